Context: an optimization exercise on an open-source flow, tuned for a short achievable clock period, few clock cycles per item and low power. The choices shown serve that exercise and are no tape-out recipe.
Only simulation tests tie the RTL to the original design; equivalence was not proved.
Runs are listed by start time; runs that overlapped did not see each other's results, and the first one shown may already differ from the original design.
The series may have gaps, and a smaller design here may also do less where the tests do not look.
Power is estimated from default activity; no workload was simulated.

File: flow/config.mk
export PLATFORM = sky130hd
export DESIGN_NAME = riscv_hart_top
export DESIGN_NICKNAME = riscv_hart_top
export VERILOG_FILES = /design/flow/design.v
export SDC_FILE = /design/flow/constraint.sdc
export NUM_CORES = 4
export LEC_CHECK = 0
export CAP_MARGIN = 20
export CORE_MARGIN = 2
export CORE_UTILIZATION = 40
export SLEW_MARGIN = 20
File: flow/constraint.sdc
create_clock -name core_clock -period 9.0 [get_ports {clock_bus_i}]
set_input_delay 1.8000 -clock core_clock [delete_from_list [all_inputs] [get_ports {clock_bus_i}]]
set_output_delay 1.8000 -clock core_clock [all_outputs]
set_load 0.01 [all_outputs]
File: flow/design.v
package riscv_hart_pkg;
	localparam int XLEN = 32;
	localparam logic [31:0] PER_BASE = 32'h8000_0000;
	typedef enum logic [6:0] {
		OP     = 7'b0110011,
		OP_IMM = 7'b0010011,
		LUI    = 7'b0110111,
		LOAD   = 7'b0000011,
		STORE  = 7'b0100011,
		BRANCH = 7'b1100011,
		JAL    = 7'b1101111
	} opcode_e;
	typedef enum logic [3:0] {
		ALU_ADD,
		ALU_SUB,
		ALU_AND,
		ALU_OR,
		ALU_XOR,
		ALU_SLT,
		ALU_PASSB,
		ALU_EQ
	} alu_op_e;
	typedef enum logic [3:0] {
		EXC_NONE,
		EXC_ILLEGAL,
		EXC_LOAD_MISALIGN,
		EXC_STORE_MISALIGN
	} exc_e;
	typedef enum logic [2:0] {S_FETCH, S_EXEC, S_MEM, S_WB, S_HALT} core_state_e;
endpackage
`timescale 1ns/1ps
import riscv_hart_pkg::*;
module riscv_alu (
	input  logic [3:0]      op_i,
	input  logic [XLEN-1:0] a_i,
	input  logic [XLEN-1:0] b_i,
	output logic [XLEN-1:0] result_o,
	output logic            equal_o
);
	logic [XLEN-1:0] sum;
	logic [XLEN-1:0] diff;
	logic            less;
	assign sum  = a_i + b_i;
	assign diff = a_i - b_i;
	assign less = $signed(a_i) < $signed(b_i);
	assign equal_o = (a_i == b_i);
	always_comb begin
		case (op_i)
			ALU_ADD:   result_o = sum;
			ALU_SUB:   result_o = diff;
			ALU_AND:   result_o = a_i & b_i;
			ALU_OR:    result_o = a_i | b_i;
			ALU_XOR:   result_o = a_i ^ b_i;
			ALU_SLT:   result_o = {{(XLEN-1){1'b0}}, less};
			ALU_PASSB: result_o = b_i;
			ALU_EQ:    result_o = {{(XLEN-1){1'b0}}, equal_o};
			default:   result_o = sum;
		endcase
	end
endmodule
`timescale 1ns/1ps
import riscv_hart_pkg::*;
module riscv_regfile (
	input  logic            clock_bus_i,
	input  logic [4:0]      rs1_addr_i,
	input  logic [4:0]      rs2_addr_i,
	output logic [XLEN-1:0] rs1_data_o,
	output logic [XLEN-1:0] rs2_data_o,
	input  logic            rd_we_i,
	input  logic [4:0]      rd_addr_i,
	input  logic [XLEN-1:0] rd_data_i
);
	logic [XLEN-1:0] regs [1:31];
	always_ff @(posedge clock_bus_i) begin
		if (rd_we_i && rd_addr_i != 5'd0)
			regs[rd_addr_i] <= rd_data_i;
	end
	assign rs1_data_o = (rs1_addr_i == 5'd0) ? '0 : regs[rs1_addr_i];
	assign rs2_data_o = (rs2_addr_i == 5'd0) ? '0 : regs[rs2_addr_i];
endmodule
`timescale 1ns/1ps
import riscv_hart_pkg::*;
module riscv_hart_core #(
	parameter logic [XLEN-1:0] RESET_PC = 32'h0000_0000
) (
	input  logic            clock_bus_i,
	input  logic            reset_i,
	output logic            inst_req_o,
	output logic [XLEN-1:0] inst_addr_o,
	input  logic [XLEN-1:0] inst_data_i,
	input  logic            inst_done_i,
	output logic            data_req_o,
	output logic            data_wren_o,
	output logic [XLEN-1:0] data_addr_o,
	output logic [XLEN-1:0] data_data_o,
	input  logic [XLEN-1:0] data_data_i,
	input  logic            data_done_i,
	output logic [XLEN-1:0] data_ref_addr_o,
	output logic [3:0]      exception_o
);
	logic [2:0]      state;
	logic [XLEN-1:0] pc;
	logic [XLEN-1:0] ir;
	logic [XLEN-1:0] load_q;
	logic            inst_req;
	logic            data_req;
	logic            data_wren;
	logic [XLEN-1:0] data_addr;
	logic [XLEN-1:0] data_wdata;
	logic [3:0]      exc;
	logic [6:0]      opcode;
	logic [2:0]      funct3;
	logic [XLEN-1:0] imm_i, imm_s, imm_b, imm_u, imm_j;
	assign opcode = ir[6:0];
	assign funct3 = ir[14:12];
	assign imm_i  = {{20{ir[31]}}, ir[31:20]};
	assign imm_s  = {{20{ir[31]}}, ir[31:25], ir[11:7]};
	assign imm_b  = {{19{ir[31]}}, ir[31], ir[7], ir[30:25], ir[11:8], 1'b0};
	assign imm_u  = {ir[31:12], 12'b0};
	assign imm_j  = {{11{ir[31]}}, ir[31], ir[19:12], ir[20], ir[30:21], 1'b0};
	logic [3:0]      alu_op;
	logic            use_rs2;
	logic            writes_rd;
	logic            illegal;
	logic [XLEN-1:0] imm;
	always_comb begin
		alu_op    = ALU_ADD;
		use_rs2   = 1'b0;
		writes_rd = 1'b0;
		illegal   = 1'b0;
		imm       = imm_i;
		case (opcode)
			OP: begin
				use_rs2   = 1'b1;
				writes_rd = 1'b1;
				case (funct3)
					3'b000:  alu_op = ir[30] ? ALU_SUB : ALU_ADD;
					3'b010:  alu_op = ALU_SLT;
					3'b100:  alu_op = ALU_XOR;
					3'b110:  alu_op = ALU_OR;
					3'b111:  alu_op = ALU_AND;
					default: illegal = 1'b1;
				endcase
			end
			OP_IMM: begin
				writes_rd = 1'b1;
				case (funct3)
					3'b000:  alu_op = ALU_ADD;
					3'b100:  alu_op = ALU_XOR;
					3'b110:  alu_op = ALU_OR;
					3'b111:  alu_op = ALU_AND;
					default: illegal = 1'b1;
				endcase
			end
			LUI: begin
				alu_op    = ALU_PASSB;
				writes_rd = 1'b1;
				imm       = imm_u;
			end
			LOAD: begin
				writes_rd = 1'b1;
				illegal   = (funct3 != 3'b010);
			end
			STORE: begin
				imm     = imm_s;
				illegal = (funct3 != 3'b010);
			end
			BRANCH: begin
				alu_op  = ALU_EQ;
				use_rs2 = 1'b1;
				illegal = (funct3[2:1] != 2'b00);
			end
			JAL:     writes_rd = 1'b1;
			default: illegal = 1'b1;
		endcase
	end
	logic [XLEN-1:0] rs1_data, rs2_data;
	logic [XLEN-1:0] alu_result;
	logic            alu_equal;
	logic            rd_we;
	logic [XLEN-1:0] wb_data;
	logic [XLEN-1:0] pc_plus4;
	logic [XLEN-1:0] next_pc;
	logic            branch_taken;
	logic            is_mem;
	logic            misaligned;
	riscv_regfile regfile_inst (
		.clock_bus_i (clock_bus_i),
		.rs1_addr_i  (ir[19:15]),
		.rs2_addr_i  (ir[24:20]),
		.rs1_data_o  (rs1_data),
		.rs2_data_o  (rs2_data),
		.rd_we_i     (rd_we),
		.rd_addr_i   (ir[11:7]),
		.rd_data_i   (wb_data)
	);
	riscv_alu alu_inst (
		.op_i     (alu_op),
		.a_i      (rs1_data),
		.b_i      (use_rs2 ? rs2_data : imm),
		.result_o (alu_result),
		.equal_o  (alu_equal)
	);
	assign rd_we   = (state == S_WB) && writes_rd;
	assign wb_data = (opcode == LOAD) ? load_q : (opcode == JAL) ? pc_plus4 : alu_result;
	assign pc_plus4     = pc + 32'd4;
	assign branch_taken = (opcode == BRANCH) && (funct3[0] ? !alu_equal : alu_equal);
	assign next_pc      = (opcode == JAL) ? pc + imm_j :
	                      branch_taken ? pc + imm_b : pc_plus4;
	assign is_mem     = (opcode == LOAD) || (opcode == STORE);
	assign misaligned = (alu_result[1:0] != 2'b00);
	always_ff @(posedge clock_bus_i) begin
		if (reset_i) begin
			state     <= S_FETCH;
			pc        <= RESET_PC;
			inst_req  <= 1'b0;
			data_req  <= 1'b0;
			data_wren <= 1'b0;
			exc       <= EXC_NONE;
		end else begin
			case (state)
				S_FETCH: begin
					if (inst_req && inst_done_i) begin
						inst_req <= 1'b0;
						state    <= S_EXEC;
					end else begin
						inst_req <= 1'b1;
					end
				end
				S_EXEC: begin
					if (illegal) begin
						exc   <= EXC_ILLEGAL;
						state <= S_HALT;
					end else if (is_mem && misaligned) begin
						exc   <= (opcode == LOAD) ? EXC_LOAD_MISALIGN : EXC_STORE_MISALIGN;
						state <= S_HALT;
					end else if (is_mem) begin
						data_req  <= 1'b1;
						data_wren <= (opcode == STORE);
						state     <= S_MEM;
					end else begin
						state <= S_WB;
					end
				end
				S_MEM: begin
					if (data_done_i) begin
						data_req <= 1'b0;
						state    <= S_WB;
					end
				end
				S_WB: begin
					pc       <= next_pc;
					inst_req <= 1'b1;
					state    <= S_FETCH;
				end
				default: state <= S_HALT;
			endcase
		end
	end
	always_ff @(posedge clock_bus_i) begin
		if (state == S_FETCH && inst_req && inst_done_i)
			ir <= inst_data_i;
		if (state == S_EXEC) begin
			data_addr  <= alu_result;
			data_wdata <= rs2_data;
		end
		if (state == S_MEM && data_done_i)
			load_q <= data_data_i;
	end
	assign inst_req_o      = inst_req;
	assign inst_addr_o     = pc;
	assign data_req_o      = data_req;
	assign data_wren_o     = data_wren;
	assign data_addr_o     = data_addr;
	assign data_data_o     = data_wdata;
	assign data_ref_addr_o = pc;
	assign exception_o     = exc;
endmodule
`timescale 1ns/1ps
import riscv_hart_pkg::*;
module port_switch (
	input  logic            clock_bus_i,
	input  logic            reset_i,
	input  logic            core_req_i,
	input  logic            core_wren_i,
	input  logic [XLEN-1:0] core_addr_i,
	input  logic [XLEN-1:0] core_data_i,
	output logic            core_done_o,
	output logic [XLEN-1:0] core_data_o,
	input  logic            memory_done_i,
	input  logic [XLEN-1:0] memory_data_i,
	output logic            memory_req_o,
	output logic            memory_wren_o,
	output logic [XLEN-1:0] memory_addr_o,
	output logic [XLEN-1:0] memory_data_o,
	input  logic [XLEN-1:0] peripheral_data_i,
	output logic            peripheral_req_o,
	output logic            peripheral_wren_o,
	output logic [XLEN-1:0] peripheral_addr_o,
	output logic [XLEN-1:0] peripheral_data_o
);
	logic            sel_per;
	logic            per_done_q;
	logic [XLEN-1:0] per_rdata_q;
	assign sel_per = (core_addr_i >= PER_BASE);
	assign memory_req_o  = core_req_i && !sel_per;
	assign memory_wren_o = core_wren_i;
	assign memory_addr_o = core_addr_i;
	assign memory_data_o = core_data_i;
	assign peripheral_req_o  = core_req_i && sel_per && !per_done_q;
	assign peripheral_wren_o = core_wren_i;
	assign peripheral_addr_o = core_addr_i;
	assign peripheral_data_o = core_data_i;
	always_ff @(posedge clock_bus_i) begin
		if (reset_i)
			per_done_q <= 1'b0;
		else
			per_done_q <= peripheral_req_o;
	end
	always_ff @(posedge clock_bus_i) begin
		if (peripheral_req_o)
			per_rdata_q <= peripheral_data_i;
	end
	assign core_done_o = sel_per ? per_done_q : memory_done_i;
	assign core_data_o = sel_per ? per_rdata_q : memory_data_i;
endmodule
`timescale 1ns/1ps
import riscv_hart_pkg::*;
module riscv_hart_top #(
	parameter logic [XLEN-1:0] RESET_PC = 32'h0000_0000
) (
	input  logic            clock_bus_i,
	input  logic            reset_i,
	output logic [3:0]      exception_bus_o,
	output logic [XLEN-1:0] inst_addr_o,
	output logic            mem_req0_o,
	output logic [XLEN-1:0] mem_add0_o,
	input  logic [XLEN-1:0] mem_data0_i,
	input  logic            mem_done0_i,
	output logic            mem_req1_o,
	output logic            mem_rw1_o,
	output logic [XLEN-1:0] mem_add1_o,
	output logic [XLEN-1:0] mem_data1_o,
	input  logic [XLEN-1:0] mem_data1_i,
	input  logic            mem_done1_i,
	output logic            per_req_o,
	output logic            per_rw_o,
	output logic [XLEN-1:0] per_add_o,
	output logic [XLEN-1:0] per_data_o,
	input  logic [XLEN-1:0] per_data_i
);
	logic            hart_data_req;
	logic            hart_data_rw;
	logic [XLEN-1:0] hart_data_add;
	logic [XLEN-1:0] hart_data_wdata;
	logic [XLEN-1:0] hart_data_rdata;
	logic            hart_data_done;
	riscv_hart_core #(
		.RESET_PC (RESET_PC)
	) hart_inst (
		.clock_bus_i     (clock_bus_i),
		.reset_i         (reset_i),
		.inst_req_o      (mem_req0_o),
		.inst_addr_o     (mem_add0_o),
		.inst_data_i     (mem_data0_i),
		.inst_done_i     (mem_done0_i),
		.data_req_o      (hart_data_req),
		.data_wren_o     (hart_data_rw),
		.data_addr_o     (hart_data_add),
		.data_data_o     (hart_data_wdata),
		.data_data_i     (hart_data_rdata),
		.data_done_i     (hart_data_done),
		.data_ref_addr_o (inst_addr_o),
		.exception_o     (exception_bus_o)
	);
	port_switch peripheral_switch_inst (
		.clock_bus_i       (clock_bus_i),
		.reset_i           (reset_i),
		.core_req_i        (hart_data_req),
		.core_wren_i       (hart_data_rw),
		.core_addr_i       (hart_data_add),
		.core_data_i       (hart_data_wdata),
		.core_done_o       (hart_data_done),
		.core_data_o       (hart_data_rdata),
		.memory_done_i     (mem_done1_i),
		.memory_data_i     (mem_data1_i),
		.memory_req_o      (mem_req1_o),
		.memory_wren_o     (mem_rw1_o),
		.memory_addr_o     (mem_add1_o),
		.memory_data_o     (mem_data1_o),
		.peripheral_data_i (per_data_i),
		.peripheral_req_o  (per_req_o),
		.peripheral_wren_o (per_rw_o),
		.peripheral_addr_o (per_add_o),
		.peripheral_data_o (per_data_o)
	);
endmodule
File: flow/run.sh
#!/bin/bash
# synth_recipe.tcl (not shown) runs the flow's synth.tcl, then flattens the netlist and writes it again
# the make line also repeats each setting of config.mk as NAME=value (left out here)
make -C /OpenROAD-flow-scripts/flow DESIGN_CONFIG=/design/flow/config.mk WORK_HOME=/design/flow/orfs CLKGATE_MAP_FILE= SYNTH_SCRIPT=/design/flow/synth_recipe.tcl finish
==> results.json, run 1 <==
{
  "numPortBuffers": 296,
  "crit_path_top_delay_cell": "dfxtp_4",
  "area_delta_synth_final_pct": 15.4,
  "synth_cell_types": 88,
  "finish.instance_area_sq_um": 73600,
  "synth_xor_area_share_pct": 1.00,
  "finalHoldViolations": 0,
  "critical_path.max_stage_delay_ps": 980,
  "synthSimpleGateAreaFrac_pct": 6.03,
  "max_slew_margin_pct": 19.1,
  "die_h_microns": 403,
  "synth_mux_area_share_pct": 22.7,
  "fillers": 13600,
  "cts.clk_slew.worst_paths_ps": 70,
  "async_flop_share_pct": 0,
  "cellPowerDensity_nw_per_um2": 210,
  "die_w_microns": 403,
  "final_cell_mix": "edfxtp_1 (1152), mux4_2 (576), nor2_1 (298), clkdlybuf4s50_1 (296), a21oi_1 (268)",
  "setup.worst_path.end": "hart_inst.regfile_inst.regs[20][22]$_DFFE_PP_",
  "route.detailed.drc": 0,
  "tritoncts": "built",
  "drtIter0Drc": 5828,
  "synth_fa_ha_area_share_pct": 2.89,
  "root_buffer": "clkbuf_16",
  "final-max-slew-violation-count": 0,
  "start_util_pct": 40.2,
  "cp_cell_sequence": "buf_12 -> buf_4 -> mux4_2 -> mux4_2 -> mux2i_1 -> nor2_1 -> nor2_1 -> a21oi_1 -> ha_1 -> and3_1 -> nand4_1 -> a2111oi_0 -> nor2_1 -> o21ai_0 -> o221a_2 -> nor2_1 -> o41ai_1 -> a21oi_2 -> buf_4",
  "postCtsSetupBuffers": 0,
  "wl_per_cell_microns": 34.8,
  "power_leakage_nw": 24.4,
  "cts_buffers": 133,
  "final_layout_size_suffix_gt1_share_pct": 23.2,
  "cts_resized": 0,
  "r2r_end": "hart_inst.regfile_inst.regs[20][22]$_DFFE_PP_",
  "cp.depth": 19,
  "cts.sinks": 1202,
  "cp.required_ps": 9490,
  "avgSynthCellArea_sq_um": 15.0,
  "std_cell_rows": 146,
  "ant_nets": 0,
  "yosysWarnings": 4,
  "overflow": 0,
  "yosysSeqAreaShare_pct": 55.8,
  "setup_viol": 0,
  "synth_comb_area_leader": "multiplexers",
  "finalClockSkew_ps": 35.0,
  "io_pins": 301,
  "die_area_sq_um": 163000,
  "ctsHoldBuffers": 0,
  "grt_max_degree": 68,
  "fin_nets": 4707,
  "finalCritPeriodShare_pct": 85.8,
  "grt_use_total_pct": 28.1,
  "tns_ps": 0,
  "antenna_found_initial": 7,
  "synth-edff-count": 1152,
  "firstDrtPassIters": 5,
  "clk_path_buf_depth": 3,
  "via_per_inst": 6.46,
  "worstPathMaxFanout": 34,
  "num_vias": 42900,
  "grt_pass1_vias": 41600,
  "place_area_sq_um": 69300,
  "min_path_type": "reg2reg",
  "worst-path-buf-inv": 3,
  "crit_family": "compound AO/OA/AOI/OAI gates",
  "ys.flop_type": "edfxtp_1",
  "rsz0062_at_grt": "false",
  "gp_congestion": 0.998,
  "peakVddDrop_mv": 0.193,
  "final_common_cell": "edfxtp_1",
  "maxCapViolations": 0,
  "worstSetupPathType": "reg2reg",
  "cp_common_cell": "nor2_1",
  "worst_slew_pin_slew_ps": 1210,
  "cp.arrival_ps": 8210,
  "core_sq_um": 158000,
  "max_freq_ghz": 0.129,
  "cp-start-kind": "flop",
  "clk_latency_ps": 800,
  "end_kind": "flop",
  "dp_hpwl_microns": 148000,
  "postSynthCellCount": 4250,
  "min_period_ps": 7720,
  "fin_util_pct": 46.5,
  "r2r_cells": 19,
  "synth-compound-area-share_pct": 7.90,
  "cts_max_level": 4,
  "yosys_register_bits": 1202,
  "power_mw": 15.5,
  "grt_pass1_wl_microns": 321000,
  "finalWirelength_microns": 231000,
  "regToRegSetupSlack_ps": 1280,
  "syn_area_sq_um": 63700,
  "status": "timing/DRC/antenna clean"
}
==> through the flow <==
step,instances,setup WS (ps),hold WS (ps)
floorplan,4253,2500,463
detailed placement,6398,1400,460
CTS,6631,1330,469
finish,6636,1280,463
global placement,6393,1500,446
global route,6634,1000,495
==> metal layers <==
layer	global-route usage (%)	vias to the layer above	routed length (microns)
met5	0	-	27
met3	5.64	465	21700
met4	11.9	4	10800
li1	-	17400	-
met2	44.6	2535	108000
met1	37.7	22500	90200
==> cell type report <==
class	instances	area, sq um	share of cell area, %
inverter	122	458	0.622
tap	2072	2590	3.52
antenna	4	10.0	0.0136
sequential	1202	35600	48.4
timing repair buffer	451	4400	5.98
multi-input combinational	2552	26300	35.7
clock buffer	156	3440	4.67
clock inverter	77	788	1.07
==> state kept, by name, indices dropped and copies added, names as in the netlist, named ones only <==
register / flops
peripheral_switch_inst.per_done_q: 1
peripheral_switch_inst.per_rdata_q: 32
hart_inst.inst_req: 1
hart_inst.pc: 31
hart_inst.exc: 2
hart_inst.data_wren: 1
hart_inst.regfile_inst.regs: 992
hart_inst.ir: 32
hart_inst.data_req: 1
hart_inst.data_addr: 32
hart_inst.load_q: 32
hart_inst.data_wdata: 32
hart_inst.state: 3
==> worst min-delay path by stage <==
stage | startpoint | cells after the start | slack, ps | end
global route | hart_inst.exc[1]$_SDFFE_PP0P_ | 2 | 500 | hart_inst.exc[1]$_SDFFE_PP0P_
CTS | hart_inst.exc[1]$_SDFFE_PP0P_ | 2 | 470 | hart_inst.exc[1]$_SDFFE_PP0P_
detailed placement | hart_inst.exc[1]$_SDFFE_PP0P_ | 2 | 460 | hart_inst.exc[1]$_SDFFE_PP0P_
global placement | hart_inst.exc[1]$_SDFFE_PP0P_ | 2 | 450 | hart_inst.exc[1]$_SDFFE_PP0P_
finish | hart_inst.exc[1]$_SDFFE_PP0P_ | 2 | 460 | hart_inst.exc[1]$_SDFFE_PP0P_
floorplan | hart_inst.data_req$_SDFFE_PP0P_ | 2 | 460 | hart_inst.data_req$_SDFFE_PP0P_
==> synth_stat cells, types with 43 or more instances <==
| cell | number | area, sq um |
|---|---|---|
| edfxtp_1 | 1152 | 34600 |
| mux4_2 | 576 | 13000 |
| nor2_1 | 338 | 1270 |
| a21oi_1 | 274 | 1370 |
| nand2_1 | 196 | 736 |
| clkbuf_1 | 182 | 683 |
| ha_1 | 141 | 1760 |
| inv_1 | 120 | 450 |
| o21ai_0 | 117 | 586 |
| mux2i_1 | 105 | 1050 |
| buf_4 | 100 | 751 |
| buf_1 | 73 | 274 |
| nand2b_1 | 55 | 344 |
| dfxtp_1 | 50 | 1000 |
| nand3_1 | 48 | 240 |
| a211oi_1 | 45 | 338 |
| xnor2_1 | 45 | 394 |
| nor3_1 | 43 | 215 |
==> where the power goes <==
group / switching, mW / leakage [nW] / total, mW / internal, mW
clock: 2.30 / 2.05 / 5.36 / 3.06
sequential: 0.140 / 10.8 / 6.95 / 6.81
combinational: 2.03 / 11.5 / 3.16 / 1.13
==> worst reg2reg max path: cells and delay by family, from the launching register on <==
family	cells	cell delay, ps
AO/OA/AOI/OAI	6	2530
AND/OR/NAND/NOR	6	960
flip-flops	1	980
adder cells (fa/ha/maj)	1	600
buffers and inverters	3	950
multiplexers	3	1380
==> cell families after synthesis <==
logic type | Yosys count
muxes | 723
other | 1
buffers and inverters | 499
DFF | 1202
xor gates and xnor gates | 73
adders and majority gates | 145
AOI/OAI and AO/OA | 777
and+or+nand+nor | 830
Testbench counts, summed over its fixed seeds: cycles 68,730, instrs 15,403.
==> inputs of run 2 (changes only) <==
==> flow/design.v (replaced) <==
package riscv_hart_pkg;
	localparam int XLEN = 32;
	localparam logic [31:0] PER_BASE = 32'h8000_0000;
	typedef enum logic [6:0] {
		OP     = 7'b0110011,
		OP_IMM = 7'b0010011,
		LUI    = 7'b0110111,
		LOAD   = 7'b0000011,
		STORE  = 7'b0100011,
		BRANCH = 7'b1100011,
		JAL    = 7'b1101111
	} opcode_e;
	typedef enum logic [3:0] {
		ALU_ADD,
		ALU_SUB,
		ALU_AND,
		ALU_OR,
		ALU_XOR,
		ALU_SLT,
		ALU_PASSB,
		ALU_EQ
	} alu_op_e;
	typedef enum logic [3:0] {
		EXC_NONE,
		EXC_ILLEGAL,
		EXC_LOAD_MISALIGN,
		EXC_STORE_MISALIGN
	} exc_e;
	typedef enum logic [2:0] {S_FETCH, S_EXEC, S_MEM, S_WB, S_HALT} core_state_e;
endpackage
`timescale 1ns/1ps
import riscv_hart_pkg::*;
module riscv_alu (
	input  logic            sub_i,    
	input  logic [3:0]      fn_i,     
	input  logic [XLEN-1:0] a_i,
	input  logic [XLEN-1:0] b_i,
	output logic [XLEN-1:0] result_o,
	output logic            equal_o
);
	logic [XLEN-1:0] sum;
	logic            less;
	assign sum     = a_i + (sub_i ? ~b_i : b_i) + {{(XLEN-1){1'b0}}, sub_i};
	assign less    = (a_i[XLEN-1] ^ b_i[XLEN-1]) ? a_i[XLEN-1] : sum[XLEN-1];
	assign equal_o = (a_i == b_i);
	always_comb begin
		case (fn_i)
			4'b0001: result_o = {{(XLEN-1){1'b0}}, less};
			4'b0010: result_o = a_i ^ b_i;
			4'b0100: result_o = a_i | b_i;
			4'b1000: result_o = a_i & b_i;
			default: result_o = sum;
		endcase
	end
endmodule
`timescale 1ns/1ps
import riscv_hart_pkg::*;
module riscv_regfile (
	input  logic            clock_bus_i,
	input  logic [4:0]      rs1_addr_i,
	input  logic [4:0]      rs2_addr_i,
	output logic [XLEN-1:0] rs1_data_o,
	output logic [XLEN-1:0] rs2_data_o,
	input  logic            rd_we_i,
	input  logic [4:0]      rd_addr_i,
	input  logic [XLEN-1:0] rd_data_i
);
	logic [XLEN-1:0] regs [1:31];
	always_ff @(posedge clock_bus_i) begin
		if (rd_we_i && rd_addr_i != 5'd0)
			regs[rd_addr_i] <= rd_data_i;
	end
	assign rs1_data_o = (rs1_addr_i == 5'd0) ? '0 : regs[rs1_addr_i];
	assign rs2_data_o = (rs2_addr_i == 5'd0) ? '0 : regs[rs2_addr_i];
endmodule
`timescale 1ns/1ps
import riscv_hart_pkg::*;
module riscv_hart_core #(
	parameter logic [XLEN-1:0] RESET_PC = 32'h0000_0000
) (
	input  logic            clock_bus_i,
	input  logic            reset_i,
	output logic            inst_req_o,
	output logic [XLEN-1:0] inst_addr_o,
	input  logic [XLEN-1:0] inst_data_i,
	input  logic            inst_done_i,
	output logic            data_mreq_o,
	output logic            data_preq_o,
	output logic            data_wren_o,
	output logic [XLEN-1:0] data_addr_o,
	output logic [XLEN-1:0] data_data_o,
	input  logic [XLEN-1:0] mem_data_i,
	input  logic            mem_done_i,
	input  logic [XLEN-1:0] per_data_i,
	output logic [XLEN-1:0] data_ref_addr_o,
	output logic [3:0]      exception_o
);
	logic            f_req;       
	logic            f_busy;      
	logic [XLEN-1:0] f_pc;        
	logic            d_valid;
	logic            d_redir;     
	logic [XLEN-1:0] ir;
	logic [XLEN-1:0] d_pc;
	logic            x_valid;
	logic [XLEN-1:0] x_a, x_b;
	logic [11:0]     x_imm;       
	logic [XLEN-1:0] x_pcx;       
	logic [4:0]      x_rd;
	logic            x_we;        
	logic            x_mem, x_st, x_br, x_pred, x_bne, x_sub;
	logic [3:0]      x_fn;
	logic            m_mreq;      
	logic            m_preq;      
	logic            m_rw;
	logic            m_we;        
	logic [4:0]      m_rd;
	logic [XLEN-1:0] m_addr, m_wdata, m_pc;
	logic [3:0]      exc;
	logic            m_valid;
	assign m_valid = m_mreq | m_preq;
	logic [6:0] opc;
	logic [2:0] f3;
	logic [4:0] rs1, rs2, rd;
	assign opc = ir[6:0];
	assign f3  = ir[14:12];
	assign rs1 = ir[19:15];
	assign rs2 = ir[24:20];
	assign rd  = ir[11:7];
	logic d_op, d_opi, d_lui, d_ld, d_st, d_br, d_jal;
	assign d_op  = (opc == OP);
	assign d_opi = (opc == OP_IMM);
	assign d_lui = (opc == LUI);
	assign d_ld  = (opc == LOAD);
	assign d_st  = (opc == STORE);
	assign d_br  = (opc == BRANCH);
	assign d_jal = (opc == JAL);
	logic d_illegal;
	assign d_illegal = !((d_op && f3 != 3'b001 && f3 != 3'b011 && f3 != 3'b101) ||
	                     (d_opi && (f3 == 3'b000 || f3 == 3'b100 || f3 == 3'b110 || f3 == 3'b111)) ||
	                     d_lui || d_jal ||
	                     ((d_ld || d_st) && f3 == 3'b010) ||
	                     (d_br && f3[2:1] == 2'b00));
	logic d_use1, d_use2, d_we;
	assign d_use1 = d_op | d_opi | d_ld | d_st | d_br;
	assign d_use2 = d_op | d_st | d_br;
	assign d_we   = (d_op | d_opi | d_lui | d_ld | d_jal) && (rd != 5'd0);
	logic [XLEN-1:0] imm_i, imm_u, imm_b, imm_j;
	assign imm_i = {{20{ir[31]}}, ir[31:20]};
	assign imm_u = {ir[31:12], 12'b0};
	assign imm_b = {{19{ir[31]}}, ir[31], ir[7], ir[30:25], ir[11:8], 1'b0};
	assign imm_j = {{11{ir[31]}}, ir[31], ir[19:12], ir[20], ir[30:21], 1'b0};
	logic [XLEN-1:0] d_tgt, d_pc4;
	assign d_tgt = d_pc + (d_jal ? imm_j : imm_b);
	assign d_pc4 = d_pc + 32'd4;
	logic [XLEN-1:0] rf_a, rf_b;
	logic            rf_we;
	logic [4:0]      rf_wa;
	logic [XLEN-1:0] rf_wd;
	riscv_regfile regfile_inst (
		.clock_bus_i (clock_bus_i),
		.rs1_addr_i  (rs1),
		.rs2_addr_i  (rs2),
		.rs1_data_o  (rf_a),
		.rs2_data_o  (rf_b),
		.rd_we_i     (rf_we),
		.rd_addr_i   (rf_wa),
		.rd_data_i   (rf_wd)
	);
	logic haz;
	assign haz = (x_valid && x_we && ((d_use1 && x_rd == rs1) || (d_use2 && x_rd == rs2))) ||
	             (m_we && ((d_use1 && m_rd == rs1) || (d_use2 && m_rd == rs2)));
	logic [XLEN-1:0] alu_res;
	logic            alu_eq;
	riscv_alu alu_inst (
		.sub_i    (x_sub),
		.fn_i     (x_fn),
		.a_i      (x_a),
		.b_i      (x_b),
		.result_o (alu_res),
		.equal_o  (alu_eq)
	);
	logic [XLEN-1:0] x_addr;
	logic            x_mis_al, x_mispred;
	assign x_addr    = x_a + {{20{x_imm[11]}}, x_imm};
	assign x_mis_al  = (x_addr[1:0] != 2'b00);
	assign x_mispred = x_br && ((alu_eq ^ x_bne) != x_pred);
	logic f_free, f_done;
	assign f_done = f_busy && inst_done_i;
	assign f_free = (!f_busy && !f_req) || f_done;
	logic m_free;
	assign m_free = !m_mreq;
	logic x_done, x_redirect, x_handoff, x_exc_pend;
	always_comb begin
		if (x_mem)
			x_done = m_free && !x_mis_al;
		else if (x_br)
			x_done = !x_mispred || f_free;
		else
			x_done = !(x_we && m_we);    
		x_done = x_valid && x_done && (exc == 4'd0);
	end
	assign x_redirect = x_done && x_br && x_mispred;
	assign x_handoff  = x_done && x_mem;
	assign x_exc_pend = x_valid && x_mem && x_mis_al;
	logic x_free, d_issue, d_redir_now;
	assign x_free      = !x_valid || (x_done && !x_br);
	assign d_issue     = d_valid && !d_illegal && !haz && x_free && !x_redirect && (exc == 4'd0);
	assign d_redir_now = d_valid && d_redir && !d_illegal && !x_redirect && (exc == 4'd0);
	logic x_wr;
	assign x_wr  = x_done && x_we && !x_mem;
	assign rf_we = m_we || x_wr;
	assign rf_wa = m_we ? m_rd : x_rd;
	assign rf_wd = m_we ? (m_preq ? per_data_i : mem_data_i) : alu_res;
	logic in_pred, accept, want, f_start, f_busy_n;
	assign in_pred = (inst_data_i[6:0] == JAL) || ((inst_data_i[6:0] == BRANCH) && inst_data_i[31]);
	assign accept  = f_done && (!d_valid || d_issue) && !x_redirect;
	assign f_start = f_req && !f_busy;
	assign f_busy_n = f_start || (f_busy && !inst_done_i);
	logic       exc_now;
	logic [3:0] exc_code;
	always_comb begin
		exc_now  = 1'b0;
		exc_code = EXC_NONE;
		if (!m_valid && !f_busy && !f_req && (exc == 4'd0)) begin
			if (x_exc_pend) begin
				exc_now  = 1'b1;
				exc_code = x_st ? EXC_STORE_MISALIGN : EXC_LOAD_MISALIGN;
			end else if (!x_valid && d_valid && d_illegal) begin
				exc_now  = 1'b1;
				exc_code = EXC_ILLEGAL;
			end
		end
	end
	assign want = (exc == 4'd0) && !x_exc_pend &&
	              !(d_valid && d_illegal && !x_redirect) &&
	              !(accept && in_pred);
	always_ff @(posedge clock_bus_i) begin
		if (reset_i) begin
			f_req   <= 1'b0;
			f_busy  <= 1'b0;
			f_pc    <= RESET_PC;
			d_valid <= 1'b0;
			d_redir <= 1'b0;
			x_valid <= 1'b0;
			m_mreq  <= 1'b0;
			m_preq  <= 1'b0;
			m_we    <= 1'b0;
			exc     <= EXC_NONE;
		end else begin
			f_busy <= f_busy_n;
			f_req  <= f_busy_n || want;
			if (x_redirect)
				f_pc <= x_pcx;
			else if (d_redir_now)
				f_pc <= d_tgt;
			else if (accept)
				f_pc <= f_pc + 32'd4;
			if (x_redirect) begin
				d_valid <= 1'b0;
				d_redir <= 1'b0;
			end else if (accept) begin
				d_valid <= 1'b1;
				d_redir <= in_pred;
			end else begin
				if (d_issue)
					d_valid <= 1'b0;
				if (d_redir_now)
					d_redir <= 1'b0;
			end
			x_valid <= d_issue || (x_valid && !x_done);
			if (x_handoff) begin
				m_mreq <= !x_addr[31];
				m_preq <= x_addr[31];
				m_we   <= x_we;
			end else if (m_preq || (m_mreq && mem_done_i)) begin
				m_mreq <= 1'b0;
				m_preq <= 1'b0;
				m_we   <= 1'b0;
			end
			if (exc_now)
				exc <= exc_code;
		end
	end
	always_ff @(posedge clock_bus_i) begin
		if (accept) begin
			ir   <= inst_data_i;
			d_pc <= f_pc;
		end
		if (x_free) begin
			x_a    <= (d_lui || d_jal) ? '0 : rf_a;
			x_b    <= d_use2 ? rf_b : d_lui ? imm_u : d_jal ? d_pc4 : imm_i;
			x_imm  <= d_st ? {ir[31:25], ir[11:7]} : ir[31:20];
			x_pcx  <= d_br ? (ir[31] ? d_pc4 : d_tgt) : d_pc;
			x_rd   <= rd;
			x_we   <= d_we;
			x_mem  <= d_ld || d_st;
			x_st   <= d_st;
			x_br   <= d_br;
			x_pred <= ir[31];
			x_bne  <= f3[0];
			x_sub  <= d_op && (f3 == 3'b010 || (f3 == 3'b000 && ir[30]));
			x_fn   <= !(d_op || d_opi)              ? 4'b0000 :
			          (f3 == 3'b010) ? 4'b0001 :
			          (f3 == 3'b100) ? 4'b0010 :
			          (f3 == 3'b110) ? 4'b0100 :
			          (f3 == 3'b111) ? 4'b1000 : 4'b0000;
		end
		if (x_handoff) begin
			m_rw    <= x_st;
			m_rd    <= x_rd;
			m_addr  <= x_addr;
			m_wdata <= x_b;
			m_pc    <= x_pcx;
		end
	end
	assign inst_req_o      = f_req;
	assign inst_addr_o     = f_pc;
	assign data_mreq_o     = m_mreq;
	assign data_preq_o     = m_preq;
	assign data_wren_o     = m_rw;
	assign data_addr_o     = m_addr;
	assign data_data_o     = m_wdata;
	assign data_ref_addr_o = m_pc;
	assign exception_o     = exc;
endmodule
`timescale 1ns/1ps
import riscv_hart_pkg::*;
module port_switch (
	input  logic            core_mreq_i,
	input  logic            core_preq_i,
	input  logic            core_wren_i,
	input  logic [XLEN-1:0] core_addr_i,
	input  logic [XLEN-1:0] core_data_i,
	output logic            memory_req_o,
	output logic            memory_wren_o,
	output logic [XLEN-1:0] memory_addr_o,
	output logic [XLEN-1:0] memory_data_o,
	output logic            peripheral_req_o,
	output logic            peripheral_wren_o,
	output logic [XLEN-1:0] peripheral_addr_o,
	output logic [XLEN-1:0] peripheral_data_o
);
	assign memory_req_o      = core_mreq_i;
	assign memory_wren_o     = core_wren_i;
	assign memory_addr_o     = core_addr_i;
	assign memory_data_o     = core_data_i;
	assign peripheral_req_o  = core_preq_i;
	assign peripheral_wren_o = core_wren_i;
	assign peripheral_addr_o = core_addr_i;
	assign peripheral_data_o = core_data_i;
endmodule
`timescale 1ns/1ps
import riscv_hart_pkg::*;
module riscv_hart_top #(
	parameter logic [XLEN-1:0] RESET_PC = 32'h0000_0000
) (
	input  logic            clock_bus_i,
	input  logic            reset_i,
	output logic [3:0]      exception_bus_o,
	output logic [XLEN-1:0] inst_addr_o,
	output logic            mem_req0_o,
	output logic [XLEN-1:0] mem_add0_o,
	input  logic [XLEN-1:0] mem_data0_i,
	input  logic            mem_done0_i,
	output logic            mem_req1_o,
	output logic            mem_rw1_o,
	output logic [XLEN-1:0] mem_add1_o,
	output logic [XLEN-1:0] mem_data1_o,
	input  logic [XLEN-1:0] mem_data1_i,
	input  logic            mem_done1_i,
	output logic            per_req_o,
	output logic            per_rw_o,
	output logic [XLEN-1:0] per_add_o,
	output logic [XLEN-1:0] per_data_o,
	input  logic [XLEN-1:0] per_data_i
);
	logic            hart_mreq;
	logic            hart_preq;
	logic            hart_rw;
	logic [XLEN-1:0] hart_add;
	logic [XLEN-1:0] hart_wdata;
	riscv_hart_core #(
		.RESET_PC (RESET_PC)
	) hart_inst (
		.clock_bus_i     (clock_bus_i),
		.reset_i         (reset_i),
		.inst_req_o      (mem_req0_o),
		.inst_addr_o     (mem_add0_o),
		.inst_data_i     (mem_data0_i),
		.inst_done_i     (mem_done0_i),
		.data_mreq_o     (hart_mreq),
		.data_preq_o     (hart_preq),
		.data_wren_o     (hart_rw),
		.data_addr_o     (hart_add),
		.data_data_o     (hart_wdata),
		.mem_data_i      (mem_data1_i),
		.mem_done_i      (mem_done1_i),
		.per_data_i      (per_data_i),
		.data_ref_addr_o (inst_addr_o),
		.exception_o     (exception_bus_o)
	);
	port_switch peripheral_switch_inst (
		.core_mreq_i       (hart_mreq),
		.core_preq_i       (hart_preq),
		.core_wren_i       (hart_rw),
		.core_addr_i       (hart_add),
		.core_data_i       (hart_wdata),
		.memory_req_o      (mem_req1_o),
		.memory_wren_o     (mem_rw1_o),
		.memory_addr_o     (mem_add1_o),
		.memory_data_o     (mem_data1_o),
		.peripheral_req_o  (per_req_o),
		.peripheral_wren_o (per_rw_o),
		.peripheral_addr_o (per_add_o),
		.peripheral_data_o (per_data_o)
	);
endmodule
==> run 2 against run 1 <==
Net effect: final cell count grew 3.6%; still clean on timing, DRC and antenna; via count shrank 0.88%; highest routed layer unchanged; sequential cell count grew 126; first-iteration DRC count shrank 7.0%.
==> results.json, run 2 <==
{
  "power_frac_clock_pct": 40.3,
  "setup_viol": 0,
  "synth_top_cells_by_count": "edfxtp_1 (1281), mux4_2 (566), nor2_1 (301)",
  "place_area_sq_um": 73400,
  "grt_pass1_wl_microns": 306000,
  "cp.required_ps": 9690,
  "power_leakage_nw": 26.0,
  "worstPathMaxFanout": 57,
  "route.detailed.drc": 0,
  "ctsHoldBuffers": 0,
  "max_freq_ghz": 0.183,
  "pwr-share-comb_pct": 11.3,
  "io_pins": 301,
  "firstDrtPassIters": 5,
  "netSwitchingPower_mw": 3.79,
  "synth-edff-count": 1281,
  "cts_max_level": 4,
  "clk_latency_ps": 810,
  "yosysSeqAreaShare_pct": 58.2,
  "place_ws_ps": 3280,
  "via_per_inst": 6.19,
  "fin_util_pct": 46.3,
  "grt_use_total_pct": 24.6,
  "status": "timing/DRC/antenna clean",
  "clk_path_buf_depth": 3,
  "async_flop_share_pct": 0,
  "p_seq_share_pct": 48.3,
  "postSynthCellCount": 4308,
  "worstSetupPathType": "reg2reg",
  "dp_hpwl_microns": 140000,
  "gp_congestion": 0.960,
  "final_common_cell": "edfxtp_1",
  "cp.arrival_ps": 6140,
  "start_util_pct": 40.1,
  "die_area_sq_um": 173000,
  "cellPowerDensity_nw_per_um2": 192,
  "maxCapViolations": 0,
  "num_vias": 42500,
  "crit_path_top_delay_cell": "nor2_4",
  "largest_register_ffs": 992,
  "yosysTopAreaCell": "edfxtp_1",
  "ys.flop_type": "edfxtp_1",
  "grt_max_degree": 141,
  "power_mw": 15.0,
  "final_layout_size_suffix_gt1_share_pct": 22.1,
  "tns_ps": 0,
  "cts.sinks": 1328,
  "root_buffer": "clkbuf_16",
  "top_register": "hart_inst.regfile_inst.regs",
  "critical_path.max_stage_delay_ps": 880,
  "overflow": 0,
  "switching_share_pct": 25.3,
  "cp_cell_sequence": "ha_1 -> inv_1 -> fa_1 -> nand2b_1 -> o21ai_0 -> o211ai_1 -> nand2_4 -> o211ai_2 -> a21o_1 -> nor2_4 -> buf_4 -> mux2_2",
  "yosysWarnings": 3,
  "post-synth-top-count-cell": "edfxtp_1",
  "wl_per_cell_microns": 31.2,
  "die_h_microns": 416,
  "worst_slew_pin_slew_ps": 1210,
  "min_path_type": "reg2reg",
  "synthTopCellsByArea": "edfxtp_1 (57%), mux4_2 (19%), ha_1 (2.9%), mux2i_1 (2.3%), a21oi_1 (2.0%)",
  "syn_area_sq_um": 67800,
  "final_cell_mix": "edfxtp_1 (1281), mux4_2 (566), clkdlybuf4s50_1 (297), nor2_1 (274), a21oi_1 (251)",
  "core_sq_um": 169000,
  "finalHoldViolations": 0,
  "min_period_ps": 5460,
  "postCtsSetupBuffers": 0,
  "peakVddDrop_mv": 0.214,
  "finalClockSkew_ps": 29.2,
  "finalWirelength_microns": 214000,
  "dp_cells": 6607,
  "die_w_microns": 416,
  "cts_resized": 0,
  "end_kind": "flop",
  "final-max-slew-violation-count": 0,
  "numPortBuffers": 298,
  "fin_ws_ps": 3540,
  "finish.instance_area_sq_um": 78100,
  "synth_cell_types": 94,
  "rsz0062_at_grt": "false",
  "std_cell_rows": 151,
  "max_slew_margin_pct": 18.6,
  "fin_nets": 4796,
  "fillers": 14600,
  "grt_pass1_vias": 41500,
  "area_delta_synth_final_pct": 15.3,
  "cts_buffers": 145,
  "drtIter0Drc": 5418,
  "synth_top_area_share_pct": 56.8,
  "cp-start-kind": "flop",
  "final_cells": 6872,
  "finalCritPeriodShare_pct": 60.6,
  "cts.clk_slew.worst_paths_ps": 60,
  "antenna_found_initial": 6,
  "yosys_register_bits": 1328,
  "avgSynthCellArea_sq_um": 15.7,
  "ant_nets": 0,
  "whs_ps": 455,
  "power.internal_mw": 11.2,
  "tritoncts": "built"
}
run 2: layout make-up:
| class | instances | area, sq um | area share, % |
|---|---|---|---|
| inverter | 95 | 359 | 0.460 |
| timing repair buffer | 417 | 3970 | 5.08 |
| tap | 2218 | 2780 | 3.55 |
| multi-input combinational | 2549 | 26800 | 34.3 |
| sequential | 1328 | 39400 | 50.5 |
| clock buffer | 179 | 3810 | 4.87 |
| clock inverter | 85 | 957 | 1.23 |
| antenna | 1 | 2.50 | 0.00320 |
run 2: cell families (layout without fill, tap and decap cells):
logic type	Yosys count	count (layout)	synth area share, %
flops	1328	1328	58.2
mux	738	738	21.4
compound gates	737	737	7.08
simple gates	728	728	5.12
buf+inv	432	776	2.88
xor+xnor	184	184	2.38
fa+ha+maj	160	160	2.99
other cells	1	3	0.00553
run 2: critical path, delay by kind of cell (launching register included):
family | cells | cell delay (ps)
flip-flops | 1 | 430
multiplexers | 1 | 410
AO/OA/AOI/OAI | 4 | 1110
buffers and inverters | 2 | 780
AND/OR/NAND/NOR | 3 | 1710
adder cells (fa/ha/maj) | 2 | 780
run 2: worst paths after layout:
| kind | slack (ps) | from | endpoint | cells after the start |
|---|---|---|---|---|
| hold reg to reg | 460 | hart_inst.x_pcx[6]$_DFFE_PN_ | hart_inst.m_pc[6]$_DFFE_PP_ | 0 |
| hold / removal | 460 | hart_inst.x_pcx[6]$_DFFE_PN_ | hart_inst.m_pc[6]$_DFFE_PP_ | 0 |
| setup / recovery | 3540 | hart_inst.x_a[0]$_SDFFCE_PP0N_ | flop | 12 |
| setup reg to reg | 3540 | hart_inst.x_a[0]$_SDFFCE_PP0N_ | flop | 12 |
run 2: layer usage:
layer	wire length [microns]	global-route usage, %	up-vias
li1	-	-	17900
met1	85800	33.1	22200
met2	102000	39.5	2091
met3	17300	4.24	329
met4	9010	9.96	2
met5	13	0	-
run 2: power by group through the flow:
stage	sequential, mW	combinational, mW	clock, mW
floorplan	7.34	1.01	0
CTS	7.24	1.69	6.12
finish	7.24	1.70	6.05
global route	7.25	1.82	6.35
global placement	7.37	1.66	0
detailed placement	7.37	1.68	0
Testbench counts for the RTL of run 2, summed over its fixed seeds: cycles 33,204, instrs 15,403.
==> inputs of run 3 (changes only) <==
--- a/flow/design.v
+++ b/flow/design.v
@@ -111,2 +111,3 @@
 	logic            x_mem, x_st, x_br, x_pred, x_bne, x_sub;
+	logic            x_misal;     
 	logic [3:0]      x_fn;
@@ -183,6 +184,5 @@
 	logic [XLEN-1:0] x_addr;
-	logic            x_mis_al, x_mispred;
+	logic            x_mispred;
 	assign x_addr    = x_a + {{20{x_imm[11]}}, x_imm};
-	assign x_mis_al  = (x_addr[1:0] != 2'b00);
-	assign x_mispred = x_br && ((alu_eq ^ x_bne) != x_pred);
+	assign x_mispred = (alu_eq ^ x_bne) != x_pred;
 	logic f_free, f_done;
@@ -192,21 +192,14 @@
 	assign m_free = !m_mreq;
-	logic x_done, x_redirect, x_handoff, x_exc_pend;
-	always_comb begin
-		if (x_mem)
-			x_done = m_free && !x_mis_al;
-		else if (x_br)
-			x_done = !x_mispred || f_free;
-		else
-			x_done = !(x_we && m_we);    
-		x_done = x_valid && x_done && (exc == 4'd0);
-	end
-	assign x_redirect = x_done && x_br && x_mispred;
-	assign x_handoff  = x_done && x_mem;
-	assign x_exc_pend = x_valid && x_mem && x_mis_al;
+	logic x_done_nb, x_done, x_redirect, x_handoff, x_exc_pend;
+	assign x_done_nb  = x_mem ? (m_free && !x_misal) : !(x_we && m_we);    
+	assign x_redirect = x_valid && x_br && x_mispred && f_free;
+	assign x_done     = x_valid && (x_br ? (!x_mispred || f_free) : x_done_nb);
+	assign x_handoff  = x_valid && x_mem && m_free && !x_misal;
+	assign x_exc_pend = x_valid && x_mem && x_misal;
 	logic x_free, d_issue, d_redir_now;
-	assign x_free      = !x_valid || (x_done && !x_br);
-	assign d_issue     = d_valid && !d_illegal && !haz && x_free && !x_redirect && (exc == 4'd0);
-	assign d_redir_now = d_valid && d_redir && !d_illegal && !x_redirect && (exc == 4'd0);
+	assign x_free      = !x_valid || (!x_br && x_done_nb);
+	assign d_issue     = d_valid && !d_illegal && !haz && x_free;
+	assign d_redir_now = d_valid && d_redir && !d_illegal;
 	logic x_wr;
-	assign x_wr  = x_done && x_we && !x_mem;
+	assign x_wr  = x_valid && x_we && !x_mem && !m_we;
 	assign rf_we = m_we || x_wr;
@@ -216,3 +209,3 @@
 	assign in_pred = (inst_data_i[6:0] == JAL) || ((inst_data_i[6:0] == BRANCH) && inst_data_i[31]);
-	assign accept  = f_done && (!d_valid || d_issue) && !x_redirect;
+	assign accept  = f_done && (!d_valid || d_issue);
 	assign f_start = f_req && !f_busy;
@@ -236,3 +229,3 @@
 	              !(d_valid && d_illegal && !x_redirect) &&
-	              !(accept && in_pred);
+	              !(accept && in_pred && !x_redirect);
 	always_ff @(posedge clock_bus_i) begin
@@ -300,2 +293,3 @@
 			x_pred <= ir[31];
+			x_misal <= (rf_a[1:0] + (d_st ? ir[8:7] : ir[21:20])) != 2'b00;
 			x_bne  <= f3[0];
==> run 3 against run 2 <==
Net effect: critical path type unchanged; via count grew 0.21%; sequential cell count grew 6; non-clock buffer count shrank 5.
==> results.json, run 3 <==
{
  "gp_congestion": 0.963,
  "grt_use_total_pct": 24.1,
  "async_flop_share_pct": 0,
  "yosys_register_bits": 1334,
  "met2_wirelength_microns": 101000,
  "hold_depth": 0,
  "fin_util_pct": 46.1,
  "fin_ws_ps": 4000,
  "largest_register_ffs": 992,
  "max_freq_ghz": 0.200,
  "overflow": 0,
  "place_ws_ps": 3880,
  "min_path_type": "reg2reg",
  "ys.flop_type": "edfxtp_1",
  "cellPowerDensity_nw_per_um2": 202,
  "drtIter0Drc": 4644,
  "via_per_inst": 6.16,
  "clk_latency_ps": 810,
  "place_area_sq_um": 73400,
  "routed.top_layer": "met4",
  "tns_ps": 0,
  "finish.instance_area_sq_um": 77900,
  "synth-edff-count": 1282,
  "power_frac_clock_pct": 36.3,
  "switching_share_pct": 26.8,
  "cts_buffers": 140,
  "power.internal_mw": 11.5,
  "cts.clk_slew.worst_paths_ps": 60,
  "grt_pass1_wl_microns": 302000,
  "worstPathMaxFanout": 32,
  "rsz0062_at_grt": "false",
  "pwr-share-comb_pct": 15.3,
  "maxCapViolations": 0,
  "cp.arrival_ps": 5440,
  "syn_area_sq_um": 68000,
  "synth_top_area_share_pct": 56.6,
  "final_layout_size_suffix_gt1_share_pct": 20.9,
  "die_w_microns": 416,
  "met3_length_microns": 16200,
  "grt_max_degree": 127,
  "finalHoldViolations": 0,
  "power_mw": 15.7,
  "cts.sinks": 1334,
  "ant_nets": 0,
  "die_area_sq_um": 173000,
  "wl_met1_microns": 85400,
  "finalCritPeriodShare_pct": 55.5,
  "final-max-slew-violation-count": 0,
  "synth_cell_types": 89,
  "p_seq_share_pct": 48.4,
  "synthTopCellsByArea": "edfxtp_1 (57%), mux4_2 (18%), ha_1 (2.9%), mux2i_1 (2.3%), a21oi_1 (2.0%)",
  "dp_cells": 6668,
  "avgSynthCellArea_sq_um": 15.5,
  "cts_resized": 0,
  "postCtsSetupBuffers": 0,
  "grt_pass1_vias": 41700,
  "netSwitchingPower_mw": 4.21,
  "postSynthCellCount": 4385,
  "setup_viol": 0,
  "min_period_ps": 5000,
  "tritoncts": "built",
  "finalWirelength_microns": 211000,
  "ctsHoldBuffers": 0,
  "cp.required_ps": 9440,
  "whs_ps": 455,
  "std_cell_rows": 151,
  "r2r_cells": 14,
  "io_pins": 301,
  "synth_top_cells_by_count": "edfxtp_1 (1282), mux4_2 (553), nor2_1 (287)",
  "start_util_pct": 40.2,
  "peakVddDrop_mv": 0.213,
  "route.detailed.drc": 0,
  "yosysWarnings": 3,
  "dp_hpwl_microns": 135000,
  "antenna_found_initial": 2,
  "cp-start-kind": "flop",
  "final_common_cell": "edfxtp_1",
  "die_h_microns": 416,
  "area_delta_synth_final_pct": 14.6,
  "top_register": "hart_inst.regfile_inst.regs",
  "yosysSeqAreaShare_pct": 58.1,
  "post-synth-top-count-cell": "edfxtp_1",
  "max_slew_margin_pct": 21.5,
  "wl_per_cell_microns": 30.5,
  "fin_nets": 4854,
  "yosysTopAreaCell": "edfxtp_1",
  "final_cells": 6922,
  "end_kind": "flop",
  "finalClockSkew_ps": 27.4,
  "num_vias": 42600,
  "cts_max_level": 4,
  "status": "timing/DRC/antenna clean",
  "final_cell_mix": "edfxtp_1 (1282), mux4_2 (553), clkdlybuf4s50_1 (297), nor2_1 (262), a21oi_1 (252)",
  "worst_slew_pin_slew_ps": 1140,
  "worstSetupPathType": "reg2reg",
  "root_buffer": "clkbuf_16",
  "numPortBuffers": 298,
  "core_sq_um": 169000,
  "power_leakage_nw": 25.8,
  "clk_path_buf_depth": 3,
  "firstDrtPassIters": 5
}
[run 3: cell count changes in the layout (fill, tap and decap cells not counted), sizes merged, moves of 8 or more]
cell    change
a211oi     +42
a221o      -15
a22oi      +27
a31oi       -9
and2       +12
mux4       -13
nand2      +20
nor2       -14
nor3       +12
nor4       -10
o21a        +8
xnor2      +21
xor2       -15
[run 3: layer usage]
layer | up-vias | GRT usage [%]
li1 | 18100 | -
met1 | 22200 | 33.3
met2 | 1985 | 39.0
met3 | 336 | 3.39
met4 | 0 | 9.07
met5 | - | 0
[run 3: final timing paths]
path | slack [ps] | end | from
setup / recovery | 4000 | hart_inst.regfile_inst.regs[22][20]$_DFFE_PP_ | hart_inst.x_sub$_DFFE_PN_
setup reg to reg | 4000 | hart_inst.regfile_inst.regs[22][20]$_DFFE_PP_ | hart_inst.x_sub$_DFFE_PN_
hold reg to reg | 450 | hart_inst.m_pc[9]$_DFFE_PP_ | hart_inst.x_pcx[9]$_DFFE_PN_
hold / removal | 450 | hart_inst.m_pc[9]$_DFFE_PP_ | hart_inst.x_pcx[9]$_DFFE_PN_
[run 3: power by group through the flow]
| stage | sequential, mW | combinational (mW) | clock, mW |
|---|---|---|---|
| final | 7.60 | 2.41 | 5.70 |
| after global routing | 7.61 | 2.59 | 6.02 |
| after CTS | 7.60 | 2.39 | 5.78 |
| after detailed placement | 7.73 | 2.39 | 0 |
| after global placement | 7.73 | 2.35 | 0 |
| after floorplan | 7.65 | 1.53 | 0 |
[run 3: cells by family (layout without fill, tap and decap cells)]
group,after synthesis,in the layout,share of synthesized area [%]
multiplexers,725,725,20.9
AO/OA/AOI/OAI,784,784,7.39
flip-flops,1334,1334,58.1
AND/OR/NAND/NOR,746,746,5.12
adder cells (fa/ha/maj),161,161,3.00
buffers and inverters,444,761,3.01
XOR/XNOR,190,190,2.45
other,1,3,0.00552
[run 3: critical path, cell delays in order (launching register included)]
cell and delay (ps):
edfxtp_1 350, buf_4 300, mux2i_1 320, inv_1 100, fa_1 440, a21oi_1 160, o21bai_1 140, a211o_1 360
a221oi_2 430, nor3b_1 130, o41ai_1 590, a21oi_1 180, xor2_1 190, a211oi_1 650, a21oi_4 280
[run 3: cell type report]
| class | count | area [sq um] |
|---|---|---|
| antenna | 1 | 2.50 |
| clock buffer | 176 | 3720 |
| clock inverter | 76 | 704 |
| fill | 14500 | 91200 |
| inverter | 97 | 367 |
| multi-input combinational | 2608 | 26900 |
| sequential | 1334 | 39600 |
| tap | 2218 | 2780 |
| timing repair buffer | 412 | 3900 |
Testbench counts for the RTL of run 3, summed over its fixed seeds: cycles 33,204, instrs 15,403.
==> inputs of run 4 (changes only) <==
--- a/flow/config.mk
+++ b/flow/config.mk
@@ -7,2 +7,3 @@
 export LEC_CHECK = 0
+export ABC_CLOCK_PERIOD_IN_PS = 3000
 export CAP_MARGIN = 20
@@ -10,2 +11,3 @@
 export CORE_UTILIZATION = 40
+export SETUP_SLACK_MARGIN = 5
 export SLEW_MARGIN = 20
==> run 4 against run 3 <==
Net effect: still clean on timing, DRC and antenna; global-route usage grew 1.0 points; fmax rose by 24%; sequential power hardly changed; synthesized area stayed put; register-to-register slack improved by 980 ps; via count is 2.9% higher; hold slack better by 2.4 ps; critical path depth up 1; critical path type unchanged; highest routed layer is now met5.
==> results.json, run 4 <==
{
  "power_leakage_nw": 26.8,
  "async_flop_share_pct": 0,
  "finalHoldViolations": 0,
  "rsz0062_at_grt": "true",
  "synth_top_cells_by_count": "edfxtp_1 (1282), mux4_2 (553), nor2_1 (287)",
  "yosysWarnings": 3,
  "yosysSeqAreaShare_pct": 58.1,
  "final-max-slew-violation-count": 0,
  "numPortBuffers": 298,
  "cts.clk_slew.worst_paths_ps": 60,
  "num_vias": 43900,
  "crit_family": "compound AO/OA/AOI/OAI gates",
  "min_period_ps": 4020,
  "cp.arrival_ps": 4570,
  "antenna_found_initial": 8,
  "clk_path_buf_depth": 3,
  "final_cell_mix": "edfxtp_1 (1282), mux4_2 (553), clkdlybuf4s50_1 (297), nor2_1 (258), a21oi_1 (242)",
  "postSynthCellCount": 4385,
  "ant_nets": 0,
  "overflow": 0,
  "cp_cell_sequence": "buf_12 -> xor2_1 -> ha_1 -> a21o_1 -> o21a_1 -> a211o_1 -> a22oi_2 -> o211ai_1 -> a311oi_2 -> xnor2_1 -> nor2_2 -> a21oi_4 -> o31ai_4 -> buf_12 -> clkbuf_16",
  "synthTopCellsByArea": "edfxtp_1 (57%), mux4_2 (18%), ha_1 (2.9%), mux2i_1 (2.3%), a21oi_1 (2.0%)",
  "status": "timing/DRC/antenna clean",
  "synth-edff-count": 1282,
  "finalWirelength_microns": 221000,
  "fillers": 14300,
  "end_kind": "flop",
  "grt_pass1_wl_microns": 311000,
  "cp_common_cell": "buf_12",
  "critical_path.max_stage_delay_ps": 440,
  "setup_viol": 0,
  "largest_register_ffs": 992,
  "route.detailed.drc": 0,
  "die_area_sq_um": 173000,
  "finalCritPeriodShare_pct": 44.7,
  "tritoncts": "built",
  "ctsHoldBuffers": 0,
  "dp_hpwl_microns": 134000,
  "io_pins": 301,
  "fin_nets": 4973,
  "cp-start-kind": "flop",
  "drtIter0Drc": 5500,
  "max_slew_margin_pct": 7.92,
  "die_w_microns": 416,
  "avgSynthCellArea_sq_um": 15.5,
  "worst-path-buf-inv": 3,
  "tns_ps": 0,
  "synth_cell_types": 89,
  "maxCapViolations": 0,
  "yosysTopAreaCell": "edfxtp_1",
  "cellPowerDensity_nw_per_um2": 204,
  "cts.sinks": 1334,
  "std_cell_rows": 151,
  "root_buffer": "clkbuf_16",
  "die_h_microns": 416,
  "max_freq_ghz": 0.249,
  "top_register": "hart_inst.regfile_inst.regs",
  "synth_top_area_share_pct": 56.6,
  "syn_area_sq_um": 68000,
  "worst_slew_pin_slew_ps": 1340,
  "ys.flop_type": "edfxtp_1",
  "worstPathMaxFanout": 14,
  "area_delta_synth_final_pct": 18.0,
  "final-seq-area_sq_um": 39600,
  "gp_congestion": 0.932,
  "finalClockSkew_ps": 25.3,
  "cts_max_level": 4,
  "final_common_cell": "edfxtp_1",
  "final_layout_size_suffix_gt1_share_pct": 24.6,
  "grt_use_total_pct": 25.2,
  "cp.required_ps": 9550,
  "crit_path_top_delay_cell": "edfxtp_1",
  "yosys_register_bits": 1334,
  "multi_input_area_sq_um": 27500,
  "worstSetupPathType": "reg2reg",
  "cts_buffers": 146,
  "post-synth-top-count-cell": "edfxtp_1",
  "core_sq_um": 169000,
  "dp_cells": 6661,
  "firstDrtPassIters": 6,
  "power_mw": 16.4,
  "clk_latency_ps": 820,
  "final_cells": 7053,
  "start_util_pct": 40.2,
  "grt_max_degree": 137,
  "grt_pass1_vias": 42600,
  "via_per_inst": 6.22,
  "wl_per_cell_microns": 31.4,
  "min_path_type": "reg2reg",
  "peakVddDrop_mv": 0.238
}
run 4: cells by family after synthesis:
group / synth area share (%)
simple gates: 5.12
xor+xnor: 2.45
flops: 58.1
other cells: 0.00552
fa+ha+maj: 3.00
compound gates: 7.39
mux: 20.9
buf+inv: 3.01
run 4: per-stage QoR:
stage	utilization, %	area [sq um]	hold WS (ps)	setup slack (ps)
6_report	47.4	80200	457	4980
5_1_grt	47.4	80200	478	4860
4_1_cts	46.9	79400	455	4950
3_5_place_dp	43.4	73500	441	4040
3_3_place_gp	43.4	73400	442	4010
2_1_floorplan	-	68100	421	4980
run 4: per-layer routing:
metal / wire (microns) / global-route usage [%]
met4: 9350 / 10.3
met2: 106000 / 40.5
met1: 84600 / 33.1
met3: 21600 / 5.49
met5: 69 / 0
run 4: final timing paths:
path              depth (start not counted)                                           end                          start  slack [ps]
setup reg to reg                         15  hart_inst.regfile_inst.regs[29][0]$_DFFE_PP_      hart_inst.x_sub$_DFFE_PN_        4980
hold / removal                            0                  hart_inst.m_pc[20]$_DFFE_PP_  hart_inst.x_pcx[20]$_DFFE_PN_         460
hold reg to reg                           0                  hart_inst.m_pc[20]$_DFFE_PP_  hart_inst.x_pcx[20]$_DFFE_PN_         460
setup / recovery                         15  hart_inst.regfile_inst.regs[29][0]$_DFFE_PP_      hart_inst.x_sub$_DFFE_PN_        4980
run 4: what timing repair did:
item,4_1_cts,5_1_grt
cloned,11,5
pin swaps,37,39
setup buffers,63,42
resized for setup,57,77
setup endpoints to repair,954,495
run 4: where the power goes:
part	internal (mW)	switching, mW	leakage, nW
combinational	1.05	1.67	12.3
sequential	7.44	0.158	12.2
clock	3.48	2.58	2.36
total	12.0	4.41	26.8
run 4: layout make-up:
type | instances | share of cell area (%)
Clock buffer | 183 | 4.92
Inverter | 97 | 0.460
Timing Repair Buffer | 514 | 6.41
Tap cell | 2218 | 3.46
Sequential cell | 1334 | 49.3
Clock inverter | 86 | 1.12
Antenna cell | 2 | 0.00624
Multi-Input combinational cell | 2619 | 34.3
==> inputs of run 5 (changes only) <==
--- a/flow/design.v
+++ b/flow/design.v
@@ -42,4 +42,4 @@
 	logic            less;
-	assign sum     = a_i + (sub_i ? ~b_i : b_i) + {{(XLEN-1){1'b0}}, sub_i};
-	assign less    = (a_i[XLEN-1] ^ b_i[XLEN-1]) ? a_i[XLEN-1] : sum[XLEN-1];
+	assign sum     = a_i + b_i + {{(XLEN-1){1'b0}}, sub_i};
+	assign less    = (a_i[XLEN-1] == b_i[XLEN-1]) ? a_i[XLEN-1] : sum[XLEN-1];
 	assign equal_o = (a_i == b_i);
@@ -105,5 +105,5 @@
 	logic            x_valid;
-	logic [XLEN-1:0] x_a, x_b;
+	logic [XLEN-1:0] x_a, x_b;    
 	logic [11:0]     x_imm;       
-	logic [XLEN-1:0] x_pcx;       
+	logic [XLEN-1:0] x_pc;
 	logic [4:0]      x_rd;
@@ -115,9 +115,6 @@
 	logic            m_preq;      
-	logic            m_rw;
-	logic            m_we;        
-	logic [4:0]      m_rd;
-	logic [XLEN-1:0] m_addr, m_wdata, m_pc;
+	logic [XLEN-1:0] m_addr;
 	logic [3:0]      exc;
-	logic            m_valid;
-	assign m_valid = m_mreq | m_preq;
+	logic            m_act;
+	assign m_act = m_mreq | m_preq;
 	logic [6:0] opc;
@@ -144,3 +141,3 @@
 	                     (d_br && f3[2:1] == 2'b00));
-	logic d_use1, d_use2, d_we;
+	logic d_use1, d_use2, d_we, d_sub;
 	assign d_use1 = d_op | d_opi | d_ld | d_st | d_br;
@@ -148,2 +145,3 @@
 	assign d_we   = (d_op | d_opi | d_lui | d_ld | d_jal) && (rd != 5'd0);
+	assign d_sub  = d_op && (f3 == 3'b010 || (f3 == 3'b000 && ir[30]));
 	logic [XLEN-1:0] imm_i, imm_u, imm_b, imm_j;
@@ -153,8 +151,6 @@
 	assign imm_j = {{11{ir[31]}}, ir[31], ir[19:12], ir[20], ir[30:21], 1'b0};
-	logic [XLEN-1:0] d_tgt, d_pc4;
+	logic [XLEN-1:0] d_tgt;
 	assign d_tgt = d_pc + (d_jal ? imm_j : imm_b);
-	assign d_pc4 = d_pc + 32'd4;
 	logic [XLEN-1:0] rf_a, rf_b;
 	logic            rf_we;
-	logic [4:0]      rf_wa;
 	logic [XLEN-1:0] rf_wd;
@@ -167,3 +163,3 @@
 		.rd_we_i     (rf_we),
-		.rd_addr_i   (rf_wa),
+		.rd_addr_i   (x_rd),
 		.rd_data_i   (rf_wd)
@@ -171,4 +167,3 @@
 	logic haz;
-	assign haz = (x_valid && x_we && ((d_use1 && x_rd == rs1) || (d_use2 && x_rd == rs2))) ||
-	             (m_we && ((d_use1 && m_rd == rs1) || (d_use2 && m_rd == rs2)));
+	assign haz = x_valid && x_we && ((d_use1 && x_rd == rs1) || (d_use2 && x_rd == rs2));
 	logic [XLEN-1:0] alu_res;
@@ -183,5 +178,6 @@
 	);
-	logic [XLEN-1:0] x_addr;
+	logic [XLEN-1:0] x_addr, x_alt;
 	logic            x_mispred;
 	assign x_addr    = x_a + {{20{x_imm[11]}}, x_imm};
+	assign x_alt     = x_pc + (x_pred ? 32'd4 : {{19{x_imm[11]}}, x_imm, 1'b0});
 	assign x_mispred = (alu_eq ^ x_bne) != x_pred;
@@ -190,10 +186,10 @@
 	assign f_free = (!f_busy && !f_req) || f_done;
-	logic m_free;
-	assign m_free = !m_mreq;
-	logic x_done_nb, x_done, x_redirect, x_handoff, x_exc_pend;
-	assign x_done_nb  = x_mem ? (m_free && !x_misal) : !(x_we && m_we);    
-	assign x_redirect = x_valid && x_br && x_mispred && f_free;
-	assign x_done     = x_valid && (x_br ? (!x_mispred || f_free) : x_done_nb);
-	assign x_handoff  = x_valid && x_mem && m_free && !x_misal;
-	assign x_exc_pend = x_valid && x_mem && x_misal;
+	logic m_end;
+	assign m_end = m_preq || (m_mreq && mem_done_i);
+	logic x_done_nb;
+	assign x_done_nb = x_mem ? m_end : 1'b1;
+	logic x_redirect, x_start_ref, x_exc_pend;
+	assign x_redirect  = x_valid && x_br && x_mispred && f_free;
+	assign x_start_ref = x_valid && x_mem && !m_act && !x_misal;
+	assign x_exc_pend  = x_valid && x_mem && x_misal;
 	logic x_free, d_issue, d_redir_now;
@@ -202,11 +198,8 @@
 	assign d_redir_now = d_valid && d_redir && !d_illegal;
-	logic x_wr;
-	assign x_wr  = x_valid && x_we && !x_mem && !m_we;
-	assign rf_we = m_we || x_wr;
-	assign rf_wa = m_we ? m_rd : x_rd;
-	assign rf_wd = m_we ? (m_preq ? per_data_i : mem_data_i) : alu_res;
+	assign rf_we = x_valid && x_we && (x_mem ? m_act : 1'b1);
+	assign rf_wd = x_mem ? (m_preq ? per_data_i : mem_data_i) : alu_res;
 	logic in_pred, accept, want, f_start, f_busy_n;
-	assign in_pred = (inst_data_i[6:0] == JAL) || ((inst_data_i[6:0] == BRANCH) && inst_data_i[31]);
-	assign accept  = f_done && (!d_valid || d_issue);
-	assign f_start = f_req && !f_busy;
+	assign in_pred  = (inst_data_i[6:0] == JAL) || ((inst_data_i[6:0] == BRANCH) && inst_data_i[31]);
+	assign accept   = f_done && (!d_valid || d_issue);
+	assign f_start  = f_req && !f_busy;
 	assign f_busy_n = f_start || (f_busy && !inst_done_i);
@@ -217,3 +210,3 @@
 		exc_code = EXC_NONE;
-		if (!m_valid && !f_busy && !f_req && (exc == 4'd0)) begin
+		if (!m_act && !f_busy && !f_req && (exc == 4'd0)) begin
 			if (x_exc_pend) begin
@@ -240,3 +233,2 @@
 			m_preq  <= 1'b0;
-			m_we    <= 1'b0;
 			exc     <= EXC_NONE;
@@ -246,3 +238,3 @@
 			if (x_redirect)
-				f_pc <= x_pcx;
+				f_pc <= x_alt;
 			else if (d_redir_now)
@@ -263,11 +255,12 @@
 			end
-			x_valid <= d_issue || (x_valid && !x_done);
-			if (x_handoff) begin
+			if (x_free)
+				x_valid <= d_issue;
+			else if (x_redirect || (x_br && !x_mispred))
+				x_valid <= 1'b0;
+			if (x_start_ref) begin
 				m_mreq <= !x_addr[31];
 				m_preq <= x_addr[31];
-				m_we   <= x_we;
-			end else if (m_preq || (m_mreq && mem_done_i)) begin
+			end else if (m_end) begin
 				m_mreq <= 1'b0;
 				m_preq <= 1'b0;
-				m_we   <= 1'b0;
 			end
@@ -283,28 +276,23 @@
 		if (x_free) begin
-			x_a    <= (d_lui || d_jal) ? '0 : rf_a;
-			x_b    <= d_use2 ? rf_b : d_lui ? imm_u : d_jal ? d_pc4 : imm_i;
-			x_imm  <= d_st ? {ir[31:25], ir[11:7]} : ir[31:20];
-			x_pcx  <= d_br ? (ir[31] ? d_pc4 : d_tgt) : d_pc;
-			x_rd   <= rd;
-			x_we   <= d_we;
-			x_mem  <= d_ld || d_st;
-			x_st   <= d_st;
-			x_br   <= d_br;
-			x_pred <= ir[31];
+			x_a     <= d_jal ? d_pc : d_lui ? '0 : rf_a;
+			x_b     <= d_use2 ? (d_sub ? ~rf_b : rf_b) : d_lui ? imm_u : d_jal ? 32'd4 : imm_i;
+			x_imm   <= d_st ? {ir[31:25], ir[11:7]} : d_br ? {ir[31], ir[7], ir[30:25], ir[11:8]} : ir[31:20];
+			x_pc    <= d_pc;
+			x_rd    <= rd;
+			x_we    <= d_we;
+			x_mem   <= d_ld || d_st;
+			x_st    <= d_st;
+			x_br    <= d_br;
+			x_pred  <= ir[31];
+			x_bne   <= f3[0];
+			x_sub   <= d_sub;
 			x_misal <= (rf_a[1:0] + (d_st ? ir[8:7] : ir[21:20])) != 2'b00;
-			x_bne  <= f3[0];
-			x_sub  <= d_op && (f3 == 3'b010 || (f3 == 3'b000 && ir[30]));
-			x_fn   <= !(d_op || d_opi)              ? 4'b0000 :
-			          (f3 == 3'b010) ? 4'b0001 :
-			          (f3 == 3'b100) ? 4'b0010 :
-			          (f3 == 3'b110) ? 4'b0100 :
-			          (f3 == 3'b111) ? 4'b1000 : 4'b0000;
-		end
-		if (x_handoff) begin
-			m_rw    <= x_st;
-			m_rd    <= x_rd;
-			m_addr  <= x_addr;
-			m_wdata <= x_b;
-			m_pc    <= x_pcx;
+			x_fn    <= !(d_op || d_opi)  ? 4'b0000 :
+			           (f3 == 3'b010) ? 4'b0001 :
+			           (f3 == 3'b100) ? 4'b0010 :
+			           (f3 == 3'b110) ? 4'b0100 :
+			           (f3 == 3'b111) ? 4'b1000 : 4'b0000;
 		end
+		if (x_start_ref)
+			m_addr <= x_addr;
 	end
@@ -314,6 +302,6 @@
 	assign data_preq_o     = m_preq;
-	assign data_wren_o     = m_rw;
+	assign data_wren_o     = x_st;
 	assign data_addr_o     = m_addr;
-	assign data_data_o     = m_wdata;
-	assign data_ref_addr_o = m_pc;
+	assign data_data_o     = x_b;
+	assign data_ref_addr_o = x_pc;
 	assign exception_o     = exc;
==> run 5 against run 4 <==
Net effect: sequential power shrank 2%; first-iteration DRC count is 9.8% lower; fmax grew 0.93%; power is 0.58% lower; critical path depth down 14; register-to-register slack better by 50 ps; still clean on timing, DRC and antenna; combinational power is 26% higher; sequential cell count shrank 71; sequential share of layout area up 0.12 points; worst setup slack improved by 37 ps; critical endpoint is now per_data_o[12]; critical path type is now reg2out; cell area shrank 5.6%; largest cell class unchanged.
==> results.json, run 5 <==
{
  "final-max-slew-violation-count": 0,
  "numPortBuffers": 298,
  "top_register": "hart_inst.regfile_inst.regs",
  "finish.instance_area_sq_um": 75700,
  "max_slew_margin_pct": 17.9,
  "cts_buffers": 130,
  "yosys_register_bits": 1263,
  "clk_path_buf_depth": 3,
  "clk_latency_ps": 780,
  "rsz0062_at_grt": "true",
  "crit_path_top_delay_cell": "clkdlybuf4s50_1",
  "fin_ws_ps": 5020,
  "power_leakage_nw": 25.2,
  "setup_viol": 0,
  "cts.sinks": 1263,
  "whs_ps": 473,
  "route.detailed.drc": 0,
  "worst-path-buf-inv": 1,
  "synthTopCellsByArea": "edfxtp_1 (56%), mux4_2 (20%), ha_1 (2.7%), mux2i_1 (2.5%), a21oi_1 (1.6%)",
  "largest_register_ffs": 992,
  "end_kind": "output port",
  "cts_max_level": 4,
  "area_delta_synth_final_pct": 16.7,
  "final_common_cell": "edfxtp_1",
  "cellPowerDensity_nw_per_um2": 215,
  "crit_family": "buffers and inverters",
  "rr_startpoint": "hart_inst.ir[5]$_DFFE_PN_",
  "synth_top_cells_by_count": "edfxtp_1 (1212), mux4_2 (576), nor2_1 (241)",
  "firstDrtPassIters": 6,
  "worst_slew_pin_slew_ps": 1220,
  "worstPathMaxFanout": 4,
  "min_period_ps": 3980,
  "root_buffer": "clkbuf_16",
  "syn_area_sq_um": 64900,
  "tns_ps": 0,
  "wl_per_cell_microns": 32.9,
  "gp_congestion": 0.963,
  "io_pins": 301,
  "synth_top_area_share_pct": 56.1,
  "final-seq-area_sq_um": 37500,
  "yosysSeqAreaShare_pct": 57.7,
  "die_h_microns": 407,
  "grt_pass1_vias": 40000,
  "place_ws_ps": 3790,
  "finalHoldViolations": 0,
  "place_area_sq_um": 70400,
  "final_cell_mix": "edfxtp_1 (1212), mux4_2 (576), clkdlybuf4s50_1 (298), nor2_1 (222), nand2_1 (185)",
  "yosysWarnings": 3,
  "cp_cell_sequence": "clkdlybuf4s50_1",
  "postSynthCellCount": 4091,
  "grt_pass1_wl_microns": 303000,
  "yosysTopAreaCell": "edfxtp_1",
  "drtIter0Drc": 4959,
  "min_path_type": "reg2reg",
  "std_cell_rows": 147,
  "tritoncts": "built",
  "cp-start-kind": "flop",
  "via_per_inst": 6.24,
  "synth-edff-count": 1212,
  "final_layout_size_suffix_gt1_share_pct": 24.7,
  "power.internal_mw": 11.7,
  "fillers": 13700,
  "cp-startpoint": "hart_inst.x_b[12]$_DFFE_PN_",
  "worstSetupPathType": "reg2out",
  "max_freq_ghz": 0.251,
  "cp.arrival_ps": 2180,
  "power_frac_clock_pct": 33.2,
  "die_area_sq_um": 165000,
  "overflow": 0,
  "critical_path.max_stage_delay_ps": 840,
  "async_flop_share_pct": 0,
  "status": "timing/DRC/antenna clean",
  "grt_use_total_pct": 26.1,
  "pwr-share-comb_pct": 21.0,
  "grt_max_degree": 134,
  "maxCapViolations": 0,
  "netSwitchingPower_mw": 4.65,
  "peakVddDrop_mv": 0.206,
  "start_util_pct": 40.3,
  "cp.required_ps": 7200,
  "multi_input_area_sq_um": 26500,
  "p_seq_share_pct": 45.8,
  "cts.clk_slew.worst_paths_ps": 60,
  "finalCritPeriodShare_pct": 44.2,
  "ys.flop_type": "edfxtp_1",
  "post-synth-top-count-cell": "edfxtp_1",
  "fin_nets": 4603,
  "ant_nets": 0,
  "dp_hpwl_microns": 134000,
  "switching_share_pct": 28.5,
  "synth_cell_types": 89,
  "finalClockSkew_ps": 28.9,
  "avgSynthCellArea_sq_um": 15.9,
  "core_sq_um": 161000,
  "finalWirelength_microns": 218000,
  "hp-start": "hart_inst.f_pc[0]$_SDFFE_PP0P_",
  "num_vias": 41300,
  "die_w_microns": 407,
  "antenna_found_initial": 11
}
run 5: cell count changes in the layout (fill, tap and decap cells not counted), sizes merged, moves of 20 or more:
cell / change
nand3: -28
a21oi: -62
buf: -55
a211oi: -58
mux4: +23
o22ai: -23
clkbuf: -25
edfxtp: -70
ha: -20
xor2: -21
nor2: -49
nand2: +22
run 5: layout make-up:
type                       instances  share of cell area (%)
antenna                            6                  0.0198
clock buffer                     157                    4.53
sequential                      1263                    49.4
tap                             2160                    3.57
multi-input combinational       2407                    34.9
clock inverter                    78                    1.01
timing repair buffer             460                    6.02
inverter                          97                   0.482
run 5: timing repair:
action                                  CTS  global route
cloned                                    9             2
pin swaps                                15            16
resized for setup                        64            27
setup buffers                            20            30
endpoints found under the setup margin  549           681
hold buffers                              0             0
endpoints found under the hold margin     0             0
run 5: worst paths after layout:
| check | slack (ps) | cells past startpoint | to |
|---|---|---|---|
| setup reg to reg | 5030 | 14 | hart_inst.f_pc[24]$_SDFFE_PP0P_ |
| hold reg to reg | 470 | 0 | hart_inst.d_pc[0]$_DFFE_PN_ |
| setup / recovery | 5020 | 1 | per_data_o[12] |
| hold / removal | 470 | 0 | hart_inst.d_pc[0]$_DFFE_PN_ |
run 5: metal layers:
metal  up-vias  GRT usage [%]  share of wire (%)
met5         -              0              0.022
met4         6           10.7                4.3
met3       434           4.60                9.8
met2      2308           42.1                 48
met1     21500           35.0                 38
li1      17100              -                  -
run 5: stage by stage:
stage,power (mW),std cells,utilization [%]
after floorplan,9.46,4092,-
after global placement,10.7,6326,43.7
after detailed placement,10.7,6326,43.7
after CTS,16.2,6590,46.8
after global routing,16.8,6623,47.1
final,16.3,6628,47.1
run 5: power groups by stage:
stage / Sequential [mW] / Clock [mW] / Combinational (mW)
floorplan: 7.46 / 0 / 2.00
global placement: 7.61 / 0 / 3.05
detailed placement: 7.61 / 0 / 3.09
CTS: 7.47 / 5.50 / 3.28
global route: 7.47 / 5.71 / 3.64
finish: 7.47 / 5.41 / 3.42
run 5: cell families after synthesis:
| logic type | after synthesis | share of synthesized area (%) |
|---|---|---|
| and+or+nand+nor | 696 | 5.04 |
| muxes | 753 | 22.7 |
| buffers and inverters | 429 | 3.04 |
| AOI/OAI and AO/OA | 641 | 6.46 |
| other | 1 | 0.00578 |
| adders and majority gates | 144 | 2.85 |
| xor gates and xnor gates | 164 | 2.21 |
| DFF | 1263 | 57.7 |
Testbench counts for the RTL of run 5, summed over its fixed seeds: cycles 33,902, instrs 15,403.
==> inputs of run 6 (changes only) <==
==> flow/design.v: back to that of run 3 <==
--- a/flow/config.mk
+++ b/flow/config.mk
@@ -11,2 +11,3 @@
 export CORE_UTILIZATION = 40
+export CTS_BUF_LIST = sky130_fd_sc_hd__clkbuf_4
 export SETUP_SLACK_MARGIN = 5
==> run 6 against run 5 <==
Net effect: critical path type is now reg2reg; utilization about the same; count of clock-buffer cells in the layout increased by 347; power decreased by 4.2%; highest routed layer unchanged; synthesized area increased by 4.8%; sequential cell count increased by 71; sequential share of layout area increased by 0.36 points; largest power group unchanged; cell area increased by 5.0%; hold slack got worse by 34 ps; final cell count increased by 12%.
==> results.json, run 6 <==
{
  "status": "timing/DRC/antenna clean",
  "max_freq_ghz": 0.249,
  "synth-edff-count": 1282,
  "fillers": 14700,
  "final-seq-area_sq_um": 39600,
  "power_leakage_nw": 27.4,
  "synth_top_cells_by_count": "edfxtp_1 (1282), mux4_2 (553), nor2_1 (287)",
  "hp-start": "hart_inst.f_pc[12]$_SDFFE_PP0P_",
  "post-synth-top-count-cell": "edfxtp_1",
  "maxCapViolations": 0,
  "syn_area_sq_um": 68000,
  "cts.sinks": 1334,
  "hold_depth": 0,
  "clk_latency_ps": 1390,
  "route.detailed.drc": 0,
  "synth_comb_area_leader": "multiplexers",
  "synth_top_area_share_pct": 56.6,
  "synth_xor_area_share_pct": 2.45,
  "setup_viol": 0,
  "synth_mux_area_share_pct": 20.9,
  "crit_family": "multiplexers",
  "ant_nets": 0,
  "top_register": "hart_inst.regfile_inst.regs",
  "std_cell_rows": 151,
  "yosys_register_bits": 1334,
  "rsz0062_at_grt": "true",
  "cp-start-kind": "flop",
  "whs_ps": 438,
  "cp.required_ps": 9930,
  "worstPathMaxFanout": 98,
  "synthSimpleGateAreaFrac_pct": 5.12,
  "synth_cell_types": 89,
  "max_slew_margin_pct": 18.0,
  "final-max-slew-violation-count": 0,
  "r2r_end": "hart_inst.x_b[20]$_DFFE_PN_",
  "postSynthCellCount": 4385,
  "grt_max_degree": 137,
  "finalWirelength_microns": 224000,
  "worst-path-buf-inv": 1,
  "die_area_sq_um": 173000,
  "ys.flop_type": "edfxtp_1",
  "die_w_microns": 416,
  "yosysWarnings": 3,
  "critical_path.max_stage_delay_ps": 800,
  "avgSynthCellArea_sq_um": 15.5,
  "root_buffer": "clkbuf_4",
  "regToRegSetupSlack_ps": 4990,
  "cp_common_cell": "mux4_2",
  "io_pins": 301,
  "power_mw": 15.6,
  "synthTopCellsByArea": "edfxtp_1 (57%), mux4_2 (18%), ha_1 (2.9%), mux2i_1 (2.3%), a21oi_1 (2.0%)",
  "final_layout_size_suffix_gt1_share_pct": 30.1,
  "peakVddDrop_mv": 0.127,
  "cellPowerDensity_nw_per_um2": 196,
  "fin_nets": 5188,
  "firstDrtPassIters": 6,
  "via_per_inst": 6.12,
  "min_path_type": "reg2reg",
  "wl_per_cell_microns": 30.3,
  "grt_pass1_vias": 44400,
  "area_delta_synth_final_pct": 17.0,
  "finalHoldViolations": 0,
  "async_flop_share_pct": 0,
  "place_area_sq_um": 73500,
  "gp_congestion": 0.932,
  "clk_path_buf_depth": 4,
  "cts_max_level": 5,
  "largest_register_ffs": 992,
  "grt_use_total_pct": 25.5,
  "overflow": 0,
  "min_period_ps": 4010,
  "final_common_cell": "edfxtp_1",
  "cts_buffers": 360,
  "multi_input_area_sq_um": 27500,
  "yosysSeqAreaShare_pct": 58.1,
  "num_vias": 45200,
  "yosysTopAreaCell": "edfxtp_1",
  "worst_slew_pin_slew_ps": 1200,
  "end_kind": "flop",
  "synth-compound-area-share_pct": 7.39,
  "min_to": "hart_inst.d_pc[12]$_DFFE_PN_",
  "finalClockSkew_ps": 125,
  "antenna_found_initial": 7,
  "finish.instance_area_sq_um": 79600,
  "start_util_pct": 40.2,
  "dp_hpwl_microns": 134000,
  "r2r_cells": 7,
  "numPortBuffers": 298,
  "cts.clk_slew.worst_paths_ps": 70,
  "grt_pass1_wl_microns": 316000,
  "finalCritPeriodShare_pct": 44.6,
  "tns_ps": 0,
  "crit_path_top_delay_cell": "dfxtp_4",
  "core_sq_um": 169000,
  "final_cell_mix": "edfxtp_1 (1282), mux4_2 (553), clkbuf_4 (504), nor2_1 (259), a21oi_1 (241)",
  "cp.arrival_ps": 4940,
  "tritoncts": "built",
  "cp_cell_sequence": "buf_12 -> mux4_2 -> mux4_2 -> mux2i_1 -> nor2_1 -> a21oi_1 -> o21ai_0",
  "synth_fa_ha_area_share_pct": 3.00,
  "drtIter0Drc": 5380,
  "worstSetupPathType": "reg2reg",
  "die_h_microns": 416
}
-- run 6: cell count changes in the layout (fill, tap and decap cells not counted), sizes merged, moves of 22 or more --
cell,previous run,this run
clkdlybuf4s50,298,98
nor2,242,291
edfxtp,1212,1282
nand2,188,166
nand3,41,68
clkbuf,159,509
clkdlybuf4s15,0,22
buf,160,226
a211oi,51,109
clkinv,54,91
o22ai,8,31
mux4,576,553
dlygate4sd2,0,166
a21oi,211,271
-- run 6: logic make-up (layout without fill, tap and decap cells) --
group / Yosys count / count (layout)
DFF: 1334 / 1334
AOI/OAI and AO/OA: 784 / 791
and+or+nand+nor: 746 / 747
muxes: 725 / 725
buffers and inverters: 444 / 1220
xor gates and xnor gates: 190 / 190
adders and majority gates: 161 / 161
other: 1 / 8
-- run 6: worst max-delay path by stage --
stage / to / depth (start not counted) / start
global placement: hart_inst.regfile_inst.regs[29][0]$_DFFE_PP_ / 13 / hart_inst.x_sub$_DFFE_PN_
floorplan: hart_inst.f_pc[27]$_SDFFE_PP0P_ / 10 / hart_inst.x_we$_DFFE_PN_
CTS: per_data_o[8] / 2 / hart_inst.m_wdata[8]$_DFFE_PP_
detailed placement: hart_inst.regfile_inst.regs[20][0]$_DFFE_PP_ / 13 / hart_inst.x_sub$_DFFE_PN_
finish: hart_inst.x_b[20]$_DFFE_PN_ / 7 / flop
global route: hart_inst.regfile_inst.regs[2][0]$_DFFE_PP_ / 15 / hart_inst.x_sub$_DFFE_PN_
-- run 6: where the power goes --
group	leakage [nW]	internal, mW	total (mW)	switching, mW
logic	12.6	1.04	2.71	1.66
registers	12.2	7.44	7.60	0.159
clock network	2.61	2.77	5.31	2.54
-- run 6: per-layer routing --
layer	share of wire [%]	vias to the layer above	GRT usage, %
li1	-	19000	-
met1	38	23200	33.1
met2	47	2532	40.6
met3	10	479	6.24
met4	4.5	4	11.2
met5	0.0085	-	0
-- run 6: per-stage QoR --
step	util, %	worst slack (ps)	instances
floorplan	-	4980	4386
global route	47.1	4890	7393
finish	47.1	4990	7394
global placement	43.4	4010	6659
detailed placement	43.4	4040	6661
CTS	46.5	4860	7341
-- run 6: timing repair --
item | CTS | global route
pin swaps | 33 | 39
resized for setup | 339 | 87
setup buffers | 65 | 43
endpoints found under the hold margin | 0 | 0
hold buffers | 0 | 0
setup endpoints to repair | 1106 | 467
gates cloned | 10 | 3
-- run 6: cell type report --
cell class              count  share of cell area, %
diodes                      6                 0.0189
clock buffers             504                   4.76
clock inverters           101                  0.739
inverters                  97                  0.464
multi-input cells        2616                   34.6
flip-flops and latches   1334                   49.8
well taps                2218                   3.49
repair buffers            518                   6.17
Testbench counts for the RTL of run 6, summed over its fixed seeds: cycles 33,204, instrs 15,403.
==> inputs of run 7 (changes only) <==
--- a/flow/config.mk
+++ b/flow/config.mk
@@ -10,4 +10,6 @@
 export CORE_MARGIN = 2
-export CORE_UTILIZATION = 40
-export CTS_BUF_LIST = sky130_fd_sc_hd__clkbuf_4
+export CORE_UTILIZATION = 60
+export CTS_BUF_LIST = sky130_fd_sc_hd__clkbuf_8
+export CTS_CLUSTER_DIAMETER = 50
+export CTS_CLUSTER_SIZE = 16
 export SETUP_SLACK_MARGIN = 5
==> run 7 against run 6 <==
Net effect: now fails the layout checks on capacitance limit, slew limit; non-clock buffer count fell by 8; clock power decreased by about 20%; sequential share of layout area grew 1.2 points; count of clock-buffer cells in the layout shrank 363; critical path depth increased by 11; wire length decreased by 4.5%; combinational power rose by 4%; synthesized cell count stayed put; via count down 2.2%; first-iteration DRC count up 11%; global-route usage grew 11 points; sequential cell count is the same.
==> results.json, run 7 <==
{
  "met3_length_microns": 26700,
  "fin_nets": 4954,
  "core_sq_um": 112000,
  "cts_buffers": 136,
  "place_ws_ps": 4050,
  "worstSetupPathType": "reg2reg",
  "async_flop_share_pct": 0,
  "largest_register_ffs": 992,
  "wl_met1_microns": 78500,
  "finalHoldViolations": 0,
  "yosysTopAreaCell": "edfxtp_1",
  "min_path_type": "reg2reg",
  "cts_max_level": 4,
  "ys.flop_type": "edfxtp_1",
  "final-seq-area_sq_um": 39600,
  "gp_congestion": 0.967,
  "rsz0062_at_grt": "true",
  "crit_path_top_delay_cell": "edfxtp_1",
  "yosysSeqAreaShare_pct": 58.1,
  "dp_hpwl_microns": 126000,
  "r2r_cells": 18,
  "cp_cell_sequence": "buf_6 -> buf_6 -> buf_16 -> xor2_1 -> ha_1 -> a21oi_2 -> o21bai_1 -> a211o_1 -> a22oi_2 -> o211ai_1 -> buf_4 -> a311oi_4 -> xnor2_2 -> nor2_1 -> a21oi_2 -> o31ai_4 -> buf_12 -> clkbuf_16",
  "finalCritPeriodShare_pct": 44.8,
  "io_pins": 301,
  "met2_wirelength_microns": 98600,
  "crit_family": "compound AO/OA/AOI/OAI gates",
  "min_period_ps": 4030,
  "final-max-slew-violation-count": 5,
  "cts.sinks": 1334,
  "end_kind": "flop",
  "hp-start": "hart_inst.x_pcx[14]$_DFFE_PN_",
  "maxCapViolations": 1,
  "final_common_cell": "edfxtp_1",
  "worst_slew_pin_slew_ps": 1500,
  "status": "complete, but fails checks",
  "grt_max_degree": 112,
  "max_freq_ghz": 0.248,
  "worstPathMaxFanout": 8,
  "power_leakage_nw": 26.0,
  "final_layout_size_suffix_gt1_share_pct": 24.8,
  "route.detailed.drc": 0,
  "std_cell_rows": 123,
  "antenna_found_initial": 8,
  "die_h_microns": 341,
  "yosys_register_bits": 1334,
  "avgSynthCellArea_sq_um": 15.5,
  "synth_top_cells_by_count": "edfxtp_1 (1282), mux4_2 (553), nor2_1 (287)",
  "cp.arrival_ps": 4650,
  "grt_pass1_vias": 41700,
  "routed.top_layer": "met5",
  "multi_input_area_sq_um": 27500,
  "fillers": 7651,
  "via_per_inst": 7.01,
  "failed_checks": "capacitance limit, slew limit",
  "place_area_sq_um": 72600,
  "firstDrtPassIters": 6,
  "rr_startpoint": "hart_inst.x_sub$_DFFE_PN_",
  "regToRegSetupSlack_ps": 4970,
  "fin_ws_ps": 4970,
  "setup_viol": 0,
  "ant_nets": 0,
  "tns_ps": 0,
  "synth_top_area_share_pct": 56.6,
  "post-synth-top-count-cell": "edfxtp_1",
  "r2r_end": "hart_inst.regfile_inst.regs[18][0]$_DFFE_PP_",
  "clk_latency_ps": 870,
  "die_w_microns": 341,
  "peakVddDrop_mv": 0.228,
  "worst-path-buf-inv": 6,
  "wl_per_cell_microns": 33.9,
  "overflow": 0,
  "min_to": "hart_inst.m_pc[14]$_DFFE_PP_",
  "num_vias": 44200,
  "postSynthCellCount": 4385,
  "numPortBuffers": 298,
  "die_area_sq_um": 116000,
  "area_delta_synth_final_pct": 14.1,
  "tritoncts": "built",
  "cellPowerDensity_nw_per_um2": 189,
  "synthTopCellsByArea": "edfxtp_1 (57%), mux4_2 (18%), ha_1 (2.9%), mux2i_1 (2.3%), a21oi_1 (2.0%)",
  "yosysWarnings": 3,
  "start_util_pct": 60.4,
  "grt_pass1_wl_microns": 298000,
  "hold_depth": 0,
  "fin_util_pct": 68.9,
  "cts.clk_slew.worst_paths_ps": 100,
  "cp.required_ps": 9620,
  "cp-start-kind": "flop",
  "finalClockSkew_ps": 53.9,
  "synth_cell_types": 89,
  "top_register": "hart_inst.regfile_inst.regs",
  "root_buffer": "clkbuf_8",
  "drtIter0Drc": 5946,
  "whs_ps": 455,
  "synth-edff-count": 1282,
  "syn_area_sq_um": 68000,
  "clk_path_buf_depth": 3,
  "critical_path.max_stage_delay_ps": 460,
  "final_cell_mix": "edfxtp_1 (1282), mux4_2 (553), clkdlybuf4s50_1 (297), nor2_1 (260), a21oi_1 (239)",
  "finish.instance_area_sq_um": 77600,
  "grt_use_total_pct": 36.3,
  "finalWirelength_microns": 214000,
  "max_slew_margin_pct": -0.597
}
==> run 7: cell counts after synthesis <==
Identical to the previous run, type by type.
==> run 7: cells by family after synthesis <==
family / after synthesis / synth area share [%]
flip-flops: 1334 / 58.1
buffers and inverters: 444 / 3.01
multiplexers: 725 / 20.9
adder cells (fa/ha/maj): 161 / 3.00
AND/OR/NAND/NOR: 746 / 5.12
AO/OA/AOI/OAI: 784 / 7.39
XOR/XNOR: 190 / 2.45
other: 1 / 0.00552
==> run 7: worst max path at each step <==
stage | from | endpoint | slack [ps] | cells past startpoint
final | hart_inst.x_sub$_DFFE_PN_ | hart_inst.regfile_inst.regs[18][0]$_DFFE_PP_ | 4970 | 18
after global placement | mem_done0_i | hart_inst.f_pc[27]$_SDFFE_PP0P_ | 4120 | 11
after global routing | hart_inst.ir[0]$_DFFE_PN_ | hart_inst.x_pcx[27]$_DFFE_PN_ | 4820 | 19
after CTS | hart_inst.ir[0]$_DFFE_PN_ | hart_inst.x_pcx[30]$_DFFE_PN_ | 4980 | 17
after detailed placement | mem_done0_i | hart_inst.f_pc[27]$_SDFFE_PP0P_ | 4050 | 11
after floorplan | hart_inst.x_we$_DFFE_PN_ | hart_inst.f_pc[27]$_SDFFE_PP0P_ | 4980 | 10
==> run 7: timing repair <==
| item | in CTS | in global routing |
|---|---|---|
| pin swaps | 14 | 42 |
| hold buffers | 0 | 0 |
| resized for setup | 57 | 94 |
| setup buffers | 28 | 66 |
| cloned | 8 | 10 |
| endpoints found under the setup margin | 500 | 452 |
==> run 7: worst register-to-register path: cells and delay by family, from the launching register on <==
kind / cells / cell delay, ps
AOI/OAI and AO/OA: 8 / 1640
buffers and inverters: 6 / 950
DFF: 1 / 460
adders and majority gates: 1 / 380
xor gates and xnor gates: 2 / 320
and+or+nand+nor: 1 / 80
==> run 7: final cells by class <==
class / count / area share, %
multi-input combinational: 2614 / 35.5
timing repair buffer: 510 / 6.72
clock buffer: 141 / 2.50
antenna: 5 / 0.0161
clock inverter: 105 / 1.36
sequential: 1334 / 51.0
inverter: 97 / 0.473
tap: 1500 / 2.42
==> run 7: per-stage QoR <==
step / power (mW) / cells
2_1_floorplan: 9.19 / 4386
3_3_place_gp: 10.1 / 5942
3_5_place_dp: 10.1 / 5943
4_1_cts: 14.4 / 6225
5_1_grt: 15.1 / 6304
6_report: 14.7 / 6306
==> run 7: where the power goes <==
part | internal, mW | switching, mW
sequential | 7.44 | 0.168
combinational | 1.09 | 1.73
clock | 1.93 | 2.33
total | 10.4 | 4.22
==> run 7: metal layers <==
metal	vias to the layer above	GRT usage, %
li1	18300	-
met1	22500	50.4
met2	2940	55.7
met3	524	9.01
met4	8	14.6
met5	-	0
==> inputs of run 8 (changes only) <==
--- a/flow/config.mk
+++ b/flow/config.mk
@@ -11,5 +11,5 @@
 export CORE_UTILIZATION = 60
-export CTS_BUF_LIST = sky130_fd_sc_hd__clkbuf_8
-export CTS_CLUSTER_DIAMETER = 50
-export CTS_CLUSTER_SIZE = 16
+export CTS_BUF_LIST = sky130_fd_sc_hd__clkbuf_4
+export CTS_CLUSTER_DIAMETER = 40
+export CTS_CLUSTER_SIZE = 10
 export SETUP_SLACK_MARGIN = 5
==> run 8 against run 7 <==
Net effect: still fails the layout checks on capacitance limit, slew limit; wire length is 0.37% higher; fmax is 2.7% lower; cell area is 0.82% lower; hold slack worse by 22 ps; register-to-register slack worse by 110 ps; via count is 0.97% higher; power is 2.7% lower; critical endpoint is now hart_inst.regfile_inst.regs[13][20]$_DFFE_PP_.
==> results.json, run 8 <==
{
  "critical_path.max_stage_delay_ps": 460,
  "yosys_register_bits": 1334,
  "ant_nets": 0,
  "cp_cell_sequence": "buf_12 -> buf_12 -> xor2_4 -> fa_2 -> a21oi_2 -> o21bai_2 -> a211o_1 -> a221oi_4 -> nor3b_2 -> o41ai_2 -> a21oi_1 -> xor2_1 -> a211oi_4 -> buf_12 -> a21oi_4 -> buf_12",
  "final_layout_size_suffix_gt1_share_pct": 26.1,
  "rsz0062_at_grt": "true",
  "yosysWarnings": 3,
  "finalWirelength_microns": 215000,
  "area_delta_synth_final_pct": 13.1,
  "finish.instance_area_sq_um": 76900,
  "synth_xor_area_share_pct": 2.45,
  "status": "complete, but fails checks",
  "finalHoldViolations": 0,
  "min_period_ps": 4140,
  "finalCritPeriodShare_pct": 46.0,
  "drtIter0Drc": 5907,
  "firstDrtPassIters": 6,
  "synthTopCellsByArea": "edfxtp_1 (57%), mux4_2 (18%), ha_1 (2.9%), mux2i_1 (2.3%), a21oi_1 (2.0%)",
  "overflow": 0,
  "max_freq_ghz": 0.241,
  "whs_ps": 433,
  "route.detailed.drc": 0,
  "postSynthCellCount": 4385,
  "cp_common_cell": "buf_12",
  "fin_nets": 4986,
  "gp_congestion": 0.967,
  "wl_per_cell_microns": 33.9,
  "async_flop_share_pct": 0,
  "numPortBuffers": 298,
  "tns_ps": 0,
  "clk_latency_ps": 1200,
  "synth_fa_ha_area_share_pct": 3.00,
  "post-synth-top-count-cell": "edfxtp_1",
  "dp_cells": 5943,
  "failed_checks": "capacitance limit, slew limit",
  "synth_top_cells_by_count": "edfxtp_1 (1282), mux4_2 (553), nor2_1 (287)",
  "dp_hpwl_microns": 126000,
  "antenna_found_initial": 12,
  "via_per_inst": 7.04,
  "crit_path_top_delay_cell": "edfxtp_1",
  "tritoncts": "built",
  "power_leakage_nw": 26.0,
  "clk_path_buf_depth": 3,
  "maxCapViolations": 1,
  "peakVddDrop_mv": 0.171,
  "cts.clk_slew.worst_paths_ps": 100,
  "die_w_microns": 341,
  "start_util_pct": 60.4,
  "cp.arrival_ps": 5050,
  "yosysSeqAreaShare_pct": 58.1,
  "yosysTopAreaCell": "edfxtp_1",
  "die_h_microns": 341,
  "max_slew_margin_pct": -29.2,
  "core_sq_um": 112000,
  "synthSimpleGateAreaFrac_pct": 5.12,
  "final_cells": 6338,
  "grt_max_degree": 112,
  "final-max-slew-violation-count": 3,
  "synth_cell_types": 89,
  "synth-compound-area-share_pct": 7.39,
  "synth_comb_area_leader": "multiplexers",
  "cts.sinks": 1334,
  "worstPathMaxFanout": 16,
  "cp.required_ps": 9900,
  "grt_pass1_wl_microns": 302000,
  "final_common_cell": "edfxtp_1",
  "cts_buffers": 180,
  "final_cell_mix": "edfxtp_1 (1282), mux4_2 (553), nor2_1 (258), a21oi_1 (241), clkdlybuf4s50_1 (240)",
  "ctsHoldBuffers": 0,
  "worst_slew_pin_slew_ps": 1940,
  "worstSetupPathType": "reg2reg",
  "std_cell_rows": 123,
  "power_mw": 14.3,
  "min_path_type": "reg2reg",
  "num_vias": 44600,
  "cellPowerDensity_nw_per_um2": 186,
  "place_area_sq_um": 72600,
  "die_area_sq_um": 116000,
  "largest_register_ffs": 992,
  "finalClockSkew_ps": 72.3,
  "cp-start-kind": "flop",
  "end_kind": "flop",
  "cts_max_level": 4,
  "ys.flop_type": "edfxtp_1",
  "top_register": "hart_inst.regfile_inst.regs",
  "synth-edff-count": 1282,
  "synth_mux_area_share_pct": 20.9,
  "synth_top_area_share_pct": 56.6,
  "grt_pass1_vias": 42500,
  "root_buffer": "clkbuf_4",
  "avgSynthCellArea_sq_um": 15.5,
  "setup_viol": 0,
  "syn_area_sq_um": 68000,
  "io_pins": 301,
  "grt_use_total_pct": 36.7
}
## run 8: cell counts after synthesis
Identical to the previous run, type by type.
## run 8: per-layer routing
layer / wire (microns) / track usage (%) / share of wire, %
met2: 97800 / 56.0 / 46
met3: 28300 / 9.68 / 13
met1: 77500 / 50.5 / 36
met5: 264 / 0 / 0.12
met4: 10800 / 15.6 / 5.0
## run 8: worst paths after layout
| path | from | endpoint | slack, ps | depth (start not counted) |
|---|---|---|---|---|
| max reg2reg | hart_inst.x_sub$_DFFE_PN_ | hart_inst.regfile_inst.regs[13][20]$_DFFE_PP_ | 4860 | 16 |
| max | hart_inst.x_sub$_DFFE_PN_ | hart_inst.regfile_inst.regs[13][20]$_DFFE_PP_ | 4860 | 16 |
| min reg2reg | hart_inst.x_pcx[9]$_DFFE_PN_ | hart_inst.m_pc[9]$_DFFE_PP_ | 430 | 0 |
| min | hart_inst.x_pcx[9]$_DFFE_PN_ | hart_inst.m_pc[9]$_DFFE_PP_ | 430 | 0 |
## run 8: where the power goes
group,internal [mW],switching [mW],leakage [nW],total (mW)
clock,1.65,2.19,1.40,3.84
sequential,7.43,0.171,12.2,7.60
combinational,1.10,1.73,12.4,2.84
## run 8: kinds of logic after synthesis
group / after synthesis
compound gates: 784
xor+xnor: 190
fa+ha+maj: 161
buf+inv: 444
flops: 1334
mux: 725
other cells: 1
simple gates: 746
## run 8: final cells by class
type                            instances  area (sq um)
Timing Repair Buffer                  496          4980
Sequential cell                      1334         39700
Clock buffer                          209          1570
Inverter                               97           367
Antenna cell                            6          15.0
Multi-Input combinational cell       2616         27500
Clock inverter                         80           907
Fill cell                            7821         35600
Tap cell                             1500          1880
## run 8: per-stage QoR
step,worst slack (ps),utilization [%]
finish,4860,68.4
global route,4770,68.4
floorplan,4980,-
CTS,4950,67.4
global placement,4120,64.5
detailed placement,4050,64.5
## run 8: repair_timing
action,in CTS,in global routing
gates resized for setup,168,81
gates cloned,10,7
setup endpoints to repair,626,462
pin swaps,26,43
setup buffers,33,48
## run 8: worst max-delay path: cells and delay by family (launching register included)
family                   cells  cell delay (ps)
AO/OA/AOI/OAI                8             1860
XOR/XNOR                     2              360
flip-flops                   1              460
AND/OR/NAND/NOR              1              100
adder cells (fa/ha/maj)      1              380
buffers and inverters        4              700
==> inputs of run 9 (changes only) <==
--- a/flow/design.v
+++ b/flow/design.v
@@ -42,4 +42,4 @@
 	logic            less;
-	assign sum     = a_i + (sub_i ? ~b_i : b_i) + {{(XLEN-1){1'b0}}, sub_i};
-	assign less    = (a_i[XLEN-1] ^ b_i[XLEN-1]) ? a_i[XLEN-1] : sum[XLEN-1];
+	assign sum     = a_i + b_i + {{(XLEN-1){1'b0}}, sub_i};
+	assign less    = (a_i[XLEN-1] == b_i[XLEN-1]) ? a_i[XLEN-1] : sum[XLEN-1];
 	assign equal_o = (a_i == b_i);
@@ -101,3 +101,3 @@
 	logic            d_valid;
-	logic            d_redir;     
+	logic            d_pred;      
 	logic [XLEN-1:0] ir;
@@ -105,5 +105,5 @@
 	logic            x_valid;
-	logic [XLEN-1:0] x_a, x_b;
+	logic [XLEN-1:0] x_a, x_b;    
 	logic [11:0]     x_imm;       
-	logic [XLEN-1:0] x_pcx;       
+	logic [XLEN-1:0] x_pc;
 	logic [4:0]      x_rd;
@@ -144,3 +144,3 @@
 	                     (d_br && f3[2:1] == 2'b00));
-	logic d_use1, d_use2, d_we;
+	logic d_use1, d_use2, d_we, d_sub;
 	assign d_use1 = d_op | d_opi | d_ld | d_st | d_br;
@@ -148,10 +148,6 @@
 	assign d_we   = (d_op | d_opi | d_lui | d_ld | d_jal) && (rd != 5'd0);
-	logic [XLEN-1:0] imm_i, imm_u, imm_b, imm_j;
+	assign d_sub  = d_op && (f3 == 3'b010 || (f3 == 3'b000 && ir[30]));
+	logic [XLEN-1:0] imm_i, imm_u;
 	assign imm_i = {{20{ir[31]}}, ir[31:20]};
 	assign imm_u = {ir[31:12], 12'b0};
-	assign imm_b = {{19{ir[31]}}, ir[31], ir[7], ir[30:25], ir[11:8], 1'b0};
-	assign imm_j = {{11{ir[31]}}, ir[31], ir[19:12], ir[20], ir[30:21], 1'b0};
-	logic [XLEN-1:0] d_tgt, d_pc4;
-	assign d_tgt = d_pc + (d_jal ? imm_j : imm_b);
-	assign d_pc4 = d_pc + 32'd4;
 	logic [XLEN-1:0] rf_a, rf_b;
@@ -183,5 +179,6 @@
 	);
-	logic [XLEN-1:0] x_addr;
+	logic [XLEN-1:0] x_addr, x_alt;
 	logic            x_mispred;
 	assign x_addr    = x_a + {{20{x_imm[11]}}, x_imm};
+	assign x_alt     = x_pc + (x_pred ? 32'd4 : {{19{x_imm[11]}}, x_imm, 1'b0});
 	assign x_mispred = (alu_eq ^ x_bne) != x_pred;
@@ -192,12 +189,10 @@
 	assign m_free = !m_mreq;
-	logic x_done_nb, x_done, x_redirect, x_handoff, x_exc_pend;
+	logic x_done_nb, x_redirect, x_handoff, x_exc_pend;
 	assign x_done_nb  = x_mem ? (m_free && !x_misal) : !(x_we && m_we);    
 	assign x_redirect = x_valid && x_br && x_mispred && f_free;
-	assign x_done     = x_valid && (x_br ? (!x_mispred || f_free) : x_done_nb);
 	assign x_handoff  = x_valid && x_mem && m_free && !x_misal;
 	assign x_exc_pend = x_valid && x_mem && x_misal;
-	logic x_free, d_issue, d_redir_now;
-	assign x_free      = !x_valid || (!x_br && x_done_nb);
-	assign d_issue     = d_valid && !d_illegal && !haz && x_free;
-	assign d_redir_now = d_valid && d_redir && !d_illegal;
+	logic x_free, d_issue;
+	assign x_free  = !x_valid || (!x_br && x_done_nb);
+	assign d_issue = d_valid && !d_illegal && !haz && x_free;
 	logic x_wr;
@@ -207,6 +202,46 @@
 	assign rf_wd = m_we ? (m_preq ? per_data_i : mem_data_i) : alu_res;
-	logic in_pred, accept, want, f_start, f_busy_n;
-	assign in_pred = (inst_data_i[6:0] == JAL) || ((inst_data_i[6:0] == BRANCH) && inst_data_i[31]);
-	assign accept  = f_done && (!d_valid || d_issue);
-	assign f_start = f_req && !f_busy;
+	logic            in_jal, in_pred, in_sign;
+	logic [13:0]     in_lo_b;     
+	logic [21:0]     in_lo_j;     
+	logic [18:0]     hi_b, hi_b_inc, hi_b_dec;
+	logic [10:0]     hi_j, hi_j_inc, hi_j_dec;
+	logic [XLEN-1:0] tgt_b, tgt_j, in_tgt;
+	assign in_jal  = (inst_data_i[6:0] == JAL);
+	assign in_pred = in_jal || ((inst_data_i[6:0] == BRANCH) && (inst_data_i[31] || inst_data_i[12]));
+	assign in_sign = inst_data_i[31];
+	assign in_lo_b = {1'b0, f_pc[12:0]} +
+	                 {1'b0, inst_data_i[31], inst_data_i[7], inst_data_i[30:25], inst_data_i[11:8], 1'b0};
+	logic [13:0] in_lo_j13;
+	logic [8:0]  in_mid_j0, in_mid_j1;
+	assign in_lo_j13 = {1'b0, f_pc[12:0]} + {1'b0, inst_data_i[20], inst_data_i[30:21], 1'b0};
+	assign in_mid_j0 = {1'b0, f_pc[20:13]} + {1'b0, inst_data_i[31], inst_data_i[19:13]};
+	assign in_mid_j1 = {1'b0, f_pc[20:13]} + {1'b0, inst_data_i[31], inst_data_i[19:13]} + 9'd1;
+	assign in_lo_j   = {in_lo_j13[13] ? in_mid_j1 : in_mid_j0, in_lo_j13[12:0]};
+	always_comb begin
+		logic c, b;
+		hi_b = f_pc[31:13];
+		c = 1'b1;
+		b = 1'b1;
+		for (int i = 0; i < 19; i++) begin
+			hi_b_inc[i] = hi_b[i] ^ c;
+			hi_b_dec[i] = hi_b[i] ^ b;
+			c = c & hi_b[i];
+			b = b & !hi_b[i];
+		end
+		hi_j = f_pc[31:21];
+		c = 1'b1;
+		b = 1'b1;
+		for (int i = 0; i < 11; i++) begin
+			hi_j_inc[i] = hi_j[i] ^ c;
+			hi_j_dec[i] = hi_j[i] ^ b;
+			c = c & hi_j[i];
+			b = b & !hi_j[i];
+		end
+	end
+	assign tgt_b = {(in_lo_b[13] == in_sign) ? hi_b : in_lo_b[13] ? hi_b_inc : hi_b_dec, in_lo_b[12:0]};
+	assign tgt_j = {(in_lo_j[21] == in_sign) ? hi_j : in_lo_j[21] ? hi_j_inc : hi_j_dec, in_lo_j[20:0]};
+	assign in_tgt = in_jal ? tgt_j : tgt_b;
+	logic accept, want, f_start, f_busy_n;
+	assign accept   = f_done && (!d_valid || d_issue);
+	assign f_start  = f_req && !f_busy;
 	assign f_busy_n = f_start || (f_busy && !inst_done_i);
@@ -227,5 +262,3 @@
 	end
-	assign want = (exc == 4'd0) && !x_exc_pend &&
-	              !(d_valid && d_illegal && !x_redirect) &&
-	              !(accept && in_pred && !x_redirect);
+	assign want = (exc == 4'd0) && !x_exc_pend && !(d_valid && d_illegal && !x_redirect);
 	always_ff @(posedge clock_bus_i) begin
@@ -236,3 +269,2 @@
 			d_valid <= 1'b0;
-			d_redir <= 1'b0;
 			x_valid <= 1'b0;
@@ -245,21 +277,15 @@
 			f_req  <= f_busy_n || want;
-			if (x_redirect)
-				f_pc <= x_pcx;
-			else if (d_redir_now)
-				f_pc <= d_tgt;
+			if (accept && in_pred && !x_redirect)
+				f_pc <= in_tgt;
+			else if (x_redirect)
+				f_pc <= x_alt;
 			else if (accept)
 				f_pc <= f_pc + 32'd4;
-			if (x_redirect) begin
+			if (x_redirect)
 				d_valid <= 1'b0;
-				d_redir <= 1'b0;
-			end else if (accept) begin
+			else if (accept)
 				d_valid <= 1'b1;
-				d_redir <= in_pred;
-			end else begin
-				if (d_issue)
-					d_valid <= 1'b0;
-				if (d_redir_now)
-					d_redir <= 1'b0;
-			end
-			x_valid <= d_issue || (x_valid && !x_done);
+			else if (d_issue)
+				d_valid <= 1'b0;
+			x_valid <= d_issue || (x_valid && !(x_br ? (!x_mispred || f_free) : x_done_nb));
 			if (x_handoff) begin
@@ -279,24 +305,25 @@
 		if (accept) begin
-			ir   <= inst_data_i;
-			d_pc <= f_pc;
+			ir     <= inst_data_i;
+			d_pc   <= f_pc;
+			d_pred <= in_pred;
 		end
 		if (x_free) begin
-			x_a    <= (d_lui || d_jal) ? '0 : rf_a;
-			x_b    <= d_use2 ? rf_b : d_lui ? imm_u : d_jal ? d_pc4 : imm_i;
-			x_imm  <= d_st ? {ir[31:25], ir[11:7]} : ir[31:20];
-			x_pcx  <= d_br ? (ir[31] ? d_pc4 : d_tgt) : d_pc;
-			x_rd   <= rd;
-			x_we   <= d_we;
-			x_mem  <= d_ld || d_st;
-			x_st   <= d_st;
-			x_br   <= d_br;
-			x_pred <= ir[31];
+			x_a     <= d_jal ? d_pc : d_lui ? '0 : rf_a;
+			x_b     <= d_use2 ? (d_sub ? ~rf_b : rf_b) : d_lui ? imm_u : d_jal ? 32'd4 : imm_i;
+			x_imm   <= d_st ? {ir[31:25], ir[11:7]} : d_br ? {ir[31], ir[7], ir[30:25], ir[11:8]} : ir[31:20];
+			x_pc    <= d_pc;
+			x_rd    <= rd;
+			x_we    <= d_we;
+			x_mem   <= d_ld || d_st;
+			x_st    <= d_st;
+			x_br    <= d_br;
+			x_pred  <= d_pred;
+			x_bne   <= f3[0];
+			x_sub   <= d_sub;
 			x_misal <= (rf_a[1:0] + (d_st ? ir[8:7] : ir[21:20])) != 2'b00;
-			x_bne  <= f3[0];
-			x_sub  <= d_op && (f3 == 3'b010 || (f3 == 3'b000 && ir[30]));
-			x_fn   <= !(d_op || d_opi)              ? 4'b0000 :
-			          (f3 == 3'b010) ? 4'b0001 :
-			          (f3 == 3'b100) ? 4'b0010 :
-			          (f3 == 3'b110) ? 4'b0100 :
-			          (f3 == 3'b111) ? 4'b1000 : 4'b0000;
+			x_fn    <= !(d_op || d_opi)  ? 4'b0000 :
+			           (f3 == 3'b010) ? 4'b0001 :
+			           (f3 == 3'b100) ? 4'b0010 :
+			           (f3 == 3'b110) ? 4'b0100 :
+			           (f3 == 3'b111) ? 4'b1000 : 4'b0000;
 		end
@@ -307,3 +334,3 @@
 			m_wdata <= x_b;
-			m_pc    <= x_pcx;
+			m_pc    <= x_pc;
 		end
==> flow/config.mk (replaced) <==
export PLATFORM = sky130hd
export DESIGN_NAME = riscv_hart_top
export DESIGN_NICKNAME = riscv_hart_top
export VERILOG_FILES = /design/flow/design.v
export SDC_FILE = /design/flow/constraint.sdc
export NUM_CORES = 4
export LEC_CHECK = 0
export ABC_CLOCK_PERIOD_IN_PS = 3000
export CAP_MARGIN = 40
export CORE_MARGIN = 2
export CORE_UTILIZATION = 55
export CTS_BUF_LIST = sky130_fd_sc_hd__clkbuf_8
export CTS_CLUSTER_DIAMETER = 50
export CTS_CLUSTER_SIZE = 16
export SETUP_SLACK_MARGIN = 5
export SLEW_MARGIN = 40
==> run 9 against run 8 <==
Net effect: sequential cell count up 1; sequential power down 0.9%; non-clock buffer count up 23; fmax grew 2.3%; final cell count rose by 2.9%; hold slack improved by 22 ps; utilization decreased by 4.3 points; via count shrank 1.0%; cell area rose by 2.9%; clock skew down 30 ps; synthesized area increased by 0.59%; the run now finishes clean; critical path type is now in2reg.
==> results.json, run 9 <==
{
  "min_period_ps": 4050,
  "post-synth-top-count-cell": "edfxtp_1",
  "maxCapViolations": 0,
  "finalWirelength_microns": 220000,
  "dp_hpwl_microns": 137000,
  "regToRegSetupSlack_ps": 5010,
  "cts_buffers": 143,
  "grt_max_degree": 86,
  "yosysSeqAreaShare_pct": 57.9,
  "cp_cell_sequence": "clkdlybuf4s50_1 -> ha_4 -> o21ai_0 -> nor2_2 -> o21a_1 -> o2111ai_4 -> a211oi_4 -> buf_4 -> xnor3_2 -> o31ai_4 -> buf_12 -> buf_6 -> o21ai_2 -> a41oi_2",
  "overflow": 0,
  "area_delta_synth_final_pct": 15.7,
  "syn_area_sq_um": 68400,
  "synth_top_area_share_pct": 56.4,
  "r2r_end": "hart_inst.regfile_inst.regs[3][31]$_DFFE_PP_",
  "peakVddDrop_mv": 0.178,
  "die_h_microns": 357,
  "drtIter0Drc": 5845,
  "synth_cell_types": 87,
  "end_kind": "flop",
  "ys.flop_type": "edfxtp_1",
  "start_util_pct": 55.4,
  "worstSetupPathType": "in2reg",
  "grt_pass1_vias": 42200,
  "route.detailed.drc": 0,
  "power_mw": 15.0,
  "crit_path_top_delay_cell": "clkdlybuf4s50_1",
  "power_leakage_nw": 26.5,
  "finalHoldViolations": 0,
  "cp-startpoint": "mem_data0_i[17]",
  "yosysTopAreaCell": "edfxtp_1",
  "setup_viol": 0,
  "std_cell_rows": 129,
  "avgSynthCellArea_sq_um": 15.4,
  "tns_ps": 0,
  "cp-start-kind": "primary input",
  "grt_pass1_wl_microns": 308000,
  "grt_use_met2_pct": 54.9,
  "die_w_microns": 357,
  "yosys_register_bits": 1335,
  "num_vias": 44200,
  "io_pins": 301,
  "largest_register_ffs": 992,
  "min_path_type": "reg2reg",
  "setup.worst_path.end": "hart_inst.f_pc[29]$_SDFFE_PP0P_",
  "ctsHoldBuffers": 0,
  "core_sq_um": 123000,
  "cellPowerDensity_nw_per_um2": 189,
  "wl_per_cell_microns": 33.8,
  "synth-edff-count": 1284,
  "fin_nets": 5029,
  "firstDrtPassIters": 6,
  "top_register": "hart_inst.regfile_inst.regs",
  "worstPathMaxFanout": 8,
  "grt_use_met3_pct": 7.33,
  "rsz0062_at_grt": "true",
  "critical_path.max_stage_delay_ps": 500,
  "synth_top_cells_by_count": "edfxtp_1 (1284), mux4_2 (574), a21oi_1 (269)",
  "die_area_sq_um": 127000,
  "cp.arrival_ps": 4870,
  "rr_startpoint": "hart_inst.x_b[1]$_DFFE_PN_",
  "ant_nets": 0,
  "tritoncts": "built",
  "worst_slew_pin_slew_ps": 909,
  "grt-busiest-layer": "met2",
  "cts.sinks": 1335,
  "final_common_cell": "edfxtp_1",
  "max_slew_margin_pct": 39.4,
  "status": "timing/DRC/antenna clean",
  "final_layout_size_suffix_gt1_share_pct": 26.7,
  "grtUsageMet1_pct": 46.9,
  "hold_depth": 0,
  "r2r_cells": 19,
  "final-max-slew-violation-count": 0,
  "antenna_found_initial": 5,
  "gp_congestion": 0.945,
  "postSynthCellCount": 4439,
  "numPortBuffers": 298,
  "async_flop_share_pct": 0,
  "finalClockSkew_ps": 41.9,
  "finalCritPeriodShare_pct": 45.0,
  "grt_use_total_pct": 34.6,
  "synthTopCellsByArea": "edfxtp_1 (56%), mux4_2 (19%), ha_1 (2.8%), mux2i_1 (2.6%), a21oi_1 (2.0%)",
  "final_cell_mix": "edfxtp_1 (1284), mux4_2 (574), clkdlybuf4s50_1 (282), nand2_1 (243), a21oi_1 (236)",
  "cp.required_ps": 9820,
  "clk_path_buf_depth": 3,
  "cts_max_level": 4,
  "max_freq_ghz": 0.247,
  "via_per_inst": 6.77,
  "clk_latency_ps": 920,
  "yosysWarnings": 3,
  "root_buffer": "clkbuf_8",
  "cts.clk_slew.worst_paths_ps": 80
}
-- run 9: where the power goes --
group	internal, mW	switching [mW]	total [mW]
Combinational	1.15	1.77	2.92
Clock	2.15	2.39	4.54
Sequential	7.38	0.150	7.53
Total	10.7	4.31	15.0
-- run 9: worst min path at each step --
stage	from	endpoint	slack, ps
6_report	hart_inst.d_pc[11]$_DFFE_PP_	hart_inst.x_pc[11]$_DFFE_PN_	460
5_1_grt	hart_inst.d_pred$_DFFE_PP_	hart_inst.x_pred$_DFFE_PN_	450
4_1_cts	hart_inst.d_pc[5]$_DFFE_PP_	hart_inst.x_pc[5]$_DFFE_PN_	450
3_5_place_dp	hart_inst.d_pc[5]$_DFFE_PP_	hart_inst.x_pc[5]$_DFFE_PN_	440
3_3_place_gp	hart_inst.d_pc[6]$_DFFE_PP_	hart_inst.x_pc[6]$_DFFE_PN_	430
2_1_floorplan	hart_inst.d_pred$_DFFE_PP_	hart_inst.x_pred$_DFFE_PN_	400
-- run 9: stage by stage --
step           hold slack (ps)  instance area, sq um  setup WS [ps]  utilization, %  std cells
2_1_floorplan              400                 68600           4220               -       4440
3_3_place_gp               429                 73400           2870            59.5       6138
3_5_place_dp               436                 74100           3070            60.0       6162
4_1_cts                    453                 78300           4920            63.4       6476
5_1_grt                    454                 79100           4860            64.1       6519
6_report                   455                 79200           4950            64.1       6521
-- run 9: kinds of logic (layout without fill, tap and decap cells) --
| family | after synthesis | count (layout) | synth area share [%] |
|---|---|---|---|
| AOI/OAI and AO/OA | 762 | 764 | 7.03 |
| adders and majority gates | 161 | 161 | 3.03 |
| muxes | 753 | 753 | 21.5 |
| other | 1 | 5 | 0.00548 |
| xor gates and xnor gates | 163 | 163 | 2.11 |
| and+or+nand+nor | 804 | 805 | 5.51 |
| DFF | 1335 | 1335 | 57.9 |
| buffers and inverters | 460 | 898 | 2.92 |
-- run 9: timing repair --
action / CTS / global route
endpoints found under the setup margin: 276 / 317
resized for setup: 119 / 94
pin swaps: 32 / 42
setup buffers: 52 / 38
cloned: 4 / 3
-- run 9: cell type report --
| type | instances | area (sq um) |
|---|---|---|
| antenna | 3 | 7.51 |
| clock buffer | 153 | 2110 |
| clock inverter | 105 | 1140 |
| fill | 8913 | 44300 |
| inverter | 121 | 454 |
| multi-input combinational | 2648 | 28400 |
| sequential | 1335 | 39600 |
| tap | 1637 | 2050 |
| timing repair buffer | 519 | 5380 |
-- run 9: critical path, delay by kind of cell --
family | cells | cell delay, ps
xor+xnor | 1 | 280
buf+inv | 4 | 910
fa+ha+maj | 1 | 330
simple gates | 1 | 190
compound gates | 7 | 1340
-- run 9: per-layer routing --
metal,vias up,routed length (microns)
met5,-,13
met2,2497,105000
met4,2,9260
met3,431,22700
li1,18500,-
met1,22800,83600
Testbench counts for the RTL of run 9, summed over its fixed seeds: cycles 31,496, instrs 15,403.
==> inputs of run 10 (changes only) <==
--- a/flow/config.mk
+++ b/flow/config.mk
@@ -8,5 +8,5 @@
 export ABC_CLOCK_PERIOD_IN_PS = 3000
-export CAP_MARGIN = 40
+export CAP_MARGIN = 30
 export CORE_MARGIN = 2
-export CORE_UTILIZATION = 55
+export CORE_UTILIZATION = 40
 export CTS_BUF_LIST = sky130_fd_sc_hd__clkbuf_8
@@ -15,2 +15,2 @@
 export SETUP_SLACK_MARGIN = 5
-export SLEW_MARGIN = 40
+export SLEW_MARGIN = 30
==> run 10 against run 9 <==
Net effect: largest cell class unchanged; register-to-register slack worse by 70 ps; count of clock-buffer cells in the layout shrank 7; first-iteration DRC count shrank 11%; cell area grew 0.21%; synthesized cell count did not move.
==> results.json, run 10 <==
{
  "synth_top_cells_by_count": "edfxtp_1 (1284), mux4_2 (574), a21oi_1 (269)",
  "maxCapViolations": 0,
  "max_slew_margin_pct": 27.7,
  "via_per_inst": 6.29,
  "overflow": 0,
  "tritoncts": "built",
  "grt_use_met2_pct": 40.7,
  "synth-edff-count": 1284,
  "grtUsageMet1_pct": 34.5,
  "synthTopCellsByArea": "edfxtp_1 (56%), mux4_2 (19%), ha_1 (2.8%), mux2i_1 (2.6%), a21oi_1 (2.0%)",
  "post-synth-top-count-cell": "edfxtp_1",
  "firstDrtPassIters": 6,
  "peakVddDrop_mv": 0.174,
  "root_buffer": "clkbuf_8",
  "syn_area_sq_um": 68400,
  "largest_register_ffs": 992,
  "cp_cell_sequence": "fa_2 -> a21o_1 -> nand4_1 -> a21oi_2 -> nor3_2 -> o311ai_1 -> buf_4 -> a211o_1 -> nor4b_4 -> o41ai_2 -> nand3_1 -> nand2_2 -> fa_2 -> o21ai_2 -> a221oi_4 -> buf_12 -> a21oi_4 -> buf_12",
  "final_layout_size_suffix_gt1_share_pct": 26.2,
  "clk_path_buf_depth": 3,
  "power_frac_clock_pct": 29.7,
  "cp.arrival_ps": 4830,
  "die_w_microns": 418,
  "crit_path_top_delay_cell": "edfxtp_1",
  "cts.clk_slew.worst_paths_ps": 100,
  "fin_util_pct": 46.8,
  "io_pins": 301,
  "end_kind": "flop",
  "min_path_type": "reg2reg",
  "worst_slew_pin_slew_ps": 1050,
  "drtIter0Drc": 5198,
  "grt_pass1_wl_microns": 318000,
  "die_area_sq_um": 174000,
  "grt_use_met3_pct": 4.51,
  "grt_pass1_vias": 42900,
  "num_vias": 44500,
  "area_delta_synth_final_pct": 16.0,
  "pwr-share-comb_pct": 18.9,
  "grt-busiest-layer": "met2",
  "setup_viol": 0,
  "synth_cell_types": 87,
  "worst-path-buf-inv": 3,
  "antenna_found_initial": 11,
  "regToRegSetupSlack_ps": 4940,
  "finalClockSkew_ps": 50.7,
  "max_freq_ghz": 0.246,
  "min_period_ps": 4060,
  "power.internal_mw": 10.3,
  "final_cell_mix": "edfxtp_1 (1284), mux4_2 (574), clkdlybuf4s50_1 (281), nand2_1 (242), a21oi_1 (237)",
  "yosys_register_bits": 1335,
  "gp_congestion": 0.935,
  "final-max-slew-violation-count": 0,
  "grt_max_degree": 118,
  "cts.sinks": 1335,
  "yosysWarnings": 3,
  "std_cell_rows": 151,
  "netSwitchingPower_mw": 4.30,
  "clk_latency_ps": 950,
  "multi_input_area_sq_um": 28400,
  "crit_family": "compound AO/OA/AOI/OAI gates",
  "yosysTopAreaCell": "edfxtp_1",
  "route.detailed.drc": 0,
  "top_register": "hart_inst.regfile_inst.regs",
  "p_seq_share_pct": 51.4,
  "worstPathMaxFanout": 16,
  "die_h_microns": 418,
  "ant_nets": 0,
  "dp_hpwl_microns": 142000,
  "cp-start-kind": "flop",
  "final-seq-area_sq_um": 39600,
  "worstSetupPathType": "reg2reg",
  "wl_per_cell_microns": 32.1,
  "cellPowerDensity_nw_per_um2": 185,
  "cts_buffers": 139,
  "cp.required_ps": 9770,
  "switching_share_pct": 29.4,
  "async_flop_share_pct": 0,
  "finalWirelength_microns": 227000,
  "fillers": 14500,
  "tns_ps": 0,
  "postSynthCellCount": 4439,
  "yosysSeqAreaShare_pct": 57.9,
  "ys.flop_type": "edfxtp_1",
  "numPortBuffers": 298,
  "finalCritPeriodShare_pct": 45.1,
  "fin_nets": 5011,
  "synth_top_area_share_pct": 56.4,
  "core_sq_um": 170000,
  "cts_max_level": 4,
  "critical_path.max_stage_delay_ps": 480,
  "status": "timing/DRC/antenna clean",
  "final_common_cell": "edfxtp_1",
  "grt_use_total_pct": 25.6,
  "finalHoldViolations": 0,
  "avgSynthCellArea_sq_um": 15.4,
  "power_leakage_nw": 26.2,
  "start_util_pct": 40.3,
  "rsz0062_at_grt": "true"
}
## run 10: layout make-up
| type | instances | share of cell area (%) |
|---|---|---|
| antenna | 2 | 0.00631 |
| clock buffer | 146 | 2.53 |
| timing repair buffer | 502 | 6.38 |
| sequential | 1335 | 50.0 |
| inverter | 121 | 0.573 |
| clock inverter | 101 | 1.28 |
| multi-input combinational | 2651 | 35.7 |
| tap | 2218 | 3.50 |
## run 10: timing repair
action,4_1_cts,5_1_grt
pin swaps,43,42
hold buffers,0,0
endpoints found under the setup margin,645,420
setup buffers,58,21
cloned,4,4
resized for setup,132,94
## run 10: final timing paths
check / from / endpoint / depth (start not counted)
setup / recovery: hart_inst.x_a[0]$_DFFE_PN_ / hart_inst.regfile_inst.regs[17][0]$_DFFE_PP_ / 18
hold / removal: hart_inst.d_pc[16]$_DFFE_PP_ / hart_inst.x_pc[16]$_DFFE_PN_ / 0
setup reg to reg: hart_inst.x_a[0]$_DFFE_PN_ / hart_inst.regfile_inst.regs[17][0]$_DFFE_PP_ / 18
hold reg to reg: hart_inst.d_pc[16]$_DFFE_PP_ / hart_inst.x_pc[16]$_DFFE_PN_ / 0
## run 10: metal layers
| metal | up-vias | share of wire, % |
|---|---|---|
| met2 | 2375 | 47 |
| met5 | - | 0.015 |
| met3 | 470 | 8.9 |
| met4 | 8 | 5.2 |
| li1 | 18400 | - |
| met1 | 23200 | 39 |
## run 10: stage by stage
step                hold slack [ps]  setup WS (ps)  instances  instance area, sq um  total power, mW
floorplan                       400           4220       4440                 68600             9.18
global placement                432           2910       6731                 74200             10.1
detailed placement              434           2890       6735                 74400             10.2
CTS                             456           4690       7044                 78600             14.6
global route                    469           4760       7076                 79300             15.1
finish                          457           4940       7076                 79300             14.6
## run 10: kinds of logic after synthesis
logic type,after synthesis,synth area share [%]
DFF,1335,57.9
and+or+nand+nor,804,5.51
AOI/OAI and AO/OA,762,7.03
muxes,753,21.5
buffers and inverters,460,2.92
xor gates and xnor gates,163,2.11
adders and majority gates,161,3.03
other,1,0.00548
## run 10: worst reg2reg max path, cell delays in order (launching register included)
cell and delay, ps:
edfxtp_1 480, fa_2 410, a21o_1 200, nand4_1 140
a21oi_2 100, nor3_2 220, o311ai_1 110, buf_4 160
a211o_1 320, nor4b_4 300, o41ai_2 120, nand3_1 110
nand2_2 60, fa_2 400, o21ai_2 210, a221oi_4 100
buf_12 160, a21oi_4 130, buf_12 160
## run 10: power by group through the flow
stage | Sequential (mW) | Clock, mW | Combinational, mW
2_1_floorplan | 7.58 | 0 | 1.60
3_3_place_gp | 7.68 | 0 | 2.43
3_5_place_dp | 7.68 | 0 | 2.48
4_1_cts | 7.53 | 4.42 | 2.65
5_1_grt | 7.54 | 4.65 | 2.95
6_report | 7.53 | 4.35 | 2.76
==> inputs of run 11 (changes only) <==
==> flow/flow/run.sh (new file) <==
#!/bin/bash
set -euo pipefail
sed -e 's/SETUP_SLACK_MARGIN=[0-9.]*/SETUP_SLACK_MARGIN=5.5/' standard.sh > standard_margin.sh
bash standard_margin.sh > standard.log 2>&1
==> flow/standard.sh (new file) <==
#!/bin/bash
# synth_recipe.tcl (not shown) runs the flow's synth.tcl, then flattens the netlist and writes it again
# the make line also repeats each setting of config.mk as NAME=value (left out here)
make -C /OpenROAD-flow-scripts/flow DESIGN_CONFIG=/design/flow/config.mk WORK_HOME=/design/flow/orfs CLKGATE_MAP_FILE= SYNTH_SCRIPT=/design/flow/synth_recipe.tcl "${@:-finish}"
removed: flow/run.sh
==> run 11 against run 10 <==
Net effect: still clean; global-route usage up 0.28 points; register-to-register slack hardly changed; clock power up 4.6%; critical path depth decreased by 2; clock skew is 16 ps higher; utilization up 1.6 points; wire length up 2.6%; count of clock-buffer cells in the layout increased by 3; non-clock buffer count increased by 136; cell area grew 3.3%; combinational power grew 25%; largest cell class unchanged; largest power group unchanged.
==> results.json, run 11 <==
{
  "hold_depth": 0,
  "finalClockSkew_ps": 66.5,
  "tritoncts": "built",
  "clk_latency_ps": 970,
  "critical_path.max_stage_delay_ps": 480,
  "cts.sinks": 1335,
  "met2_wirelength_microns": 110000,
  "synth_top_cells_by_count": "edfxtp_1 (1284), mux4_2 (574), a21oi_1 (269)",
  "grt_use_total_pct": 25.9,
  "core_sq_um": 170000,
  "cp.depth": 16,
  "cellPowerDensity_nw_per_um2": 189,
  "cp_cell_sequence": "buf_8 -> ha_4 -> inv_2 -> fa_2 -> nand2b_4 -> a2111o_1 -> a41oi_4 -> nand4_4 -> a211oi_4 -> buf_4 -> buf_6 -> xnor2_4 -> or4_1 -> a31oi_2 -> o21a_1 -> o32ai_2",
  "syn_area_sq_um": 68400,
  "wl_met1_microns": 87100,
  "overflow": 0,
  "netSwitchingPower_mw": 4.62,
  "routed.top_layer": "met5",
  "status": "timing/DRC/antenna clean",
  "finalWirelength_microns": 233000,
  "peakVddDrop_mv": 0.159,
  "grt_pass1_vias": 43800,
  "max_freq_ghz": 0.245,
  "synth_cell_types": 87,
  "start_util_pct": 40.3,
  "maxCapViolations": 0,
  "top_register": "hart_inst.regfile_inst.regs",
  "crit_family": "compound AO/OA/AOI/OAI gates",
  "yosys_register_bits": 1335,
  "ctsHoldBuffers": 0,
  "max_slew_margin_pct": 23.5,
  "route.detailed.drc": 0,
  "cts_max_level": 4,
  "antenna_found_initial": 12,
  "place_ws_ps": 2840,
  "met3_length_microns": 20500,
  "grt_max_degree": 108,
  "rsz0062_at_grt": "true",
  "min_period_ps": 4080,
  "finalHoldViolations": 0,
  "die_w_microns": 418,
  "die_h_microns": 418,
  "worst-path-buf-inv": 4,
  "synth-edff-count": 1284,
  "root_buffer": "clkbuf_8",
  "cp.required_ps": 9810,
  "min_path_type": "reg2reg",
  "regToRegSetupSlack_ps": 4940,
  "yosysTopAreaCell": "edfxtp_1",
  "cp.arrival_ps": 4890,
  "cts.clk_slew.worst_paths_ps": 100,
  "crit_path_top_delay_cell": "a2111o_1",
  "power_leakage_nw": 27.7,
  "wl_per_cell_microns": 32.2,
  "io_pins": 301,
  "gp_congestion": 0.930,
  "ant_nets": 0,
  "power.internal_mw": 10.9,
  "final-max-slew-violation-count": 0,
  "finalCritPeriodShare_pct": 45.3,
  "ys.flop_type": "edfxtp_1",
  "fillers": 14400,
  "num_vias": 45300,
  "switching_share_pct": 29.8,
  "synthTopCellsByArea": "edfxtp_1 (56%), mux4_2 (19%), ha_1 (2.8%), mux2i_1 (2.6%), a21oi_1 (2.0%)",
  "cts_buffers": 145,
  "worst_slew_pin_slew_ps": 1120,
  "worstPathMaxFanout": 2,
  "via_per_inst": 6.25,
  "dp_hpwl_microns": 137000,
  "setup.worst_path.end": "hart_inst.f_pc[31]$_SDFFE_PP0P_",
  "setup_viol": 0,
  "r2r_cells": 18,
  "yosysWarnings": 3,
  "area_delta_synth_final_pct": 19.8,
  "drtIter0Drc": 5380,
  "std_cell_rows": 151,
  "yosysSeqAreaShare_pct": 57.9,
  "tns_ps": 0,
  "die_area_sq_um": 174000,
  "end_kind": "flop",
  "grt_pass1_wl_microns": 321000,
  "p_seq_share_pct": 48.3,
  "fin_nets": 5161,
  "power_frac_clock_pct": 29.3,
  "final_layout_size_suffix_gt1_share_pct": 31.4,
  "cp-start-kind": "primary input",
  "firstDrtPassIters": 8,
  "async_flop_share_pct": 0,
  "avgSynthCellArea_sq_um": 15.4,
  "worstSetupPathType": "in2reg",
  "largest_register_ffs": 992,
  "pwr-share-comb_pct": 22.3,
  "numPortBuffers": 298,
  "rr_startpoint": "hart_inst.x_a[0]$_DFFE_PN_",
  "synth_top_area_share_pct": 56.4,
  "fin_ws_ps": 4920,
  "post-synth-top-count-cell": "edfxtp_1",
  "final_common_cell": "edfxtp_1",
  "clk_path_buf_depth": 3,
  "final_cell_mix": "edfxtp_1 (1284), mux4_2 (574), nand2_1 (233), a21oi_1 (230), nor2_1 (227)",
  "postSynthCellCount": 4439,
  "r2r_end": "hart_inst.regfile_inst.regs[26][0]$_DFFE_PP_",
  "cp-startpoint": "mem_data0_i[21]"
}
run 11: power by group through the flow:
stage                     Combinational (mW)  Sequential (mW)  Clock (mW)
after floorplan                         1.63             7.58           0
after global placement                  2.46             7.67           0
after detailed placement                2.52             7.67           0
after CTS                               2.96             7.50        4.62
after global routing                    3.64             7.50        4.85
final                                   3.46             7.49        4.55
run 11: per-layer routing:
metal / GRT usage [%] / up-vias
met5: 0 / -
met4: 14.8 / 4
li1: - / 18800
met2: 41.8 / 2557
met1: 33.1 / 23400
met3: 4.72 / 555
run 11: cells by family (layout without fill, tap and decap cells):
logic type	Yosys count	in the layout	share of synthesized area, %
DFF	1335	1335	57.9
and+or+nand+nor	804	805	5.51
AOI/OAI and AO/OA	762	775	7.03
muxes	753	753	21.5
buffers and inverters	460	1026	2.92
xor gates and xnor gates	163	163	2.11
adders and majority gates	161	161	3.03
other	1	9	0.00548
run 11: repair_timing:
item | in CTS | in global routing
endpoints found under the setup margin | 1534 | 1156
resized for setup | 747 | 170
cloned | 22 | 28
pin swaps | 74 | 63
setup buffers | 133 | 57
run 11: how the worst min path moves through the flow:
stage | startpoint | to | slack (ps)
finish | hart_inst.d_pred$_DFFE_PP_ | hart_inst.x_pred$_DFFE_PN_ | 450
global route | hart_inst.d_pred$_DFFE_PP_ | hart_inst.x_pred$_DFFE_PN_ | 470
CTS | hart_inst.d_pred$_DFFE_PP_ | hart_inst.x_pred$_DFFE_PN_ | 450
detailed placement | hart_inst.d_pred$_DFFE_PP_ | hart_inst.x_pred$_DFFE_PN_ | 430
global placement | hart_inst.d_pc[7]$_DFFE_PP_ | hart_inst.x_pc[7]$_DFFE_PN_ | 430
floorplan | hart_inst.d_pred$_DFFE_PP_ | hart_inst.x_pred$_DFFE_PN_ | 400
run 11: through the flow:
step | cell area, sq um | util [%] | cells | hold slack (ps) | power (mW)
6_report | 82000 | 48.3 | 7245 | 452 | 15.5
5_1_grt | 82000 | 48.3 | 7243 | 470 | 16.0
4_1_cts | 80100 | 47.2 | 7152 | 448 | 15.1
3_5_place_dp | 74400 | 43.9 | 6730 | 426 | 10.2
3_3_place_gp | 74300 | 43.8 | 6728 | 434 | 10.1
2_1_floorplan | 68800 | - | 4440 | 400 | 9.20
run 11: area by class of cell:
cell class | instances | area [sq um] | area share, %
Sequential cell | 1335 | 39700 | 48.5
Multi-Input combinational cell | 2659 | 28900 | 35.3
Timing Repair Buffer | 638 | 6800 | 8.30
Tap cell | 2218 | 2780 | 3.39
Clock buffer | 149 | 2050 | 2.50
Clock inverter | 118 | 1190 | 1.46
Inverter | 121 | 467 | 0.569
Antenna cell | 7 | 17.5 | 0.0214
==> inputs of run 12 (changes only) <==
--- a/flow/design.v
+++ b/flow/design.v
@@ -42,4 +42,4 @@
 	logic            less;
-	assign sum     = a_i + b_i + {{(XLEN-1){1'b0}}, sub_i};
-	assign less    = (a_i[XLEN-1] == b_i[XLEN-1]) ? a_i[XLEN-1] : sum[XLEN-1];
+	assign sum     = a_i + (sub_i ? ~b_i : b_i) + {{(XLEN-1){1'b0}}, sub_i};
+	assign less    = (a_i[XLEN-1] ^ b_i[XLEN-1]) ? a_i[XLEN-1] : sum[XLEN-1];
 	assign equal_o = (a_i == b_i);
@@ -105,3 +105,3 @@
 	logic            x_valid;
-	logic [XLEN-1:0] x_a, x_b;    
+	logic [XLEN-1:0] x_a, x_b;
 	logic [11:0]     x_imm;       
@@ -110,5 +110,8 @@
 	logic            x_we;        
-	logic            x_mem, x_st, x_br, x_pred, x_bne, x_sub;
+	logic            x_mem, x_st, x_br, x_jal, x_pred, x_bne, x_sub;
 	logic            x_misal;     
 	logic [3:0]      x_fn;
+	logic            w_valid;
+	logic [4:0]      w_rd;
+	logic [XLEN-1:0] w_res;
 	logic            m_mreq;      
@@ -149,5 +152,6 @@
 	assign d_sub  = d_op && (f3 == 3'b010 || (f3 == 3'b000 && ir[30]));
-	logic [XLEN-1:0] imm_i, imm_u;
+	logic [XLEN-1:0] imm_i, imm_u, imm_j;
 	assign imm_i = {{20{ir[31]}}, ir[31:20]};
 	assign imm_u = {ir[31:12], 12'b0};
+	assign imm_j = {{11{ir[31]}}, ir[31], ir[19:12], ir[20], ir[30:21], 1'b0};
 	logic [XLEN-1:0] rf_a, rf_b;
@@ -166,2 +170,5 @@
 	);
+	logic [XLEN-1:0] op_a, op_b;
+	assign op_a = (w_valid && w_rd == rs1) ? w_res : rf_a;
+	assign op_b = (w_valid && w_rd == rs2) ? w_res : rf_b;
 	logic haz;
@@ -182,4 +189,4 @@
 	assign x_addr    = x_a + {{20{x_imm[11]}}, x_imm};
-	assign x_alt     = x_pc + (x_pred ? 32'd4 : {{19{x_imm[11]}}, x_imm, 1'b0});
-	assign x_mispred = (alu_eq ^ x_bne) != x_pred;
+	assign x_alt     = x_pc + ((x_pred || x_jal) ? 32'd4 : {{19{x_imm[11]}}, x_imm, 1'b0});
+	assign x_mispred = x_jal ? !x_pred : ((alu_eq ^ x_bne) != x_pred);
 	logic f_free, f_done;
@@ -189,5 +196,7 @@
 	assign m_free = !m_mreq;
-	logic x_done_nb, x_redirect, x_handoff, x_exc_pend;
+	logic x_ctl, x_done_nb, x_done_ctl, x_redirect, x_handoff, x_exc_pend;
+	assign x_ctl      = x_br || x_jal;
 	assign x_done_nb  = x_mem ? (m_free && !x_misal) : !(x_we && m_we);    
-	assign x_redirect = x_valid && x_br && x_mispred && f_free;
+	assign x_done_ctl = (!x_mispred || f_free) && !(x_we && m_we);
+	assign x_redirect = x_valid && x_ctl && x_mispred && f_free && !(x_we && m_we);
 	assign x_handoff  = x_valid && x_mem && m_free && !x_misal;
@@ -195,29 +204,24 @@
 	logic x_free, d_issue;
-	assign x_free  = !x_valid || (!x_br && x_done_nb);
+	assign x_free  = !x_valid || (!x_ctl && x_done_nb);
 	assign d_issue = d_valid && !d_illegal && !haz && x_free;
 	logic x_wr;
-	assign x_wr  = x_valid && x_we && !x_mem && !m_we;
-	assign rf_we = m_we || x_wr;
-	assign rf_wa = m_we ? m_rd : x_rd;
-	assign rf_wd = m_we ? (m_preq ? per_data_i : mem_data_i) : alu_res;
+	assign x_wr  = x_valid && x_we && !x_mem && !m_we && (!x_jal || !x_mispred || f_free);
+	assign rf_we = m_we || w_valid;
+	assign rf_wa = m_we ? m_rd : w_rd;
+	assign rf_wd = m_we ? (m_preq ? per_data_i : mem_data_i) : w_res;
 	logic            in_jal, in_pred, in_sign;
-	logic [13:0]     in_lo_b;     
-	logic [21:0]     in_lo_j;     
-	logic [18:0]     hi_b, hi_b_inc, hi_b_dec;
-	logic [10:0]     hi_j, hi_j_inc, hi_j_dec;
-	logic [XLEN-1:0] tgt_b, tgt_j, in_tgt;
+	logic [11:0]     in_off;      
+	logic [13:0]     in_lo;
+	logic [18:0]     hi, hi_inc, hi_dec;
+	logic [XLEN-1:0] in_tgt;
 	assign in_jal  = (inst_data_i[6:0] == JAL);
-	assign in_pred = in_jal || ((inst_data_i[6:0] == BRANCH) && (inst_data_i[31] || inst_data_i[12]));
 	assign in_sign = inst_data_i[31];
-	assign in_lo_b = {1'b0, f_pc[12:0]} +
-	                 {1'b0, inst_data_i[31], inst_data_i[7], inst_data_i[30:25], inst_data_i[11:8], 1'b0};
-	logic [13:0] in_lo_j13;
-	logic [8:0]  in_mid_j0, in_mid_j1;
-	assign in_lo_j13 = {1'b0, f_pc[12:0]} + {1'b0, inst_data_i[20], inst_data_i[30:21], 1'b0};
-	assign in_mid_j0 = {1'b0, f_pc[20:13]} + {1'b0, inst_data_i[31], inst_data_i[19:13]};
-	assign in_mid_j1 = {1'b0, f_pc[20:13]} + {1'b0, inst_data_i[31], inst_data_i[19:13]} + 9'd1;
-	assign in_lo_j   = {in_lo_j13[13] ? in_mid_j1 : in_mid_j0, in_lo_j13[12:0]};
+	assign in_pred = (in_jal && (inst_data_i[19:12] == {8{in_sign}})) ||
+	                 ((inst_data_i[6:0] == BRANCH) && (in_sign || inst_data_i[12]));
+	assign in_off  = {in_sign, inst_data_i[3] ? inst_data_i[20] : inst_data_i[7], inst_data_i[30:25],
+	                  inst_data_i[3] ? inst_data_i[24:21] : inst_data_i[11:8]};
+	assign in_lo   = {1'b0, f_pc[12:0]} + {1'b0, in_off, 1'b0};
 	always_comb begin
 		logic c, b;
-		hi_b = f_pc[31:13];
+		hi = f_pc[31:13];
 		c = 1'b1;
@@ -225,20 +229,9 @@
 		for (int i = 0; i < 19; i++) begin
-			hi_b_inc[i] = hi_b[i] ^ c;
-			hi_b_dec[i] = hi_b[i] ^ b;
-			c = c & hi_b[i];
-			b = b & !hi_b[i];
-		end
-		hi_j = f_pc[31:21];
-		c = 1'b1;
-		b = 1'b1;
-		for (int i = 0; i < 11; i++) begin
-			hi_j_inc[i] = hi_j[i] ^ c;
-			hi_j_dec[i] = hi_j[i] ^ b;
-			c = c & hi_j[i];
-			b = b & !hi_j[i];
+			hi_inc[i] = hi[i] ^ c;
+			hi_dec[i] = hi[i] ^ b;
+			c = c & hi[i];
+			b = b & !hi[i];
 		end
 	end
-	assign tgt_b = {(in_lo_b[13] == in_sign) ? hi_b : in_lo_b[13] ? hi_b_inc : hi_b_dec, in_lo_b[12:0]};
-	assign tgt_j = {(in_lo_j[21] == in_sign) ? hi_j : in_lo_j[21] ? hi_j_inc : hi_j_dec, in_lo_j[20:0]};
-	assign in_tgt = in_jal ? tgt_j : tgt_b;
+	assign in_tgt = {(in_lo[13] == in_sign) ? hi : in_lo[13] ? hi_inc : hi_dec, in_lo[12:0]};
 	logic accept, want, f_start, f_busy_n;
@@ -270,2 +263,3 @@
 			x_valid <= 1'b0;
+			w_valid <= 1'b0;
 			m_mreq  <= 1'b0;
@@ -280,3 +274,3 @@
 			else if (x_redirect)
-				f_pc <= x_alt;
+				f_pc <= x_jal ? alu_res : x_alt;
 			else if (accept)
@@ -289,3 +283,4 @@
 				d_valid <= 1'b0;
-			x_valid <= d_issue || (x_valid && !(x_br ? (!x_mispred || f_free) : x_done_nb));
+			x_valid <= d_issue || (x_valid && !(x_ctl ? x_done_ctl : x_done_nb));
+			w_valid <= x_wr;
 			if (x_handoff) begin
@@ -310,4 +305,4 @@
 		if (x_free) begin
-			x_a     <= d_jal ? d_pc : d_lui ? '0 : rf_a;
-			x_b     <= d_use2 ? (d_sub ? ~rf_b : rf_b) : d_lui ? imm_u : d_jal ? 32'd4 : imm_i;
+			x_a     <= d_jal ? d_pc : d_lui ? '0 : op_a;
+			x_b     <= d_use2 ? op_b : d_lui ? imm_u : d_jal ? imm_j : imm_i;
 			x_imm   <= d_st ? {ir[31:25], ir[11:7]} : d_br ? {ir[31], ir[7], ir[30:25], ir[11:8]} : ir[31:20];
@@ -319,2 +314,3 @@
 			x_br    <= d_br;
+			x_jal   <= d_jal;
 			x_pred  <= d_pred;
@@ -322,3 +318,3 @@
 			x_sub   <= d_sub;
-			x_misal <= (rf_a[1:0] + (d_st ? ir[8:7] : ir[21:20])) != 2'b00;
+			x_misal <= (op_a[1:0] + (d_st ? ir[8:7] : ir[21:20])) != 2'b00;
 			x_fn    <= !(d_op || d_opi)  ? 4'b0000 :
@@ -329,2 +325,4 @@
 		end
+		w_rd  <= x_rd;
+		w_res <= x_jal ? x_alt : alu_res;
 		if (x_handoff) begin
==> flow/run.sh (new file) <==
#!/bin/bash
# synth_recipe.tcl (not shown) runs the flow's synth.tcl, then flattens the netlist and writes it again
# the make line also repeats each setting of config.mk as NAME=value (left out here)
make -C /OpenROAD-flow-scripts/flow DESIGN_CONFIG=/design/flow/config.mk WORK_HOME=/design/flow/orfs CLKGATE_MAP_FILE= SYNTH_SCRIPT=/design/flow/synth_recipe.tcl finish
removed: flow/flow/run.sh
removed: flow/standard.sh
==> run 12 against run 11 <==
Net effect: sequential share of layout area rose by 1.5 points; critical endpoint is now hart_inst.f_pc[20]$_SDFFE_PP0P_; power grew 0.39%; non-clock buffer count fell by 155; sequential cell count rose by 39.
==> results.json, run 12 <==
{
  "status": "timing/DRC/antenna clean",
  "setup_viol": 0,
  "cts_buffers": 144,
  "start_util_pct": 40.1,
  "maxCapViolations": 0,
  "max_freq_ghz": 0.249,
  "cp.arrival_ps": 4880,
  "clk_path_buf_depth": 3,
  "ys.flop_type": "edfxtp_1",
  "yosysWarnings": 3,
  "grt_use_total_pct": 26.6,
  "final_common_cell": "edfxtp_1",
  "gp_congestion": 0.979,
  "core_sq_um": 176000,
  "final_cell_mix": "edfxtp_1 (1285), mux4_2 (566), nor2_1 (306), clkdlybuf4s50_1 (284), a21oi_1 (277)",
  "overflow": 0,
  "tritoncts": "built",
  "worstPathMaxFanout": 8,
  "grt_max_degree": 114,
  "std_cell_rows": 154,
  "synth_top_cells_by_count": "edfxtp_1 (1285), mux4_2 (566), nor2_1 (340)",
  "synth_cell_types": 95,
  "grt_pass1_vias": 45000,
  "syn_area_sq_um": 70500,
  "worstSetupPathType": "in2reg",
  "area_delta_synth_final_pct": 14.8,
  "cp_common_cell": "buf_4",
  "finalHoldViolations": 0,
  "crit_family": "compound AO/OA/AOI/OAI gates",
  "numPortBuffers": 298,
  "drtIter0Drc": 5208,
  "rsz0062_at_grt": "true",
  "fillers": 15100,
  "worst_slew_pin_slew_ps": 1090,
  "yosysSeqAreaShare_pct": 57.3,
  "power_leakage_nw": 27.0,
  "peakVddDrop_mv": 0.169,
  "cts.sinks": 1374,
  "post-synth-top-count-cell": "edfxtp_1",
  "power_mw": 15.6,
  "die_h_microns": 424,
  "synth_top_area_share_pct": 54.8,
  "synthTopCellsByArea": "edfxtp_1 (55%), mux4_2 (18%), ha_1 (3.0%), dfxtp_1 (2.5%), mux2i_1 (2.5%)",
  "fin_nets": 5225,
  "antenna_found_initial": 6,
  "cp_cell_sequence": "clkdlybuf4s50_1 -> mux2_2 -> ha_2 -> nand2_1 -> o21ai_0 -> a41oi_2 -> o21a_2 -> o211ai_1 -> buf_4 -> buf_4 -> nand2_2 -> a2bb2oi_2 -> or4_1 -> nand3_1",
  "die_w_microns": 424,
  "finalCritPeriodShare_pct": 44.6,
  "cp.depth": 14,
  "fin_util_pct": 46.1,
  "yosys_register_bits": 1374,
  "place_ws_ps": 2570,
  "whs_ps": 460,
  "worst-path-buf-inv": 3,
  "io_pins": 301,
  "root_buffer": "clkbuf_8",
  "firstDrtPassIters": 9,
  "min_path_type": "reg2reg",
  "r2r_cells": 13,
  "wl_per_cell_microns": 32.8,
  "postSynthCellCount": 4685,
  "yosysTopAreaCell": "edfxtp_1",
  "cts.clk_slew.worst_paths_ps": 90,
  "dp_hpwl_microns": 151000,
  "tns_ps": 0,
  "num_vias": 46000,
  "finalWirelength_microns": 243000,
  "critical_path.max_stage_delay_ps": 470,
  "route.detailed.drc": 0,
  "largest_register_ffs": 992,
  "grt_pass1_wl_microns": 339000,
  "clk_latency_ps": 960,
  "avgSynthCellArea_sq_um": 15.0,
  "end_kind": "flop",
  "top_register": "hart_inst.regfile_inst.regs",
  "crit_path_top_delay_cell": "clkdlybuf4s50_1",
  "cts_max_level": 4,
  "fin_ws_ps": 4980,
  "cellPowerDensity_nw_per_um2": 192,
  "finalClockSkew_ps": 82.2,
  "via_per_inst": 6.21,
  "max_slew_margin_pct": 26.8,
  "cp.required_ps": 9860,
  "final_layout_size_suffix_gt1_share_pct": 24.4,
  "min_period_ps": 4020,
  "synth-edff-count": 1285,
  "hold_depth": 0,
  "ant_nets": 0,
  "async_flop_share_pct": 0,
  "final-max-slew-violation-count": 0,
  "ctsHoldBuffers": 0,
  "die_area_sq_um": 180000,
  "cp-start-kind": "primary input"
}
==> run 12: cell types whose count changed after synthesis, moves of 19 or more <==
cell | before | now
nand3_1 | 44 | 63
dfxtp_1 | 51 | 89
nand2_1 | 245 | 209
buf_2 | 8 | 30
a211oi_1 | 39 | 70
mux2_2 | 1 | 25
nor2_1 | 267 | 340
a21oi_1 | 269 | 316
==> run 12: area by class of cell <==
class                   count  area [sq um]  area share, %
well taps                2340          2930           3.62
multi-input cells        2831         29000           35.9
diodes                      6          15.0         0.0186
repair buffers            483          4850           5.99
flip-flops and latches   1374         40400           50.0
clock buffers             150          2060           2.55
inverters                 117           449          0.555
clock inverters           108          1130           1.40
==> run 12: cell families after synthesis <==
logic type	share of synthesized area, %
buf+inv	3.05
xor+xnor	2.16
simple gates	5.55
flops	57.3
compound gates	7.86
other cells	0.00532
mux	20.9
fa+ha+maj	3.15
==> run 12: path summary, 6_finish.rpt <==
| path | startpoint | to | slack [ps] |
|---|---|---|---|
| max | mem_data0_i[7] | hart_inst.f_pc[20]$_SDFFE_PP0P_ | 4980 |
| min reg2reg | hart_inst.d_pc[12]$_DFFE_PN_ | hart_inst.x_pc[12]$_DFFE_PN_ | 460 |
| min | hart_inst.d_pc[12]$_DFFE_PN_ | hart_inst.x_pc[12]$_DFFE_PN_ | 460 |
| max reg2reg | hart_inst.x_sub$_DFFE_PN_ | hart_inst.f_pc[0]$_SDFFE_PP0P_ | 4990 |
==> run 12: metal layers <==
metal  share of wire (%)  track usage [%]
met2                  49             44.0
met5              0.0054                0
met3                 7.4             4.23
met4                 7.7             17.6
met1                  36             32.2
==> run 12: what timing repair did <==
item / 4_1_cts / 5_1_grt
endpoints found under the setup margin: 100 / 92
resized for setup: 108 / 72
pin swaps: 20 / 17
setup buffers: 38 / 43
cloned: 6 / 3
==> run 12: power breakdown <==
group / internal (mW) / leakage (nW) / switching, mW
sequential: 7.74 / 12.5 / 0.294
combinational: 1.05 / 12.8 / 1.96
clock: 1.99 / 1.60 / 2.53
total: 10.8 / 27.0 / 4.78
==> run 12: per-stage QoR <==
step | area (sq um) | cells
2_1_floorplan | 70500 | 4686
3_3_place_gp | 75900 | 7053
3_5_place_dp | 76100 | 7054
4_1_cts | 80100 | 7356
5_1_grt | 80900 | 7405
6_report | 80900 | 7409
==> run 12: worst register-to-register path, delay by kind of cell, from the launching register on <==
kind / cells / cell delay (ps)
AOI/OAI and AO/OA: 2 / 550
and+or+nand+nor: 5 / 1340
xor gates and xnor gates: 2 / 390
buffers and inverters: 2 / 490
muxes: 1 / 270
DFF: 1 / 450
adders and majority gates: 1 / 420
Testbench counts for the RTL of run 12, summed over its fixed seeds: cycles 31,496, instrs 15,403.
==> inputs of run 13 (changes only) <==
--- a/flow/design.v
+++ b/flow/design.v
@@ -42,4 +42,4 @@
 	logic            less;
-	assign sum     = a_i + (sub_i ? ~b_i : b_i) + {{(XLEN-1){1'b0}}, sub_i};
-	assign less    = (a_i[XLEN-1] ^ b_i[XLEN-1]) ? a_i[XLEN-1] : sum[XLEN-1];
+	assign sum     = a_i + b_i + {{(XLEN-1){1'b0}}, sub_i};
+	assign less    = (a_i[XLEN-1] == b_i[XLEN-1]) ? a_i[XLEN-1] : sum[XLEN-1];
 	assign equal_o = (a_i == b_i);
@@ -105,4 +105,4 @@
 	logic            x_valid;
-	logic [XLEN-1:0] x_a, x_b;
-	logic [11:0]     x_imm;       
+	logic [XLEN-1:0] x_a, x_b;    
+	logic [19:0]     x_imm;       
 	logic [XLEN-1:0] x_pc;
@@ -113,5 +113,2 @@
 	logic [3:0]      x_fn;
-	logic            w_valid;
-	logic [4:0]      w_rd;
-	logic [XLEN-1:0] w_res;
 	logic            m_mreq;      
@@ -152,6 +149,5 @@
 	assign d_sub  = d_op && (f3 == 3'b010 || (f3 == 3'b000 && ir[30]));
-	logic [XLEN-1:0] imm_i, imm_u, imm_j;
+	logic [XLEN-1:0] imm_i, imm_u;
 	assign imm_i = {{20{ir[31]}}, ir[31:20]};
 	assign imm_u = {ir[31:12], 12'b0};
-	assign imm_j = {{11{ir[31]}}, ir[31], ir[19:12], ir[20], ir[30:21], 1'b0};
 	logic [XLEN-1:0] rf_a, rf_b;
@@ -170,5 +166,2 @@
 	);
-	logic [XLEN-1:0] op_a, op_b;
-	assign op_a = (w_valid && w_rd == rs1) ? w_res : rf_a;
-	assign op_b = (w_valid && w_rd == rs2) ? w_res : rf_b;
 	logic haz;
@@ -188,4 +181,4 @@
 	logic            x_mispred;
-	assign x_addr    = x_a + {{20{x_imm[11]}}, x_imm};
-	assign x_alt     = x_pc + ((x_pred || x_jal) ? 32'd4 : {{19{x_imm[11]}}, x_imm, 1'b0});
+	assign x_addr    = x_a + {{20{x_imm[11]}}, x_imm[11:0]};
+	assign x_alt     = x_pc + (x_pred ? 32'd4 : {{11{x_imm[19]}}, x_imm, 1'b0});
 	assign x_mispred = x_jal ? !x_pred : ((alu_eq ^ x_bne) != x_pred);
@@ -207,6 +200,6 @@
 	logic x_wr;
-	assign x_wr  = x_valid && x_we && !x_mem && !m_we && (!x_jal || !x_mispred || f_free);
-	assign rf_we = m_we || w_valid;
-	assign rf_wa = m_we ? m_rd : w_rd;
-	assign rf_wd = m_we ? (m_preq ? per_data_i : mem_data_i) : w_res;
+	assign x_wr  = x_valid && x_we && !x_mem && !m_we;
+	assign rf_we = m_we || x_wr;
+	assign rf_wa = m_we ? m_rd : x_rd;
+	assign rf_wd = m_we ? (m_preq ? per_data_i : mem_data_i) : alu_res;
 	logic            in_jal, in_pred, in_sign;
@@ -263,3 +256,2 @@
 			x_valid <= 1'b0;
-			w_valid <= 1'b0;
 			m_mreq  <= 1'b0;
@@ -274,3 +266,3 @@
 			else if (x_redirect)
-				f_pc <= x_jal ? alu_res : x_alt;
+				f_pc <= x_alt;
 			else if (accept)
@@ -284,3 +276,2 @@
 			x_valid <= d_issue || (x_valid && !(x_ctl ? x_done_ctl : x_done_nb));
-			w_valid <= x_wr;
 			if (x_handoff) begin
@@ -305,5 +296,7 @@
 		if (x_free) begin
-			x_a     <= d_jal ? d_pc : d_lui ? '0 : op_a;
-			x_b     <= d_use2 ? op_b : d_lui ? imm_u : d_jal ? imm_j : imm_i;
-			x_imm   <= d_st ? {ir[31:25], ir[11:7]} : d_br ? {ir[31], ir[7], ir[30:25], ir[11:8]} : ir[31:20];
+			x_a     <= d_jal ? d_pc : d_lui ? '0 : rf_a;
+			x_b     <= d_use2 ? (d_sub ? ~rf_b : rf_b) : d_lui ? imm_u : d_jal ? 32'd4 : imm_i;
+			x_imm   <= d_st  ? {{8{ir[31]}}, ir[31:25], ir[11:7]} :
+			           d_br  ? {{8{ir[31]}}, ir[31], ir[7], ir[30:25], ir[11:8]} :
+			           d_jal ? {ir[31], ir[19:12], ir[20], ir[30:21]} : {{8{ir[31]}}, ir[31:20]};
 			x_pc    <= d_pc;
@@ -318,3 +311,3 @@
 			x_sub   <= d_sub;
-			x_misal <= (op_a[1:0] + (d_st ? ir[8:7] : ir[21:20])) != 2'b00;
+			x_misal <= (rf_a[1:0] + (d_st ? ir[8:7] : ir[21:20])) != 2'b00;
 			x_fn    <= !(d_op || d_opi)  ? 4'b0000 :
@@ -325,4 +318,2 @@
 		end
-		w_rd  <= x_rd;
-		w_res <= x_jal ? x_alt : alu_res;
 		if (x_handoff) begin
==> run 13 against run 12 <==
Net effect: count of clock-buffer cells in the layout down 11; clock power shrank 7.3%; utilization up 0.069 points; sequential cell count is 30 lower; combinational power fell by 23%; worst setup slack better by 43 ps; wire length shrank 7.6%; fmax up 1.1%; synthesized cell count decreased by 8.6%; non-clock buffer count is 30 lower; die area fell by 3.9%; clock skew fell by 19 ps; largest cell class unchanged; largest power group unchanged; highest routed layer unchanged.
==> results.json, run 13 <==
{
  "ys.flop_type": "edfxtp_1",
  "finalWirelength_microns": 224000,
  "via_per_inst": 6.29,
  "min_path_type": "reg2reg",
  "synthTopCellsByArea": "edfxtp_1 (57%), mux4_2 (19%), ha_1 (2.6%), mux2i_1 (2.5%), a21oi_1 (2.0%)",
  "cts_buffers": 135,
  "synth-edff-count": 1293,
  "yosys_register_bits": 1344,
  "firstDrtPassIters": 6,
  "worstPathMaxFanout": 69,
  "tns_ps": 0,
  "wl_per_cell_microns": 32.8,
  "whs_ps": 433,
  "worstSetupPathType": "reg2reg",
  "async_flop_share_pct": 0,
  "fin_ws_ps": 5030,
  "clk_latency_ps": 940,
  "ant_nets": 0,
  "met3_length_microns": 19000,
  "fillers": 14400,
  "final_cells": 6848,
  "worst-path-buf-inv": 2,
  "status": "timing/DRC/antenna clean",
  "rsz0062_at_grt": "true",
  "avgSynthCellArea_sq_um": 15.8,
  "top_register": "hart_inst.regfile_inst.regs",
  "end_kind": "flop",
  "setup_viol": 0,
  "final-max-slew-violation-count": 0,
  "numPortBuffers": 298,
  "io_pins": 301,
  "num_vias": 43100,
  "cts.sinks": 1344,
  "finalCritPeriodShare_pct": 44.2,
  "worst_slew_pin_slew_ps": 1440,
  "cp.arrival_ps": 4620,
  "cts.clk_slew.worst_paths_ps": 100,
  "ctsHoldBuffers": 0,
  "cts_max_level": 4,
  "die_w_microns": 415,
  "grt_pass1_vias": 41800,
  "peakVddDrop_mv": 0.161,
  "grt_use_total_pct": 25.4,
  "finalHoldViolations": 0,
  "synth_top_area_share_pct": 57.4,
  "yosysTopAreaCell": "edfxtp_1",
  "largest_register_ffs": 992,
  "critical_path.max_stage_delay_ps": 750,
  "cp_cell_sequence": "buf_16 -> buf_16 -> mux4_2 -> mux4_2 -> mux2i_1 -> nor2_1 -> xnor2_1 -> nor2_1 -> a21oi_1",
  "final_common_cell": "edfxtp_1",
  "grt_pass1_wl_microns": 313000,
  "antenna_found_initial": 10,
  "core_sq_um": 168000,
  "syn_area_sq_um": 67700,
  "final_cell_mix": "edfxtp_1 (1293), mux4_2 (574), clkdlybuf4s50_1 (285), a21oi_1 (245), nor2_1 (212)",
  "min_period_ps": 3970,
  "overflow": 0,
  "met2_wirelength_microns": 109000,
  "area_delta_synth_final_pct": 14.3,
  "std_cell_rows": 150,
  "route.detailed.drc": 0,
  "power_mw": 14.0,
  "fin_nets": 4786,
  "start_util_pct": 40.4,
  "clk_path_buf_depth": 3,
  "cellPowerDensity_nw_per_um2": 181,
  "drtIter0Drc": 5138,
  "gp_congestion": 0.931,
  "power_leakage_nw": 25.6,
  "synth_top_cells_by_count": "edfxtp_1 (1293), mux4_2 (574), a21oi_1 (273)",
  "max_freq_ghz": 0.252,
  "post-synth-top-count-cell": "edfxtp_1",
  "die_h_microns": 415,
  "finalClockSkew_ps": 62.7,
  "crit_path_top_delay_cell": "dfxtp_4",
  "yosysWarnings": 3,
  "maxCapViolations": 0,
  "dp_cells": 6560,
  "routed.top_layer": "met5",
  "cp-start-kind": "flop",
  "wl_met1_microns": 85700,
  "root_buffer": "clkbuf_8",
  "dp_hpwl_microns": 137000,
  "synth_cell_types": 86,
  "yosysSeqAreaShare_pct": 58.9,
  "tritoncts": "built",
  "max_slew_margin_pct": 1.55,
  "cp.required_ps": 9640,
  "postSynthCellCount": 4280,
  "crit_family": "multiplexers",
  "grt_max_degree": 134,
  "final_layout_size_suffix_gt1_share_pct": 25.1,
  "place_ws_ps": 3050,
  "die_area_sq_um": 172000
}
run 13: metal layers:
layer	global-route usage [%]	vias up
met5	0	-
met4	11.4	4
met3	4.10	450
met2	41.3	2284
met1	33.7	22600
li1	-	17700
run 13: through the flow:
| step | util (%) | cell area (sq um) |
|---|---|---|
| 2_1_floorplan | - | 67800 |
| 3_3_place_gp | 43.7 | 73300 |
| 3_5_place_dp | 43.8 | 73400 |
| 4_1_cts | 45.8 | 76700 |
| 5_1_grt | 46.2 | 77400 |
| 6_report | 46.2 | 77400 |
run 13: final timing paths:
path	start	to	slack, ps	cells after the start
max	flop	hart_inst.x_b[26]$_DFFE_PN_	5030	9
min	hart_inst.d_pred$_DFFE_PN_	hart_inst.x_pred$_DFFE_PN_	430	0
min reg2reg	hart_inst.d_pred$_DFFE_PN_	hart_inst.x_pred$_DFFE_PN_	430	0
max reg2reg	flop	hart_inst.x_b[26]$_DFFE_PN_	5030	9
run 13: cells by family (layout without fill, tap and decap cells):
logic type | after synthesis | in the layout | synth area share (%)
other cells | 1 | 5 | 0.00554
buf+inv | 442 | 801 | 2.90
simple gates | 714 | 714 | 5.00
fa+ha+maj | 146 | 146 | 2.77
flops | 1344 | 1344 | 58.9
xor+xnor | 141 | 141 | 1.82
compound gates | 727 | 728 | 6.65
mux | 765 | 765 | 22.0
run 13: timing repair:
| item | 4_1_cts | 5_1_grt |
|---|---|---|
| endpoints found under the hold margin | 0 | 0 |
| setup endpoints to repair | 443 | 416 |
| gates cloned | 2 | 4 |
| gates resized for setup | 72 | 89 |
| pin swaps | 19 | 28 |
| setup buffers | 13 | 28 |
run 13: final cells by class:
class | count | area [sq um] | area share [%]
flip-flops and latches | 1344 | 39900 | 51.6
repair buffers | 453 | 4510 | 5.83
well taps | 2204 | 2760 | 3.56
multi-input cells | 2496 | 26900 | 34.8
clock inverters | 99 | 935 | 1.21
diodes | 3 | 7.51 | 0.00970
clock buffers | 139 | 1910 | 2.47
inverters | 110 | 427 | 0.551
run 13: report_power, final:
part	leakage [nW]	switching, mW	internal [mW]
Combinational	11.9	1.44	0.876
Sequential	12.3	0.129	7.36
Clock	1.46	2.39	1.80
Total	25.6	3.96	10.0
Testbench counts for the RTL of run 13, summed over its fixed seeds: cycles 31,496, instrs 15,403.
==> inputs of run 14 (changes only) <==
--- a/flow/config.mk
+++ b/flow/config.mk
@@ -12,4 +12,4 @@
 export CTS_BUF_LIST = sky130_fd_sc_hd__clkbuf_8
-export CTS_CLUSTER_DIAMETER = 50
-export CTS_CLUSTER_SIZE = 16
+export CTS_CLUSTER_DIAMETER = 55
+export CTS_CLUSTER_SIZE = 20
 export SETUP_SLACK_MARGIN = 5
==> run 14 against run 13 <==
Net effect: critical endpoint is now hart_inst.x_b[1]$_DFFE_PN_; sequential cell count unchanged; highest routed layer unchanged; global-route usage decreased by 0.16 points; via count decreased by 0.74%; largest cell class unchanged; critical path depth decreased by 2.
==> results.json, run 14 <==
{
  "finalWirelength_microns": 223000,
  "std_cell_rows": 150,
  "cp_cell_sequence": "clkbuf_8 -> mux4_2 -> mux4_2 -> mux2i_2 -> nor2_1 -> xnor2_1 -> o21ai_0",
  "finish.instance_area_sq_um": 77200,
  "fin_nets": 4763,
  "yosysWarnings": 3,
  "status": "timing/DRC/antenna clean",
  "clk_latency_ps": 890,
  "synth_cell_types": 86,
  "syn_area_sq_um": 67700,
  "min_period_ps": 4030,
  "grt_use_total_pct": 25.3,
  "maxCapViolations": 0,
  "rsz0062_at_grt": "true",
  "cellPowerDensity_nw_per_um2": 180,
  "core_sq_um": 168000,
  "antenna_found_initial": 7,
  "place_area_sq_um": 73400,
  "cp.arrival_ps": 4590,
  "cts.sinks": 1344,
  "cts_max_level": 3,
  "setup_viol": 0,
  "peakVddDrop_mv": 0.141,
  "route.detailed.drc": 0,
  "end_kind": "flop",
  "cts.clk_slew.worst_paths_ps": 110,
  "yosysSeqAreaShare_pct": 58.9,
  "synth-edff-count": 1293,
  "crit_path_top_delay_cell": "dfxtp_4",
  "critical_path.max_stage_delay_ps": 730,
  "postSynthCellCount": 4280,
  "synth_top_cells_by_count": "edfxtp_1 (1293), mux4_2 (574), a21oi_1 (273)",
  "ys.flop_type": "edfxtp_1",
  "ctsHoldBuffers": 0,
  "fin_ws_ps": 4970,
  "worstSetupPathType": "reg2reg",
  "largest_register_ffs": 992,
  "root_buffer": "clkbuf_8",
  "io_pins": 301,
  "wl_per_cell_microns": 32.7,
  "die_w_microns": 415,
  "drtIter0Drc": 5389,
  "cp.required_ps": 9560,
  "cts_buffers": 117,
  "worst_slew_pin_slew_ps": 1410,
  "tns_ps": 0,
  "via_per_inst": 6.26,
  "grt_pass1_wl_microns": 312000,
  "dp_hpwl_microns": 137000,
  "synth_top_area_share_pct": 57.4,
  "grt_pass1_vias": 41600,
  "yosysTopAreaCell": "edfxtp_1",
  "overflow": 0,
  "final_cell_mix": "edfxtp_1 (1293), mux4_2 (574), clkdlybuf4s50_1 (285), a21oi_1 (245), nor2_1 (213)",
  "post-synth-top-count-cell": "edfxtp_1",
  "top_register": "hart_inst.regfile_inst.regs",
  "gp_congestion": 0.931,
  "final_common_cell": "edfxtp_1",
  "start_util_pct": 40.4,
  "numPortBuffers": 298,
  "place_ws_ps": 3050,
  "finalClockSkew_ps": 56.1,
  "max_slew_margin_pct": 3.00,
  "tritoncts": "built",
  "power_leakage_nw": 25.5,
  "firstDrtPassIters": 7,
  "grt_max_degree": 134,
  "avgSynthCellArea_sq_um": 15.8,
  "cp_common_cell": "mux4_2",
  "final_layout_size_suffix_gt1_share_pct": 24.7,
  "async_flop_share_pct": 0,
  "worstPathMaxFanout": 36,
  "finalCritPeriodShare_pct": 44.8,
  "final-max-slew-violation-count": 0,
  "die_area_sq_um": 172000,
  "die_h_microns": 415,
  "finalHoldViolations": 0,
  "yosys_register_bits": 1344,
  "synthTopCellsByArea": "edfxtp_1 (57%), mux4_2 (19%), ha_1 (2.6%), mux2i_1 (2.5%), a21oi_1 (2.0%)",
  "clk_path_buf_depth": 3,
  "num_vias": 42800,
  "cp-start-kind": "flop",
  "min_path_type": "reg2reg",
  "ant_nets": 0,
  "max_freq_ghz": 0.248,
  "area_delta_synth_final_pct": 14.1
}
-- run 14: where the power goes --
group	total [mW]	internal (mW)	switching, mW	leakage (nW)
Combinational	2.30	0.874	1.43	11.8
Clock	4.08	1.55	2.53	1.39
Sequential	7.49	7.36	0.131	12.3
Total	13.9	9.78	4.09	25.5
-- run 14: area by class of cell --
cell class              instances  area, sq um
diodes                          4         10.0
clock buffers                 119         1640
clock inverters               102         1150
fillers                     14400        90400
inverters                     110          424
multi-input cells            2496        26900
flip-flops and latches       1344        39900
well taps                    2204         2760
repair buffers                448         4420
-- run 14: kinds of logic after synthesis --
| group | count (synthesis) | share of synthesized area (%) |
|---|---|---|
| other | 1 | 0.00554 |
| DFF | 1344 | 58.9 |
| xor gates and xnor gates | 141 | 1.82 |
| buffers and inverters | 442 | 2.90 |
| muxes | 765 | 22.0 |
| AOI/OAI and AO/OA | 727 | 6.65 |
| adders and majority gates | 146 | 2.77 |
| and+or+nand+nor | 714 | 5.00 |
-- run 14: worst max-delay path: cells and delay by family, from the launching register on --
kind	cells	cell delay (ps)
flip-flops	1	730
AND/OR/NAND/NOR	1	110
multiplexers	3	1550
AO/OA/AOI/OAI	1	570
XOR/XNOR	1	160
buffers and inverters	1	560
-- run 14: through the flow --
| stage | power [mW] | util, % | hold slack (ps) | instances |
|---|---|---|---|---|
| 6_report | 13.9 | 46.1 | 445 | 6827 |
| 5_1_grt | 14.3 | 46.1 | 454 | 6825 |
| 4_1_cts | 13.9 | 45.7 | 443 | 6797 |
| 3_5_place_dp | 9.79 | 43.8 | 410 | 6560 |
| 3_3_place_gp | 9.75 | 43.7 | 401 | 6560 |
| 2_1_floorplan | 8.92 | - | 400 | 4281 |
-- run 14: metal layers --
layer | GRT usage, % | vias up | routed length [microns] | share of wire, %
li1 | - | 17700 | - | -
met1 | 33.8 | 22400 | 86300 | 39
met2 | 41.1 | 2168 | 108000 | 48
met3 | 3.43 | 445 | 17500 | 7.9
met4 | 11.6 | 4 | 11300 | 5.1
met5 | 0 | - | 197 | 0.088
-- run 14: worst paths after layout --
check,from,end,slack [ps],cells past startpoint
setup reg to reg,flop,hart_inst.x_b[1]$_DFFE_PN_,4970,7
hold / removal,hart_inst.d_pred$_DFFE_PN_,hart_inst.x_pred$_DFFE_PN_,450,0
setup / recovery,flop,hart_inst.x_b[1]$_DFFE_PN_,4970,7
hold reg to reg,hart_inst.d_pred$_DFFE_PN_,hart_inst.x_pred$_DFFE_PN_,450,0
-- run 14: timing repair --
item	4_1_cts	5_1_grt
cloned	2	3
setup buffers	14	23
endpoints found under the setup margin	439	417
gates resized for setup	86	64
pin swaps	14	23
==> inputs of run 15 (changes only) <==
--- a/flow/design.v
+++ b/flow/design.v
@@ -251,3 +251,3 @@
 		if (reset_i) begin
-			f_req   <= 1'b0;
+			f_req   <= 1'b1;    
 			f_busy  <= 1'b0;
--- a/flow/config.mk
+++ b/flow/config.mk
@@ -12,4 +12,4 @@
 export CTS_BUF_LIST = sky130_fd_sc_hd__clkbuf_8
-export CTS_CLUSTER_DIAMETER = 55
-export CTS_CLUSTER_SIZE = 20
+export CTS_CLUSTER_DIAMETER = 50
+export CTS_CLUSTER_SIZE = 16
 export SETUP_SLACK_MARGIN = 5
==> run 15 against run 14 <==
Net effect: still clean on timing, DRC and antenna; non-clock buffer count is 82 higher; first-iteration DRC count grew 0.46%; clock skew fell by 4.0 ps; hold slack better by 2.2 ps; power is 8.0% higher; highest routed layer unchanged; via count up 0.44%; die area barely moved; sequential share of layout area decreased by 0.86 points; register-to-register slack gained 50 ps; wire length down 0.81%; synthesized area barely moved.
==> results.json, run 15 <==
{
  "route.detailed.drc": 0,
  "post-synth-top-count-cell": "edfxtp_1",
  "maxCapViolations": 0,
  "clk_path_buf_depth": 3,
  "min_period_ps": 4140,
  "die_w_microns": 415,
  "yosysWarnings": 3,
  "synth-edff-count": 1293,
  "final_cells": 6918,
  "finalCritPeriodShare_pct": 46.0,
  "crit_path_top_delay_cell": "a311o_2",
  "root_buffer": "clkbuf_8",
  "io_pins": 301,
  "worstPathMaxFanout": 6,
  "cellPowerDensity_nw_per_um2": 191,
  "status": "timing/DRC/antenna clean",
  "final-max-slew-violation-count": 0,
  "die_area_sq_um": 173000,
  "drtIter0Drc": 5414,
  "overflow": 0,
  "postSynthCellCount": 4255,
  "power_leakage_nw": 26.0,
  "final_cell_mix": "edfxtp_1 (1293), mux4_2 (575), clkdlybuf4s50_1 (288), nor2_1 (217), a21oi_1 (186)",
  "synth_top_cells_by_count": "edfxtp_1 (1293), mux4_2 (575), nor2_1 (250)",
  "cp.required_ps": 9770,
  "start_util_pct": 40.4,
  "peakVddDrop_mv": 0.169,
  "cp.arrival_ps": 4920,
  "numPortBuffers": 298,
  "worstSetupPathType": "in2reg",
  "cp_common_cell": "buf_6",
  "final_layout_size_suffix_gt1_share_pct": 27.2,
  "cts_max_level": 4,
  "die_h_microns": 415,
  "wl_per_cell_microns": 32.0,
  "synthTopCellsByArea": "edfxtp_1 (57%), mux4_2 (19%), ha_1 (2.6%), mux2i_1 (2.6%), a21oi_1 (1.6%)",
  "synth_cell_types": 99,
  "place_ws_ps": 2610,
  "async_flop_share_pct": 0,
  "min_path_type": "reg2reg",
  "end_kind": "flop",
  "ys.flop_type": "edfxtp_1",
  "dp_hpwl_microns": 135000,
  "max_freq_ghz": 0.241,
  "ctsHoldBuffers": 0,
  "tns_ps": 0,
  "firstDrtPassIters": 6,
  "cts.sinks": 1344,
  "ant_nets": 0,
  "whs_ps": 447,
  "worst_slew_pin_slew_ps": 1300,
  "num_vias": 42900,
  "antenna_found_initial": 11,
  "max_slew_margin_pct": 10.7,
  "core_sq_um": 168000,
  "finalClockSkew_ps": 52.2,
  "finalWirelength_microns": 221000,
  "yosysTopAreaCell": "edfxtp_1",
  "rsz0062_at_grt": "true",
  "grt_pass1_wl_microns": 309000,
  "grt_use_total_pct": 25.1,
  "via_per_inst": 6.21,
  "avgSynthCellArea_sq_um": 15.9,
  "area_delta_synth_final_pct": 16.0,
  "cp-start-kind": "primary input",
  "gp_congestion": 0.908,
  "final_common_cell": "edfxtp_1",
  "dp_cells": 6548,
  "largest_register_ffs": 992,
  "grt_max_degree": 124,
  "grt_pass1_vias": 41500,
  "fin_nets": 4845,
  "cp_cell_sequence": "buf_12 -> mux2_4 -> ha_4 -> inv_2 -> fa_2 -> nor2b_2 -> o31a_1 -> o31ai_4 -> o211a_1 -> buf_6 -> o21ai_4 -> a311o_2 -> buf_6 -> nand2_4 -> o21ai_1 -> a221oi_1 -> o22ai_1",
  "cts_buffers": 137,
  "fin_ws_ps": 4860,
  "synth_top_area_share_pct": 57.3,
  "power_mw": 15.0,
  "setup_viol": 0,
  "cts.clk_slew.worst_paths_ps": 90,
  "std_cell_rows": 150,
  "yosys_register_bits": 1344,
  "top_register": "hart_inst.regfile_inst.regs",
  "critical_path.max_stage_delay_ps": 480,
  "syn_area_sq_um": 67700,
  "fillers": 14300,
  "yosysSeqAreaShare_pct": 58.9,
  "tritoncts": "built",
  "finalHoldViolations": 0,
  "clk_latency_ps": 930
}
[run 15: changes by cell type after synthesis, moves of 12 or more]
cell | before | now
inv_1 | 107 | 121
buf_2 | 25 | 11
a21o_1 | 63 | 50
a31oi_1 | 11 | 23
xor2_1 | 39 | 18
xnor2_1 | 102 | 118
a21oi_1 | 273 | 223
a221o_1 | 2 | 14
[run 15: final timing paths]
path                                                    from                         endpoint  cells past startpoint  slack (ps)
worst min register to register  hart_inst.d_pc[10]$_DFFE_PN_     hart_inst.x_pc[10]$_DFFE_PN_                      0         450
worst min-delay path            hart_inst.d_pc[10]$_DFFE_PN_     hart_inst.x_pc[10]$_DFFE_PN_                      0         450
worst max-delay path                          mem_data0_i[3]  hart_inst.f_pc[30]$_SDFFE_PP0P_                     17        4860
worst max register to register                          flop      hart_inst.x_b[22]$_DFFE_PN_                      8        5020
[run 15: layer usage]
layer  track usage, %  routed length [microns]  vias to the layer above
met3             4.71                    19500                      445
met4             9.98                     9650                        4
met1             32.9                    84400                    22300
met2             41.4                   108000                     2284
li1                 -                        -                    17900
met5                0                       26                        -
[run 15: through the flow]
step / instance area (sq um) / util [%]
floorplan: 67900 / -
global placement: 73400 / 43.8
detailed placement: 73700 / 44.0
CTS: 77700 / 46.3
global route: 78500 / 46.9
finish: 78500 / 46.9
[run 15: kinds of logic after synthesis]
logic type / Yosys count / synth area share [%]
AND/OR/NAND/NOR: 698 / 4.94
XOR/XNOR: 136 / 1.76
adder cells (fa/ha/maj): 146 / 2.76
other: 1 / 0.00554
buffers and inverters: 454 / 2.96
AO/OA/AOI/OAI: 705 / 6.65
flip-flops: 1344 / 58.9
multiplexers: 771 / 22.1
[run 15: where the power goes]
| group | internal (mW) | total, mW | switching [mW] |
|---|---|---|---|
| registers | 7.50 | 7.64 | 0.133 |
| logic | 1.16 | 2.97 | 1.81 |
| clock network | 2.00 | 4.38 | 2.38 |
[run 15: critical path: cells and delay by family]
kind,cells,cell delay (ps)
compound gates,8,1860
buf+inv,4,450
fa+ha+maj,2,380
mux,1,300
simple gates,2,120
[run 15: final cells by class]
| class | instances | area [sq um] | share of cell area [%] |
|---|---|---|---|
| timing repair buffer | 530 | 5230 | 6.66 |
| inverter | 123 | 474 | 0.604 |
| sequential | 1344 | 39900 | 50.8 |
| clock inverter | 105 | 1090 | 1.38 |
| tap | 2204 | 2760 | 3.51 |
| clock buffer | 144 | 1980 | 2.52 |
| antenna | 5 | 12.5 | 0.0159 |
| multi-input combinational | 2462 | 27100 | 34.5 |
| timing repair inverter | 1 | 8.76 | 0.0112 |
[run 15: repair_timing]
action | CTS | global route
gates cloned | 5 | 3
setup endpoints to repair | 546 | 516
gates resized for setup | 103 | 77
pin swaps | 38 | 39
hold endpoints to repair | 0 | 0
setup buffers | 49 | 58
Testbench counts for the RTL of run 15, summed over its fixed seeds: cycles 31,480, instrs 15,403.
==> inputs of run 16 (changes only) <==
--- a/flow/config.mk
+++ b/flow/config.mk
@@ -7,2 +7,3 @@
 export LEC_CHECK = 0
+export ABC_AREA = 1
 export ABC_CLOCK_PERIOD_IN_PS = 3000
==> run 16 against run 15 <==
Net effect: still clean on timing, DRC and antenna; die area grew 4.2%; critical path depth shrank 9; wire length grew 33%; critical endpoint is now hart_inst.x_misal$_DFFE_PN_.
==> results.json, run 16 <==
{
  "postSynthCellCount": 7271,
  "grt_use_total_pct": 31.4,
  "ys.flop_type": "edfxtp_1",
  "die_h_microns": 424,
  "die_w_microns": 424,
  "largest_register_ffs": 992,
  "regToRegSetupSlack_ps": 4930,
  "tritoncts": "built",
  "ant_nets": 0,
  "fin_nets": 7574,
  "min_to": "hart_inst.m_rw$_DFFE_PP_",
  "yosysSeqAreaShare_pct": 56.5,
  "maxCapViolations": 0,
  "async_flop_share_pct": 0,
  "r2r_cells": 8,
  "num_vias": 62400,
  "worstPathMaxFanout": 31,
  "cellPowerDensity_nw_per_um2": 199,
  "status": "timing/DRC/antenna clean",
  "tns_ps": 0,
  "final_common_cell": "edfxtp_1",
  "power_leakage_nw": 27.6,
  "max_freq_ghz": 0.246,
  "hp-start": "hart_inst.x_st$_DFFE_PN_",
  "numPortBuffers": 298,
  "synth_top_cells_by_count": "edfxtp_1 (1293), o21ai_0 (1240), nor2_1 (1121)",
  "worstSetupPathType": "reg2reg",
  "root_buffer": "clkbuf_8",
  "place_area_sq_um": 75800,
  "end_kind": "flop",
  "final_layout_size_suffix_gt1_share_pct": 8.47,
  "finalCritPeriodShare_pct": 45.2,
  "drtIter0Drc": 9294,
  "peakVddDrop_mv": 0.168,
  "synth-edff-count": 1293,
  "cp.required_ps": 9720,
  "antenna_found_initial": 14,
  "cts.clk_slew.worst_paths_ps": 100,
  "cp-start-kind": "flop",
  "final_cell_mix": "edfxtp_1 (1293), o21ai_0 (1194), nor2_1 (1094), nand2_1 (612)",
  "gp_congestion": 1.01,
  "cts.sinks": 1344,
  "synthTopCellsByArea": "edfxtp_1 (55%), o21ai_0 (8.8%), nor2_1 (6.0%), o221ai_1 (4.2%), nand2_1 (3.3%)",
  "grt_pass1_wl_microns": 411000,
  "post-synth-top-count-cell": "edfxtp_1",
  "hold_depth": 0,
  "overflow": 0,
  "start_util_pct": 40.1,
  "min_path_type": "reg2reg",
  "grt_pass1_vias": 57300,
  "cts_max_level": 4,
  "grt_max_degree": 213,
  "yosys_register_bits": 1344,
  "core_sq_um": 176000,
  "finish.instance_area_sq_um": 79800,
  "setup_viol": 0,
  "std_cell_rows": 154,
  "rsz0062_at_grt": "true",
  "via_per_inst": 6.37,
  "dp_hpwl_microns": 184000,
  "max_slew_margin_pct": 28.5,
  "finalClockSkew_ps": 60.2,
  "finalWirelength_microns": 294000,
  "yosysWarnings": 3,
  "clk_latency_ps": 990,
  "yosysTopAreaCell": "edfxtp_1",
  "clk_path_buf_depth": 3,
  "syn_area_sq_um": 70500,
  "wl_per_cell_microns": 30.0,
  "final-max-slew-violation-count": 0,
  "die_area_sq_um": 180000,
  "power_mw": 15.9,
  "io_pins": 301,
  "synth_top_area_share_pct": 55.0,
  "min_period_ps": 4070,
  "route.detailed.drc": 0,
  "cp.arrival_ps": 4790,
  "r2r_end": "hart_inst.x_misal$_DFFE_PN_",
  "avgSynthCellArea_sq_um": 9.70,
  "area_delta_synth_final_pct": 13.2,
  "synth_cell_types": 58,
  "firstDrtPassIters": 7,
  "finalHoldViolations": 0,
  "top_register": "hart_inst.regfile_inst.regs",
  "worst_slew_pin_slew_ps": 1070,
  "cts_buffers": 149
}
run 16: changes by cell type after synthesis, sizes merged, moves of 222 or more:
| cell | previous run | this run |
|---|---|---|
| mux4 | 575 | 0 |
| nand2 | 169 | 626 |
| clkbuf | 191 | 413 |
| inv | 122 | 435 |
| nor2 | 250 | 1133 |
| nand3 | 42 | 429 |
| o221ai | 5 | 341 |
| o21ai | 160 | 1258 |
run 16: cells by family (layout without fill, tap and decap cells):
kind of cell             after synthesis  after routing  synth area share [%]
AO/OA/AOI/OAI                       2347           2348                  19.9
AND/OR/NAND/NOR                     2297           2298                  13.5
flip-flops                          1344           1344                  56.5
buffers and inverters               1015           1192                  5.96
adder cells (fa/ha/maj)              146            146                  2.65
XOR/XNOR                             121            121                  1.50
other                                  1              4               0.00532
run 16: where the power goes:
part / total (mW) / internal (mW) / switching (mW)
Clock: 4.55 / 1.94 / 2.62
Sequential: 7.71 / 7.51 / 0.201
Combinational: 3.59 / 0.957 / 2.63
run 16: cell type report:
cell class / instances / area, sq um
Inverter: 442 / 1760
Fill cell: 16500 / 95900
Multi-Input combinational cell: 4915 / 27200
Sequential cell: 1344 / 39900
Timing Repair Buffer: 475 / 4790
Timing Repair inverter: 1 / 7.51
Tap cell: 2340 / 2930
Antenna cell: 2 / 5.00
Clock buffer: 154 / 2120
Clock inverter: 120 / 1120
run 16: worst max path at each step:
stage / to / slack [ps] / cells past startpoint
floorplan: hart_inst.f_pc[23]$_SDFFE_PP0P_ / 4520 / 15
global placement: hart_inst.f_pc[17]$_SDFFE_PP0P_ / 2980 / 17
detailed placement: hart_inst.f_pc[17]$_SDFFE_PP0P_ / 2950 / 17
CTS: hart_inst.regfile_inst.regs[24][10]$_DFFE_PP_ / 4960 / 14
global route: hart_inst.x_b[2]$_DFFE_PN_ / 4960 / 10
finish: hart_inst.x_misal$_DFFE_PN_ / 4930 / 8
run 16: worst max-delay path, stage by stage (launching register included):
cell,delay [ps]
dfxtp_4,540
inv_2,590
buf_4,710
a31oi_1,250
a221oi_1,940
ha_1,310
xor2_1,180
xor2_1,170
nand2_1,60
run 16: what timing repair did:
action	4_1_cts	5_1_grt
hold buffers	0	0
setup endpoints to repair	439	666
pin swaps	10	7
resized for setup	50	43
setup buffers	17	18
gates cloned	3	2
run 16: through the flow:
stage	util (%)	setup slack [ps]	std cells	hold slack (ps)
after floorplan	-	4520	7272	400
after global placement	43.0	2980	9461	429
after detailed placement	43.1	2950	9469	448
after CTS	45.1	4960	9763	472
after global routing	45.4	4960	9792	480
final	45.4	4930	9793	471
run 16: routing by layer:
| layer | global-route usage [%] | share of wire [%] | up-vias |
|---|---|---|---|
| met5 | 0 | 0.027 | - |
| met4 | 14.7 | 5.5 | 10 |
| met3 | 6.21 | 12 | 801 |
| met2 | 47.7 | 44 | 4530 |
| met1 | 43.1 | 38 | 30400 |
| li1 | - | - | 26600 |
==> inputs of run 17 (changes only) <==
==> flow/flow/run.sh (new file) <==
#!/bin/bash
set -euo pipefail
sed -e 's/SETUP_SLACK_MARGIN=[0-9.]*/SETUP_SLACK_MARGIN=5.5 BUFFER_PORTS_ARGS="-buffer_cell sky130_fd_sc_hd__buf_2"/' standard.sh > standard_custom.sh
grep -c BUFFER_PORTS_ARGS standard_custom.sh
bash standard_custom.sh > standard.log 2>&1
==> flow/standard.sh (new file) <==
#!/bin/bash
# synth_recipe.tcl (not shown) runs the flow's synth.tcl, then flattens the netlist and writes it again
# the make line also repeats each setting of config.mk as NAME=value (left out here)
make -C /OpenROAD-flow-scripts/flow DESIGN_CONFIG=/design/flow/config.mk WORK_HOME=/design/flow/orfs CLKGATE_MAP_FILE= SYNTH_SCRIPT=/design/flow/synth_recipe.tcl "${@:-finish}"
--- a/flow/config.mk
+++ b/flow/config.mk
@@ -7,3 +7,2 @@
 export LEC_CHECK = 0
-export ABC_AREA = 1
 export ABC_CLOCK_PERIOD_IN_PS = 3000
removed: flow/run.sh
==> run 17 against run 16 <==
Net effect: highest routed layer is now met4; via count down 30%; die area down 4.0%; sequential power down 0.9%; combinational power up 3%; fmax down 0.26%; count of clock-buffer cells in the layout down 9; clock skew up 6.8 ps; synthesized area down 4.0%; clock power down 3%; first-iteration DRC count down 38%; critical endpoint is now hart_inst.f_pc[31]$_SDFFE_PP0P_; non-clock buffer count up 153.
==> results.json, run 17 <==
{
  "yosysWarnings": 3,
  "min_path_type": "reg2reg",
  "syn_area_sq_um": 67700,
  "wl_per_cell_microns": 32.2,
  "ys.flop_type": "edfxtp_1",
  "cp.arrival_ps": 4910,
  "firstDrtPassIters": 6,
  "cp-startpoint": "mem_data0_i[3]",
  "core_sq_um": 168000,
  "maxCapViolations": 0,
  "min_period_ps": 4080,
  "grt_pass1_vias": 42000,
  "finalWirelength_microns": 226000,
  "tritoncts": "built",
  "postSynthCellCount": 4255,
  "worstPathMaxFanout": 5,
  "die_h_microns": 415,
  "power.internal_mw": 11.2,
  "numPortBuffers": 298,
  "async_flop_share_pct": 0,
  "grt_use_met3_pct": 4.70,
  "route.detailed.drc": 0,
  "synth_cell_types": 99,
  "synthTopCellsByArea": "edfxtp_1 (57%), mux4_2 (19%), ha_1 (2.6%), mux2i_1 (2.6%), a21oi_1 (1.6%)",
  "clk_path_buf_depth": 3,
  "root_buffer": "clkbuf_8",
  "start_util_pct": 40.4,
  "post-synth-top-count-cell": "edfxtp_1",
  "power_frac_clock_pct": 28.1,
  "rr_startpoint": "hart_inst.x_b[7]$_DFFE_PN_",
  "ant_nets": 0,
  "cts_max_level": 4,
  "synth_top_cells_by_count": "edfxtp_1 (1293), mux4_2 (575), nor2_1 (250)",
  "p_seq_share_pct": 48.4,
  "worst_slew_pin_slew_ps": 1290,
  "switching_share_pct": 29.3,
  "dp_hpwl_microns": 132000,
  "final_layout_size_suffix_gt1_share_pct": 37.4,
  "std_cell_rows": 150,
  "grt-busiest-layer": "met2",
  "antenna_found_initial": 9,
  "grt_use_met2_pct": 40.3,
  "drtIter0Drc": 5763,
  "power_leakage_nw": 27.0,
  "grt_use_total_pct": 25.2,
  "final-max-slew-violation-count": 0,
  "num_vias": 43900,
  "top_register": "hart_inst.regfile_inst.regs",
  "final_cell_mix": "edfxtp_1 (1293), mux4_2 (575), buf_2 (297), nor2_1 (216), buf_4 (191)",
  "pwr-share-comb_pct": 23.5,
  "synth_top_area_share_pct": 57.3,
  "grtUsageMet1_pct": 34.0,
  "hp-start": "hart_inst.x_pc[21]$_DFFE_PN_",
  "tns_ps": 0,
  "setup_viol": 0,
  "clk_latency_ps": 930,
  "peakVddDrop_mv": 0.176,
  "die_w_microns": 415,
  "gp_congestion": 0.936,
  "overflow": 0,
  "regToRegSetupSlack_ps": 5170,
  "largest_register_ffs": 992,
  "cp-start-kind": "primary input",
  "cts.sinks": 1344,
  "cts_buffers": 137,
  "rsz0062_at_grt": "true",
  "cellPowerDensity_nw_per_um2": 198,
  "yosys_register_bits": 1344,
  "yosysSeqAreaShare_pct": 58.9,
  "netSwitchingPower_mw": 4.62,
  "finalCritPeriodShare_pct": 45.3,
  "final_common_cell": "edfxtp_1",
  "finish.instance_area_sq_um": 79600,
  "grt_max_degree": 138,
  "area_delta_synth_final_pct": 17.6,
  "place_area_sq_um": 72100,
  "synth-edff-count": 1293,
  "ctsHoldBuffers": 0,
  "fin_nets": 4949,
  "max_freq_ghz": 0.245,
  "yosysTopAreaCell": "edfxtp_1",
  "status": "timing/DRC/antenna clean",
  "avgSynthCellArea_sq_um": 15.9,
  "cts.clk_slew.worst_paths_ps": 90,
  "end_kind": "flop",
  "die_area_sq_um": 173000,
  "io_pins": 301,
  "max_slew_margin_pct": 11.3,
  "via_per_inst": 6.26,
  "finalHoldViolations": 0,
  "worstSetupPathType": "in2reg",
  "finalClockSkew_ps": 67.1,
  "cp.required_ps": 9830,
  "grt_pass1_wl_microns": 311000
}
-- run 17: cell types whose count changed after synthesis, sizes merged, moves of 92 or more --
cell	change
o21ai	-1098
nor2	-883
mux4	+575
nand2	-457
nand3	-387
o221ai	-336
inv	-313
clkbuf	-222
mux2i	+175
a21oi	-133
o211ai	-109
o22ai	-92
-- run 17: cell families after synthesis --
group	Yosys count	synth area share, %
simple gates	698	4.94
flops	1344	58.9
fa+ha+maj	146	2.76
other cells	1	0.00554
mux	771	22.1
buf+inv	454	2.96
xor+xnor	136	1.76
compound gates	705	6.65
-- run 17: path summary, 6_finish.rpt --
kind                                                                     end  depth (start not counted)
worst max-delay path                         hart_inst.f_pc[31]$_SDFFE_PP0P_                         16
worst min-delay path                            hart_inst.m_pc[21]$_DFFE_PP_                          0
worst max register to register  hart_inst.regfile_inst.regs[18][0]$_DFFE_PP_                         17
worst min register to register                  hart_inst.m_pc[21]$_DFFE_PP_                          0
-- run 17: layout make-up --
type / instances / area [sq um]
repair buffers: 628 / 5440
repair inverters: 1 / 8.76
well taps: 2204 / 2760
multi-input cells: 2468 / 27900
diodes: 7 / 17.5
inverters: 123 / 480
clock buffers: 145 / 2000
flip-flops and latches: 1344 / 39900
fillers: 14200 / 88000
clock inverters: 99 / 1110
-- run 17: through the flow --
step	worst slack, ps	power [mW]	cells	hold slack (ps)	utilization, %
final	4920	15.8	7019	457	47.5
after global routing	4830	16.3	7014	464	47.5
after CTS	5020	15.3	6935	453	46.4
after detailed placement	3420	10.4	6535	431	43.0
after global placement	3380	10.3	6529	429	42.9
after floorplan	3000	9.40	4256	400	-
-- run 17: layer usage --
metal | vias up | share of wire, %
li1 | 18100 | -
met1 | 22900 | 38
met2 | 2506 | 47
met3 | 410 | 10
met4 | 0 | 4.5
met5 | - | 0
-- run 17: worst max-delay path, cell delays in order --
cell and delay, ps:
buf_12 110, mux2_4 210, ha_4 130, inv_2 40, fa_2 360, nor2b_2 130
o31a_1 210, o31ai_4 90, buf_4 160, o211ai_1 230, nand3_1 160, a311o_2 480
buf_12 150, buf_6 110, or4_4 460, o211ai_1 90
-- run 17: power groups by stage --
| stage | registers [mW] | logic, mW | clock network, mW |
|---|---|---|---|
| 5_1_grt | 7.64 | 3.91 | 4.72 |
| 4_1_cts | 7.64 | 3.19 | 4.50 |
| 3_3_place_gp | 7.81 | 2.51 | 0 |
| 3_5_place_dp | 7.81 | 2.58 | 0 |
| 2_1_floorplan | 7.71 | 1.69 | 0 |
| 6_report | 7.64 | 3.71 | 4.43 |
-- run 17: what timing repair did --
| item | in CTS | in global routing |
|---|---|---|
| pin swaps | 72 | 84 |
| gates resized for setup | 216 | 197 |
| gates cloned | 24 | 24 |
| setup endpoints to repair | 1565 | 806 |
| setup buffers | 132 | 51 |
==> inputs of run 18 (changes only) <==
==> flow/run.sh (new file) <==
#!/bin/bash
# synth_recipe.tcl (not shown) runs the flow's synth.tcl, then flattens the netlist and writes it again
# the make line also repeats each setting of config.mk as NAME=value (left out here)
make -C /OpenROAD-flow-scripts/flow DESIGN_CONFIG=/design/flow/config.mk WORK_HOME=/design/flow/orfs CLKGATE_MAP_FILE= SYNTH_SCRIPT=/design/flow/synth_recipe.tcl finish
--- a/flow/config.mk
+++ b/flow/config.mk
@@ -16 +16,2 @@
 export SLEW_MARGIN = 30
+export TNS_END_PERCENT = 20
removed: flow/flow/run.sh
removed: flow/standard.sh
==> run 18 against run 17 <==
Net effect: critical path type is now reg2reg; first-iteration DRC count fell by 9.8%; still clean; die area did not move; hold slack got worse by 17 ps.
==> results.json, run 18 <==
{
  "std_cell_rows": 150,
  "cts.clk_slew.worst_paths_ps": 90,
  "grt_pass1_wl_microns": 306000,
  "final_layout_size_suffix_gt1_share_pct": 25.6,
  "firstDrtPassIters": 8,
  "synth_cell_types": 99,
  "final_common_cell": "edfxtp_1",
  "via_per_inst": 6.20,
  "place_area_sq_um": 73500,
  "cellPowerDensity_nw_per_um2": 193,
  "fin_ws_ps": 4880,
  "yosysSeqAreaShare_pct": 58.9,
  "dp_cells": 6540,
  "gp_congestion": 0.932,
  "status": "timing/DRC/antenna clean",
  "wl_per_cell_microns": 32.0,
  "end_kind": "flop",
  "fillers": 14300,
  "clk_path_buf_depth": 3,
  "cp.required_ps": 9660,
  "finish.instance_area_sq_um": 77700,
  "p_seq_share_pct": 51.1,
  "hp-start": "hart_inst.d_pred$_DFFE_PN_",
  "yosysWarnings": 3,
  "power_mw": 15.0,
  "whs_ps": 440,
  "worstSetupPathType": "reg2reg",
  "start_util_pct": 40.4,
  "fin_util_pct": 46.3,
  "post-synth-top-count-cell": "edfxtp_1",
  "worst_slew_pin_slew_ps": 1070,
  "die_h_microns": 415,
  "power.internal_mw": 10.7,
  "top_register": "hart_inst.regfile_inst.regs",
  "max_slew_margin_pct": 28.4,
  "num_vias": 42500,
  "finalClockSkew_ps": 65.4,
  "finalWirelength_microns": 219000,
  "yosysTopAreaCell": "edfxtp_1",
  "avgSynthCellArea_sq_um": 15.9,
  "largest_register_ffs": 992,
  "hold_depth": 0,
  "io_pins": 301,
  "cts_buffers": 139,
  "postSynthCellCount": 4255,
  "max_freq_ghz": 0.243,
  "synth-edff-count": 1293,
  "dp_hpwl_microns": 132000,
  "power_leakage_nw": 25.6,
  "overflow": 0,
  "peakVddDrop_mv": 0.172,
  "setup_viol": 0,
  "power_frac_clock_pct": 30.3,
  "finalCritPeriodShare_pct": 45.8,
  "ys.flop_type": "edfxtp_1",
  "cp.arrival_ps": 4780,
  "antenna_found_initial": 10,
  "grt_max_degree": 138,
  "tns_ps": 0,
  "min_period_ps": 4120,
  "netSwitchingPower_mw": 4.31,
  "die_w_microns": 415,
  "multi_input_area_sq_um": 26900,
  "r2r_cells": 6,
  "numPortBuffers": 298,
  "cts_max_level": 4,
  "r2r_end": "hart_inst.x_a[22]$_DFFE_PN_",
  "final-seq-area_sq_um": 39900,
  "cp-start-kind": "flop",
  "final_cell_mix": "edfxtp_1 (1293), mux4_2 (575), clkdlybuf4s50_1 (288), nor2_1 (218), a21oi_1 (192)",
  "synthTopCellsByArea": "edfxtp_1 (57%), mux4_2 (19%), ha_1 (2.6%), mux2i_1 (2.6%), a21oi_1 (1.6%)",
  "core_sq_um": 168000,
  "clk_latency_ps": 950,
  "async_flop_share_pct": 0,
  "min_to": "hart_inst.x_pred$_DFFE_PN_",
  "pwr-share-comb_pct": 18.7,
  "fin_nets": 4774,
  "syn_area_sq_um": 67700,
  "min_path_type": "reg2reg",
  "yosys_register_bits": 1344,
  "worstPathMaxFanout": 131,
  "ant_nets": 0,
  "synth_top_area_share_pct": 57.3,
  "finalHoldViolations": 0,
  "route.detailed.drc": 0,
  "final_cells": 6852,
  "area_delta_synth_final_pct": 14.7,
  "rsz0062_at_grt": "true",
  "maxCapViolations": 0,
  "tritoncts": "built",
  "grt_pass1_vias": 41200,
  "synth_top_cells_by_count": "edfxtp_1 (1293), mux4_2 (575), nor2_1 (250)",
  "final-max-slew-violation-count": 0,
  "cts.sinks": 1344,
  "root_buffer": "clkbuf_8",
  "regToRegSetupSlack_ps": 4880,
  "place_ws_ps": 2610,
  "drtIter0Drc": 5200,
  "die_area_sq_um": 173000,
  "switching_share_pct": 28.7,
  "grt_use_total_pct": 24.9
}
## run 18: cell types whose count changed in the layout (fill, tap and decap cells not counted), sizes merged, moves of 3 or more
cell,before,now
bufinv,14,19
dlygate4sd2,0,5
clkdlybuf4s50,0,288
clkbuf,162,144
clkinv,32,35
diode,7,4
o311a,5,2
buf,609,163
inv,157,162
## run 18: worst max path at each step
| stage | endpoint | from | slack [ps] | depth (start not counted) |
|---|---|---|---|---|
| global placement | hart_inst.f_pc[17]$_SDFFE_PP0P_ | mem_data0_i[31] | 2680 | 11 |
| floorplan | hart_inst.f_pc[28]$_SDFFE_PP0P_ | hart_inst.x_misal$_DFFE_PN_ | 3000 | 8 |
| CTS | hart_inst.regfile_inst.regs[28][0]$_DFFE_PP_ | hart_inst.x_a[0]$_DFFE_PN_ | 4760 | 14 |
| finish | hart_inst.x_a[22]$_DFFE_PN_ | flop | 4880 | 6 |
| global route | hart_inst.f_pc[31]$_SDFFE_PP0P_ | mem_data0_i[3] | 4830 | 17 |
| detailed placement | hart_inst.f_pc[28]$_SDFFE_PP0P_ | mem_data0_i[3] | 2610 | 14 |
## run 18: power groups by stage
stage,sequential [mW],clock [mW],combinational (mW)
after floorplan,7.71,0,1.65
after global placement,7.80,0,2.57
after detailed placement,7.80,0,2.63
after CTS,7.65,4.59,2.71
after global routing,7.66,4.82,2.99
final,7.65,4.54,2.80
## run 18: worst max-delay path: stages (launching register included)
cell and delay (ps):
dfxtp_4 540, buf_12 590, buf_4 870, mux4_2 430
mux4_2 470, mux2i_1 610, o21ai_0 160
## run 18: cells by family after synthesis
family | synth area share (%)
flops | 58.9
mux | 22.1
compound gates | 6.65
simple gates | 4.94
buf+inv | 2.96
fa+ha+maj | 2.76
xor+xnor | 1.76
other cells | 0.00554
## run 18: area by class of cell
cell class	instances	share of cell area, %
diodes	4	0.0129
flip-flops and latches	1344	51.4
clock buffers	142	2.52
clock inverters	115	1.61
multi-input cells	2461	34.6
repair buffers	459	5.76
well taps	2204	3.55
inverters	123	0.610
## run 18: layer usage
| metal | vias to the layer above | part of all wire [%] | GRT usage [%] | wire (microns) |
|---|---|---|---|---|
| met1 | 22300 | 38 | 32.2 | 83500 |
| met5 | - | 0.016 | 0 | 35 |
| met2 | 2098 | 49 | 41.4 | 108000 |
| li1 | 17700 | - | - | - |
| met4 | 6 | 4.5 | 10.7 | 9900 |
| met3 | 408 | 8.2 | 4.34 | 18000 |
## run 18: timing repair
item                                    4_1_cts  5_1_grt
hold buffers                                  0        0
setup buffers                                30       15
pin swaps                                    29       18
gates resized for setup                      77       47
cloned                                        2        2
endpoints found under the setup margin      537      615

separate check: timing with driven ports:
The results above use ideal ports. As a check the final layouts listed here were re-extracted and re-timed, cells and wires unchanged. Step 1 sets driving cells, clkbuf_16 on the clock port and buf_2 on the other inputs (assumed; they add their load-dependent delay and slew). Step 2 adds t to the input delays and takes it off the output delays; t is the mean of the earliest and latest rising clock arrival at the registers after step 1. Input paths then give back, and output paths get back, about the clock's delay inside the block. Slacks: ideal / step 1 / step 2; pairs: ideal / step 1.
run	t (ns)	setup WS [ns]	worst data-port slew with drivers (ns)	pins driven straight from the clock port
run 1	0.859	1.278 / 1.278 / 1.278	0.08	1
run 2	0.881	3.544 / 3.544 / 3.162	0.09	1
run 3	0.875	4.001 / 4.001 / 4.001	0.09	1
run 4	0.887	4.981 / 4.981 / 4.426	0.09	1
run 5	0.855	5.018 / 4.930 / 4.270	0.09	1
run 6	1.392	4.989 / 4.989 / 4.458	0.09	1
run 7	0.918	4.968 / 4.968 / 4.309	0.07	1
run 8	1.244	4.856 / 4.856 / 4.239	0.07	1
run 9	0.978	4.951 / 4.968 / 4.013	0.09	1
run 10	0.993	4.943 / 4.943 / 3.979	0.08	1
run 11	1.016	4.919 / 4.940 / 3.924	0.10	1
run 12	1.000	4.983 / 4.874 / 3.874	0.23	1
run 13	0.988	5.026 / 5.012 / 4.061	0.32	1
run 14	0.938	4.970 / 4.956 / 4.084	0.32	1
run 15	0.984	4.859 / 4.891 / 3.907	0.06	1
run 16	1.026	4.932 / 4.932 / 4.152	0.08	1
run 17	0.978	4.921 / 4.950 / 3.972	0.07	1
run 18	0.993	4.882 / 4.821 / 3.928	0.07	1
For run 12, which loses most, drivers alone change the setup slack by -0.109 ns; drivers and shift together by -1.109 ns.
